Context: an optimization exercise on an open-source flow, tuned for small area and a short achievable clock period. The choices shown serve that exercise and are no tape-out recipe. RTL that was checked went through simulation tests only; none was proved equivalent to the original. Runs are listed by start time; runs that overlapped did not see each other's results, and the first one shown may already differ from the original design. Not every run is shown, and edits may drop behaviour that the tests do not exercise. The RTL of runs 4, 5, 8 to 10 and 12 was laid out without a check of its function. No activity file was given, so power comes from the tool's default toggle rates.

File: design/flow/config.mk
export PLATFORM = sky130hd
export DESIGN_NAME = position_ledger
export DESIGN_NICKNAME = position_ledger
export VERILOG_FILES = /design/flow/design.v
export SDC_FILE = /design/flow/constraint.sdc
export NUM_CORES = 4
export LEC_CHECK = 0
export CAP_MARGIN = 20
export CORE_MARGIN = 2
export CORE_UTILIZATION = 40
export SETUP_SLACK_MARGIN = 0.3
export SLEW_MARGIN = 20
File: design/flow/constraint.sdc
create_clock -name core_clock -period 13.0 [get_ports {clk}]
set_input_delay 2.6000 -clock core_clock [delete_from_list [all_inputs] [get_ports {clk}]]
set_output_delay 2.6000 -clock core_clock [all_outputs]
set_load 0.01 [all_outputs]
File: design/flow/design.v
`default_nettype none
module position_ledger #(
    parameter int SYMBOL_WIDTH = 32,
    parameter int VOLUME_WIDTH = 32,
    parameter int POS_WIDTH    = 48,
    parameter int NUM_SLOTS    = 16,
    parameter int SLOT_W       = $clog2(NUM_SLOTS)
) (
    input  wire logic                    clk,
    input  wire logic                    rst_n,
    input  wire logic                    upd_valid,
    input  wire logic [SYMBOL_WIDTH-1:0] upd_symbol,
    input  wire logic [VOLUME_WIDTH-1:0] upd_quantity,
    input  wire logic                    upd_side,
    input  wire logic [POS_WIDTH-2:0]    pos_limit,
    input  wire logic                    clear,
    input  wire logic                    qry_valid,
    input  wire logic [SYMBOL_WIDTH-1:0] qry_symbol,
    output logic                         qry_resp_valid,
    output logic                         qry_found,
    output logic [POS_WIDTH-1:0]         qry_position,
    output logic                         rpt_valid,
    output logic [SYMBOL_WIDTH-1:0]      rpt_symbol,
    output logic [POS_WIDTH-1:0]         rpt_position,
    output logic [SLOT_W-1:0]            rpt_slot,
    output logic                         rpt_breach,
    output logic                         table_full,
    output logic [SLOT_W:0]              used_slots,
    output logic [31:0]                  drop_count,
    output logic [31:0]                  breach_count
);
    localparam int EXT_W = ((POS_WIDTH > VOLUME_WIDTH) ? POS_WIDTH : VOLUME_WIDTH) + 2;
    localparam logic signed [EXT_W-1:0] C_POS_MAX =
        {{(EXT_W-POS_WIDTH+1){1'b0}}, {(POS_WIDTH-1){1'b1}}};
    localparam logic signed [EXT_W-1:0] C_NEG_MAX = -C_POS_MAX;
    logic [NUM_SLOTS-1:0]    valid_q;
    logic [SYMBOL_WIDTH-1:0] sym_q [NUM_SLOTS];
    logic [POS_WIDTH-1:0]    pos_q [NUM_SLOTS];
    logic                    s1_valid_q;
    logic [SYMBOL_WIDTH-1:0] s1_symbol_q;
    logic [VOLUME_WIDTH-1:0] s1_qty_q;
    logic                    s1_side_q;
    logic                    rpt_valid_q, rpt_breach_q;
    logic [SYMBOL_WIDTH-1:0] rpt_symbol_q;
    logic [POS_WIDTH-1:0]    rpt_position_q;
    logic [SLOT_W-1:0]       rpt_slot_q;
    logic                    qry_resp_valid_q, qry_found_q;
    logic [POS_WIDTH-1:0]    qry_position_q;
    logic [SLOT_W:0]         used_q, used_d;
    logic                    table_full_q;
    logic [31:0]             drop_q, breach_cnt_q;
    logic                    hit, free_ok, write_en, drop, alloc, reclaim, breach;
    logic [SLOT_W-1:0]       hit_idx, free_idx, wr_idx;
    logic [POS_WIDTH-1:0]    base, new_pos, abs_pos;
    logic signed [EXT_W-1:0] base_ext, qty_ext, sum;
    logic                    q_found;
    logic [POS_WIDTH-1:0]    q_pos;
    always_comb begin
        hit      = 1'b0;
        hit_idx  = '0;
        free_ok  = 1'b0;
        free_idx = '0;
        q_found  = 1'b0;
        q_pos    = '0;
        for (int i = NUM_SLOTS - 1; i >= 0; i--) begin
            if (valid_q[i] && (sym_q[i] == s1_symbol_q)) begin
                hit     = 1'b1;
                hit_idx = SLOT_W'(i);
            end
            if (!valid_q[i]) begin
                free_ok  = 1'b1;
                free_idx = SLOT_W'(i);
            end
            if (valid_q[i] && (sym_q[i] == qry_symbol)) begin
                q_found = 1'b1;
                q_pos   = pos_q[i];
            end
        end
    end
    always_comb begin
        base     = hit ? pos_q[hit_idx] : '0;
        base_ext = {{(EXT_W-POS_WIDTH){base[POS_WIDTH-1]}}, base};
        qty_ext  = {{(EXT_W-VOLUME_WIDTH){1'b0}}, s1_qty_q};
        sum      = s1_side_q ? (base_ext - qty_ext) : (base_ext + qty_ext);
        if (sum > C_POS_MAX) begin
            new_pos = C_POS_MAX[POS_WIDTH-1:0];
        end else if (sum < C_NEG_MAX) begin
            new_pos = C_NEG_MAX[POS_WIDTH-1:0];
        end else begin
            new_pos = sum[POS_WIDTH-1:0];
        end
        abs_pos  = new_pos[POS_WIDTH-1] ? (~new_pos + 1'b1) : new_pos;
        breach   = abs_pos > {1'b0, pos_limit};
        write_en = s1_valid_q && (hit || free_ok) && !clear;
        drop     = s1_valid_q && !hit && !free_ok && !clear;
        wr_idx   = hit ? hit_idx : free_idx;
        alloc    = write_en && !hit;
        reclaim  = 1'b0;
        used_d   = used_q + {{SLOT_W{1'b0}}, alloc} - {{SLOT_W{1'b0}}, reclaim};
    end
    always_ff @(posedge clk or negedge rst_n) begin
        if (!rst_n) begin
            valid_q <= '0;
            for (int i = 0; i < NUM_SLOTS; i++) begin
                sym_q[i] <= '0;
                pos_q[i] <= '0;
            end
        end else if (clear) begin
            valid_q <= '0;
            for (int i = 0; i < NUM_SLOTS; i++) begin
                pos_q[i] <= '0;
            end
        end else if (write_en) begin
            valid_q[wr_idx] <= !reclaim;
            sym_q[wr_idx]   <= s1_symbol_q;
            pos_q[wr_idx]   <= new_pos;
        end
    end
    always_ff @(posedge clk or negedge rst_n) begin
        if (!rst_n) begin
            s1_valid_q  <= 1'b0;
            s1_symbol_q <= '0;
            s1_qty_q    <= '0;
            s1_side_q   <= 1'b0;
        end else begin
            s1_valid_q <= upd_valid && !clear;
            if (upd_valid) begin
                s1_symbol_q <= upd_symbol;
                s1_qty_q    <= upd_quantity;
                s1_side_q   <= upd_side;
            end
        end
    end
    always_ff @(posedge clk or negedge rst_n) begin
        if (!rst_n) begin
            rpt_valid_q      <= 1'b0;
            rpt_symbol_q     <= '0;
            rpt_position_q   <= '0;
            rpt_slot_q       <= '0;
            rpt_breach_q     <= 1'b0;
            qry_resp_valid_q <= 1'b0;
            qry_found_q      <= 1'b0;
            qry_position_q   <= '0;
            used_q           <= '0;
            table_full_q     <= 1'b0;
            drop_q           <= '0;
            breach_cnt_q     <= '0;
        end else if (clear) begin
            rpt_valid_q      <= 1'b0;
            qry_resp_valid_q <= 1'b0;
            used_q           <= '0;
            table_full_q     <= 1'b0;
        end else begin
            rpt_valid_q      <= write_en;
            qry_resp_valid_q <= qry_valid;
            used_q           <= used_d;
            table_full_q     <= (used_d == (SLOT_W+1)'(NUM_SLOTS));
            if (write_en) begin
                rpt_symbol_q   <= s1_symbol_q;
                rpt_position_q <= new_pos;
                rpt_slot_q     <= wr_idx;
                rpt_breach_q   <= breach;
            end
            if (qry_valid) begin
                qry_found_q    <= q_found;
                qry_position_q <= q_pos;
            end
            if (drop && (drop_q != 32'hFFFF_FFFF)) begin
                drop_q <= drop_q + 32'd1;
            end
            if (write_en && breach && (breach_cnt_q != 32'hFFFF_FFFF)) begin
                breach_cnt_q <= breach_cnt_q + 32'd1;
            end
        end
    end
    assign rpt_valid      = rpt_valid_q;
    assign rpt_symbol     = rpt_symbol_q;
    assign rpt_position   = rpt_position_q;
    assign rpt_slot       = rpt_slot_q;
    assign rpt_breach     = rpt_breach_q;
    assign qry_resp_valid = qry_resp_valid_q;
    assign qry_found      = qry_found_q;
    assign qry_position   = qry_position_q;
    assign used_slots     = used_q;
    assign table_full     = table_full_q;
    assign drop_count     = drop_q;
    assign breach_count   = breach_cnt_q;
endmodule
`default_nettype wire
File: design/flow/run.sh
#!/bin/bash
# synth_recipe.tcl (not shown) runs the flow's synth.tcl, then flattens the netlist and writes it again
# the make line also repeats each setting of config.mk as NAME=value (left out here)
make -C /OpenROAD-flow-scripts/flow DESIGN_CONFIG=/design/flow/config.mk WORK_HOME=/design/flow/orfs CLKGATE_MAP_FILE= SYNTH_SCRIPT=/design/flow/synth_recipe.tcl finish
==> summary.txt, run 1 <==
Drt wl/cell: 34.2 um
Largest net degree at the start of global routing: 195
CP dominant cell by count: buf_4
Fin util: 46.6%
Crit Reg-Reg Endpoint: breach_cnt_q[22]
Via-per-instance ratio: 6.58
Die area: 237000 um^2
Slew @ Worst Pin: 1240 ps
Reg2Reg Setup Slack: 620 ps
Worst min path class: flop to flop
Period utilization: 95.2%
Core ar.: 232000 um^2
Max-Cap Viols: 0
CTS root buf: clkbuf_16
Status: finished clean
H-tree Lvls: 4
RSZ-0062 raised after global routing: false
Dpl ws: -428 ps
Final Max Tran Viols: 0
Sequential share of power: 40.0%
Synth Instances: 10067
RePlAce Congestion: 1.04
Area of the multi-input gates: 50500 um^2
Mapped Nets: 10323
1st-pass router iterations: 8
Final #Nets: 10505
Initial core utilization: 40.2%
Worst slew margin: 16.9%
Area share of the largest cell type after synthesis: 42.0%
Crit path capture type: flop
Tot GR Track Use: 37.6%
VDD IR max: 0.103 mV
Critical Path AT: 13180 ps
Switching power: 0.00426 W
Leak Pwr: 46.7 nW
Fill count: 21967
CTS Sinks: 1568
Ys async rst share: 100%
CP Data Required Time: 13800 ps
GRT overflow: 0
Cell Area, Synth: 93400 um^2
Top cells by area, synth: dfrtp_1 (42%), xor2_1 (6.9%), a211oi_1 (4.8%)
R2R Path Start: s1_symbol_q[5]
Flops & latches, synth: 1568
Most numerous cell in the Yosys netlist: dfrtp_1
Fmax: 80.8 MHz
Clock Skew: 55.9 ps
First-pass GRT wire length: 646 mm
CP peak stage delay: 600 ps
Min Tclk post-route: 12380 ps
PwrDens: 123 nW/um^2
Commonest cells post-synth: dfrtp_1 (1568), nand2_1 (1099), nor2_1 (1004)
Vias in the first global route: 85123
CTS tree: done
Final setup fails: 0
Combinational Power Share: 19.1%
CP Launch Type: flop
Layout cell share with drive strength beyond 1: 13.5%
EDFF count, synth: 0
HPWL after detailed placement: 302 mm
# port buffers: 354
Die Y: 487 um
Clk buf depth: 3
# DRC: 0
1st-iter DRT viols: 13270
CP Max Fanout: 17
FF/Latch Area: 39300 um^2
Clock network power share: 40.9%
Final std cells w/o fill: 13455
Initial antenna violation count: 20
Worst Reg2Reg Path Length in Cells: 48
Yosys cell types: 105
Post-synth top area cell: dfrtp_1
Seq/Total Area, Yosys: 42.0%
CTS Buf Count: 183
DRT Wirelength: 460 mm
Inst Count DP: 13062
Hold Path Cell Cnt: 2
Avg Cell Area, Syn: 9.28 um^2
Die X: 487 um
Clock transition at path regs: 60 ps
Io pins: 355
Vias: 88576
Net Sw Frac: 32.1%
Routed Antenna Nets: 0
Synthesis-to-layout area growth: 15.9%
Critical path class: flop to flop
CP max-delay cell: a221oi_1
Power Internal: 0.00902 W
Hold Fails Final Rpt: 0
Synth warn: 3
Worst Hold Path EP: rpt_position_q[39]
Clock latency at the later pin of the worst-skew pair: 900 ps
# rows: 177
Final WS setup: 622 ps
Hold_sp: rpt_position_q[39]
Top_reg_cell synth: dfrtp_1
## worst max-delay path by stage
| stage | from | endpoint |
|---|---|---|
| after floorplan | s1_symbol_q[19] | breach_cnt_q[15] |
| after CTS | s1_symbol_q[1] | breach_cnt_q[22] |
| after detailed placement | s1_symbol_q[21] | breach_cnt_q[1] |
| after global routing | s1_symbol_q[21] | breach_cnt_q[6] |
| final | s1_symbol_q[5] | breach_cnt_q[22] |
| after global placement | s1_symbol_q[21] | breach_cnt_q[11] |
## layout make-up
class | instances | area share, %
antenna | 9 | 0.0208
clock buffer | 258 | 4.82
clock inverter | 81 | 0.904
inverter | 167 | 0.579
multi-input combinational | 7483 | 46.7
sequential | 1568 | 36.3
tap | 3043 | 3.52
timing repair buffer | 846 | 7.18
## worst max-delay path, delay by kind of cell, from the launching register on
kind | cells | cell delay [ps]
AND/OR/NAND/NOR | 18 | 4310
AO/OA/AOI/OAI | 14 | 3430
buffers and inverters | 10 | 2360
adder cells (fa/ha/maj) | 3 | 1090
flip-flops | 1 | 590
XOR/XNOR | 3 | 500
## state kept, by name, indices dropped and copies added, names as in the netlist, 4 cells and up
name	flops
s1_symbol_q	32
rpt_symbol_q	32
s1_qty_q	32
used_q	5
qry_position_q	48
breach_cnt_q	32
rpt_slot_q	4
pos_q	768
drop_q	32
valid_q	16
rpt_position_q	48
sym_q	512
## stage by stage
step                      total power [W]  cell area [um^2]  setup TNS, ps  hold WS, ps
after global placement            0.00779            101000         -13680          460
after detailed placement          0.00779            101000         -12080          464
after floorplan                   0.00659             93400              0          468
final                              0.0133            108000              0          475
after global routing               0.0136            108000              0          505
after CTS                          0.0132            108000              0          478
## per-layer routing
metal | track usage [%] | part of all wire (%) | vias up | wire, um
met5 | 0 | 0.020 | - | 91
met4 | 20.1 | 6.2 | 12 | 28700
met3 | 12.9 | 13 | 1459 | 60300
met2 | 53.2 | 41 | 6301 | 188000
met1 | 50.4 | 40 | 44081 | 183000
li1 | - | - | 36723 | -
## timing repair
action,in CTS,in global routing
hold buffers,0,0
pin swaps,3,10
setup endpoints to repair,33,33
resized for setup,6,91
setup buffers,10,31
cloned,1,1
## power groups by stage
stage,logic (W),registers (W),clock network (W)
3_5_place_dp,0.00240,0.00539,0
6_report,0.00253,0.00531,0.00544
3_3_place_gp,0.00240,0.00539,0
5_1_grt,0.00265,0.00533,0.00566
4_1_cts,0.00242,0.00531,0.00546
2_1_floorplan,0.00128,0.00530,0
## logic make-up (layout without fill, tap and decap cells)
group / count (synthesis) / after routing / synth area share [%]
buffers and inverters: 1017 / 1352 / 4.62
other: 0 / 9 / 0
adder cells (fa/ha/maj): 109 / 109 / 1.47
multiplexers: 510 / 510 / 5.95
AND/OR/NAND/NOR: 3282 / 3283 / 16.5
flip-flops: 1568 / 1568 / 42.0
XOR/XNOR: 1186 / 1186 / 11.1
AO/OA/AOI/OAI: 2395 / 2395 / 18.3
## layout by cell type, fill, tap and decap left out, types with 41 or more instances in the layout
master and n:
a211oi_1 591, dfrtp_1 1539, nand2b_1 41, ha_1 100
nand3_1 125, or4_1 47, a21oi_1 506, a22o_1 140
o21ai_0 263, or3_1 70, nand2_1 1092, nor4_1 282
inv_1 164, nor3_1 107, xor2_1 736, o211a_1 43
o2bb2ai_1 161, buf_4 442, clkdlybuf4s50_1 351, a31oi_1 66
mux2_2 358, o221ai_1 97, nor2_1 983, a21o_1 49
clkbuf_16 184, a221oi_1 202, xnor2_1 446, nand4_1 221
mux2i_1 151
==> inputs of run 2 (changes only) <==
==> design/flow/design.v (replaced) <==
`default_nettype none
module position_ledger #(
    parameter int SYMBOL_WIDTH = 32,
    parameter int VOLUME_WIDTH = 32,
    parameter int POS_WIDTH    = 48,
    parameter int NUM_SLOTS    = 16,
    parameter int SLOT_W       = $clog2(NUM_SLOTS)
) (
    input  wire logic                    clk,
    input  wire logic                    rst_n,
    input  wire logic                    upd_valid,
    input  wire logic [SYMBOL_WIDTH-1:0] upd_symbol,
    input  wire logic [VOLUME_WIDTH-1:0] upd_quantity,
    input  wire logic                    upd_side,
    input  wire logic [POS_WIDTH-2:0]    pos_limit,
    input  wire logic                    clear,
    input  wire logic                    qry_valid,
    input  wire logic [SYMBOL_WIDTH-1:0] qry_symbol,
    output logic                         qry_resp_valid,
    output logic                         qry_found,
    output logic [POS_WIDTH-1:0]         qry_position,
    output logic                         rpt_valid,
    output logic [SYMBOL_WIDTH-1:0]      rpt_symbol,
    output logic [POS_WIDTH-1:0]         rpt_position,
    output logic [SLOT_W-1:0]            rpt_slot,
    output logic                         rpt_breach,
    output logic                         table_full,
    output logic [SLOT_W:0]              used_slots,
    output logic [31:0]                  drop_count,
    output logic [31:0]                  breach_count
);
    localparam logic [POS_WIDTH-1:0] P_MAX = {1'b0, {(POS_WIDTH-1){1'b1}}};
    localparam logic [POS_WIDTH-1:0] N_MAX = {1'b1, {(POS_WIDTH-2){1'b0}}, 1'b1};
    logic [SYMBOL_WIDTH-1:0] sym_q [NUM_SLOTS];
    logic [POS_WIDTH-1:0]    pos_q [NUM_SLOTS];
    logic [SLOT_W:0]         used_q;
    logic                    s1_valid_q;
    logic [SYMBOL_WIDTH-1:0] s1_symbol_q;
    logic [VOLUME_WIDTH-1:0] s1_qty_q;
    logic                    s1_side_q;
    logic [NUM_SLOTS-1:0]    s1_match_q;
    logic                    rpt_valid_q, rpt_breach_q;
    logic [SYMBOL_WIDTH-1:0] rpt_symbol_q;
    logic [POS_WIDTH-1:0]    rpt_position_q;
    logic [SLOT_W-1:0]       rpt_slot_q;
    logic                    qry_resp_valid_q, qry_found_q;
    logic [POS_WIDTH-1:0]    qry_position_q;
    logic [31:0]             drop_q, breach_cnt_q;
    logic [NUM_SLOTS-1:0]    valid, first_free, upd_m, qry_m, match_d, pos_we;
    logic                    full, hit, write_en, alloc, drop, breach, eq_s1, q_found;
    logic [SLOT_W-1:0]       hit_idx, wr_idx;
    logic [POS_WIDTH-1:0]    base, new_pos, abs_pos, q_pos;
    logic [POS_WIDTH:0]      sum;
    logic                    ovf_pos, ovf_neg;
    assign full = used_q[SLOT_W];
    always_comb begin
        for (int i = 0; i < NUM_SLOTS; i++) begin
            valid[i]      = used_q > (SLOT_W+1)'(i);
            first_free[i] = used_q == (SLOT_W+1)'(i);
            upd_m[i]      = valid[i] && (sym_q[i] == upd_symbol);
            qry_m[i]      = valid[i] && (sym_q[i] == qry_symbol);
        end
    end
    always_comb begin
        hit      = s1_valid_q && (|s1_match_q);
        write_en = s1_valid_q && (hit || !full) && !clear;
        alloc    = s1_valid_q && !hit && !full && !clear;
        drop     = s1_valid_q && !hit && full && !clear;
        base     = '0;
        hit_idx  = '0;
        for (int i = 0; i < NUM_SLOTS; i++) begin
            base    = base | (s1_match_q[i] ? pos_q[i] : '0);
            hit_idx = hit_idx | (s1_match_q[i] ? SLOT_W'(i) : '0);
            pos_we[i] = (s1_valid_q && s1_match_q[i]) || first_free[i];
        end
        wr_idx = hit ? hit_idx : used_q[SLOT_W-1:0];
        sum    = s1_side_q ? ({base[POS_WIDTH-1], base} - {{(POS_WIDTH+1-VOLUME_WIDTH){1'b0}}, s1_qty_q})
                           : ({base[POS_WIDTH-1], base} + {{(POS_WIDTH+1-VOLUME_WIDTH){1'b0}}, s1_qty_q});
        ovf_pos = !sum[POS_WIDTH] && sum[POS_WIDTH-1];
        ovf_neg = sum[POS_WIDTH] && (!sum[POS_WIDTH-1] || (sum[POS_WIDTH-2:0] == '0));
        new_pos = ovf_pos ? P_MAX : (ovf_neg ? N_MAX : sum[POS_WIDTH-1:0]);
        abs_pos = new_pos[POS_WIDTH-1] ? (~new_pos + 1'b1) : new_pos;
        breach  = abs_pos > {1'b0, pos_limit};
    end
    always_comb begin
        eq_s1   = (upd_symbol == s1_symbol_q);
        match_d = upd_m | ((alloc && eq_s1) ? first_free : '0);
    end
    always_comb begin
        q_found = |qry_m;
        q_pos   = '0;
        for (int i = 0; i < NUM_SLOTS; i++)
            q_pos = q_pos | (qry_m[i] ? pos_q[i] : '0);
    end
    always_ff @(posedge clk) begin
        for (int i = 0; i < NUM_SLOTS; i++) begin
            if (first_free[i]) sym_q[i] <= s1_symbol_q;
            if (pos_we[i])     pos_q[i] <= new_pos;
        end
    end
    always_ff @(posedge clk) begin
        s1_symbol_q <= upd_symbol;
        s1_qty_q    <= upd_quantity;
        s1_side_q   <= upd_side;
        s1_match_q  <= match_d;
    end
    always_ff @(posedge clk or negedge rst_n) begin
        if (!rst_n) begin
            s1_valid_q       <= 1'b0;
            used_q           <= '0;
            rpt_valid_q      <= 1'b0;
            rpt_symbol_q     <= '0;
            rpt_position_q   <= '0;
            rpt_slot_q       <= '0;
            rpt_breach_q     <= 1'b0;
            qry_resp_valid_q <= 1'b0;
            qry_found_q      <= 1'b0;
            qry_position_q   <= '0;
            drop_q           <= '0;
            breach_cnt_q     <= '0;
        end else begin
            s1_valid_q       <= upd_valid && !clear;
            used_q           <= clear ? '0 : used_q + (SLOT_W+1)'(alloc);
            rpt_valid_q      <= write_en;
            qry_resp_valid_q <= qry_valid && !clear;
            if (write_en) begin
                rpt_symbol_q   <= s1_symbol_q;
                rpt_position_q <= new_pos;
                rpt_slot_q     <= wr_idx;
                rpt_breach_q   <= breach;
            end
            if (qry_valid && !clear) begin
                qry_found_q    <= q_found;
                qry_position_q <= q_pos;
            end
            if (drop && (drop_q != 32'hFFFF_FFFF))
                drop_q <= drop_q + 32'd1;
            if (write_en && breach && (breach_cnt_q != 32'hFFFF_FFFF))
                breach_cnt_q <= breach_cnt_q + 32'd1;
        end
    end
    assign rpt_valid      = rpt_valid_q;
    assign rpt_symbol     = rpt_symbol_q;
    assign rpt_position   = rpt_position_q;
    assign rpt_slot       = rpt_slot_q;
    assign rpt_breach     = rpt_breach_q;
    assign qry_resp_valid = qry_resp_valid_q;
    assign qry_found      = qry_found_q;
    assign qry_position   = qry_position_q;
    assign used_slots     = used_q;
    assign table_full     = full;
    assign drop_count     = drop_q;
    assign breach_count   = breach_cnt_q;
endmodule
`default_nettype wire
==> run 2 against run 1 <==
Compared with the run above: largest power group is now registers; critical path type unchanged; sequential share of layout area up 15 points; still clean on timing, DRC and antenna; first-iteration DRC count is 21% lower; die area shrank 18%.
==> summary.txt, run 2 <==
Period utilization: 93.5% (-1.7 points)
Die Y: 440 um (-9.7%)
Drt wl/cell: 37.2 um (+8.7%)
Final Max Tran Viols: 0 (unchanged)
Hold Fails Final Rpt: 0 (unchanged)
VDD IR max: 0.115 mV (+13%)
Avg Cell Area, Syn: 12.7 um^2 (+37%)
Most frequent cells in the layout: edfxtp_1 (1280), xnor2_1 (624), xor2_1 (588)
Die X: 440 um (-9.7%)
Area of the multi-input gates: 29300 um^2 (-42%)
Routed Antenna Nets: 0 (unchanged)
Commonest cells post-synth: edfxtp_1 (1280), xnor2_1 (625), xor2_1 (588)
First-pass GRT wire length: 454 mm (-30%)
Power Internal: 0.00876 W (-2.9%)
Final setup fails: 0 (unchanged)
Net Sw Frac: 25.4% (-6.7 points)
Combinational Power Share: 10.1% (-9.0 points)
WHS: 464 ps (-10.8 ps)
Clock Skew: 45.7 ps (-10.2 ps)
Max-Cap Viols: 0 (unchanged)
DRT Wirelength: 334 mm (-27%)
Vias: 59774 (-33%)
Seq/Total Area, Yosys: 59.5% (+17 points)
Largest net degree at the start of global routing: 75 (-62%)
PwrDens: 132 nW/um^2 (+7.5%)
CTS Buf Count: 170 (-7.1%)
Cts hold-fix bufs: 0 (unchanged)
CP peak stage delay: 650 ps (+50 ps)
Clk buf depth: 3 (unchanged)
Clock latency at the later pin of the worst-skew pair: 850 ps (-50 ps)
Min Tclk post-route: 12160 ps (-222 ps)
CP Max Fanout: 23 (+6)
CP dominant cell by count: a21oi_1
Initial antenna violation count: 24 (+20%)
CP max-delay cell: a2111oi_0
Cell Area, Synth: 76100 um^2 (-19%)
RePlAce Congestion: 0.944 (-9.1%)
Worst slew margin: 17.9% (+1.0 points)
Core ar.: 190000 um^2 (-18%)
Clock network power share: 41.5% (+0.6 points)
H-tree Lvls: 4 (unchanged)
CP Data Required Time: 13750 ps (-50 ps)
FF/Latch Area: 45300 um^2 (+15%)
Yosys cell types: 98 (-6.7%)
Io pins: 355 (unchanged)
Critical Path AT: 12900 ps (-280 ps)
Tot GR Track Use: 33.6% (-4.0 points)
Commonest non-fill, non-tap cell in the layout: edfxtp_1
# port buffers: 354 (unchanged)
Slew @ Worst Pin: 1230 ps (-12.1 ps)
RSZ-0062 raised after global routing: false
Top Registers: pos_q: 768 flops, sym_q: 512 flops
Critical path class: flop to flop
Max reg flops: 768 (unchanged)
Flops & latches, synth: 1567 (-0.064%)
Area share of the largest cell type after synthesis: 50.5% (+8.5 points)
CTS tree: done
# DRC: 0 (unchanged)
Crit path capture type: flop
Layout cell share with drive strength beyond 1: 10.3% (-3.2 points)
Family with the most delay on the worst path: simple AND/OR/NAND/NOR gates
GRT overflow: 0 (unchanged)
Synth warn: 3 (unchanged)
Ys async rst share: 13.1% (-87 points)
Top_reg_cell synth: edfxtp_1
WP buf/inv: 3 (-7)
HPWL after detailed placement: 198 mm (-35%)
Synth Instances: 5971 (-41%)
Final #Nets: 6587 (-37%)
# rows: 160 (-9.6%)
Sequential share of power: 48.3% (+8.3 points)
Status: finished clean
Top cells by area, synth: edfxtp_1 (51%), xnor2_1 (7.2%), dfrtp_1 (6.8%)
1st-pass router iterations: 9 (+1)
Via-per-instance ratio: 6.65 (+0.94%)
Most numerous cell in the Yosys netlist: edfxtp_1
CP Launch Type: flop
Mapped Nets: 6222 (-40%)
Synthesis-to-layout area growth: 17.1%
Worst min path class: flop to flop
Switching power: 0.00298 W (-30%)
CTS Sinks: 1567 (-0.064%)
Leak Pwr: 31.1 nW (-33%)
Vias in the first global route: 57368 (-33%)
EDFF count, synth: 1280 (+1280)
Clock transition at path regs: 60 ps (about the same)
Post-synth top area cell: edfxtp_1
Die area: 194000 um^2 (-18%)
Fill count: 16750 (-24%)
Fmax: 82.3 MHz (+1.8%)
Largest Register: pos_q
Initial core utilization: 40.1% (-0.083 points)
Setup_tns: 0 ps (unchanged)
1st-iter DRT viols: 10471 (-21%)
CTS root buf: clkbuf_16
run 2: what timing repair did:
item                                    CTS  global route
endpoints found under the setup margin    0            16
gates resized for setup                   0             2
setup buffers                             0             0
run 2: final timing paths:
kind / start / to / slack [ps] / cells after the start
min reg2reg: qry_position_q[37] / qry_position_q[37] / 460 / 2
max in group asynchronous: rst_n / rpt_symbol_q[16] / 8810 / 4
max: s1_qty_q[4] / breach_cnt_q[7] / 840 / 45
min in group asynchronous: rst_n / rpt_position_q[25] / 1750 / 1
max reg2reg: s1_qty_q[4] / breach_cnt_q[7] / 840 / 45
min: qry_position_q[37] / qry_position_q[37] / 460 / 2
run 2: kinds of logic (layout without fill, tap and decap cells):
| kind of cell | count (synthesis) | after routing | synth area share (%) |
|---|---|---|---|
| mux | 41 | 41 | 0.597 |
| compound gates | 1269 | 1269 | 13.0 |
| fa+ha+maj | 105 | 105 | 1.73 |
| simple gates | 1284 | 1284 | 8.80 |
| xor+xnor | 1213 | 1213 | 14.0 |
| other cells | 0 | 9 | 0 |
| flops | 1567 | 1567 | 59.5 |
| buf+inv | 492 | 996 | 2.47 |
run 2: power by group through the flow:
stage	clock, W	combinational [W]	sequential, W
3_5_place_dp	0	0.00116	0.00578
5_1_grt	0.00508	0.00123	0.00569
2_1_floorplan	0	0.000526	0.00578
6_report	0.00488	0.00119	0.00568
3_3_place_gp	0	0.00115	0.00578
4_1_cts	0.00489	0.00116	0.00568
run 2: worst min-delay path: stages, from the launching register on:
cell,delay [ps]
dfrtp_1,340
nand2_1,50
nand2_1,50
run 2: final cells by class:
type,instances,area share (%)
antenna,9,0.0253
clock buffer,236,5.40
clock inverter,75,0.847
inverter,101,0.428
multi-input combinational,3912,32.9
sequential,1567,50.8
tap,2511,3.53
timing repair buffer,584,6.06
run 2: layer usage:
metal | part of all wire [%] | GRT usage (%) | vias up
met5 | 0.027 | 0 | -
met4 | 7.2 | 19.4 | 12
met3 | 14 | 9.51 | 1145
met2 | 43 | 50.7 | 5179
met1 | 36 | 43.2 | 29708
li1 | - | - | 23730
run 2: through the flow:
step                cell area, um^2  utilization (%)  setup WS, ps  cells  power (W)
global placement              83400             44.0          1150   8672    0.00693
detailed placement            83400             44.0          1010   8674    0.00693
global route                  89100             47.0           342   8988     0.0120
finish                        89100             47.0           844   8995     0.0117
CTS                           89000             47.0           942   8985     0.0117
floorplan                     76100                -          2980   5971    0.00631
==> inputs of run 3 (changes only) <==
--- a/design/flow/design.v
+++ b/design/flow/design.v
@@ -49,9 +49,10 @@
     logic [NUM_SLOTS-1:0]    valid, first_free, upd_m, qry_m, match_d, pos_we;
     logic                    full, hit, write_en, alloc, drop, breach, eq_s1, q_found;
     logic [SLOT_W-1:0]       hit_idx, wr_idx;
-    logic [POS_WIDTH-1:0]    base, new_pos, abs_pos, q_pos;
+    logic [POS_WIDTH-1:0]    base, new_pos, q_pos;
     logic [POS_WIDTH:0]      sum;
-    logic                    ovf_pos, ovf_neg;
+    logic                    ovf_pos, ovf_neg, low_eq, gt_lim, lt_lim;
+    logic [POS_WIDTH:0]      lim_sum;
     assign full = used_q[SLOT_W];
     always_comb begin
         for (int i = 0; i < NUM_SLOTS; i++) begin
@@ -76,11 +77,14 @@
         wr_idx = hit ? hit_idx : used_q[SLOT_W-1:0];
         sum    = s1_side_q ? ({base[POS_WIDTH-1], base} - {{(POS_WIDTH+1-VOLUME_WIDTH){1'b0}}, s1_qty_q})
                            : ({base[POS_WIDTH-1], base} + {{(POS_WIDTH+1-VOLUME_WIDTH){1'b0}}, s1_qty_q});
+        low_eq  = (base[POS_WIDTH-2:0] == {{(POS_WIDTH-1-VOLUME_WIDTH){1'b0}}, s1_qty_q});
         ovf_pos = !sum[POS_WIDTH] && sum[POS_WIDTH-1];
-        ovf_neg = sum[POS_WIDTH] && (!sum[POS_WIDTH-1] || (sum[POS_WIDTH-2:0] == '0));
+        ovf_neg = s1_side_q && sum[POS_WIDTH] && (!sum[POS_WIDTH-1] || low_eq);
         new_pos = ovf_pos ? P_MAX : (ovf_neg ? N_MAX : sum[POS_WIDTH-1:0]);
-        abs_pos = new_pos[POS_WIDTH-1] ? (~new_pos + 1'b1) : new_pos;
-        breach  = abs_pos > {1'b0, pos_limit};
+        lim_sum = sum + {2'b00, pos_limit};
+        gt_lim  = !sum[POS_WIDTH] && (sum[POS_WIDTH-1:0] > {1'b0, pos_limit});
+        lt_lim  = lim_sum[POS_WIDTH];
+        breach  = (gt_lim || lt_lim) && !((ovf_pos || ovf_neg) && (&pos_limit));
     end
     always_comb begin
         eq_s1   = (upd_symbol == s1_symbol_q);
--- a/design/flow/config.mk
+++ b/design/flow/config.mk
@@ -8,5 +8,5 @@
 export CAP_MARGIN = 20
 export CORE_MARGIN = 2
 export CORE_UTILIZATION = 40
-export SETUP_SLACK_MARGIN = 0.3
+export SETUP_SLACK_MARGIN = 5
 export SLEW_MARGIN = 20
==> run 3 against run 2 <==
Compared with the run above: still clean; synthesized cell count down 2.7%; wire length down 4.8%; first-iteration DRC count down 0.11%; critical path depth down 19; setup slack better by 4500 ps; clock skew up 21 ps; cell count down 2.3%; sequential share of layout area up 0.33 points; clock-buffer cell count down 13; via count down 3.6%; utilization up 0.14 points; final area down 0.65%; largest power group unchanged.
==> summary.txt, run 3 <==
# port buffers: 354 (unchanged)
Final WS setup: 5320 ps (+4470 ps)
WP buf/inv: 4 (+1)
Seq/Total Area, Yosys: 59.8% (+0.30 points)
Clock network power share: 42.4% (+0.9 points)
CTS tree: done
Via-per-instance ratio: 6.56 (-1.3%)
Final #Nets: 6447 (-2.1%)
Routed Antenna Nets: 0 (unchanged)
Layout cell share with drive strength beyond 1: 9.90% (-0.37 points)
Vias: 57613 (-3.6%)
Die Y: 439 um (-0.25%)
Largest net degree at the start of global routing: 69 (-8.0%)
First-pass GRT wire length: 435 mm (-4.2%)
PwrDens: 133 nW/um^2 (+1.1%)
Synthesis-to-layout area growth: 17.0%
Max-Cap Viols: 0 (unchanged)
Sequential share of power: 48.4% (about the same)
CP Data Required Time: 13700 ps (-50 ps)
FF/Latch Area: 45300 um^2 (about the same)
Dpl cell area: 82500 um^2 (-1.1%)
Combinational Power Share: 9.2% (-0.9 points)
Finished Cell Area: 88500 um^2 (-0.65%)
Synth Instances: 5809 (-2.7%)
CP Launch Type: flop
Switching power: 0.00296 W (-0.78%)
H-tree Lvls: 4 (unchanged)
Commonest cells post-synth: edfxtp_1 (1280), xor2_1 (678), xnor2_1 (548)
Synth warn: 3 (unchanged)
Worst slew margin: 17.9% (-0.018 points)
Top_reg_cell synth: edfxtp_1
Critical Path AT: 8380 ps (-4520 ps)
Hold Fails Final Rpt: 0 (unchanged)
Final std cells w/o fill: 8786 (-2.3%)
CP Max Fanout: 30 (+30%)
Clock Skew: 66.5 ps (+20.8 ps)
Yosys cell types: 83 (-15%)
R2R Path Start: s1_match_q[7]
Hold Path Cell Cnt: 2 (unchanged)
VDD IR max: 0.113 mV (-2.3%)
Power Internal: 0.00884 W (+0.85%)
Clk buf depth: 3 (unchanged)
Dpl ws: 4360 ps (+3350 ps)
CTS Buf Count: 168 (-1.2%)
Setup_tns: 0 ps (unchanged)
Avg Cell Area, Syn: 13.0 um^2 (+2.3%)
Reg2Reg Setup Slack: 5320 ps (+4470 ps)
DRT Wirelength: 318 mm (-4.8%)
Critical path class: flop to flop
Die area: 193000 um^2 (-0.50%)
RSZ-0062 raised after global routing: false
Commonest non-fill, non-tap cell in the layout: edfxtp_1
Crit Reg-Reg Endpoint: breach_cnt_q[20]
Met2 GRT Util: 49.8% (-0.91 points)
Flops & latches, synth: 1567 (unchanged)
Gr busiest metal: met2
CTS Sinks: 1567 (unchanged)
Largest Register: pos_q
Pwr Total: 0.0118 W (+0.43%)
Top Registers: pos_q: 768 flops, sym_q: 512 flops
Area share of the largest cell type after synthesis: 50.8% (+0.25 points)
GRT overflow: 0 (unchanged)
# DRC: 0 (unchanged)
Fill count: 16658 (-0.55%)
Max reg flops: 768 (unchanged)
Area of the multi-input gates: 29000 um^2 (-1.1%)
Leak Pwr: 31.1 nW (-0.11%)
Vias in the first global route: 56073 (-2.3%)
Most numerous cell in the Yosys netlist: edfxtp_1
RePlAce Congestion: 0.930 (-1.5%)
Most frequent cells in the layout: edfxtp_1 (1280), xor2_1 (678), xnor2_1 (547)
Initial core utilization: 40.3% (+0.18 points)
Die X: 439 um (-0.25%)
Cell Area, Synth: 75700 um^2 (-0.50%)
Mapped Nets: 6116 (-1.7%)
Slew @ Worst Pin: 1230 ps (+0.268 ps)
Routing usage on met3: 8.16% (-1.4 points)
1st-iter DRT viols: 10459 (-0.11%)
Drt wl/cell: 36.2 um (-2.6%)
Hold_sp: qry_position_q[24]
Inst Count DP: 8456 (-2.5%)
Core ar.: 188000 um^2 (-0.94%)
Post-synth top area cell: edfxtp_1
Net Sw Frac: 25.1% (-0.31 points)
Period utilization: 59.1% (-34 points)
1st-pass router iterations: 19 (+10)
Top cells by area, synth: edfxtp_1 (51%), xor2_1 (7.8%), dfrtp_1 (6.8%)
CP max-delay cell: dfxtp_2
Fmax: 130 MHz (+58%)
CTS root buf: clkbuf_16
Crit path capture type: flop
Clock latency at the later pin of the worst-skew pair: 860 ps (about the same)
Clock transition at path regs: 70 ps (about the same)
Status: finished clean
Worst min path class: flop to flop
Family with the most delay on the worst path: compound AO/OA/AOI/OAI gates
Tot GR Track Use: 32.1% (-1.5 points)
Ys async rst share: 13.1% (unchanged)
Worst Hold Path EP: qry_position_q[24]
Final Max Tran Viols: 0 (unchanged)
Grt met1 use: 40.4% (-2.8 points)
# rows: 159 (-0.63%)
Io pins: 355 (unchanged)
HPWL after detailed placement: 184 mm (-6.8%)
Final setup fails: 0 (unchanged)
CP peak stage delay: 900 ps (+250 ps)
Worst Reg2Reg Path Length in Cells: 26 (-42%)
Initial antenna violation count: 14 (-42%)
EDFF count, synth: 1280 (unchanged)
Min Tclk post-route: 7680 ps (-4470 ps)
## run 3: how the worst max path moves through the flow
stage / from / endpoint / slack (ps) / depth (start not counted)
finish: s1_match_q[7] / breach_cnt_q[20] / 5320 / 26
global route: s1_match_q[7] / breach_cnt_q[22] / 5050 / 28
CTS: s1_match_q[8] / breach_cnt_q[20] / 5100 / 27
detailed placement: s1_qty_q[1] / breach_cnt_q[1] / 4360 / 31
global placement: s1_qty_q[1] / breach_cnt_q[1] / 4500 / 31
floorplan: s1_qty_q[18] / breach_cnt_q[10] / 6480 / 26
## run 3: logic make-up after synthesis
logic type / share of synthesized area, %
flops: 59.8
simple gates: 8.29
compound gates: 11.9
buf+inv: 2.47
mux: 0.772
xor+xnor: 14.2
fa+ha+maj: 2.62
## run 3: tightest hold or removal path: stages, from the launching register on
cell     delay (ps)
dfrtp_1         340
nand2_1          50
nand2_1          50
## run 3: layout make-up
type	count	share of cell area (%)
Sequential cell	1567	51.1
Antenna cell	6	0.0170
Timing Repair Buffer	535	5.58
Clock inverter	92	1.23
Inverter	114	0.486
Multi-Input combinational cell	3754	32.7
Tap cell	2495	3.53
Clock buffer	223	5.27
## run 3: routing by layer
| layer | wire length (um) | part of all wire [%] |
|---|---|---|
| met5 | 34 | 0.011 |
| met4 | 23100 | 7.3 |
| met3 | 41900 | 13 |
| met2 | 142000 | 45 |
| met1 | 111000 | 35 |
## run 3: stage by stage
step           hold slack, ps  util (%)
2_1_floorplan             507         -
3_3_place_gp              451      43.9
3_5_place_dp              457      43.9
4_1_cts                   470      47.0
5_1_grt                   499      47.1
6_report                  465      47.1
## run 3: power groups by stage
stage          sequential [W]  clock [W]  combinational, W
2_1_floorplan         0.00580          0          0.000488
3_3_place_gp          0.00581          0           0.00106
3_5_place_dp          0.00581          0           0.00106
4_1_cts               0.00571    0.00503           0.00107
5_1_grt               0.00572    0.00523           0.00113
6_report              0.00571    0.00500           0.00109
## run 3: timing repair
item / CTS / global route
gates resized for setup: 3 / 13
setup buffers: 3 / 3
hold buffers: 0 / 0
pin swaps: 1 / 2
setup endpoints to repair: 31 / 33
endpoints found under the hold margin: 0 / 0
==> inputs of run 4 (changes only) <==
--- a/design/flow/design.v
+++ b/design/flow/design.v
@@ -39,6 +39,7 @@
     logic [VOLUME_WIDTH-1:0] s1_qty_q;
     logic                    s1_side_q;
     logic [NUM_SLOTS-1:0]    s1_match_q;
+    logic [POS_WIDTH-1:0]    s1_base_q;      
     logic                    rpt_valid_q, rpt_breach_q;
     logic [SYMBOL_WIDTH-1:0] rpt_symbol_q;
     logic [POS_WIDTH-1:0]    rpt_position_q;
@@ -49,10 +50,13 @@
     logic [NUM_SLOTS-1:0]    valid, first_free, upd_m, qry_m, match_d, pos_we;
     logic                    full, hit, write_en, alloc, drop, breach, eq_s1, q_found;
     logic [SLOT_W-1:0]       hit_idx, wr_idx;
-    logic [POS_WIDTH-1:0]    base, new_pos, q_pos;
+    logic [POS_WIDTH-1:0]    base, base_d, new_pos, q_pos;
     logic [POS_WIDTH:0]      sum;
-    logic                    ovf_pos, ovf_neg, low_eq, gt_lim, lt_lim;
-    logic [POS_WIDTH:0]      lim_sum;
+    logic                    ovf_pos, ovf_neg, low_eq, lo_c;
+    logic [VOLUME_WIDTH+1:0] lo_sum;
+    logic [POS_WIDTH-VOLUME_WIDTH:0] hi_a, hi_p1, hi_m1, hi_sum;
+    logic [POS_WIDTH-1:0]    mag;
+    logic [POS_WIDTH+1:0]    cmp;
     assign full = used_q[SLOT_W];
     always_comb begin
         for (int i = 0; i < NUM_SLOTS; i++) begin
@@ -67,28 +71,37 @@
         write_en = s1_valid_q && (hit || !full) && !clear;
         alloc    = s1_valid_q && !hit && !full && !clear;
         drop     = s1_valid_q && !hit && full && !clear;
-        base     = '0;
+        base     = s1_base_q;
         hit_idx  = '0;
         for (int i = 0; i < NUM_SLOTS; i++) begin
-            base    = base | (s1_match_q[i] ? pos_q[i] : '0);
             hit_idx = hit_idx | (s1_match_q[i] ? SLOT_W'(i) : '0);
             pos_we[i] = (s1_valid_q && s1_match_q[i]) || first_free[i];
         end
         wr_idx = hit ? hit_idx : used_q[SLOT_W-1:0];
-        sum    = s1_side_q ? ({base[POS_WIDTH-1], base} - {{(POS_WIDTH+1-VOLUME_WIDTH){1'b0}}, s1_qty_q})
-                           : ({base[POS_WIDTH-1], base} + {{(POS_WIDTH+1-VOLUME_WIDTH){1'b0}}, s1_qty_q});
+        lo_sum  = {1'b0, base[VOLUME_WIDTH-1:0], 1'b1} + {1'b0, s1_qty_q ^ {VOLUME_WIDTH{s1_side_q}}, s1_side_q};
+        lo_c    = lo_sum[VOLUME_WIDTH+1];
+        hi_a    = {base[POS_WIDTH-1], base[POS_WIDTH-1:VOLUME_WIDTH]};
+        hi_p1   = hi_a + 1'b1;
+        hi_m1   = hi_a - 1'b1;
+        if (lo_c && !s1_side_q)      hi_sum = hi_p1;
+        else if (!lo_c && s1_side_q) hi_sum = hi_m1;
+        else                         hi_sum = hi_a;
+        sum     = {hi_sum, lo_sum[VOLUME_WIDTH:1]};
         low_eq  = (base[POS_WIDTH-2:0] == {{(POS_WIDTH-1-VOLUME_WIDTH){1'b0}}, s1_qty_q});
         ovf_pos = !sum[POS_WIDTH] && sum[POS_WIDTH-1];
         ovf_neg = s1_side_q && sum[POS_WIDTH] && (!sum[POS_WIDTH-1] || low_eq);
         new_pos = ovf_pos ? P_MAX : (ovf_neg ? N_MAX : sum[POS_WIDTH-1:0]);
-        lim_sum = sum + {2'b00, pos_limit};
-        gt_lim  = !sum[POS_WIDTH] && (sum[POS_WIDTH-1:0] > {1'b0, pos_limit});
-        lt_lim  = lim_sum[POS_WIDTH];
-        breach  = (gt_lim || lt_lim) && !((ovf_pos || ovf_neg) && (&pos_limit));
+        mag     = sum[POS_WIDTH-1:0] ^ {POS_WIDTH{sum[POS_WIDTH]}};
+        cmp     = {1'b0, mag, 1'b1} + {1'b0, ~{1'b0, pos_limit}, sum[POS_WIDTH]};
+        breach  = cmp[POS_WIDTH+1] && !((ovf_pos || ovf_neg) && (&pos_limit));
     end
     always_comb begin
         eq_s1   = (upd_symbol == s1_symbol_q);
         match_d = upd_m | ((alloc && eq_s1) ? first_free : '0);
+        base_d  = '0;
+        for (int i = 0; i < NUM_SLOTS; i++)
+            base_d = base_d | (upd_m[i] ? pos_q[i] : '0);
+        if (write_en && eq_s1) base_d = new_pos;
     end
     always_comb begin
         q_found = |qry_m;
@@ -107,6 +120,7 @@
         s1_qty_q    <= upd_quantity;
         s1_side_q   <= upd_side;
         s1_match_q  <= match_d;
+        s1_base_q   <= base_d;
     end
     always_ff @(posedge clk or negedge rst_n) begin
         if (!rst_n) begin
==> design/flow/flow/run.sh (new file) <==
#!/bin/bash
set -euo pipefail
sed -E 's/SETUP_SLACK_MARGIN=[^ ]+/SETUP_SLACK_MARGIN=8.5/' standard.sh > standard_tight.sh
grep -q 'SETUP_SLACK_MARGIN=8.5' standard_tight.sh
bash standard_tight.sh > make_finish.log 2>&1
==> design/flow/standard.sh (new file) <==
#!/bin/bash
# synth_recipe.tcl (not shown) runs the flow's synth.tcl, then flattens the netlist and writes it again
# the make line also repeats each setting of config.mk as NAME=value (left out here)
make -C /OpenROAD-flow-scripts/flow DESIGN_CONFIG=/design/flow/config.mk WORK_HOME=/design/flow/orfs CLKGATE_MAP_FILE= SYNTH_SCRIPT=/design/flow/synth_recipe.tcl "${@:-finish}"
removed: design/flow/run.sh
==> run 4 against run 3 <==
Compared with the run above: synthesized cell count increased by 0.50%; clock-buffer cell count rose by 1; hold slack improved by 9.8 ps; critical path type unchanged; largest power group unchanged.
==> summary.txt, run 4 <==
Status: finished clean
CP Max Fanout: 8 (-73%)
Worst slew margin: 6.78% (-11 points)
Period utilization: 44.8% (-14 points)
Fin util: 55.4% (+8.3 points)
Yosys cell types: 72 (-13%)
PwrDens: 122 nW/um^2 (-8.8%)
Dpl cell area: 83000 um^2 (+0.55%)
CTS root buf: clkbuf_16
RSZ-0062 raised after global routing: true
Crit path capture type: flop
Worst min path class: flop to flop
Layout cell share with drive strength beyond 1: 27.6% (+18 points)
Final Max Tran Viols: 0 (unchanged)
RePlAce Congestion: 0.946 (+1.7%)
Die Y: 438 um (-0.30%)
Area share of the largest cell type after synthesis: 51.1% (+0.31 points)
Largest Register: pos_q
Drt wl/cell: 40.7 um (+12%)
Max reg flops: 768 (unchanged)
VDD IR max: 0.154 mV (+36%)
Seq/Total Area, Yosys: 61.4% (+1.6 points)
Slew @ Worst Pin: 1400 ps (+167 ps)
Clock transition at path regs: 60 ps (about the same)
Largest net degree at the start of global routing: 79 (+14%)
Synth warn: 3 (unchanged)
1st-pass router iterations: 13 (-6)
Fmax: 172 MHz (+32%)
Cell Area, Synth: 75200 um^2 (-0.61%)
Finished Cell Area: 104000 um^2 (+17%)
Vias in the first global route: 61461 (+9.6%)
Clock latency at the later pin of the worst-skew pair: 900 ps (+40 ps)
CTS Buf Count: 172 (+2.4%)
Top cells by area, synth: edfxtp_1 (51%), xor2_1 (9.8%), dfrtp_1 (6.9%)
GRT overflow: 0 (unchanged)
Initial antenna violation count: 40 (+26)
Clock Skew: 54.9 ps (-11.5 ps)
Min Tclk post-route: 5830 ps (-1860 ps)
Die X: 438 um (-0.30%)
Most numerous cell in the Yosys netlist: edfxtp_1
Io pins: 355 (unchanged)
Max-Cap Viols: 0 (unchanged)
Commonest cells post-synth: edfxtp_1 (1280), xor2_1 (845), nand2_1 (435)
Final setup fails: 0 (unchanged)
CP Launch Type: flop
CTS tree: done
Final WS setup: 7170 ps (+1860 ps)
CP Data Required Time: 13730 ps (+30 ps)
Initial core utilization: 40.2% (-0.12 points)
EDFF count, synth: 1280 (unchanged)
Via-per-instance ratio: 6.91 (+5.3%)
Flops & latches, synth: 1615 (+3.1%)
HPWL after detailed placement: 185 mm (+0.54%)
Setup_tns: 0 ps (unchanged)
Tot GR Track Use: 38.9% (+6.8 points)
Synthesis-to-layout area growth: 37.9%
Avg Cell Area, Syn: 12.9 um^2 (-1.1%)
H-tree Lvls: 4 (unchanged)
# rows: 159 (unchanged)
Dpl ws: 6030 ps (+1670 ps)
Top Registers: pos_q: 768 flops, sym_q: 512 flops
Pwr Total: 0.0126 W (+6.8%)
Fill count: 14794 (-11%)
Core ar.: 187000 um^2 (-0.32%)
Critical path class: flop to flop
DRT Wirelength: 392 mm (+23%)
Vias: 66453 (+15%)
Top_reg_cell synth: edfxtp_1
Clk buf depth: 3 (unchanged)
Hold Fails Final Rpt: 0 (unchanged)
Leak Pwr: 38.2 nW (+23%)
Synth Instances: 5838 (+0.50%)
Die area: 191000 um^2 (-0.61%)
Routed Antenna Nets: 0 (unchanged)
First-pass GRT wire length: 513 mm (+18%)
Final #Nets: 7179 (+11%)
1st-iter DRT viols: 15424 (+47%)
Critical Path AT: 6560 ps (-1820 ps)
Post-synth top area cell: edfxtp_1
Mapped Nets: 6074 (-0.69%)
Commonest non-fill, non-tap cell in the layout: edfxtp_1
Ys async rst share: 12.8% (-0.39 points)
# DRC: 0 (unchanged)
CTS Sinks: 1615 (+3.1%)
# port buffers: 354 (unchanged)
Most frequent cells in the layout: edfxtp_1 (1280), xor2_1 (805), buf_4 (494)
## run 4: worst paths after layout
path,start,endpoint,slack (ps),cells after the start
max,s1_side_q,breach_cnt_q[1],7170,24
min,qry_position_q[31],qry_position_q[31],470,1
max reg2reg,s1_side_q,breach_cnt_q[1],7170,24
min reg2reg,qry_position_q[31],qry_position_q[31],470,1
max in group asynchronous,rst_n,qry_position_q[42],9170,3
min in group asynchronous,rst_n,rpt_position_q[15],1660,1
## run 4: stage by stage
stage          hold slack (ps)  instances
6_report                   475       9622
5_1_grt                    504       9595
4_1_cts                    471       9445
3_5_place_dp               463       8522
3_3_place_gp               456       8521
2_1_floorplan              504       5838
## run 4: area by class of cell
type / instances / area, um^2 / area share, %
flip-flops and latches: 1615 / 46200 / 44.6
multi-input cells: 3766 / 31400 / 30.3
repair buffers: 1304 / 16400 / 15.8
clock buffers: 224 / 4680 / 4.51
well taps: 2495 / 3120 / 3.01
clock inverters: 102 / 1450 / 1.39
inverters: 84 / 337 / 0.325
diodes: 32 / 80.1 / 0.0772
## run 4: logic make-up (layout without fill, tap and decap cells)
kind of cell	count (synthesis)	after routing	synth area share [%]
flops	1615	1615	61.4
simple gates	1335	1339	8.99
xor+xnor	1277	1277	14.9
compound gates	1055	1055	10.8
buf+inv	461	1714	2.41
fa+ha+maj	87	87	1.45
mux	8	8	0.113
other cells	0	32	0
## run 4: critical path, cell delays in order (launching register included)
cell       delay [ps]
dfxtp_4           390
bufbuf_16         290
xor2_1            160
ha_1              360
nand2_1            70
o21ai_1           280
a31oi_2           190
nor4_4            240
o21ai_2           140
a32oi_2           380
a31oi_4           160
o21ai_2           210
xor2_2            290
xnor2_1           150
ha_1              340
a21oi_2           120
nor2_1             60
a2111o_1          340
a2111oi_4         310
nor2_2            100
a21oi_2           160
nor3_2             70
o2111ai_4         270
or3_4             290
mux2_4            320
## run 4: what timing repair did
item,in CTS,in global routing
hold buffers,0,0
setup endpoints to repair,1025,936
gates resized for setup,1084,436
pin swaps,216,300
setup buffers,518,128
cloned,79,15
## run 4: per-layer routing
| layer | vias to the layer above | GRT usage, % | routed length, um |
|---|---|---|---|
| li1 | 24527 | - | - |
| met1 | 32047 | 46.5 | 127000 |
| met2 | 7536 | 51.6 | 149000 |
| met3 | 2309 | 21.0 | 74500 |
| met4 | 34 | 30.1 | 39700 |
| met5 | - | 1.26 | 820 |
## run 4: report_power, final
group          internal [W]  switching [W]
logic              0.000528       0.000859
registers           0.00573       0.000102
clock network       0.00310        0.00229
==> inputs of run 5 (changes only) <==
--- a/design/flow/design.v
+++ b/design/flow/design.v
@@ -39,7 +39,6 @@
     logic [VOLUME_WIDTH-1:0] s1_qty_q;
     logic                    s1_side_q;
     logic [NUM_SLOTS-1:0]    s1_match_q;
-    logic [POS_WIDTH-1:0]    s1_base_q;      
     logic                    rpt_valid_q, rpt_breach_q;
     logic [SYMBOL_WIDTH-1:0] rpt_symbol_q;
     logic [POS_WIDTH-1:0]    rpt_position_q;
@@ -50,7 +49,7 @@
     logic [NUM_SLOTS-1:0]    valid, first_free, upd_m, qry_m, match_d, pos_we;
     logic                    full, hit, write_en, alloc, drop, breach, eq_s1, q_found;
     logic [SLOT_W-1:0]       hit_idx, wr_idx;
-    logic [POS_WIDTH-1:0]    base, base_d, new_pos, q_pos;
+    logic [POS_WIDTH-1:0]    base, new_pos, q_pos;
     logic [POS_WIDTH:0]      sum;
     logic                    ovf_pos, ovf_neg, low_eq, lo_c;
     logic [VOLUME_WIDTH+1:0] lo_sum;
@@ -71,9 +70,10 @@
         write_en = s1_valid_q && (hit || !full) && !clear;
         alloc    = s1_valid_q && !hit && !full && !clear;
         drop     = s1_valid_q && !hit && full && !clear;
-        base     = s1_base_q;
+        base     = '0;
         hit_idx  = '0;
         for (int i = 0; i < NUM_SLOTS; i++) begin
+            base    = base | (s1_match_q[i] ? pos_q[i] : '0);
             hit_idx = hit_idx | (s1_match_q[i] ? SLOT_W'(i) : '0);
             pos_we[i] = (s1_valid_q && s1_match_q[i]) || first_free[i];
         end
@@ -98,10 +98,6 @@
     always_comb begin
         eq_s1   = (upd_symbol == s1_symbol_q);
         match_d = upd_m | ((alloc && eq_s1) ? first_free : '0);
-        base_d  = '0;
-        for (int i = 0; i < NUM_SLOTS; i++)
-            base_d = base_d | (upd_m[i] ? pos_q[i] : '0);
-        if (write_en && eq_s1) base_d = new_pos;
     end
     always_comb begin
         q_found = |qry_m;
@@ -120,7 +116,6 @@
         s1_qty_q    <= upd_quantity;
         s1_side_q   <= upd_side;
         s1_match_q  <= match_d;
-        s1_base_q   <= base_d;
     end
     always_ff @(posedge clk or negedge rst_n) begin
         if (!rst_n) begin
==> design/flow/flow/run.sh (replaced) <==
#!/bin/bash
set -euo pipefail
sed -E 's/SETUP_SLACK_MARGIN=[^ ]+/SETUP_SLACK_MARGIN=7/' standard.sh > standard_tight.sh
grep -q 'SETUP_SLACK_MARGIN=7' standard_tight.sh
bash standard_tight.sh > make_finish.log 2>&1
==> run 5 against run 4 <==
Compared with the run above: die area is 1.4% lower; area after synthesis is 1.4% lower; first-iteration DRC count is 30% lower; largest power group unchanged; cell count is 7.8% lower; largest cell class unchanged; combinational power is 19% lower; critical path depth is 7 higher; fmax is 16% lower.
==> summary.txt, run 5 <==
Status: finished clean
Via-per-instance ratio: 6.60 (-4.4%)
Initial core utilization: 40.1% (-0.049 points)
Largest Register: pos_q
Final Max Tran Viols: 0 (unchanged)
VDD IR max: 0.102 mV (-34%)
Die area: 189000 um^2 (-1.4%)
CP max-delay cell: xnor2_1
Vias in the first global route: 56442 (-8.2%)
RSZ-0062 raised after global routing: true
# DRC: 0 (unchanged)
Avg Cell Area, Syn: 13.1 um^2 (+1.6%)
Commonest non-fill, non-tap cell in the layout: edfxtp_1
CTS Sinks: 1567 (-3.0%)
PwrDens: 131 nW/um^2 (+8.1%)
R2R Path Start: s1_match_q[0]
Clock Skew: 63.9 ps (+8.98 ps)
CP Launch Type: flop
Leak Pwr: 32.7 nW (-14%)
Synthesis-to-layout area growth: 23.5%
Seq/Total Area, Yosys: 61.0% (-0.43 points)
CTS tree: done
Worst slew margin: 20.0% (+13 points)
Die X: 435 um (-0.69%)
Reg2Reg Setup Slack: 6100 ps (-1080 ps)
Top_reg_cell synth: edfxtp_1
Hold Path Cell Cnt: 2 (+1)
CP peak stage delay: 740 ps (+350 ps)
Synth Instances: 5666 (-2.9%)
Final #Nets: 6465 (-9.9%)
Synth warn: 3 (unchanged)
Most frequent cells in the layout: edfxtp_1 (1280), xor2_1 (738), xnor2_1 (521)
Fmax: 145 MHz (-16%)
Flops & latches, synth: 1567 (-3.0%)
Routed Antenna Nets: 0 (unchanged)
Layout cell share with drive strength beyond 1: 15.6% (-12 points)
Critical path class: flop to flop
Largest net degree at the start of global routing: 108 (+37%)
Core ar.: 185000 um^2 (-1.3%)
Mapped Nets: 5902 (-2.8%)
Initial antenna violation count: 9 (-78%)
Critical Path AT: 7680 ps (+1120 ps)
Final std cells w/o fill: 8868 (-7.8%)
Crit Reg-Reg Endpoint: breach_cnt_q[31]
EDFF count, synth: 1280 (unchanged)
First-pass GRT wire length: 444 mm (-13%)
Slew @ Worst Pin: 1200 ps (-198 ps)
CTS Buf Count: 172 (unchanged)
Max reg flops: 768 (unchanged)
GRT overflow: 0 (unchanged)
Final WS setup: 6100 ps (-1080 ps)
WHS: 469 ps (-6.21 ps)
Hold_sp: rpt_slot_q[2]
Worst min path class: flop to flop
Setup_tns: 0 ps (unchanged)
Inst Count DP: 8326 (-2.3%)
CP Max Fanout: 6 (-2)
Worst Reg2Reg Path Length in Cells: 31 (+29%)
H-tree Lvls: 4 (unchanged)
Top Registers: pos_q: 768 flops, sym_q: 512 flops
DR WL met3: 45.3 mm (-39%)
Top sig layer: met5
Period utilization: 53.1% (+8.3 points)
Drt wl/cell: 37.0 um (-9.2%)
Fin util: 49.5% (-5.8 points)
CP Data Required Time: 13780 ps (+50 ps)
Met1 wire length: 116 mm (-9.0%)
Vias: 58540 (-12%)
HPWL after detailed placement: 181 mm (-2.5%)
Post-synth top area cell: edfxtp_1
RePlAce Congestion: 0.944 (-0.25%)
Cts hold-fix bufs: 0 (unchanged)
Top cells by area, synth: edfxtp_1 (52%), xor2_1 (8.8%), dfrtp_1 (7.0%)
Most numerous cell in the Yosys netlist: edfxtp_1
Cell Area, Synth: 74200 um^2 (-1.4%)
Yosys cell types: 75 (+4.2%)
Clock latency at the later pin of the worst-skew pair: 880 ps (-20 ps)
Area share of the largest cell type after synthesis: 51.8% (+0.72 points)
Dpl ws: 4870 ps (-1160 ps)
Clock transition at path regs: 60 ps (about the same)
Hold Fails Final Rpt: 0 (unchanged)
Max-Cap Viols: 0 (unchanged)
Crit path capture type: flop
Worst Hold Path EP: rpt_slot_q[2]
CTS root buf: clkbuf_16
Ys async rst share: 13.1% (+0.39 points)
Final setup fails: 0 (unchanged)
Min Tclk post-route: 6900 ps (+1080 ps)
DRT Wirelength: 328 mm (-16%)
WL met2: 141 mm (-5.7%)
# port buffers: 354 (unchanged)
1st-iter DRT viols: 10867 (-30%)
Clk buf depth: 3 (unchanged)
Commonest cells post-synth: edfxtp_1 (1280), xor2_1 (745), xnor2_1 (531)
Tot GR Track Use: 33.8% (-5.1 points)
Die Y: 435 um (-0.69%)
Io pins: 355 (unchanged)
# rows: 158 (-0.63%)
1st-pass router iterations: 9 (-4)
run 5: cell types whose count changed after synthesis, moves of 40 or more:
cell	before	now
a22o_1	101	240
a221oi_1	115	248
a22oi_1	306	195
xor2_1	845	745
xnor2_1	432	531
nor2_1	159	67
a222oi_1	125	43
a21oi_1	128	61
a21o_1	40	88
dfxtp_1	129	81
a31oi_1	52	11
nand2_1	435	395
nand3_1	154	114
run 5: metrics by stage:
step	total power, W	instance area [um^2]
final	0.0120	91600
after global routing	0.0123	91600
after CTS	0.0120	91000
after detailed placement	0.00682	81400
after global placement	0.00681	81400
after floorplan	0.00626	74900
run 5: worst max-delay path by stage:
stage | startpoint | to | depth (start not counted)
6_report | s1_match_q[0] | breach_cnt_q[31] | 31
4_1_cts | s1_match_q[8] | breach_cnt_q[19] | 31
3_3_place_gp | s1_match_q[15] | breach_cnt_q[31] | 28
3_5_place_dp | s1_match_q[15] | breach_cnt_q[31] | 28
2_1_floorplan | s1_match_q[11] | breach_cnt_q[1] | 30
5_1_grt | s1_match_q[0] | breach_cnt_q[31] | 33
run 5: area by class of cell:
type	count	area (um^2)
timing repair buffer	759	7680
tap	2480	3100
inverter	98	400
clock buffer	225	4740
clock inverter	98	1320
multi-input combinational	3631	29000
fill	15960	93300
antenna	10	25.0
sequential	1567	45300
run 5: routing by layer:
| layer | vias up | track usage, % |
|---|---|---|
| li1 | 22814 | - |
| met3 | 1477 | 9.56 |
| met4 | 2 | 21.7 |
| met2 | 5491 | 50.7 |
| met5 | - | 0 |
| met1 | 28756 | 42.9 |
run 5: report_power, final:
group	switching, W	internal [W]
clock	0.00221	0.00301
combinational	0.000718	0.000408
sequential	0.000104	0.00558
total	0.00303	0.00901
run 5: cell families (layout without fill, tap and decap cells):
group                      Yosys count  in the layout  share of synthesized area [%]
xor gates and xnor gates          1277           1277                           15.1
adders and majority gates           87             87                           1.47
muxes                               15             15                          0.226
AOI/OAI and AO/OA                 1057           1057                           11.3
and+or+nand+nor                   1195           1195                           8.45
buffers and inverters              468           1180                           2.49
other                                0             10                              0
DFF                               1567           1567                           61.0
run 5: critical path: cells and delay by family, from the launching register on:
kind | cells | cell delay [ps]
AO/OA/AOI/OAI | 7 | 1390
XOR/XNOR | 3 | 1100
adder cells (fa/ha/maj) | 2 | 720
buffers and inverters | 6 | 950
flip-flops | 1 | 320
AND/OR/NAND/NOR | 13 | 2340
run 5: timing repair:
item,4_1_cts,5_1_grt
resized for setup,294,56
hold endpoints to repair,0,0
endpoints found under the setup margin,871,107
gates cloned,23,0
pin swaps,82,50
setup buffers,157,28
==> inputs of run 6 (changes only) <==
--- a/design/flow/design.v
+++ b/design/flow/design.v
@@ -36,9 +36,10 @@
     logic [SLOT_W:0]         used_q;
     logic                    s1_valid_q;
     logic [SYMBOL_WIDTH-1:0] s1_symbol_q;
-    logic [VOLUME_WIDTH-1:0] s1_qty_q;
+    logic [VOLUME_WIDTH-1:0] s1_qty_q;       
     logic                    s1_side_q;
     logic [NUM_SLOTS-1:0]    s1_match_q;
+    logic [POS_WIDTH-1:0]    s1_base_q;      
     logic                    rpt_valid_q, rpt_breach_q;
     logic [SYMBOL_WIDTH-1:0] rpt_symbol_q;
     logic [POS_WIDTH-1:0]    rpt_position_q;
@@ -49,13 +50,13 @@
     logic [NUM_SLOTS-1:0]    valid, first_free, upd_m, qry_m, match_d, pos_we;
     logic                    full, hit, write_en, alloc, drop, breach, eq_s1, q_found;
     logic [SLOT_W-1:0]       hit_idx, wr_idx;
-    logic [POS_WIDTH-1:0]    base, new_pos, q_pos;
+    logic [POS_WIDTH-1:0]    base, base_d, new_pos, q_pos;
     logic [POS_WIDTH:0]      sum;
     logic                    ovf_pos, ovf_neg, low_eq, lo_c;
     logic [VOLUME_WIDTH+1:0] lo_sum;
     logic [POS_WIDTH-VOLUME_WIDTH:0] hi_a, hi_p1, hi_m1, hi_sum;
-    logic [POS_WIDTH-1:0]    mag;
-    logic [POS_WIDTH+1:0]    cmp;
+    localparam int EXT_W = POS_WIDTH + 2;
+    logic [EXT_W-1:0]        op_a, op_q, lim_n, lim_p, gt_s, gt_c, gt_x, lt_s, lt_c, lt_x;
     assign full = used_q[SLOT_W];
     always_comb begin
         for (int i = 0; i < NUM_SLOTS; i++) begin
@@ -70,15 +71,14 @@
         write_en = s1_valid_q && (hit || !full) && !clear;
         alloc    = s1_valid_q && !hit && !full && !clear;
         drop     = s1_valid_q && !hit && full && !clear;
-        base     = '0;
+        base     = s1_base_q;
         hit_idx  = '0;
         for (int i = 0; i < NUM_SLOTS; i++) begin
-            base    = base | (s1_match_q[i] ? pos_q[i] : '0);
             hit_idx = hit_idx | (s1_match_q[i] ? SLOT_W'(i) : '0);
             pos_we[i] = (s1_valid_q && s1_match_q[i]) || first_free[i];
         end
         wr_idx = hit ? hit_idx : used_q[SLOT_W-1:0];
-        lo_sum  = {1'b0, base[VOLUME_WIDTH-1:0], 1'b1} + {1'b0, s1_qty_q ^ {VOLUME_WIDTH{s1_side_q}}, s1_side_q};
+        lo_sum  = {1'b0, base[VOLUME_WIDTH-1:0], 1'b1} + {1'b0, s1_qty_q, s1_side_q};
         lo_c    = lo_sum[VOLUME_WIDTH+1];
         hi_a    = {base[POS_WIDTH-1], base[POS_WIDTH-1:VOLUME_WIDTH]};
         hi_p1   = hi_a + 1'b1;
@@ -87,17 +87,29 @@
         else if (!lo_c && s1_side_q) hi_sum = hi_m1;
         else                         hi_sum = hi_a;
         sum     = {hi_sum, lo_sum[VOLUME_WIDTH:1]};
-        low_eq  = (base[POS_WIDTH-2:0] == {{(POS_WIDTH-1-VOLUME_WIDTH){1'b0}}, s1_qty_q});
+        low_eq  = (base[POS_WIDTH-2:0] == {{(POS_WIDTH-1-VOLUME_WIDTH){1'b0}}, ~s1_qty_q});
         ovf_pos = !sum[POS_WIDTH] && sum[POS_WIDTH-1];
         ovf_neg = s1_side_q && sum[POS_WIDTH] && (!sum[POS_WIDTH-1] || low_eq);
         new_pos = ovf_pos ? P_MAX : (ovf_neg ? N_MAX : sum[POS_WIDTH-1:0]);
-        mag     = sum[POS_WIDTH-1:0] ^ {POS_WIDTH{sum[POS_WIDTH]}};
-        cmp     = {1'b0, mag, 1'b1} + {1'b0, ~{1'b0, pos_limit}, sum[POS_WIDTH]};
-        breach  = cmp[POS_WIDTH+1] && !((ovf_pos || ovf_neg) && (&pos_limit));
+        op_a    = {{(EXT_W-POS_WIDTH){base[POS_WIDTH-1]}}, base};
+        op_q    = {{(EXT_W-VOLUME_WIDTH){s1_side_q}}, s1_qty_q};
+        lim_n   = ~{{(EXT_W-POS_WIDTH+1){1'b0}}, pos_limit};
+        lim_p   = {{(EXT_W-POS_WIDTH+1){1'b0}}, pos_limit};
+        gt_s    = op_a ^ op_q ^ lim_n;
+        gt_c    = (op_a & op_q) | (op_a & lim_n) | (op_q & lim_n);
+        gt_x    = gt_s + {gt_c[EXT_W-2:0], s1_side_q};
+        lt_s    = op_a ^ op_q ^ lim_p;
+        lt_c    = (op_a & op_q) | (op_a & lim_p) | (op_q & lim_p);
+        lt_x    = lt_s + {lt_c[EXT_W-2:0], s1_side_q};
+        breach  = (!gt_x[EXT_W-1] || lt_x[EXT_W-1]) && !((ovf_pos || ovf_neg) && (&pos_limit));
     end
     always_comb begin
         eq_s1   = (upd_symbol == s1_symbol_q);
         match_d = upd_m | ((alloc && eq_s1) ? first_free : '0);
+        base_d  = '0;
+        for (int i = 0; i < NUM_SLOTS; i++)
+            base_d = base_d | (upd_m[i] ? pos_q[i] : '0);
+        if (write_en && eq_s1) base_d = new_pos;
     end
     always_comb begin
         q_found = |qry_m;
@@ -113,9 +125,10 @@
     end
     always_ff @(posedge clk) begin
         s1_symbol_q <= upd_symbol;
-        s1_qty_q    <= upd_quantity;
+        s1_qty_q    <= upd_quantity ^ {VOLUME_WIDTH{upd_side}};
         s1_side_q   <= upd_side;
         s1_match_q  <= match_d;
+        s1_base_q   <= base_d;
     end
     always_ff @(posedge clk or negedge rst_n) begin
         if (!rst_n) begin
==> design/flow/flow/run.sh (replaced) <==
#!/bin/bash
set -euo pipefail
sed -E 's/SETUP_SLACK_MARGIN=[^ ]+/SETUP_SLACK_MARGIN=8.3/' standard.sh > standard_tight.sh
grep -q 'SETUP_SLACK_MARGIN=8.3' standard_tight.sh
bash standard_tight.sh > make_finish.log 2>&1
==> run 6 against run 5 <==
Compared with the run above: still clean on timing, DRC and antenna; combinational power grew 31%; final area up 14%; via count rose by 16%; area after synthesis rose by 5.9%; utilization rose by 3.8 points; clock-buffer cell count increased by 8.
==> summary.txt, run 6 <==
Status: finished clean
Final Max Tran Viols: 0 (unchanged)
1st-pass router iterations: 14 (+5)
Ys async rst share: 12.8% (-0.39 points)
HPWL after detailed placement: 187 mm (+3.6%)
Setup_tns: 0 ps (unchanged)
DRT Wirelength: 385 mm (+17%)
Synthesis-to-layout area growth: 32.5%
CTS Buf Count: 172 (unchanged)
Reg2Reg Setup Slack: 8430 ps (+2330 ps)
Clk buf depth: 3 (unchanged)
RSZ-0062 raised after global routing: true
RePlAce Congestion: 0.928 (-1.7%)
CP Max Fanout: 6 (unchanged)
Top_reg_cell synth: edfxtp_1
Crit Reg-Reg Endpoint: s1_base_q[15]
Critical Path Sink: breach_cnt_q[1]
Inst Count DP: 9045 (+8.6%)
1st-iter DRT viols: 15793 (+45%)
Via-per-instance ratio: 6.72 (+1.9%)
Largest Register: pos_q
CP Launch Point: pos_limit[19]
Initial antenna violation count: 53 (+44)
Cell Area, Synth: 78600 um^2 (+5.9%)
Layout cell share with drive strength beyond 1: 21.7% (+6.1 points)
CP Data Required Time: 13760 ps (-20 ps)
Vias: 67629 (+16%)
Initial core utilization: 40.3% (+0.17 points)
Worst slew margin: 13.0% (-7.0 points)
Pwr Total: 0.0126 W (+4.6%)
Most frequent cells in the layout: edfxtp_1 (1280), xor2_1 (915), buf_4 (497)
Die Y: 447 um (+2.9%)
Synth Instances: 6231 (+10%)
H-tree Lvls: 4 (unchanged)
Die X: 447 um (+2.9%)
Avg Cell Area, Syn: 12.6 um^2 (-3.7%)
Clock latency at the later pin of the worst-skew pair: 880 ps (about the same)
Post-synth top area cell: edfxtp_1
Area share of the largest cell type after synthesis: 48.9% (-2.9 points)
Worst Reg2Reg Path Length in Cells: 12 (-61%)
VDD IR max: 0.0992 mV (-2.9%)
Leak Pwr: 39.6 nW (+21%)
Seq/Total Area, Yosys: 58.8% (-2.2 points)
Clock transition at path regs: 60 ps (about the same)
Yosys cell types: 83 (+11%)
CTS Sinks: 1615 (+3.1%)
Fmax: 194 MHz (+34%)
Final std cells w/o fill: 10057 (+13%)
Period utilization: 39.7% (-13 points)
Largest net degree at the start of global routing: 84 (-22%)
Routed Antenna Nets: 0 (unchanged)
Clock Skew: 47.3 ps (-16.6 ps)
Critical path class: input pin to flop
Worst min path class: flop to flop
Critical Path AT: 5910 ps (-1770 ps)
Synth warn: 3 (unchanged)
Max reg flops: 768 (unchanged)
# DRC: 0 (unchanged)
Flops & latches, synth: 1615 (+3.1%)
PwrDens: 121 nW/um^2 (-8.0%)
Mapped Nets: 6609 (+12%)
Crit path capture type: flop
Top cells by area, synth: edfxtp_1 (49%), xor2_1 (10%), dfrtp_1 (6.6%)
CTS tree: done
CTS root buf: clkbuf_16
Max-Cap Viols: 0 (unchanged)
Commonest cells post-synth: edfxtp_1 (1280), xor2_1 (918), nand2_1 (472)
Most numerous cell in the Yosys netlist: edfxtp_1
Tot GR Track Use: 35.8% (+2.0 points)
Die area: 200000 um^2 (+5.9%)
First-pass GRT wire length: 494 mm (+11%)
# port buffers: 354 (unchanged)
R2R Path Start: s1_base_q[10]
Drt wl/cell: 38.2 um (+3.5%)
Slew @ Worst Pin: 1310 ps (+105 ps)
Final #Nets: 7630 (+18%)
Core ar.: 195000 um^2 (+5.5%)
GRT overflow: 0 (unchanged)
CP Launch Type: input pin
Hold Fails Final Rpt: 0 (unchanged)
Io pins: 355 (unchanged)
Commonest non-fill, non-tap cell in the layout: edfxtp_1
Final setup fails: 0 (unchanged)
Min Tclk post-route: 5160 ps (-1750 ps)
# rows: 162 (+2.5%)
Top Registers: pos_q: 768 flops, sym_q: 512 flops
Vias in the first global route: 61595 (+9.1%)
EDFF count, synth: 1280 (unchanged)
Fill count: 15905 (-0.34%)
-- run 6: cells by family after synthesis --
logic type	Yosys count	share of synthesized area, %
and+or+nand+nor	1397	9.19
adders and majority gates	229	4.55
muxes	17	0.237
AOI/OAI and AO/OA	1089	10.6
buffers and inverters	692	3.41
DFF	1615	58.8
xor gates and xnor gates	1192	13.3
-- run 6: worst min path at each step --
stage,endpoint,cells past startpoint,slack [ps],start
final,qry_position_q[43],2,470,qry_position_q[43]
after floorplan,s1_base_q[37],2,510,pos_q[1][37]
after global routing,qry_position_q[11],1,490,qry_position_q[11]
after CTS,qry_position_q[43],2,470,qry_position_q[43]
after detailed placement,qry_position_q[43],2,460,qry_position_q[43]
after global placement,qry_position_q[35],2,450,qry_position_q[35]
-- run 6: critical path: stages --
cell      delay [ps]
buf_6             90
inv_2             40
fa_1             590
inv_2             60
ha_4             210
and4_1           200
and4_4           190
a22oi_2          130
o211ai_1         190
a211oi_2         270
mux2i_1          140
a221oi_4         320
buf_12           170
nand2_8           80
buf_4            210
nor2_4           100
mux2_4           300
-- run 6: routing by layer --
metal  GRT usage [%]  share of wire [%]
met1            44.7                 33
met2            49.5                 39
met3            15.8                 18
met4            24.3                9.3
met5               0               0.16
-- run 6: cell type report --
type	instances	area (um^2)	area share, %
Antenna cell	31	77.6	0.0745
Clock buffer	233	4830	4.64
Clock inverter	91	1180	1.14
Inverter	319	1210	1.17
Multi-Input combinational cell	3927	32100	30.8
Sequential cell	1615	46200	44.4
Tap cell	2624	3280	3.15
Timing Repair Buffer	1217	15200	14.6
-- run 6: metrics by stage --
| stage | setup slack (ps) | instance area (um^2) | hold slack [ps] | utilization [%] |
|---|---|---|---|---|
| after floorplan | 7520 | 79300 | 507 | - |
| after global placement | 5810 | 86200 | 450 | 44.2 |
| after detailed placement | 5760 | 86200 | 458 | 44.2 |
| after CTS | 7940 | 100000 | 471 | 51.5 |
| after global routing | 7750 | 104000 | 487 | 53.4 |
| final | 7840 | 104000 | 467 | 53.4 |
-- run 6: what timing repair did --
item                       in CTS  in global routing
setup buffers                 331                228
gates resized for setup       754                304
hold buffers                    0                  0
pin swaps                     160                148
gates cloned                   67                 30
setup endpoints to repair     169                599
-- run 6: power by group --
part,switching [W],leakage (nW),internal [W]
Clock,0.00224,2.92,0.00303
Combinational,0.000914,21.4,0.000566
Sequential,0.000105,15.3,0.00574
==> inputs of run 7 (changes only) <==
--- a/design/flow/config.mk
+++ b/design/flow/config.mk
@@ -7,6 +7,7 @@
 export LEC_CHECK = 0
 export CAP_MARGIN = 20
 export CORE_MARGIN = 2
-export CORE_UTILIZATION = 40
+export CORE_UTILIZATION = 65
+export PLACE_DENSITY = 0.75
 export SETUP_SLACK_MARGIN = 5
 export SLEW_MARGIN = 20
==> run 7 against run 6 <==
Compared with the run above: the run now fails in global routing; area after synthesis is the same; synthesized cell count unchanged.
==> summary.txt, run 7 <==
Status: did not finish
Last stage: global routing
Error msg: [ERROR GRT-0232] Routing congestion too high. Check the congestion heatmap in the GUI.
Synth warn: 3 (unchanged)
Largest family of logic cells by synthesized area: XOR/XNOR gates
Commonest cells post-synth: edfxtp_1 (1280), xor2_1 (918), nand2_1 (472)
Top cells by area, synth: edfxtp_1 (49%), xor2_1 (10%), dfrtp_1 (6.6%)
Ys async rst share: 12.8% (unchanged)
Initial core utilization: 65.5% (+25 points)
Die Y: 352 um (-21%)
Clk buf depth: 3 (unchanged)
H-tree Lvls: 4 (unchanged)
Largest net degree at the start of global routing: 91
Mapped Nets: 6609 (unchanged)
Seq/Total Area, Yosys: 58.8% (unchanged)
Dpl ws: 5620 ps (-134 ps)
Die X: 352 um (-21%)
Cts hold-fix bufs: 0 (unchanged)
Tot GR Track Use: 79.6%
Compound-Gate Fraction of Synth Area: 10.6% (unchanged)
WEP type: sequential cell input
RePlAce Congestion: 0.950 (+2.3%)
Worst Endpoint after GRT Repair: breach_cnt_q[14]$_DFFE_PN0P_/D
Xor and xnor area share after synthesis: 13.3% (unchanged)
Initial antenna violation count: 97
HPWL after detailed placement: 170 mm (-9.1%)
Dpl cell area: 84800 um^2 (-1.6%)
Simple-Gate Fraction of Synth Area: 9.19% (unchanged)
CTS Sinks: 1615 (unchanged)
Post-synth top area cell: edfxtp_1
Post-synthesis mux area share: 0.237% (unchanged)
Avg Cell Area, Syn: 12.6 um^2 (unchanged)
Cell Area, Synth: 78600 um^2 (unchanged)
CTS Buf Count: 162 (-5.8%)
Area share of the largest cell type after synthesis: 48.9% (unchanged)
# rows: 127 (-22%)
Yosys cell types: 83 (unchanged)
Top_reg_cell synth: edfxtp_1
Io pins: 355 (unchanged)
Most numerous cell in the Yosys netlist: edfxtp_1
GRT overflow: 164
EDFF count, synth: 1280 (unchanged)
Flops & latches, synth: 1615 (unchanged)
Adder-Cell Fraction of Synth Area: 4.55% (unchanged)
Synth Instances: 6231 (unchanged)
CTS root buf: clkbuf_16
# port buffers: 354 (unchanged)
==> run 7: cell counts after synthesis <==
No cell type changed its count.
==> run 7: kinds of logic after synthesis <==
logic type,Yosys count
buffers and inverters,692
and+or+nand+nor,1397
DFF,1615
xor gates and xnor gates,1192
muxes,17
AOI/OAI and AO/OA,1089
adders and majority gates,229
==> run 7: power groups by stage <==
stage / combinational, W / sequential, W / clock [W]
global placement: 0.00108 / 0.00595 / 0
CTS: 0.00136 / 0.00585 / 0.00483
floorplan: 0.000539 / 0.00594 / 0
detailed placement: 0.00109 / 0.00596 / 0
==> run 7: per-stage QoR <==
| step | power [W] | instances |
|---|---|---|
| floorplan | 0.00648 | 6231 |
| global placement | 0.00703 | 8005 |
| detailed placement | 0.00705 | 8005 |
| CTS | 0.0120 | 8892 |
==> run 7: how the worst min path moves through the flow <==
| stage | from | end | slack [ps] | cells after the start |
|---|---|---|---|---|
| floorplan | pos_q[1][37] | s1_base_q[37] | 510 | 2 |
| global placement | qry_position_q[42] | qry_position_q[42] | 450 | 2 |
| detailed placement | qry_position_q[29] | qry_position_q[29] | 450 | 2 |
| CTS | qry_position_q[29] | qry_position_q[29] | 470 | 2 |
==> run 7: repair_timing <==
| action | 4_1_cts |
|---|---|
| setup buffers | 499 |
| endpoints found under the setup margin | 233 |
| gates resized for setup | 916 |
| cloned | 84 |
| pin swaps | 200 |
==> run 7: per-layer routing <==
| layer | overflow | track usage, % |
|---|---|---|
| met1 | 4 | 81.0 |
| met4 | 75 | 71.7 |
| met2 | 78 | 89.3 |
| met3 | 6 | 72.3 |
| met5 | 1 | 60.4 |
==> inputs of run 8 (changes only) <==
--- a/design/flow/design.v
+++ b/design/flow/design.v
@@ -40,13 +40,14 @@
     logic                    s1_side_q;
     logic [NUM_SLOTS-1:0]    s1_match_q;
     logic [POS_WIDTH-1:0]    s1_base_q;      
+    logic [POS_WIDTH-1:0]    s1_bxq_q;       
     logic                    rpt_valid_q, rpt_breach_q;
     logic [SYMBOL_WIDTH-1:0] rpt_symbol_q;
     logic [POS_WIDTH-1:0]    rpt_position_q;
     logic [SLOT_W-1:0]       rpt_slot_q;
     logic                    qry_resp_valid_q, qry_found_q;
     logic [POS_WIDTH-1:0]    qry_position_q;
-    logic [31:0]             drop_q, breach_cnt_q;
+    logic [31:0]             drop_q, breach_cnt_q, breach_inc;
     logic [NUM_SLOTS-1:0]    valid, first_free, upd_m, qry_m, match_d, pos_we;
     logic                    full, hit, write_en, alloc, drop, breach, eq_s1, q_found;
     logic [SLOT_W-1:0]       hit_idx, wr_idx;
@@ -56,7 +57,8 @@
     logic [VOLUME_WIDTH+1:0] lo_sum;
     logic [POS_WIDTH-VOLUME_WIDTH:0] hi_a, hi_p1, hi_m1, hi_sum;
     localparam int EXT_W = POS_WIDTH + 2;
-    logic [EXT_W-1:0]        op_a, op_q, lim_n, lim_p, gt_s, gt_c, gt_x, lt_s, lt_c, lt_x;
+    logic [EXT_W-1:0]        op_a, op_q, op_x, op_and, op_or, lim, gt_s, gt_c, gt_x, lt_s, lt_c, lt_x;
+    logic [POS_WIDTH-1:0]    qty_ext_d;
     assign full = used_q[SLOT_W];
     always_comb begin
         for (int i = 0; i < NUM_SLOTS; i++) begin
@@ -93,13 +95,15 @@
         new_pos = ovf_pos ? P_MAX : (ovf_neg ? N_MAX : sum[POS_WIDTH-1:0]);
         op_a    = {{(EXT_W-POS_WIDTH){base[POS_WIDTH-1]}}, base};
         op_q    = {{(EXT_W-VOLUME_WIDTH){s1_side_q}}, s1_qty_q};
-        lim_n   = ~{{(EXT_W-POS_WIDTH+1){1'b0}}, pos_limit};
-        lim_p   = {{(EXT_W-POS_WIDTH+1){1'b0}}, pos_limit};
-        gt_s    = op_a ^ op_q ^ lim_n;
-        gt_c    = (op_a & op_q) | (op_a & lim_n) | (op_q & lim_n);
+        op_x    = {{(EXT_W-POS_WIDTH){base[POS_WIDTH-1] ^ s1_side_q}}, s1_bxq_q};
+        op_and  = op_a & op_q;
+        op_or   = op_a | op_q;
+        lim     = {{(EXT_W-POS_WIDTH+1){1'b0}}, pos_limit};
+        gt_s    = ~(op_x ^ lim);
+        gt_c    = (op_and & lim) | (op_or & ~lim);
         gt_x    = gt_s + {gt_c[EXT_W-2:0], s1_side_q};
-        lt_s    = op_a ^ op_q ^ lim_p;
-        lt_c    = (op_a & op_q) | (op_a & lim_p) | (op_q & lim_p);
+        lt_s    = op_x ^ lim;
+        lt_c    = (op_or & lim) | (op_and & ~lim);
         lt_x    = lt_s + {lt_c[EXT_W-2:0], s1_side_q};
         breach  = (!gt_x[EXT_W-1] || lt_x[EXT_W-1]) && !((ovf_pos || ovf_neg) && (&pos_limit));
     end
@@ -110,6 +114,7 @@
         for (int i = 0; i < NUM_SLOTS; i++)
             base_d = base_d | (upd_m[i] ? pos_q[i] : '0);
         if (write_en && eq_s1) base_d = new_pos;
+        qty_ext_d = {{(POS_WIDTH-VOLUME_WIDTH){upd_side}}, upd_quantity ^ {VOLUME_WIDTH{upd_side}}};
     end
     always_comb begin
         q_found = |qry_m;
@@ -129,6 +134,7 @@
         s1_side_q   <= upd_side;
         s1_match_q  <= match_d;
         s1_base_q   <= base_d;
+        s1_bxq_q    <= base_d ^ qty_ext_d;
     end
     always_ff @(posedge clk or negedge rst_n) begin
         if (!rst_n) begin
@@ -161,8 +167,8 @@
             end
             if (drop && (drop_q != 32'hFFFF_FFFF))
                 drop_q <= drop_q + 32'd1;
-            if (write_en && breach && (breach_cnt_q != 32'hFFFF_FFFF))
-                breach_cnt_q <= breach_cnt_q + 32'd1;
+            if (write_en && breach)
+                breach_cnt_q <= breach_inc;
         end
     end
     assign rpt_valid      = rpt_valid_q;
@@ -173,6 +179,7 @@
     assign qry_resp_valid = qry_resp_valid_q;
     assign qry_found      = qry_found_q;
     assign qry_position   = qry_position_q;
+    assign breach_inc     = breach_cnt_q + {31'd0, breach_cnt_q != 32'hFFFF_FFFF};
     assign used_slots     = used_q;
     assign table_full     = full;
     assign drop_count     = drop_q;
==> design/flow/flow/run.sh (replaced) <==
#!/bin/bash
set -euo pipefail
MARGIN=8.3
sed -E \
  -e "s/SETUP_SLACK_MARGIN=[^ ']+/SETUP_SLACK_MARGIN=${MARGIN}/" \
  -e "s/\"\\$\\{@:-finish\\}\"/MATCH_CELL_FOOTPRINT=0 'BUFFER_PORTS_ARGS=-buffer_cell sky130_fd_sc_hd__buf_4' \"\${@:-finish}\"/" \
  standard.sh > standard_tight.sh
grep -q "SETUP_SLACK_MARGIN=${MARGIN}" standard_tight.sh
grep -q "MATCH_CELL_FOOTPRINT=0" standard_tight.sh
bash standard_tight.sh > make_finish.log 2>&1
--- a/design/flow/config.mk
+++ b/design/flow/config.mk
@@ -7,7 +7,6 @@
 export LEC_CHECK = 0
 export CAP_MARGIN = 20
 export CORE_MARGIN = 2
-export CORE_UTILIZATION = 65
-export PLACE_DENSITY = 0.75
+export CORE_UTILIZATION = 40
 export SETUP_SLACK_MARGIN = 5
 export SLEW_MARGIN = 20
==> run 8 against run 7 <==
Compared with the run above: now clean on timing, DRC and antenna; area after synthesis increased by 7.9%; synthesized cell count rose by 14%.
==> summary.txt, run 8 <==
Status: finished clean
Commonest non-fill, non-tap cell in the layout: edfxtp_1
CP peak stage delay: 360 ps
VDD IR max: 0.155 mV
WP buf/inv: 2
DRT Wirelength: 422 mm
Clk buf depth: 3 (unchanged)
Most numerous cell in the Yosys netlist: edfxtp_1
EDFF count, synth: 1280 (unchanged)
Vias in the first global route: 68913
Largest Register: pos_q
Leak Pwr: 36.7 nW
Setup_tns: 0 ps
Initial antenna violation count: 19
Critical path class: input pin to flop
Ys async rst share: 12.4% (-0.37 points)
Seq/Total Area, Yosys: 55.6% (-3.2 points)
Family with the most delay on the worst path: compound AO/OA/AOI/OAI gates
Largest family of logic cells by synthesized area: compound AO/OA/AOI/OAI gates
Post-synthesis mux area share: 0.873% (+0.64 points)
Layout cell share with drive strength beyond 1: 18.3%
Worst slew margin: 16.9%
CP Data Required Time: 13780 ps
Flops & latches, synth: 1663 (+3.0%)
H-tree Lvls: 4 (unchanged)
Fill count: 18583
Yosys cell types: 94 (+13%)
Min Tclk post-route: 5020 ps
Reg2Reg Setup Slack: 8190 ps
Final setup fails: 0
# port buffers: 354 (unchanged)
Max reg flops: 768
Cts hold-fix bufs: 0 (unchanged)
Die area: 216000 um^2
CTS Sinks: 1663 (+3.0%)
Synthesis-to-layout area growth: 21.1%
Xor and xnor area share after synthesis: 13.4% (+0.098 points)
Worst min path class: flop to flop
1st-iter DRT viols: 17144
Largest net degree at the start of global routing: 70
Top Registers: pos_q: 768 flops, sym_q: 512 flops
Cell Area, Synth: 84800 um^2 (+7.9%)
Drt wl/cell: 40.4 um
Fmax: 199 MHz
Post-synth top area cell: edfxtp_1
Pwr Total: 0.0129 W
# DRC: 0
CP Cell Sequence: buf_8 -> xor2_2 -> ha_1 -> a211o_1 -> a221o_1 -> a221oi_4 -> o2111ai_4 -> a2111oi_4 -> nor2_1 -> o2111a_2 -> buf_16 -> nor3_4 -> mux2_4
Die X: 464 um (+32%)
Adder-Cell Fraction of Synth Area: 2.75% (-1.8 points)
Compound-Gate Fraction of Synth Area: 13.6% (+3.1 points)
# rows: 169 (+33%)
Tot GR Track Use: 36.7%
Via-per-instance ratio: 7.05
CTS Buf Count: 181 (+12%)
CP Launch Type: input pin
Vias: 73641
Clock transition at path regs: 60 ps
Clock Skew: 68.4 ps
Critical Path AT: 5800 ps
Top_reg_cell synth: edfxtp_1
Io pins: 355 (unchanged)
HPWL after detailed placement: 229 mm (+35%)
Core ar.: 211000 um^2
Top cells by area, synth: edfxtp_1 (45%), xor2_1 (7.5%), dfrtp_1 (6.1%)
CP Max Fanout: 4
Max-Cap Viols: 0
Synth warn: 3 (unchanged)
Hold Fails Final Rpt: 0
CTS root buf: clkbuf_16
CP max-delay cell: a221oi_4
Commonest cells post-synth: edfxtp_1 (1280), xor2_1 (725), xnor2_1 (571)
RePlAce Congestion: 0.981 (+3.3%)
Crit path capture type: flop
CTS tree: done
Final #Nets: 7756
Area share of the largest cell type after synthesis: 45.3% (-3.6 points)
Mapped Nets: 7394 (+12%)
Period utilization: 38.6%
Initial core utilization: 40.1% (-25 points)
First-pass GRT wire length: 556 mm
GRT overflow: 0
1st-pass router iterations: 15
Most frequent cells in the layout: edfxtp_1 (1280), xor2_1 (719), xnor2_1 (526)
Routed Antenna Nets: 0
RSZ-0062 raised after global routing: true
Die Y: 464 um (+32%)
Clock latency at the later pin of the worst-skew pair: 900 ps
PwrDens: 126 nW/um^2
Slew @ Worst Pin: 1240 ps
Final Max Tran Viols: 0
Simple-Gate Fraction of Synth Area: 10.5% (+1.4 points)
Avg Cell Area, Syn: 12.0 um^2 (-5.0%)
Synth Instances: 7077 (+14%)
run 8: cell count changes after synthesis, sizes merged, moves of 48 or more:
cell,before,now
a221oi,132,196
a22o,116,167
a22oi,283,400
and3,30,95
buf,96,155
dfxtp,129,177
fa,95,1
inv,319,212
nand2,473,413
nand3,146,209
nand4,225,328
xnor2,274,571
xor2,918,725
run 8: timing repair:
item                       4_1_cts  5_1_grt
gates resized for setup        429      265
pin swaps                       44       45
cloned                          16       19
setup buffers                   51       38
setup endpoints to repair      849      655
run 8: area by class of cell:
class                           instances  area (um^2)  area share, %
Multi-Input combinational cell       4726        37600           36.7
Antenna cell                           20         50.0         0.0487
Sequential cell                      1663        47200           45.9
Clock inverter                        129         1570           1.53
Timing Repair Buffer                  654         7150           6.96
Clock buffer                          214         4760           4.64
Inverter                              213          812          0.791
Tap cell                             2821         3530           3.44
run 8: power breakdown:
part	internal, W	total, W	switching, W	leakage [nW]
Clock	0.00319	0.00558	0.00239	3.09
Combinational	0.000448	0.00135	0.000906	17.8
Sequential	0.00590	0.00602	0.000111	15.8
run 8: kinds of logic (layout without fill, tap and decap cells):
group,count (synthesis),count (layout)
buffers and inverters,692,1210
multiplexers,70,70
flip-flops,1663,1663
AO/OA/AOI/OAI,1512,1512
other,0,20
XOR/XNOR,1296,1296
adder cells (fa/ha/maj),190,190
AND/OR/NAND/NOR,1654,1658
run 8: layer usage:
layer	up-vias	track usage (%)	part of all wire (%)
met5	-	0.201	0.11
met4	24	22.4	8.5
met3	2095	16.0	17
met2	7774	50.7	39
met1	35613	47.1	35
li1	28135	-	-
run 8: through the flow:
stage	utilization, %	hold WS (ps)	instances	cell area (um^2)	worst slack, ps
global placement	43.4	458	9952	91800	6230
floorplan	-	507	7077	86900	7750
global route	48.5	499	10427	103000	7940
detailed placement	43.4	463	9953	91900	6220
CTS	47.6	475	10363	101000	7930
finish	48.6	469	10440	103000	7980
run 8: final timing paths:
path / cells past startpoint / startpoint / endpoint
min in group asynchronous: 1 / rst_n / qry_position_q[25]
max: 13 / pos_limit[4] / breach_cnt_q[1]
min reg2reg: 2 / qry_position_q[9] / qry_position_q[9]
max reg2reg: 11 / s1_base_q[20] / s1_bxq_q[22]
min: 2 / qry_position_q[9] / qry_position_q[9]
max in group asynchronous: 3 / rst_n / rpt_symbol_q[17]
run 8: worst reg2reg max path: stages (launching register included):
cell and delay (ps):
dfxtp_1 400, inv_1 70, ha_1 500, nand4_1 310, buf_4 240, or4_1 580, nor3_1 550, nor2_1 170
xor2_1 960, o221ai_2 390, o31a_2 350, xor2_1 190
==> inputs of run 9 (changes only) <==
--- a/design/flow/design.v
+++ b/design/flow/design.v
@@ -57,7 +57,32 @@
     logic [VOLUME_WIDTH+1:0] lo_sum;
     logic [POS_WIDTH-VOLUME_WIDTH:0] hi_a, hi_p1, hi_m1, hi_sum;
     localparam int EXT_W = POS_WIDTH + 2;
-    logic [EXT_W-1:0]        op_a, op_q, op_x, op_and, op_or, lim, gt_s, gt_c, gt_x, lt_s, lt_c, lt_x;
+    logic [EXT_W-1:0]        op_a, op_q, op_x, op_and, op_or, lim, gt_s, gt_c, lt_s, lt_c;
+    logic                    gt_neg, lt_neg;
+    function automatic logic carry_out(input logic [EXT_W-2:0] x, input logic [EXT_W-2:0] y);
+        logic [63:0] g, p;
+        int n;
+        g = '0;
+        p = '0;
+        for (int i = 0; i < EXT_W-1; i++) begin
+            g[i] = x[i] & y[i];
+            p[i] = x[i] | y[i];
+        end
+        n = EXT_W-1;
+        for (int l = 0; l < 6; l++) begin
+            for (int j = 0; j < 32; j++) begin
+                if (2*j+1 < n) begin
+                    g[j] = g[2*j+1] | (p[2*j+1] & g[2*j]);
+                    p[j] = p[2*j+1] & p[2*j];
+                end else if (2*j < n) begin
+                    g[j] = g[2*j];
+                    p[j] = p[2*j];
+                end
+            end
+            n = (n + 1) / 2;
+        end
+        carry_out = g[0];
+    endfunction
     logic [POS_WIDTH-1:0]    qty_ext_d;
     assign full = used_q[SLOT_W];
     always_comb begin
@@ -101,11 +126,11 @@
         lim     = {{(EXT_W-POS_WIDTH+1){1'b0}}, pos_limit};
         gt_s    = ~(op_x ^ lim);
         gt_c    = (op_and & lim) | (op_or & ~lim);
-        gt_x    = gt_s + {gt_c[EXT_W-2:0], s1_side_q};
         lt_s    = op_x ^ lim;
         lt_c    = (op_or & lim) | (op_and & ~lim);
-        lt_x    = lt_s + {lt_c[EXT_W-2:0], s1_side_q};
-        breach  = (!gt_x[EXT_W-1] || lt_x[EXT_W-1]) && !((ovf_pos || ovf_neg) && (&pos_limit));
+        gt_neg  = gt_s[EXT_W-1] ^ gt_c[EXT_W-2] ^ carry_out(gt_s[EXT_W-2:0], {gt_c[EXT_W-3:0], s1_side_q});
+        lt_neg  = lt_s[EXT_W-1] ^ lt_c[EXT_W-2] ^ carry_out(lt_s[EXT_W-2:0], {lt_c[EXT_W-3:0], s1_side_q});
+        breach  = (!gt_neg || lt_neg) && !((ovf_pos || ovf_neg) && (&pos_limit));
     end
     always_comb begin
         eq_s1   = (upd_symbol == s1_symbol_q);
==> design/flow/flow/run.sh (replaced) <==
#!/bin/bash
set -euo pipefail
MARGIN=8.3
EXTRA="MATCH_CELL_FOOTPRINT=0 'BUFFER_PORTS_ARGS=-buffer_cell sky130_fd_sc_hd__buf_4' 'CTS_ARGS=-sink_clustering_enable -repair_clock_nets -dont_use_dummy_load'"
sed -E \
  -e "s/SETUP_SLACK_MARGIN=[^ ']+/SETUP_SLACK_MARGIN=${MARGIN}/" \
  -e "s/\"\\$\\{@:-finish\\}\"/${EXTRA} \"\${@:-finish}\"/" \
  standard.sh > standard_tight.sh
grep -q "SETUP_SLACK_MARGIN=${MARGIN}" standard_tight.sh
grep -q "dont_use_dummy_load" standard_tight.sh
bash standard_tight.sh > make_finish.log 2>&1
==> run 9 against run 8 <==
Compared with the run above: wire length down 12%; area after synthesis down 5.9%; via count down 10%; utilization up 1.3 points; first-iteration DRC count down 15%; flip-flop and latch count unchanged; global-route usage down 2.3 points; critical path type unchanged; critical endpoint is now s1_bxq_q[44].
==> summary.txt, run 9 <==
Status: finished clean
Area share of the largest cell type after synthesis: 48.2% (+2.8 points)
Switching power: 0.00296 W (-13%)
WP buf/inv: 5 (+3)
Worst min path class: flop to flop
First-pass GRT wire length: 490 mm (-12%)
Layout cell share with drive strength beyond 1: 20.4% (+2.0 points)
Final #Nets: 7311 (-5.7%)
Max-Cap Viols: 0 (unchanged)
Leak Pwr: 35.7 nW (-2.7%)
Die Y: 451 um (-3.0%)
Ys async rst share: 12.4% (unchanged)
Via-per-instance ratio: 6.77 (-4.0%)
Fmax: 201 MHz (+0.78%)
Most frequent cells in the layout: edfxtp_1 (1280), xor2_1 (845), buf_4 (558)
CP Cell Sequence: buf_16 -> buf_16 -> buf_12 -> xor2_1 -> nor4_1 -> nand4_1 -> nor3_4 -> buf_12 -> buf_12 -> a22oi_1 -> nand4_1 -> a2111oi_4 -> a21oi_2 -> xor2_1
Io pins: 355 (unchanged)
Initial core utilization: 40.3% (+0.23 points)
Sequential share of power: 51.4% (+4.9 points)
CP Launch Type: input pin
Cell Area, Synth: 79800 um^2 (-5.9%)
CP dominant cell by count: buf_12
Clk buf depth: 3 (unchanged)
Clock network power share: 37.6% (-5.5 points)
Top cells by area, synth: edfxtp_1 (48%), xor2_1 (9.6%), dfrtp_1 (6.5%)
Hold_sp: qry_position_q[23]
PwrDens: 119 nW/um^2 (-5.8%)
Fill count: 16877 (-9.2%)
Min Tclk post-route: 4980 ps (-39.1 ps)
HPWL after detailed placement: 199 mm (-13%)
Crit path capture type: flop
Hold Path Cell Cnt: 2 (unchanged)
Synthesis-to-layout area growth: 23.7%
Tot GR Track Use: 34.4% (-2.3 points)
CTS root buf: clkbuf_16
Largest Register: pos_q
Vias in the first global route: 61346 (-11%)
Worst Reg2Reg Path Length in Cells: 10 (-1)
Drt wl/cell: 38.0 um (-5.9%)
Critical path class: input pin to flop
Reg2Reg Setup Slack: 8360 ps (+170 ps)
Clock Skew: 98.5 ps (+30.1 ps)
Inst Count DP: 9198 (-7.6%)
Final std cells w/o fill: 9737 (-6.7%)
Family with the most delay on the worst path: compound AO/OA/AOI/OAI gates
Core ar.: 198000 um^2 (-6.4%)
Largest net degree at the start of global routing: 67 (-4.3%)
Top_reg_cell synth: edfxtp_1
Net Sw Frac: 25.3% (-0.99 points)
Avg Cell Area, Syn: 12.3 um^2 (+2.8%)
1st-iter DRT viols: 14598 (-15%)
Synth Instances: 6476 (-8.5%)
Most numerous cell in the Yosys netlist: edfxtp_1
Max reg flops: 768 (unchanged)
CTS Buf Count: 180 (-0.55%)
Dpl ws: 6120 ps (-101 ps)
CP Max Fanout: 20 (+16)
Vias: 65943 (-10%)
Die area: 203000 um^2 (-5.9%)
# port buffers: 354 (unchanged)
# rows: 163 (-3.6%)
Top Registers: pos_q: 768 flops, sym_q: 512 flops
VDD IR max: 0.169 mV (+8.8%)
Mapped Nets: 6701 (-9.4%)
Finished Cell Area: 98700 um^2 (-3.9%)
Final Max Tran Viols: 0 (unchanged)
Worst Hold Path EP: qry_position_q[23]
Setup_tns: 0 ps (unchanged)
Cts hold-fix bufs: 0 (unchanged)
Routed Antenna Nets: 0 (unchanged)
Hold Fails Final Rpt: 0 (unchanged)
EDFF count, synth: 1280 (unchanged)
Worst slew margin: 12.9% (-4.0 points)
Period utilization: 38.3% (-0.30 points)
Clock latency at the later pin of the worst-skew pair: 890 ps (about the same)
Die X: 451 um (-3.0%)
Flops & latches, synth: 1663 (unchanged)
Clock transition at path regs: 60 ps (about the same)
Dpl cell area: 86100 um^2 (-6.2%)
Pwr Total: 0.0117 W (-9.5%)
Synth warn: 3 (unchanged)
Commonest non-fill, non-tap cell in the layout: edfxtp_1
CP peak stage delay: 950 ps (+590 ps)
GRT overflow: 0 (unchanged)
Final WS setup: 8020 ps (+39.1 ps)
Post-synth top area cell: edfxtp_1
H-tree Lvls: 4 (unchanged)
# DRC: 0 (unchanged)
RSZ-0062 raised after global routing: true
Final setup fails: 0 (unchanged)
Critical Path AT: 5650 ps (-150 ps)
R2R Path Start: s1_base_q[6]
Power Internal: 0.00875 W (-8.2%)
CP Data Required Time: 13660 ps (-120 ps)
Commonest cells post-synth: edfxtp_1 (1280), xor2_1 (876), nand2_1 (473)
Slew @ Worst Pin: 1310 ps (+64.6 ps)
DRT Wirelength: 370 mm (-12%)
Initial antenna violation count: 27 (+8)
CTS tree: done
Combinational Power Share: 11.0% (+0.5 points)
Crit Reg-Reg Endpoint: pos_q[11][12]
Yosys cell types: 92 (-2.1%)
1st-pass router iterations: 14 (-1)
CP max-delay cell: a2111oi_4
CTS Sinks: 1663 (unchanged)
RePlAce Congestion: 0.942 (-4.0%)
Seq/Total Area, Yosys: 59.1% (+3.5 points)
run 9: final cells by class:
class / instances / area, um^2 / share of cell area (%)
antenna: 13 / 32.5 / 0.0330
clock buffer: 180 / 4500 / 4.56
inverter: 137 / 527 / 0.534
multi-input combinational: 4247 / 33100 / 33.5
sequential: 1663 / 47200 / 47.8
tap: 2640 / 3300 / 3.35
timing repair buffer: 857 / 10100 / 10.2
run 9: worst max-delay path by stage:
stage | from | to | slack (ps) | cells past startpoint
6_report | upd_symbol[7] | s1_bxq_q[44] | 8020 | 14
5_1_grt | pos_limit[45] | breach_cnt_q[29] | 7940 | 13
4_1_cts | pos_limit[45] | breach_cnt_q[29] | 8020 | 13
3_5_place_dp | pos_limit[46] | breach_cnt_q[0] | 6120 | 13
3_3_place_gp | pos_limit[46] | breach_cnt_q[0] | 6130 | 13
2_1_floorplan | pos_limit[45] | breach_cnt_q[31] | 7830 | 11
run 9: stage by stage:
step	util (%)	hold slack, ps
2_1_floorplan	-	507
3_3_place_gp	43.5	457
3_5_place_dp	43.5	459
4_1_cts	48.2	470
5_1_grt	49.9	496
6_report	49.9	466
run 9: cell families (layout without fill, tap and decap cells):
group / count (synthesis) / in the layout / synth area share, %
muxes: 29 / 29 / 0.395
xor gates and xnor gates: 1293 / 1293 / 14.2
buffers and inverters: 569 / 1174 / 2.80
AOI/OAI and AO/OA: 1278 / 1279 / 12.0
other: 0 / 13 / 0
and+or+nand+nor: 1533 / 1535 / 9.87
adders and majority gates: 111 / 111 / 1.64
DFF: 1663 / 1663 / 59.1
run 9: metal layers:
metal | share of wire (%) | wire (um) | up-vias | global-route usage (%)
met3 | 17 | 62000 | 1639 | 12.8
met1 | 35 | 131000 | 31966 | 44.8
met2 | 40 | 149000 | 6654 | 48.6
li1 | - | - | 25668 | -
met5 | 0.052 | 192 | - | 0.497
met4 | 7.7 | 28500 | 16 | 20.5
run 9: tightest hold or removal path: stages (launching register included):
cell     delay, ps
dfrtp_1        340
nand2_1         50
nand2_1         50
run 9: power groups by stage:
| stage | sequential, W | clock (W) | combinational [W] |
|---|---|---|---|
| floorplan | 0.00610 | 0 | 0.000589 |
| global placement | 0.00612 | 0 | 0.00108 |
| detailed placement | 0.00612 | 0 | 0.00110 |
| CTS | 0.00602 | 0.00441 | 0.00120 |
| global route | 0.00603 | 0.00462 | 0.00133 |
| finish | 0.00602 | 0.00441 | 0.00128 |
run 9: timing repair:
item	4_1_cts	5_1_grt
gates resized for setup	543	281
gates cloned	34	23
hold endpoints to repair	0	0
pin swaps	86	162
setup endpoints to repair	301	487
setup buffers	149	140
==> inputs of run 10 (changes only) <==
--- a/design/flow/design.v
+++ b/design/flow/design.v
@@ -47,7 +47,9 @@
     logic [SLOT_W-1:0]       rpt_slot_q;
     logic                    qry_resp_valid_q, qry_found_q;
     logic [POS_WIDTH-1:0]    qry_position_q;
-    logic [31:0]             drop_q, breach_cnt_q, breach_inc;
+    logic [31:0]             drop_q;
+    logic [31:0]             breach_cnt_q, breach_nxt_q, breach_cnt;
+    logic                    breach_pend_q;
     logic [NUM_SLOTS-1:0]    valid, first_free, upd_m, qry_m, match_d, pos_we;
     logic                    full, hit, write_en, alloc, drop, breach, eq_s1, q_found;
     logic [SLOT_W-1:0]       hit_idx, wr_idx;
@@ -175,6 +177,8 @@
             qry_position_q   <= '0;
             drop_q           <= '0;
             breach_cnt_q     <= '0;
+            breach_nxt_q     <= 32'd1;
+            breach_pend_q    <= 1'b0;
         end else begin
             s1_valid_q       <= upd_valid && !clear;
             used_q           <= clear ? '0 : used_q + (SLOT_W+1)'(alloc);
@@ -192,8 +196,9 @@
             end
             if (drop && (drop_q != 32'hFFFF_FFFF))
                 drop_q <= drop_q + 32'd1;
-            if (write_en && breach)
-                breach_cnt_q <= breach_inc;
+            breach_cnt_q  <= breach_cnt;
+            breach_nxt_q  <= breach_cnt + {31'd0, breach_cnt != 32'hFFFF_FFFF};
+            breach_pend_q <= write_en && breach;
         end
     end
     assign rpt_valid      = rpt_valid_q;
@@ -204,10 +209,10 @@
     assign qry_resp_valid = qry_resp_valid_q;
     assign qry_found      = qry_found_q;
     assign qry_position   = qry_position_q;
-    assign breach_inc     = breach_cnt_q + {31'd0, breach_cnt_q != 32'hFFFF_FFFF};
+    assign breach_cnt     = breach_pend_q ? breach_nxt_q : breach_cnt_q;
     assign used_slots     = used_q;
     assign table_full     = full;
     assign drop_count     = drop_q;
-    assign breach_count   = breach_cnt_q;
+    assign breach_count   = breach_cnt;
 endmodule
 `default_nettype wire
==> run 10 against run 9 <==
Compared with the run above: clock-buffer cell count is 5 lower; hold slack better by 2.4 ps; combinational power hardly changed; still clean; power is 0.18% higher; critical path type unchanged; setup slack better by 24 ps.
==> summary.txt, run 10 <==
Ys async rst share: 14.1% (+1.7 points)
HPWL after detailed placement: 198 mm (-0.44%)
RSZ-0062 raised after global routing: true
Avg Cell Area, Syn: 12.5 um^2 (+1.7%)
Top Registers: pos_q: 768 flops, sym_q: 512 flops
GRT overflow: 0 (unchanged)
Routed Antenna Nets: 0 (unchanged)
H-tree Lvls: 4 (unchanged)
Max-Cap Viols: 0 (unchanged)
Critical Path AT: 5630 ps (-20 ps)
Die Y: 455 um (+0.97%)
Synth warn: 3 (unchanged)
Sequential share of power: 52.2% (+0.8 points)
Setup_tns: 0 ps (unchanged)
Min Tclk post-route: 4960 ps (-24.1 ps)
# DRC: 0 (unchanged)
Worst slew margin: 16.5% (+3.6 points)
Vias: 64312 (-2.5%)
Io pins: 355 (unchanged)
Fmax: 202 MHz (+0.49%)
CTS Sinks: 1696 (+2.0%)
Die X: 455 um (+0.97%)
Drt wl/cell: 36.6 um (-3.7%)
Post-synthesis mux area share: 0.844% (+0.45 points)
Fill count: 17596 (+4.3%)
Crit path capture type: flop
Clock latency at the later pin of the worst-skew pair: 850 ps (-40 ps)
Switching power: 0.00297 W (about the same)
Largest net degree at the start of global routing: 100 (+49%)
Final Max Tran Viols: 0 (unchanged)
Simple-Gate Fraction of Synth Area: 9.06% (-0.82 points)
Synth Instances: 6494 (+0.28%)
PwrDens: 122 nW/um^2 (+2.4%)
Vias in the first global route: 60056 (-2.1%)
Power Internal: 0.00877 W (+0.23%)
Mapped Nets: 6719 (+0.27%)
Commonest non-fill, non-tap cell in the layout: edfxtp_1
CTS tree: done
Largest Register: pos_q
Worst min path class: flop to flop
Adder-Cell Fraction of Synth Area: 1.55% (-0.095 points)
Max reg flops: 768 (unchanged)
Top cells by area, synth: edfxtp_1 (47%), xor2_1 (10%), dfrtp_1 (7.3%)
Leak Pwr: 35.4 nW (-0.90%)
Most frequent cells in the layout: edfxtp_1 (1280), xor2_1 (933), buf_4 (522)
Area share of the largest cell type after synthesis: 47.2% (-0.93 points)
CTS Buf Count: 175 (-2.8%)
CP Launch Type: input pin
Status: finished clean
Tot GR Track Use: 32.5% (-1.9 points)
Seq/Total Area, Yosys: 58.9% (-0.13 points)
Top_reg_cell synth: edfxtp_1
Largest family of logic cells by synthesized area: XOR/XNOR gates
RePlAce Congestion: 0.949 (+0.82%)
Post-synth top area cell: edfxtp_1
Initial antenna violation count: 28 (+3.7%)
Die area: 207000 um^2 (+2.0%)
Final #Nets: 7202 (-1.5%)
# port buffers: 354 (unchanged)
Clock Skew: 86.2 ps (-12.3 ps)
Cell Area, Synth: 81400 um^2 (+2.0%)
Clock network power share: 37.0% (-0.6 points)
Xor and xnor area share after synthesis: 13.9% (-0.31 points)
Synthesis-to-layout area growth: 18.7%
Cts hold-fix bufs: 0 (unchanged)
Dpl ws: 6120 ps (+4.74 ps)
Yosys cell types: 101 (+9.8%)
CTS root buf: clkbuf_16
Via-per-instance ratio: 6.65 (-1.8%)
EDFF count, synth: 1280 (unchanged)
Initial core utilization: 40.3% (-0.076 points)
Clock transition at path regs: 60 ps (about the same)
Slew @ Worst Pin: 1250 ps (-53.3 ps)
Combinational Power Share: 10.8% (-0.2 points)
# rows: 165 (+1.2%)
Flops & latches, synth: 1696 (+2.0%)
Critical path class: input pin to flop
Period utilization: 38.1% (-0.19 points)
Clk buf depth: 3 (unchanged)
Final WS setup: 8040 ps (+24.1 ps)
Layout cell share with drive strength beyond 1: 17.0% (-3.3 points)
VDD IR max: 0.161 mV (-4.7%)
CP Data Required Time: 13680 ps (+20 ps)
Final setup fails: 0 (unchanged)
Core ar.: 202000 um^2 (+2.2%)
Commonest cells post-synth: edfxtp_1 (1280), xor2_1 (950), nand2_1 (452)
DRT Wirelength: 354 mm (-4.3%)
First-pass GRT wire length: 473 mm (-3.6%)
Most numerous cell in the Yosys netlist: edfxtp_1
1st-iter DRT viols: 12959 (-11%)
Compound-Gate Fraction of Synth Area: 12.5% (+0.50 points)
Hold Fails Final Rpt: 0 (unchanged)
1st-pass router iterations: 15 (+1)
CP Max Fanout: 18 (-10%)
Net Sw Frac: 25.3% (-0.035 points)
==> run 10: cell types whose count changed after synthesis, moves of 73 or more <==
cell and change:
clkbuf_1 -168, buf_2 +142, nand4_1 -91, xnor2_1 -77, xor2_1 +74, a22o_1 +73
==> run 10: timing repair <==
action	4_1_cts	5_1_grt
endpoints found under the setup margin	747	387
pin swaps	30	23
setup buffers	53	140
gates cloned	14	14
resized for setup	435	157
==> run 10: cells by family after synthesis <==
group	after synthesis
adders and majority gates	106
AOI/OAI and AO/OA	1293
xor gates and xnor gates	1290
muxes	65
buffers and inverters	593
DFF	1696
and+or+nand+nor	1451
==> run 10: layout make-up <==
class,instances,area (um^2),share of cell area [%]
sequential,1696,48000,49.7
antenna,23,57.6,0.0596
multi-input combinational,4207,32400,33.5
clock buffer,175,4380,4.53
inverter,184,701,0.725
timing repair buffer,713,7750,8.02
tap,2672,3340,3.46
==> run 10: power groups by stage <==
stage	clock network, W	logic, W	registers [W]
after floorplan	0	0.000599	0.00621
after global placement	0	0.00112	0.00623
after detailed placement	0	0.00113	0.00623
after CTS	0.00435	0.00118	0.00612
after global routing	0.00455	0.00132	0.00613
final	0.00435	0.00127	0.00613
==> run 10: path summary, 6_finish.rpt <==
check | start | to | slack, ps | cells after the start
worst min-delay path | qry_position_q[12] | qry_position_q[12] | 470 | 2
worst max register to register | s1_base_q[15] | s1_bxq_q[4] | 8280 | 13
worst min register to register | qry_position_q[12] | qry_position_q[12] | 470 | 2
max in group asynchronous | rst_n | drop_q[18] | 8980 | 3
min in group asynchronous | rst_n | rpt_position_q[28] | 1820 | 1
worst max-delay path | upd_symbol[10] | s1_bxq_q[4] | 8040 | 12
==> run 10: metrics by stage <==
step	utilization [%]	instances	hold WS (ps)	instance area [um^2]	power (W)
2_1_floorplan	-	6494	507	82300	0.00681
5_1_grt	47.8	9651	490	96600	0.0120
3_3_place_gp	43.1	9248	456	87200	0.00735
6_report	47.8	9670	469	96600	0.0117
4_1_cts	46.6	9490	474	94100	0.0117
3_5_place_dp	43.1	9248	461	87200	0.00736
==> run 10: per-layer routing <==
layer / up-vias / global-route usage, % / part of all wire, %
li1: 25410 / - / -
met1: 31605 / 42.0 / 36
met2: 5986 / 47.1 / 42
met3: 1301 / 12.0 / 16
met4: 10 / 18.1 / 6.5
met5: - / 0 / 0.023
==> run 10: critical path, cell delays in order <==
cell and delay (ps):
buf_16 240, xor2_1 280, nor4_1 100, nand4_1 160, nor3_4 70, buf_8 210, buf_16 230, a22o_1 260
a221oi_1 250, nand4_1 490, mux2_4 510, xor2_1 180
==> inputs of run 11 (changes only) <==
==> design/flow/design.v: back to that of run 6 <==
==> design/flow/flow/run.sh (replaced) <==
#!/bin/bash
set -euo pipefail
MARGIN=8.3
sed -E \
  -e "s/SETUP_SLACK_MARGIN=[^ ']+/SETUP_SLACK_MARGIN=${MARGIN}/" \
  -e "s/\"\\$\\{@:-finish\\}\"/MATCH_CELL_FOOTPRINT=0 'BUFFER_PORTS_ARGS=-buffer_cell sky130_fd_sc_hd__buf_4' \"\${@:-finish}\"/" \
  standard.sh > standard_tight.sh
grep -q "SETUP_SLACK_MARGIN=${MARGIN}" standard_tight.sh
grep -q "MATCH_CELL_FOOTPRINT=0" standard_tight.sh
bash standard_tight.sh > make_finish.log 2>&1
==> run 11 against run 10 <==
Compared with the run above: still clean; setup slack worse by 75 ps; hold slack worse by 0.98 ps; combinational power is 7% lower; power is 2.8% higher; critical path depth is 5 higher; utilization is 0.094 points higher; critical path type unchanged.
==> summary.txt, run 11 <==
Status: finished clean
Final setup fails: 0 (unchanged)
HPWL after detailed placement: 187 mm (-5.5%)
CTS tree: done
Die Y: 447 um (-1.7%)
Yosys cell types: 83 (-18%)
Drt wl/cell: 35.5 um (-3.2%)
Post-synth top area cell: edfxtp_1
CTS root buf: clkbuf_16
Clock latency at the later pin of the worst-skew pair: 870 ps (+20 ps)
Avg Cell Area, Syn: 12.6 um^2 (+0.64%)
Dpl ws: 6200 ps (+76.5 ps)
Min Tclk post-route: 5030 ps (+74.7 ps)
Slew @ Worst Pin: 1260 ps (+7.69 ps)
Cell Area, Synth: 78600 um^2 (-3.4%)
EDFF count, synth: 1280 (unchanged)
Ys async rst share: 12.8% (-1.3 points)
Final #Nets: 6971 (-3.2%)
CP peak stage delay: 550 ps (+40 ps)
Via-per-instance ratio: 6.47 (-2.8%)
Routing usage on met3: 10.3% (-1.7 points)
Top_reg_cell synth: edfxtp_1
DRT Wirelength: 333 mm (-6.2%)
Seq/Total Area, Yosys: 58.8% (-0.18 points)
Largest Register: pos_q
Area share of the largest cell type after synthesis: 48.9% (+1.7 points)
PwrDens: 129 nW/um^2 (+6.3%)
Pwr Total: 0.0121 W (+2.8%)
Period utilization: 38.7% (+0.57 points)
Synth Instances: 6231 (-4.0%)
Flops & latches, synth: 1615 (-4.8%)
Synthesis-to-layout area growth: 18.9%
CP Launch Type: input pin
CP dominant cell by count: buf_12
Worst min path class: flop to flop
Commonest cells post-synth: edfxtp_1 (1280), xor2_1 (918), nand2_1 (472)
Die area: 200000 um^2 (-3.4%)
CP Cell Sequence: buf_8 -> inv_2 -> fa_1 -> inv_1 -> ha_4 -> and4_1 -> and4_4 -> a22oi_2 -> o211ai_1 -> a211oi_2 -> mux2i_2 -> a221oi_4 -> buf_12 -> nand2_8 -> buf_12 -> nor4b_4 -> xor2_1
Io pins: 355 (unchanged)
Setup_tns: 0 ps (unchanged)
WHS: 468 ps (-0.977 ps)
Crit path capture type: flop
CP max-delay cell: fa_1
Commonest non-fill, non-tap cell in the layout: edfxtp_1
Clock transition at path regs: 60 ps (about the same)
1st-pass router iterations: 13 (-2)
Initial core utilization: 40.3% (about the same)
Die X: 447 um (-1.7%)
Critical Path AT: 5820 ps (+190 ps)
# rows: 162 (-1.8%)
# port buffers: 354 (unchanged)
Grt met1 use: 42.5% (+0.48 points)
RSZ-0062 raised after global routing: true
Leak Pwr: 34.8 nW (-1.7%)
Core ar.: 195000 um^2 (-3.5%)
Top cells by area, synth: edfxtp_1 (49%), xor2_1 (10%), dfrtp_1 (6.6%)
Initial antenna violation count: 27 (-3.6%)
RePlAce Congestion: 0.938 (-1.2%)
Final Max Tran Viols: 0 (unchanged)
WP buf/inv: 5 (+2)
Gr busiest metal: met2
# DRC: 0 (unchanged)
Hold Fails Final Rpt: 0 (unchanged)
Fmax: 199 MHz (-1.5%)
CTS Buf Count: 169 (-3.4%)
Vias in the first global route: 58293 (-2.9%)
Largest net degree at the start of global routing: 103 (+3.0%)
Clk buf depth: 3 (unchanged)
Synth warn: 3 (unchanged)
Vias: 60623 (-5.7%)
Most numerous cell in the Yosys netlist: edfxtp_1
1st-iter DRT viols: 12196 (-5.9%)
Critical path class: input pin to flop
First-pass GRT wire length: 451 mm (-4.5%)
CTS Sinks: 1615 (-4.8%)
Mapped Nets: 6609 (-1.6%)
CP Max Fanout: 5 (-13)
Worst slew margin: 15.9% (-0.51 points)
VDD IR max: 0.0963 mV (-40%)
Clock Skew: 51.1 ps (-35.1 ps)
Fin util: 47.9% (+0.094 points)
Met2 GRT Util: 46.3% (-0.76 points)
Layout cell share with drive strength beyond 1: 16.3% (-0.73 points)
CP Data Required Time: 13790 ps (+110 ps)
Final WS setup: 7970 ps (-74.7 ps)
Max reg flops: 768 (unchanged)
Family with the most delay on the worst path: compound AO/OA/AOI/OAI gates
GRT overflow: 0 (unchanged)
Most frequent cells in the layout: edfxtp_1 (1280), xor2_1 (918), nand2_1 (455)
Routed Antenna Nets: 0 (unchanged)
H-tree Lvls: 4 (unchanged)
Top Registers: pos_q: 768 flops, sym_q: 512 flops
Max-Cap Viols: 0 (unchanged)
Tot GR Track Use: 32.2% (-0.36 points)
-- run 11: per-layer routing --
metal | routed length [um] | share of wire, % | up-vias
li1 | - | - | 24058
met1 | 121000 | 36 | 29766
met2 | 139000 | 42 | 5578
met3 | 50800 | 15 | 1213
met4 | 22200 | 6.7 | 8
met5 | 50 | 0.015 | -
-- run 11: path summary, 6_finish.rpt --
| path | start | endpoint | slack [ps] | depth (start not counted) |
|---|---|---|---|---|
| max | pos_limit[19] | breach_cnt_q[13] | 7970 | 17 |
| max in group asynchronous | rst_n | qry_position_q[27] | 9030 | 3 |
| min in group asynchronous | rst_n | breach_cnt_q[22] | 1760 | 1 |
| min | qry_position_q[35] | qry_position_q[35] | 470 | 2 |
| min reg2reg | qry_position_q[35] | qry_position_q[35] | 470 | 2 |
| max reg2reg | s1_base_q[19] | pos_q[9][28] | 8410 | 11 |
-- run 11: final cells by class --
type / instances / area (um^2)
clock buffer: 225 / 4740
tap: 2624 / 3280
timing repair buffer: 561 / 5570
multi-input combinational: 3927 / 31400
sequential: 1615 / 46200
antenna: 13 / 32.5
inverter: 319 / 1220
fill: 17167 / 102000
clock inverter: 93 / 997
-- run 11: kinds of logic after synthesis --
family                   after synthesis  synth area share, %
adder cells (fa/ha/maj)              229                 4.55
buffers and inverters                692                 3.41
AO/OA/AOI/OAI                       1089                 10.6
AND/OR/NAND/NOR                     1397                 9.19
XOR/XNOR                            1192                 13.3
flip-flops                          1615                 58.8
multiplexers                          17                0.237
-- run 11: what timing repair did --
| item | 4_1_cts | 5_1_grt |
|---|---|---|
| hold buffers | 0 | 0 |
| resized for setup | 364 | 151 |
| setup buffers | 27 | 19 |
| endpoints found under the setup margin | 163 | 446 |
| pin swaps | 86 | 50 |
| cloned | 6 | 5 |
-- run 11: tightest hold or removal path, cell delays in order (launching register included) --
cell and delay [ps]:
dfrtp_1 340, nand2_1 50, nand2_1 50
-- run 11: report_power, final --
| group | leakage, nW | internal (W) | switching, W |
|---|---|---|---|
| Sequential | 15.3 | 0.00574 | 0.000119 |
| Clock | 2.83 | 0.00285 | 0.00218 |
| Combinational | 16.6 | 0.000390 | 0.000793 |
-- run 11: stage by stage --
step | cell area, um^2 | instances
2_1_floorplan | 79300 | 6231
3_3_place_gp | 85000 | 8989
3_5_place_dp | 85000 | 8989
4_1_cts | 92400 | 9340
5_1_grt | 93400 | 9367
6_report | 93400 | 9377
==> inputs of run 12 (changes only) <==
==> design/flow/design.v: back to that of run 10 <==
==> design/flow/flow/run.sh (replaced) <==
#!/bin/bash
set -euo pipefail
MARGIN=8.3
EXTRA="MATCH_CELL_FOOTPRINT=0 'BUFFER_PORTS_ARGS=-buffer_cell sky130_fd_sc_hd__buf_2' 'CTS_ARGS=-sink_clustering_enable -repair_clock_nets -dont_use_dummy_load -buf_list sky130_fd_sc_hd__clkbuf_8'"
sed -E \
  -e "s/SETUP_SLACK_MARGIN=[^ ']+/SETUP_SLACK_MARGIN=${MARGIN}/" \
  -e "s/\"\\$\\{@:-finish\\}\"/${EXTRA} \"\${@:-finish}\"/" \
  standard.sh > standard_tight.sh
grep -q "SETUP_SLACK_MARGIN=${MARGIN}" standard_tight.sh
grep -q "dont_use_dummy_load" standard_tight.sh
bash standard_tight.sh > make_finish.log 2>&1
--- a/design/flow/config.mk
+++ b/design/flow/config.mk
@@ -7,6 +7,6 @@
 export LEC_CHECK = 0
 export CAP_MARGIN = 20
 export CORE_MARGIN = 2
-export CORE_UTILIZATION = 40
+export CORE_UTILIZATION = 50
 export SETUP_SLACK_MARGIN = 5
 export SLEW_MARGIN = 20
==> run 12 against run 11 <==
Compared with the run above: still clean on timing, DRC and antenna; wire length rose by 6.0%; global-route usage rose by 8.1 points; clock skew rose by 51 ps; power fell by 5.4%; area after synthesis rose by 3.6%; die area fell by 17%; first-iteration DRC count rose by 12%; register-to-register slack got worse by 50 ps; critical path type unchanged.
==> summary.txt, run 12 <==
Status: finished clean
1st-iter DRT viols: 13712 (+12%)
Min Tclk post-route: 4920 ps (-107 ps)
PwrDens: 121 nW/um^2 (-6.3%)
Worst Reg2Reg Path Length in Cells: 13 (+2)
Period utilization: 37.9% (-0.82 points)
CP Data Required Time: 13890 ps (+100 ps)
Final WS setup: 8080 ps (+107 ps)
Worst slew margin: 13.8% (-2.2 points)
WP buf/inv: 4 (-1)
CP max-delay cell: nand4_1
CTS root buf: clkbuf_8
Critical Path AT: 5810 ps (about the same)
GRT overflow: 0 (unchanged)
Hold Path Cell Cnt: 2 (unchanged)
CP peak stage delay: 620 ps (+70 ps)
Routed Antenna Nets: 0 (unchanged)
Top cells by area, synth: edfxtp_1 (47%), xor2_1 (10%), dfrtp_1 (7.3%)
Worst Hold Path EP: qry_position_q[26]
VDD IR max: 0.117 mV (+21%)
Seq/Total Area, Yosys: 58.9% (+0.18 points)
Initial antenna violation count: 33 (+22%)
Synth warn: 3 (unchanged)
CP Max Fanout: 20 (+15)
Area share of the largest cell type after synthesis: 47.2% (-1.7 points)
CTS Sinks: 1696 (+5.0%)
Final #Nets: 7304 (+4.8%)
Crit path capture type: flop
Synth Instances: 6494 (+4.2%)
Clk buf depth: 4 (+1)
Cell Area, Synth: 81400 um^2 (+3.6%)
# DRC: 0 (unchanged)
Most frequent cells in the layout: edfxtp_1 (1280), xor2_1 (947), nand2_1 (435)
Family with the most delay on the worst path: simple AND/OR/NAND/NOR gates
First-pass GRT wire length: 472 mm (+4.5%)
CTS Buf Count: 300 (+78%)
Fill count: 13303 (-23%)
Clock latency at the later pin of the worst-skew pair: 1080 ps (+210 ps)
Core ar.: 162000 um^2 (-17%)
Top Registers: pos_q: 768 flops, sym_q: 512 flops
Post-synth top area cell: edfxtp_1
R2R Path Start: s1_base_q[17]
# port buffers: 354 (unchanged)
Vias: 64937 (+7.1%)
CP Launch Type: input pin
CTS tree: done
EDFF count, synth: 1280 (unchanged)
Leak Pwr: 34.9 nW (+0.53%)
Crit Reg-Reg Endpoint: s1_bxq_q[0]
Dpl ws: 5530 ps (-672 ps)
Io pins: 355 (unchanged)
Flops & latches, synth: 1696 (+5.0%)
Ys async rst share: 14.1% (+1.3 points)
Layout cell share with drive strength beyond 1: 18.0% (+1.7 points)
Max reg flops: 768 (unchanged)
Vias in the first global route: 61019 (+4.7%)
Die area: 166000 um^2 (-17%)
Final Max Tran Viols: 0 (unchanged)
Worst min path class: flop to flop
Die Y: 407 um (-8.9%)
RePlAce Congestion: 0.941 (+0.23%)
Avg Cell Area, Syn: 12.5 um^2 (-0.64%)
Largest Register: pos_q
Clock transition at path regs: 60 ps (about the same)
Setup_tns: 0 ps (unchanged)
Fmax: 203 MHz (+2.2%)
Commonest non-fill, non-tap cell in the layout: edfxtp_1
Largest net degree at the start of global routing: 126 (+22%)
Hold Fails Final Rpt: 0 (unchanged)
Max-Cap Viols: 0 (unchanged)
Tot GR Track Use: 40.3% (+8.1 points)
Reg2Reg Setup Slack: 8360 ps (-50 ps)
Synthesis-to-layout area growth: 15.9%
Most numerous cell in the Yosys netlist: edfxtp_1
HPWL after detailed placement: 200 mm (+7.0%)
Initial core utilization: 50.2% (+9.9 points)
Slew @ Worst Pin: 1290 ps (+32.7 ps)
Critical path class: input pin to flop
1st-pass router iterations: 9 (-4)
RSZ-0062 raised after global routing: true
Drt wl/cell: 38.1 um (+7.3%)
Die X: 407 um (-8.9%)
DRT Wirelength: 352 mm (+6.0%)
Yosys cell types: 101 (+22%)
Hold_sp: qry_position_q[26]
Clock Skew: 102 ps (+51.3 ps)
CP Cell Sequence: buf_2 -> buf_12 -> xor2_1 -> nor4_2 -> nand3_1 -> nor4_4 -> buf_12 -> buf_16 -> a22o_1 -> a221oi_1 -> nand4_1 -> mux2_2 -> xor2_1
Mapped Nets: 6719 (+1.7%)
Final setup fails: 0 (unchanged)
Top_reg_cell synth: edfxtp_1
# rows: 148 (-8.6%)
H-tree Lvls: 5 (+1)
Commonest cells post-synth: edfxtp_1 (1280), xor2_1 (950), nand2_1 (452)
Via-per-instance ratio: 7.01 (+8.5%)
run 12: changes by cell type in the layout (fill, tap and decap cells not counted), moves of 48 or more:
cell       change
a221oi_1      +48
a22o_1        +51
buf_2        +323
buf_4        -216
clkbuf_16    -156
clkbuf_8     +265
dfxtp_1       +50
fa_1          -94
inv_1        -111
nand4_1       -59
xnor2_1       +60
run 12: kinds of logic (layout without fill, tap and decap cells):
kind of cell | Yosys count | count (layout) | share of synthesized area [%]
AOI/OAI and AO/OA | 1293 | 1295 | 12.5
xor gates and xnor gates | 1290 | 1290 | 13.9
adders and majority gates | 106 | 106 | 1.55
buffers and inverters | 593 | 1174 | 3.19
DFF | 1696 | 1696 | 58.9
muxes | 65 | 65 | 0.844
other | 0 | 9 | 0
and+or+nand+nor | 1451 | 1451 | 9.06
run 12: routing by layer:
| layer | global-route usage (%) | up-vias | part of all wire (%) | wire length, um |
|---|---|---|---|---|
| li1 | - | 25593 | - | - |
| met1 | 54.7 | 31872 | 37 | 129000 |
| met2 | 56.3 | 6279 | 41 | 144000 |
| met3 | 16.1 | 1181 | 17 | 61300 |
| met4 | 18.7 | 12 | 5.1 | 18000 |
| met5 | 0 | - | 0.073 | 257 |
run 12: cell type report:
class                           instances  area, um^2  share of cell area (%)
Antenna cell                            9        22.5                  0.0239
Clock buffer                          300        4130                    4.38
Inverter                              184         701                   0.743
Multi-Input combinational cell       4207       32300                    34.3
Sequential cell                      1696       48000                    50.9
Tap cell                             2175        2720                    2.89
Timing Repair Buffer                  690        6410                    6.80
run 12: worst max-delay path by stage:
stage | start | end | slack (ps) | cells past startpoint
after global routing | breach_pend_q | breach_count[8] | 8110 | 3
after CTS | breach_pend_q | breach_count[1] | 8110 | 3
final | upd_symbol[27] | s1_bxq_q[37] | 8080 | 13
after global placement | upd_symbol[14] | s1_bxq_q[2] | 5490 | 12
after detailed placement | upd_symbol[0] | s1_bxq_q[2] | 5530 | 12
after floorplan | upd_symbol[14] | s1_bxq_q[26] | 8250 | 13
run 12: per-stage QoR:
| step | util, % | total power [W] | hold WS (ps) | instance area [um^2] | std cells |
|---|---|---|---|---|---|
| after floorplan | - | 0.00681 | 507 | 82300 | 6494 |
| after global placement | 53.0 | 0.00729 | 445 | 85900 | 8786 |
| after detailed placement | 53.0 | 0.00730 | 452 | 85900 | 8786 |
| after CTS | 56.8 | 0.0113 | 463 | 92100 | 9143 |
| after global routing | 58.1 | 0.0117 | 486 | 94300 | 9253 |
| final | 58.1 | 0.0114 | 461 | 94300 | 9261 |
run 12: worst reg2reg max path: stages (launching register included):
cell      delay [ps]
dfxtp_1          530
inv_1            100
ha_1             430
a21oi_1          280
o21ai_1          130
a21oi_1          250
o211ai_1         120
buf_4            210
or2_2            390
a21oi_4          320
a21bo_4          390
nand3_2          570
mux2_2           570
xor2_1           170
run 12: timing repair:
action	4_1_cts	5_1_grt
pin swaps	25	43
gates resized for setup	349	207
setup endpoints to repair	696	496
gates cloned	7	21
hold buffers	0	0
setup buffers	50	87
run 12: where the power goes:
part | total [W] | internal [W] | switching [W]
Sequential | 0.00612 | 0.00601 | 0.000116
Combinational | 0.00120 | 0.000371 | 0.000832
Clock | 0.00408 | 0.00204 | 0.00205
==> inputs of run 13 (changes only) <==
==> design/flow/design.v: back to that of run 6 <==
--- a/design/flow/flow/run.sh
+++ b/design/flow/flow/run.sh
@@ -1,6 +1,6 @@
 #!/bin/bash
 set -euo pipefail
-MARGIN=8.3
+MARGIN=8.0
 EXTRA="MATCH_CELL_FOOTPRINT=0 'BUFFER_PORTS_ARGS=-buffer_cell sky130_fd_sc_hd__buf_2' 'CTS_ARGS=-sink_clustering_enable -repair_clock_nets -dont_use_dummy_load -buf_list sky130_fd_sc_hd__clkbuf_8'"
 sed -E \
   -e "s/SETUP_SLACK_MARGIN=[^ ']+/SETUP_SLACK_MARGIN=${MARGIN}/" \
--- a/design/flow/config.mk
+++ b/design/flow/config.mk
@@ -5,8 +5,8 @@
 export SDC_FILE = /design/flow/constraint.sdc
 export NUM_CORES = 4
 export LEC_CHECK = 0
-export CAP_MARGIN = 20
+export CAP_MARGIN = 15
 export CORE_MARGIN = 2
 export CORE_UTILIZATION = 50
 export SETUP_SLACK_MARGIN = 5
-export SLEW_MARGIN = 20
+export SLEW_MARGIN = 15
==> run 13 against run 12 <==
Compared with the run above: still clean on timing, DRC and antenna; sequential share of layout area is 1.1 points higher; via count is 5.8% lower; clock power is 4% lower; critical path type unchanged; critical endpoint is now s1_base_q[14].
==> summary.txt, run 13 <==
WHS: 460 ps (-0.558 ps)
Hold Path Cell Cnt: 2 (unchanged)
Max reg flops: 768 (unchanged)
VDD IR max: 0.120 mV (+2.7%)
CTS root buf: clkbuf_8
Combinational Power Share: 10.4% (about the same)
Initial antenna violation count: 23 (-30%)
Fill count: 12878 (-3.2%)
Final setup fails: 0 (unchanged)
Sequential share of power: 53.7% (about the same)
CTS Buf Count: 290 (-3.3%)
Largest family of logic cells by synthesized area: XOR/XNOR gates
Min Tclk post-route: 5130 ps (+211 ps)
# DRC: 0 (unchanged)
Largest net degree at the start of global routing: 74 (-41%)
Seq/Total Area, Yosys: 58.8% (-0.18 points)
Worst slew margin: 13.5% (-0.25 points)
Core ar.: 156000 um^2 (-3.7%)
Area share of the largest cell type after synthesis: 48.9% (+1.7 points)
Largest Register: pos_q
H-tree Lvls: 5 (unchanged)
Die Y: 400 um (-1.7%)
Leak Pwr: 33.5 nW (-4.0%)
# rows: 145 (-2.0%)
Flops & latches, synth: 1615 (-4.8%)
CP Data Required Time: 13880 ps (about the same)
Top cells by area, synth: edfxtp_1 (49%), xor2_1 (10%), dfrtp_1 (6.6%)
Worst Reg2Reg Path Length in Cells: 11 (-2)
1st-iter DRT viols: 11711 (-15%)
# port buffers: 354 (unchanged)
Top Registers: pos_q: 768 flops, sym_q: 512 flops
Worst min path class: flop to flop
Post-synth top area cell: edfxtp_1
Io pins: 355 (unchanged)
Initial core utilization: 50.3% (+0.14 points)
Net Sw Frac: 26.0% (-0.22 points)
Adder-Cell Fraction of Synth Area: 4.55% (+3.0 points)
Setup_tns: 0 ps (unchanged)
Die area: 160000 um^2 (-3.4%)
Commonest non-fill, non-tap cell in the layout: edfxtp_1
Max-Cap Viols: 0 (unchanged)
Slew @ Worst Pin: 1300 ps (+3.78 ps)
Compound-Gate Fraction of Synth Area: 10.6% (-2.0 points)
PwrDens: 123 nW/um^2 (+1.2%)
Avg Cell Area, Syn: 12.6 um^2 (+0.64%)
Vias: 61190 (-5.8%)
Clk buf depth: 4 (unchanged)
Critical Path AT: 6020 ps (+210 ps)
RePlAce Congestion: 0.934 (-0.66%)
Fmax: 195 MHz (-4.1%)
Post-synthesis mux area share: 0.237% (-0.61 points)
Simple-Gate Fraction of Synth Area: 9.19% (+0.13 points)
1st-pass router iterations: 10 (+1)
First-pass GRT wire length: 448 mm (-5.1%)
Die X: 400 um (-1.7%)
Routed Antenna Nets: 0 (unchanged)
Cell Area, Synth: 78600 um^2 (-3.4%)
Switching power: 0.00284 W (-5.4%)
Critical path class: input pin to flop
Drt wl/cell: 37.1 um (-2.4%)
CTS Sinks: 1615 (-4.8%)
Via-per-instance ratio: 6.95 (-0.82%)
CP Launch Type: input pin
Synthesis-to-layout area growth: 13.1%
DRT Wirelength: 327 mm (-7.3%)
Synth warn: 3 (unchanged)
Crit path capture type: flop
Clock Skew: 87.0 ps (-15.4 ps)
RSZ-0062 raised after global routing: true
Synth Instances: 6231 (-4.0%)
HPWL after detailed placement: 187 mm (-6.7%)
Final #Nets: 7113 (-2.6%)
Tot GR Track Use: 39.6% (-0.67 points)
Yosys cell types: 83 (-18%)
Layout cell share with drive strength beyond 1: 16.1% (-2.0 points)
Period utilization: 39.5% (+1.6 points)
Clock network power share: 35.9% (about the same)
Commonest cells post-synth: edfxtp_1 (1280), xor2_1 (918), nand2_1 (472)
Power Internal: 0.00806 W (-4.3%)
Final Max Tran Viols: 0 (unchanged)
Clock transition at path regs: 50 ps (about the same)
Mapped Nets: 6609 (-1.6%)
Most frequent cells in the layout: edfxtp_1 (1280), xor2_1 (918), nand2_1 (460)
Ys async rst share: 12.8% (-1.3 points)
CTS tree: done
CP Max Fanout: 25 (+25%)
Hold Fails Final Rpt: 0 (unchanged)
GRT overflow: 0 (unchanged)
Cts hold-fix bufs: 0 (unchanged)
Top_reg_cell synth: edfxtp_1
Xor and xnor area share after synthesis: 13.3% (-0.60 points)
EDFF count, synth: 1280 (unchanged)
Vias in the first global route: 59038 (-3.2%)
Most numerous cell in the Yosys netlist: edfxtp_1
Clock latency at the later pin of the worst-skew pair: 1030 ps (-50 ps)
Status: finished clean
==> run 13: worst max-delay path: stages <==
cell and delay (ps):
buf_2 70, buf_4 470, xor2_1 150, nor4_1 310, nand4_1 200, nor4_2 360, buf_6 490, buf_6 450
a22o_1 230, a221oi_1 60, a41oi_1 440
==> run 13: area by class of cell <==
cell class                 count  area [um^2]  share of cell area (%)
timing repair buffer         585         4100                    4.61
antenna                        8         20.0                  0.0225
inverter                     319         1210                    1.36
tap                         2058         2570                    2.90
multi-input combinational   3924        30800                    34.7
clock buffer                 290         3990                    4.49
sequential                  1615        46200                    51.9
==> run 13: worst paths after layout <==
path                                    start                 end  slack [ps]
setup / recovery                upd_symbol[3]       s1_base_q[14]        7870
hold / removal             qry_position_q[12]  qry_position_q[12]         460
setup reg to reg                 s1_base_q[9]       pos_q[13][10]        7930
hold reg to reg            qry_position_q[12]  qry_position_q[12]         460
max in group asynchronous               rst_n  qry_position_q[15]        9890
min in group asynchronous               rst_n    breach_cnt_q[30]        1550
==> run 13: cell families after synthesis <==
| logic type | count (synthesis) |
|---|---|
| DFF | 1615 |
| adders and majority gates | 229 |
| buffers and inverters | 692 |
| muxes | 17 |
| xor gates and xnor gates | 1192 |
| AOI/OAI and AO/OA | 1089 |
| and+or+nand+nor | 1397 |
==> run 13: repair_timing <==
item,CTS,global route
endpoints found under the setup margin,144,282
resized for setup,80,167
gates cloned,2,1
setup buffers,12,8
pin swaps,20,62
==> run 13: power groups by stage <==
| stage | logic (W) | registers [W] | clock network [W] |
|---|---|---|---|
| after floorplan | 0.000532 | 0.00594 | 0 |
| after global placement | 0.00104 | 0.00594 | 0 |
| after detailed placement | 0.00104 | 0.00594 | 0 |
| after CTS | 0.00106 | 0.00584 | 0.00392 |
| after global routing | 0.00119 | 0.00585 | 0.00413 |
| final | 0.00114 | 0.00585 | 0.00391 |
==> run 13: per-stage QoR <==
stage	power (W)	util [%]	instances	worst slack, ps	area [um^2]
4_1_cts	0.0108	56.4	8782	8000	88200
5_1_grt	0.0112	56.9	8792	7810	88900
3_5_place_dp	0.00699	53.6	8478	6400	83700
3_3_place_gp	0.00698	53.6	8476	5720	83700
2_1_floorplan	0.00647	-	6231	7520	79000
6_report	0.0109	56.9	8799	7870	88900
==> run 13: layer usage <==
| metal | vias up | global-route usage [%] | part of all wire [%] |
|---|---|---|---|
| met5 | - | 0 | 0.049 |
| met4 | 12 | 18.8 | 5.5 |
| met3 | 1178 | 14.6 | 17 |
| met2 | 5860 | 54.8 | 40 |
| met1 | 30032 | 55.0 | 37 |
| li1 | 24108 | - | - |
==> inputs of run 14 (changes only) <==
--- a/design/flow/flow/run.sh
+++ b/design/flow/flow/run.sh
@@ -1,6 +1,6 @@
 #!/bin/bash
 set -euo pipefail
-MARGIN=8.0
+MARGIN=8.3
 EXTRA="MATCH_CELL_FOOTPRINT=0 'BUFFER_PORTS_ARGS=-buffer_cell sky130_fd_sc_hd__buf_2' 'CTS_ARGS=-sink_clustering_enable -repair_clock_nets -dont_use_dummy_load -buf_list sky130_fd_sc_hd__clkbuf_8'"
 sed -E \
   -e "s/SETUP_SLACK_MARGIN=[^ ']+/SETUP_SLACK_MARGIN=${MARGIN}/" \
--- a/design/flow/config.mk
+++ b/design/flow/config.mk
@@ -5,8 +5,8 @@
 export SDC_FILE = /design/flow/constraint.sdc
 export NUM_CORES = 4
 export LEC_CHECK = 0
-export CAP_MARGIN = 15
+export CAP_MARGIN = 20
 export CORE_MARGIN = 2
 export CORE_UTILIZATION = 50
 export SETUP_SLACK_MARGIN = 5
-export SLEW_MARGIN = 15
+export SLEW_MARGIN = 20
==> run 14 against run 13 <==
Compared with the run above: combinational power about the same; wire length down 0.11%; hold slack worse by 2.9 ps; clock-buffer cell count down 1; non-clock buffer count up 9; largest power group unchanged; power up 0.31%; critical path type unchanged; area after synthesis unchanged; flip-flop and latch count unchanged.
==> summary.txt, run 14 <==
Status: finished clean
CP Max Fanout: 8 (-68%)
CTS tree: done
Min Tclk post-route: 5060 ps (-75.5 ps)
Crit Reg-Reg Endpoint: s1_base_q[15]
R2R Path Start: s1_base_q[10]
RePlAce Congestion: 0.932 (-0.24%)
Worst slew margin: 14.2% (+0.71 points)
CTS root buf: clkbuf_8
Cell count along the critical path: 18 (+7)
Worst Reg2Reg Path Length in Cells: 12 (+1)
Period utilization: 38.9% (-0.58 points)
Yosys cell types: 83 (unchanged)
Largest net degree at the start of global routing: 85 (+15%)
Post-synth top area cell: edfxtp_1
Most numerous cell in the Yosys netlist: edfxtp_1
CTS Buf Count: 289 (-0.34%)
Largest Register: pos_q
DRT Wirelength: 326 mm (-0.11%)
Routed Antenna Nets: 0 (unchanged)
CP dominant cell by count: buf_12
Vias in the first global route: 58755 (-0.48%)
Final WS setup: 7940 ps (+75.5 ps)
CP Launch Type: input pin
Hold Path Cell Cnt: 2 (unchanged)
# port buffers: 354 (unchanged)
Critical path class: input pin to flop
Hold_sp: qry_position_q[36]
CP max-delay cell: fa_1
Setup_tns: 0 ps (unchanged)
Clock transition at path regs: 50 ps (about the same)
1st-iter DRT viols: 12914 (+10%)
Synthesis-to-layout area growth: 14.7%
# DRC: 0 (unchanged)
Clock latency at the later pin of the worst-skew pair: 1060 ps (+30 ps)
HPWL after detailed placement: 183 mm (-2.2%)
Final #Nets: 7124 (+0.15%)
WP buf/inv: 6 (+2)
Flops & latches, synth: 1615 (unchanged)
Seq/Total Area, Yosys: 58.8% (unchanged)
Critical Path AT: 5950 ps (-70 ps)
Die X: 400 um (unchanged)
Vias: 61094 (-0.16%)
RSZ-0062 raised after global routing: true
Fmax: 198 MHz (+1.5%)
Worst min path class: flop to flop
Core ar.: 156000 um^2 (unchanged)
GRT overflow: 0 (unchanged)
Commonest non-fill, non-tap cell in the layout: edfxtp_1
Initial core utilization: 50.3% (unchanged)
Final setup fails: 0 (unchanged)
Hold Fails Final Rpt: 0 (unchanged)
Max-Cap Viols: 0 (unchanged)
VDD IR max: 0.117 mV (-2.5%)
CP peak stage delay: 580 ps (+90 ps)
EDFF count, synth: 1280 (unchanged)
Via-per-instance ratio: 6.93 (-0.30%)
Max reg flops: 768 (unchanged)
First-pass GRT wire length: 448 mm (about the same)
Clock Skew: 135 ps (+47.7 ps)
Most frequent cells in the layout: edfxtp_1 (1280), xor2_1 (918), nand2_1 (452)
Top cells by area, synth: edfxtp_1 (49%), xor2_1 (10%), dfrtp_1 (6.6%)
Ys async rst share: 12.8% (unchanged)
Initial antenna violation count: 26 (+13%)
Synth warn: 3 (unchanged)
1st-pass router iterations: 10 (unchanged)
H-tree Lvls: 5 (unchanged)
CTS Sinks: 1615 (unchanged)
Die Y: 400 um (unchanged)
Family with the most delay on the worst path: simple AND/OR/NAND/NOR gates
Worst Hold Path EP: qry_position_q[36]
Leak Pwr: 33.9 nW (+1.1%)
Reg2Reg Setup Slack: 8330 ps (+400 ps)
Top Registers: pos_q: 768 flops, sym_q: 512 flops
Top_reg_cell synth: edfxtp_1
# rows: 145 (unchanged)
Die area: 160000 um^2 (unchanged)
Slew @ Worst Pin: 1290 ps (-10.7 ps)
Final Max Tran Viols: 0 (unchanged)
Crit path capture type: flop
Mapped Nets: 6609 (unchanged)
Tot GR Track Use: 39.6% (about the same)
PwrDens: 121 nW/um^2 (-1.0%)
CP Cell Sequence: buf_8 -> inv_2 -> fa_1 -> inv_1 -> ha_4 -> and4_1 -> nor4bb_4 -> buf_4 -> nand3_4 -> a21oi_2 -> a211oi_2 -> mux2i_2 -> a221oi_4 -> buf_12 -> buf_12 -> nand2_8 -> nor4_4 -> xor2_1
Area share of the largest cell type after synthesis: 48.9% (unchanged)
Cell Area, Synth: 78600 um^2 (unchanged)
Clk buf depth: 4 (unchanged)
CP Data Required Time: 13890 ps (about the same)
Layout cell share with drive strength beyond 1: 17.0% (+0.89 points)
Dpl ws: 5990 ps (-401 ps)
Commonest cells post-synth: edfxtp_1 (1280), xor2_1 (918), nand2_1 (472)
Avg Cell Area, Syn: 12.6 um^2 (unchanged)
Drt wl/cell: 37.0 um (-0.26%)
Io pins: 355 (unchanged)
Synth Instances: 6231 (unchanged)
## run 14: report_power, final
part / internal, W / switching [W] / leakage, nW / total, W
clock network: 0.00196 / 0.00197 / 2.08 / 0.00393
registers: 0.00575 / 0.000101 / 15.3 / 0.00585
logic: 0.000352 / 0.000800 / 16.5 / 0.00115
## run 14: worst reg2reg max path, stage by stage (launching register included)
cell       delay, ps
dfxtp_1          410
ha_1             500
nand4_1          190
nor3_2           340
nand3_1          250
a31oi_4          350
nor2_2           140
or4_1            640
o2bb2ai_4        280
buf_4            390
o21ai_2          510
nor2_1           120
a41oi_2          380
## run 14: stage by stage
step / cells / hold slack, ps / util [%] / total power [W] / cell area (um^2)
3_5_place_dp: 8451 / 450 / 53.5 / 0.00699 / 83600
4_1_cts: 8779 / 462 / 57.1 / 0.0109 / 89200
6_report: 8812 / 458 / 57.7 / 0.0109 / 90100
5_1_grt: 8805 / 482 / 57.7 / 0.0112 / 90100
2_1_floorplan: 6231 / 507 / - / 0.00648 / 79300
3_3_place_gp: 8451 / 446 / 53.5 / 0.00698 / 83600
## run 14: cells by family after synthesis
| family | after synthesis | synth area share, % |
|---|---|---|
| mux | 17 | 0.237 |
| simple gates | 1397 | 9.19 |
| flops | 1615 | 58.8 |
| fa+ha+maj | 229 | 4.55 |
| xor+xnor | 1192 | 13.3 |
| buf+inv | 692 | 3.41 |
| compound gates | 1089 | 10.6 |
## run 14: what timing repair did
action | in CTS | in global routing
endpoints found under the setup margin | 232 | 453
resized for setup | 344 | 153
gates cloned | 4 | 5
hold buffers | 0 | 0
pin swaps | 103 | 16
setup buffers | 35 | 16
## run 14: final cells by class
| type | instances | area [um^2] |
|---|---|---|
| Clock buffer | 289 | 3980 |
| Timing Repair Buffer | 594 | 4790 |
| Sequential cell | 1615 | 46200 |
| Antenna cell | 10 | 25.0 |
| Tap cell | 2058 | 2570 |
| Fill cell | 12829 | 66100 |
| Multi-Input combinational cell | 3927 | 31300 |
| Inverter | 319 | 1210 |
## run 14: metal layers
metal	wire [um]	part of all wire (%)	global-route usage, %	vias to the layer above
met4	19100	5.9	18.2	16
met2	133000	41	56.4	5773
met5	294	0.090	0.684	-
met1	120000	37	54.8	29860
met3	53800	16	13.0	1320
li1	-	-	-	24125
## run 14: worst max path at each step
stage | from | end | slack [ps]
finish | pos_limit[38] | breach_cnt_q[19] | 7940
global route | pos_limit[39] | breach_cnt_q[28] | 7790
CTS | pos_limit[39] | breach_cnt_q[1] | 8080
detailed placement | pos_limit[36] | breach_cnt_q[1] | 5990
global placement | pos_limit[36] | breach_cnt_q[1] | 6020
floorplan | pos_limit[24] | breach_cnt_q[13] | 7520
==> inputs of run 15 (changes only) <==
==> design/flow/flow/run.sh (replaced) <==
#!/bin/bash
set -euo pipefail
MARGIN=8.3
EXTRA="MATCH_CELL_FOOTPRINT=0 'BUFFER_PORTS_ARGS=-buffer_cell sky130_fd_sc_hd__buf_2' 'CTS_ARGS=-sink_clustering_enable -repair_clock_nets -dont_use_dummy_load -buf_list sky130_fd_sc_hd__clkbuf_8 -sink_clustering_size 16 -sink_clustering_max_diameter 80'"
sed -E \
  -e "s/SETUP_SLACK_MARGIN=[^ ']+/SETUP_SLACK_MARGIN=${MARGIN}/" \
  -e "s/\"\\$\\{@:-finish\\}\"/${EXTRA} \"\${@:-finish}\"/" \
  standard.sh > standard_tight.sh
grep -q "SETUP_SLACK_MARGIN=${MARGIN}" standard_tight.sh
grep -q "dont_use_dummy_load" standard_tight.sh
bash standard_tight.sh > make_finish.log 2>&1
==> run 15 against run 14 <==
Compared with the run above: power is 14% lower; non-clock buffer count is 27 higher; clock power is 38% lower; critical path type unchanged; largest cell class unchanged; largest power group unchanged; highest routed layer unchanged.
==> summary.txt, run 15 <==
Max-Cap Viols: 0 (unchanged)
CP Launch Type: input pin
Top cells by area, synth: edfxtp_1 (49%), xor2_1 (10%), dfrtp_1 (6.6%)
Worst min path class: flop to flop
Initial core utilization: 50.3% (unchanged)
Synth warn: 3 (unchanged)
DRT Wirelength: 328 mm (+0.60%)
PwrDens: 107 nW/um^2 (-12%)
Final setup fails: 0 (unchanged)
Setup_tns: 0 ps (unchanged)
1st-iter DRT viols: 12748 (-1.3%)
Top_reg_cell synth: edfxtp_1
H-tree Lvls: 3 (-2)
Die area: 160000 um^2 (unchanged)
Post-synthesis mux area share: 0.237% (unchanged)
Most numerous cell in the Yosys netlist: edfxtp_1
Vias in the first global route: 57456 (-2.2%)
Io pins: 355 (unchanged)
Simple-Gate Fraction of Synth Area: 9.19% (unchanged)
Initial antenna violation count: 22 (-15%)
CTS Buf Count: 116 (-60%)
Tot GR Track Use: 39.3% (-0.32 points)
VDD IR max: 0.0917 mV (-22%)
Flops & latches, synth: 1615 (unchanged)
Layout cell share with drive strength beyond 1: 15.3% (-1.7 points)
CP Max Fanout: 8 (unchanged)
Yosys cell types: 83 (unchanged)
Largest family of logic cells by synthesized area: XOR/XNOR gates
First-pass GRT wire length: 444 mm (-0.80%)
1st-pass router iterations: 16 (+6)
Critical path class: input pin to flop
RePlAce Congestion: 0.932 (unchanged)
Largest Register: pos_q
Commonest non-fill, non-tap cell in the layout: edfxtp_1
Mapped Nets: 6609 (unchanged)
Compound-Gate Fraction of Synth Area: 10.6% (unchanged)
# port buffers: 354 (unchanged)
GRT overflow: 0 (unchanged)
Drt wl/cell: 37.9 um (+2.3%)
Vias: 60240 (-1.4%)
Dpl ws: 5990 ps (unchanged)
CTS tree: done
Post-synth top area cell: edfxtp_1
Commonest cells post-synth: edfxtp_1 (1280), xor2_1 (918), nand2_1 (472)
Clock Skew: 161 ps (+26.6 ps)
# DRC: 0 (unchanged)
Routed Antenna Nets: 0 (unchanged)
Critical Path AT: 6020 ps (+70 ps)
# rows: 145 (unchanged)
Seq/Total Area, Yosys: 58.8% (unchanged)
Adder-Cell Fraction of Synth Area: 4.55% (unchanged)
Top Registers: pos_q: 768 flops, sym_q: 512 flops
Worst slew margin: 14.1% (-0.15 points)
Final #Nets: 6978 (-2.0%)
Final WS setup: 7730 ps (-209 ps)
Status: finished clean
Period utilization: 40.5% (+1.6 points)
Hold Fails Final Rpt: 0 (unchanged)
Clock transition at path regs: 100 ps (+50 ps)
Max reg flops: 768 (unchanged)
Synthesis-to-layout area growth: 12.5%
Die Y: 400 um (unchanged)
Synth Instances: 6231 (unchanged)
Cts hold-fix bufs: 0 (unchanged)
HPWL after detailed placement: 183 mm (unchanged)
Final Max Tran Viols: 0 (unchanged)
Fmax: 190 MHz (-4.0%)
Xor and xnor area share after synthesis: 13.3% (unchanged)
Cell Area, Synth: 78600 um^2 (unchanged)
Avg Cell Area, Syn: 12.6 um^2 (unchanged)
Leak Pwr: 33.0 nW (-2.8%)
EDFF count, synth: 1280 (unchanged)
Crit path capture type: flop
Slew @ Worst Pin: 1290 ps (+2.20 ps)
Clk buf depth: 3 (-1)
CTS Sinks: 1615 (unchanged)
CTS root buf: clkbuf_8
CP Data Required Time: 13760 ps (-130 ps)
Via-per-instance ratio: 6.95 (+0.26%)
RSZ-0062 raised after global routing: true
Core ar.: 156000 um^2 (unchanged)
Clock latency at the later pin of the worst-skew pair: 970 ps (-90 ps)
Largest net degree at the start of global routing: 85 (unchanged)
Most frequent cells in the layout: edfxtp_1 (1280), xor2_1 (918), nand2_1 (456)
Die X: 400 um (unchanged)
Ys async rst share: 12.8% (unchanged)
Area share of the largest cell type after synthesis: 48.9% (unchanged)
Min Tclk post-route: 5270 ps (+209 ps)
run 15: cell counts after synthesis:
Identical to the previous run, type by type.
run 15: cell families (layout without fill, tap and decap cells):
group                      Yosys count  count (layout)
DFF                               1615            1615
and+or+nand+nor                   1397            1400
xor gates and xnor gates          1192            1192
AOI/OAI and AO/OA                 1089            1089
buffers and inverters              692            1056
adders and majority gates          229             229
muxes                               17              17
other                                0              10
run 15: final timing paths:
kind / cells past startpoint / from / slack, ps / to
max: 19 / pos_limit[46] / 7730 / breach_cnt_q[12]
min: 2 / qry_position_q[36] / 470 / qry_position_q[36]
max reg2reg: 19 / s1_side_q / 8060 / breach_cnt_q[12]
min reg2reg: 2 / qry_position_q[36] / 470 / qry_position_q[36]
max in group asynchronous: 3 / rst_n / 9030 / drop_q[27]
min in group asynchronous: 1 / rst_n / 1710 / qry_position_q[8]
run 15: per-layer routing:
metal | track usage (%) | up-vias | share of wire, %
met5 | 0 | - | 0.044
met4 | 16.7 | 10 | 5.8
met3 | 13.3 | 1178 | 17
met2 | 56.1 | 5639 | 41
met1 | 54.6 | 29589 | 37
li1 | - | 23824 | -
run 15: report_power, final:
part / switching [W] / leakage, nW / internal [W]
logic: 0.000803 / 16.8 / 0.000355
clock network: 0.00164 / 0.834 / 0.000793
registers: 0.000101 / 15.3 / 0.00573
run 15: timing repair:
action,CTS,global route
setup endpoints to repair,214,400
setup buffers,36,33
cloned,6,13
endpoints found under the hold margin,0,0
resized for setup,410,170
pin swaps,101,31
run 15: layout make-up:
type / instances / area, um^2
Antenna cell: 10 / 25.0
Clock buffer: 116 / 1600
Fill cell: 12903 / 67800
Inverter: 319 / 1220
Multi-Input combinational cell: 3927 / 31400
Sequential cell: 1615 / 46200
Tap cell: 2058 / 2570
Timing Repair Buffer: 621 / 5380
run 15: stage by stage:
step | cells | hold WS, ps | power [W] | util [%] | area [um^2]
3_5_place_dp | 8451 | 450 | 0.00699 | 53.5 | 83600
2_1_floorplan | 6231 | 507 | 0.00648 | - | 79300
5_1_grt | 8658 | 491 | 0.00966 | 56.6 | 88400
4_1_cts | 8609 | 473 | 0.00937 | 55.8 | 87100
3_3_place_gp | 8451 | 446 | 0.00698 | 53.5 | 83600
6_report | 8666 | 468 | 0.00943 | 56.6 | 88400
run 15: critical path, cell delays in order:
cell and delay [ps]:
buf_8 90, inv_4 40, fa_1 560, inv_2 60, ha_4 260, nand4b_1 190
nor4bb_4 320, buf_4 180, nand3_4 80, a21oi_2 120, a211oi_2 60, mux2i_2 190
a221oi_4 310, buf_12 180, buf_6 120, nand2_8 100, buf_4 240, nor4_4 150
xnor2_1 150
==> inputs of run 16 (changes only) <==
==> design/flow/flow/run.sh (replaced) <==
#!/bin/bash
set -euo pipefail
MARGIN=8.6
EXTRA="MATCH_CELL_FOOTPRINT=0 'BUFFER_PORTS_ARGS=-buffer_cell sky130_fd_sc_hd__buf_2' 'CTS_ARGS=-sink_clustering_enable -repair_clock_nets -dont_use_dummy_load -buf_list sky130_fd_sc_hd__clkbuf_8'"
sed -E \
  -e "s/SETUP_SLACK_MARGIN=[^ ']+/SETUP_SLACK_MARGIN=${MARGIN}/" \
  -e "s/\"\\$\\{@:-finish\\}\"/${EXTRA} \"\${@:-finish}\"/" \
  standard.sh > standard_tight.sh
grep -q "SETUP_SLACK_MARGIN=${MARGIN}" standard_tight.sh
grep -q "dont_use_dummy_load" standard_tight.sh
bash standard_tight.sh > make_finish.log 2>&1
--- a/design/flow/config.mk
+++ b/design/flow/config.mk
@@ -5,8 +5,8 @@
 export SDC_FILE = /design/flow/constraint.sdc
 export NUM_CORES = 4
 export LEC_CHECK = 0
-export CAP_MARGIN = 20
+export CAP_MARGIN = 15
 export CORE_MARGIN = 2
 export CORE_UTILIZATION = 50
 export SETUP_SLACK_MARGIN = 5
-export SLEW_MARGIN = 20
+export SLEW_MARGIN = 15
==> run 16 against run 15 <==
Compared with the run above: fmax rose by 5.2%; wire length increased by 5.1%; cell count grew 3.3%; first-iteration DRC count increased by 7.1%; combinational power is essentially flat; hold slack worse by 1.4 ps; flip-flop and latch count is the same; final area grew 5.3%; utilization up 3.0 points; synthesized cell count stayed put; setup slack improved by 260 ps; sequential share of layout area down 2.6 points; critical path type unchanged; critical endpoint is now breach_cnt_q[1].
==> summary.txt, run 16 <==
Hold Path Cell Cnt: 2 (unchanged)
Synthesis-to-layout area growth: 18.5%
Pwr Total: 0.0110 W (+17%)
RePlAce Congestion: 0.934 (+0.21%)
# port buffers: 354 (unchanged)
Core ar.: 156000 um^2 (unchanged)
Crit path capture type: flop
Max-Cap Viols: 0 (unchanged)
1st-iter DRT viols: 13653 (+7.1%)
Routed Antenna Nets: 0 (unchanged)
R2R Path Start: s1_side_q
Via-per-instance ratio: 6.99 (+0.52%)
VDD IR max: 0.122 mV (+33%)
Clock transition at path regs: 50 ps (-50 ps)
Clk buf depth: 4 (+1)
Worst slew margin: 15.4% (+1.3 points)
Die X: 400 um (unchanged)
Adder-Cell Fraction of Synth Area: 4.55% (unchanged)
Worst Hold Path EP: qry_position_q[12]
Switching power: 0.00291 W (+14%)
H-tree Lvls: 5 (+2)
Die area: 160000 um^2 (unchanged)
Commonest non-fill, non-tap cell in the layout: edfxtp_1
Vias in the first global route: 59816 (+4.1%)
CP max-delay cell: fa_1
Mapped Nets: 6609 (unchanged)
CP Launch Type: input pin
Cell Area, Synth: 78600 um^2 (unchanged)
Largest Register: pos_q
GRT overflow: 0 (unchanged)
Top Registers: pos_q: 768 flops, sym_q: 512 flops
Simple-Gate Fraction of Synth Area: 9.19% (unchanged)
CTS root buf: clkbuf_8
CP dominant cell by count: inv_2
Sequential share of power: 53.2% (-8.7 points)
1st-pass router iterations: 10 (-6)
Clock network power share: 35.9% (+10 points)
Area share of the largest cell type after synthesis: 48.9% (unchanged)
Period utilization: 38.5% (-2.0 points)
Hold Fails Final Rpt: 0 (unchanged)
Io pins: 355 (unchanged)
CP Launch Point: pos_limit[37]
Clock Skew: 92.6 ps (-68.6 ps)
Synth warn: 3 (unchanged)
Hold_sp: qry_position_q[12]
Yosys cell types: 83 (unchanged)
Top_reg_cell synth: edfxtp_1
EDFF count, synth: 1280 (unchanged)
Initial core utilization: 50.3% (unchanged)
Drt wl/cell: 38.5 um (+1.7%)
Final setup fails: 0 (unchanged)
Final #Nets: 7263 (+4.1%)
Largest family of logic cells by synthesized area: XOR/XNOR gates
CP Cell Sequence: buf_6 -> inv_2 -> fa_1 -> inv_2 -> ha_4 -> and4_4 -> nor4bb_4 -> buf_4 -> nand3_4 -> a21oi_4 -> a211oi_2 -> mux2i_2 -> a221oi_4 -> buf_12 -> nand2_8 -> nor2_4 -> mux2_4
Post-synth top area cell: edfxtp_1
CTS Buf Count: 292 (+150%)
Slew @ Worst Pin: 1270 ps (-20.1 ps)
Critical Path AT: 5900 ps (-120 ps)
Leak Pwr: 35.3 nW (+6.9%)
Most frequent cells in the layout: edfxtp_1 (1280), xor2_1 (917), nand2_1 (433)
CP Data Required Time: 13900 ps (+140 ps)
Status: finished clean
DRT Wirelength: 345 mm (+5.1%)
Fmax: 200 MHz (+5.2%)
Seq/Total Area, Yosys: 58.8% (unchanged)
Most numerous cell in the Yosys netlist: edfxtp_1
Min Tclk post-route: 5010 ps (-261 ps)
Clock latency at the later pin of the worst-skew pair: 1070 ps (+100 ps)
# DRC: 0 (unchanged)
PwrDens: 118 nW/um^2 (+11%)
Ys async rst share: 12.8% (unchanged)
Largest net degree at the start of global routing: 78 (-8.2%)
Max reg flops: 768 (unchanged)
CTS tree: done
RSZ-0062 raised after global routing: true
Worst min path class: flop to flop
Initial antenna violation count: 24 (+9.1%)
Commonest cells post-synth: edfxtp_1 (1280), xor2_1 (918), nand2_1 (472)
Final Max Tran Viols: 0 (unchanged)
Avg Cell Area, Syn: 12.6 um^2 (unchanged)
Layout cell share with drive strength beyond 1: 20.5% (+5.2 points)
Flops & latches, synth: 1615 (unchanged)
Xor and xnor area share after synthesis: 13.3% (unchanged)
Critical path class: input pin to flop
Post-synthesis mux area share: 0.237% (unchanged)
Combinational Power Share: 10.8% (-1.5 points)
CTS Sinks: 1615 (unchanged)
Tot GR Track Use: 41.3% (+2.0 points)
Crit Reg-Reg Endpoint: breach_cnt_q[1]
Die Y: 400 um (unchanged)
Setup_tns: 0 ps (unchanged)
Synth Instances: 6231 (unchanged)
Reg2Reg Setup Slack: 8440 ps (+380 ps)
CP peak stage delay: 580 ps (+20 ps)
Top cells by area, synth: edfxtp_1 (49%), xor2_1 (10%), dfrtp_1 (6.6%)
Vias: 62538 (+3.8%)
Worst Reg2Reg Path Length in Cells: 17 (-2)
First-pass GRT wire length: 464 mm (+4.5%)
# rows: 145 (unchanged)
CP Max Fanout: 8 (unchanged)
HPWL after detailed placement: 188 mm (+2.9%)
Power Internal: 0.00811 W (+18%)
Net Sw Frac: 26.4% (-0.57 points)
Compound-Gate Fraction of Synth Area: 10.6% (unchanged)
[run 16: cell counts after synthesis]
No cell type changed its count.
[run 16: metrics by stage]
stage          hold WS, ps  std cells  area (um^2)  util [%]  setup slack [ps]
2_1_floorplan          506       6231        81000         -              7520
3_3_place_gp           451       8462        84000      53.8              6100
3_5_place_dp           458       8462        84000      53.8              6040
4_1_cts                471       8817        90700      58.1              8030
5_1_grt                486       8944        93100      59.6              7920
6_report               466       8950        93100      59.6              7990
[run 16: routing by layer]
| metal | up-vias | global-route usage (%) | share of wire [%] |
|---|---|---|---|
| met5 | - | 0 | 0.074 |
| met4 | 24 | 20.0 | 6.2 |
| met3 | 1388 | 17.3 | 18 |
| met2 | 6110 | 57.5 | 40 |
| met1 | 30590 | 55.4 | 36 |
| li1 | 24426 | - | - |
[run 16: cells by family (layout without fill, tap and decap cells)]
group	after synthesis	after routing
mux	17	17
simple gates	1397	1399
flops	1615	1615
buf+inv	692	1342
fa+ha+maj	229	229
xor+xnor	1192	1192
compound gates	1089	1089
other cells	0	9
[run 16: repair_timing]
| item | CTS | global route |
|---|---|---|
| setup buffers | 45 | 108 |
| hold buffers | 0 | 0 |
| cloned | 18 | 15 |
| pin swaps | 72 | 66 |
| gates resized for setup | 521 | 265 |
| setup endpoints to repair | 551 | 637 |
[run 16: power by group through the flow]
| stage | sequential, W | clock (W) | combinational [W] |
|---|---|---|---|
| 2_1_floorplan | 0.00594 | 0 | 0.000568 |
| 3_3_place_gp | 0.00596 | 0 | 0.00104 |
| 3_5_place_dp | 0.00596 | 0 | 0.00104 |
| 4_1_cts | 0.00586 | 0.00396 | 0.00109 |
| 5_1_grt | 0.00587 | 0.00418 | 0.00125 |
| 6_report | 0.00587 | 0.00396 | 0.00119 |
[run 16: critical path, delay by kind of cell]
family / cells / cell delay [ps]
simple gates: 5 / 880
fa+ha+maj: 2 / 830
buf+inv: 5 / 550
compound gates: 3 / 520
mux: 2 / 490
[run 16: how the worst max path moves through the flow]
stage | to | slack, ps
floorplan | breach_cnt_q[13] | 7520
global placement | breach_cnt_q[1] | 6100
detailed placement | breach_cnt_q[1] | 6040
CTS | breach_cnt_q[1] | 8030
global route | breach_cnt_q[1] | 7920
finish | breach_cnt_q[1] | 7990
[run 16: cell type report]
cell class                      instances  area [um^2]
Fill cell                           12377        63100
Sequential cell                      1615        46200
Multi-Input combinational cell       3926        32000
Timing Repair Buffer                  731         7050
Clock buffer                          292         4020
Tap cell                             2058         2570
Inverter                              319         1220
Antenna cell                            9         22.5
==> inputs of run 17 (changes only) <==
--- a/design/flow/design.v
+++ b/design/flow/design.v
@@ -46,7 +46,9 @@
     logic [SLOT_W-1:0]       rpt_slot_q;
     logic                    qry_resp_valid_q, qry_found_q;
     logic [POS_WIDTH-1:0]    qry_position_q;
-    logic [31:0]             drop_q, breach_cnt_q;
+    logic [31:0]             drop_q;
+    logic [31:0]             breach_cnt_q, breach_nxt_q, breach_cnt;
+    logic                    breach_pend_q;
     logic [NUM_SLOTS-1:0]    valid, first_free, upd_m, qry_m, match_d, pos_we;
     logic                    full, hit, write_en, alloc, drop, breach, eq_s1, q_found;
     logic [SLOT_W-1:0]       hit_idx, wr_idx;
@@ -144,6 +146,8 @@
             qry_position_q   <= '0;
             drop_q           <= '0;
             breach_cnt_q     <= '0;
+            breach_nxt_q     <= 32'd1;
+            breach_pend_q    <= 1'b0;
         end else begin
             s1_valid_q       <= upd_valid && !clear;
             used_q           <= clear ? '0 : used_q + (SLOT_W+1)'(alloc);
@@ -161,8 +165,9 @@
             end
             if (drop && (drop_q != 32'hFFFF_FFFF))
                 drop_q <= drop_q + 32'd1;
-            if (write_en && breach && (breach_cnt_q != 32'hFFFF_FFFF))
-                breach_cnt_q <= breach_cnt_q + 32'd1;
+            breach_cnt_q  <= breach_cnt;
+            breach_nxt_q  <= breach_cnt + {31'd0, breach_cnt != 32'hFFFF_FFFF};
+            breach_pend_q <= write_en && breach;
         end
     end
     assign rpt_valid      = rpt_valid_q;
@@ -176,6 +181,7 @@
     assign used_slots     = used_q;
     assign table_full     = full;
     assign drop_count     = drop_q;
-    assign breach_count   = breach_cnt_q;
+    assign breach_cnt     = breach_pend_q ? breach_nxt_q : breach_cnt_q;
+    assign breach_count   = breach_cnt;
 endmodule
 `default_nettype wire
--- a/design/flow/flow/run.sh
+++ b/design/flow/flow/run.sh
@@ -1,6 +1,6 @@
 #!/bin/bash
 set -euo pipefail
-MARGIN=8.6
+MARGIN=8.3
 EXTRA="MATCH_CELL_FOOTPRINT=0 'BUFFER_PORTS_ARGS=-buffer_cell sky130_fd_sc_hd__buf_2' 'CTS_ARGS=-sink_clustering_enable -repair_clock_nets -dont_use_dummy_load -buf_list sky130_fd_sc_hd__clkbuf_8'"
 sed -E \
   -e "s/SETUP_SLACK_MARGIN=[^ ']+/SETUP_SLACK_MARGIN=${MARGIN}/" \
==> run 17 against run 16 <==
Compared with the run above: still clean on timing, DRC and antenna; synthesized cell count increased by 0.11%; first-iteration DRC count decreased by 12%; die area increased by 1.5%; final area decreased by 3.0%; combinational power decreased by 7%; hold slack got worse by 34 ps; setup slack improved by 140 ps; critical path type is now flop to output port; critical endpoint is now breach_count[13]; largest power group unchanged.
==> summary.txt, run 17 <==
Most numerous cell in the Yosys netlist: edfxtp_1
Worst slew margin: 14.6% (-0.82 points)
Die X: 403 um (+0.74%)
Fill count: 12949 (+4.6%)
# DRC: 0 (unchanged)
Io pins: 355 (unchanged)
CTS Buf Count: 295 (+1.0%)
Critical path class: flop to output port
Synth warn: 3 (unchanged)
Ys async rst share: 14.5% (+1.7 points)
Initial antenna violation count: 20 (-17%)
Drt wl/cell: 36.9 um (-4.4%)
Layout cell share with drive strength beyond 1: 16.4% (-4.1 points)
Top_reg_cell synth: edfxtp_1
Most frequent cells in the layout: edfxtp_1 (1280), xor2_1 (862), nand2_1 (389)
Vias: 60858 (-2.7%)
Routed Antenna Nets: 0 (unchanged)
CP peak stage delay: 520 ps (-60 ps)
CP Launch Type: flop
1st-iter DRT viols: 12017 (-12%)
Avg Cell Area, Syn: 12.8 um^2 (+1.4%)
Hold_sp: s1_symbol_q[4]
# rows: 146 (+0.69%)
Final Max Tran Viols: 0 (unchanged)
Cell Area, Synth: 79700 um^2 (+1.5%)
VDD IR max: 0.109 mV (-11%)
Mapped Nets: 6617 (+0.12%)
Die area: 163000 um^2 (+1.5%)
Clock latency at the later pin of the worst-skew pair: 1050 ps (-20 ps)
Initial core utilization: 50.4% (+0.052 points)
Setup_tns: 0 ps (unchanged)
Max reg flops: 768 (unchanged)
Top Registers: pos_q: 768 flops, sym_q: 512 flops
Period utilization: 37.5% (-1.1 points)
CTS tree: done
Fin util: 57.0% (-2.6 points)
R2R Path Start: s1_base_q[10]
Top cells by area, synth: edfxtp_1 (48%), xor2_1 (9.5%), dfrtp_1 (7.5%)
RSZ-0062 raised after global routing: true
Leak Pwr: 34.1 nW (-3.3%)
Commonest non-fill, non-tap cell in the layout: edfxtp_1
CP Data Required Time: 10400 ps (-3500 ps)
CP max-delay cell: dfrtp_4
Clk buf depth: 4 (unchanged)
Yosys cell types: 81 (-2.4%)
Slew @ Worst Pin: 1280 ps (+12.4 ps)
WHS: 432 ps (-33.8 ps)
Vias in the first global route: 58488 (-2.2%)
CP Launch Point: breach_pend_q
CP Cell Sequence: buf_12 -> clkbuf_16 -> mux2i_2 -> inv_1 -> buf_6
Tot GR Track Use: 39.0% (-2.2 points)
EDFF count, synth: 1280 (unchanged)
Clock transition at path regs: 60 ps (about the same)
Critical Path AT: 2270 ps (-3630 ps)
First-pass GRT wire length: 445 mm (-4.1%)
Status: finished clean
Worst min path class: flop to flop
Final #Nets: 7126 (-1.9%)
Post-synth top area cell: edfxtp_1
Crit path capture type: output port
Fmax: 205 MHz (+2.8%)
Core ar.: 158000 um^2 (+1.4%)
CTS Sinks: 1648 (+2.0%)
Seq/Total Area, Yosys: 58.9% (+0.17 points)
CTS root buf: clkbuf_8
Synth Instances: 6238 (+0.11%)
Via-per-instance ratio: 6.90 (-1.3%)
H-tree Lvls: 5 (unchanged)
Flops & latches, synth: 1648 (+2.0%)
# port buffers: 354 (unchanged)
Hold Fails Final Rpt: 0 (unchanged)
Max-Cap Viols: 0 (unchanged)
HPWL after detailed placement: 185 mm (-1.4%)
PwrDens: 122 nW/um^2 (+3.4%)
Clock Skew: 80.9 ps (-11.8 ps)
Min Tclk post-route: 4870 ps (-138 ps)
1st-pass router iterations: 13 (+3)
RePlAce Congestion: 0.935 (+0.12%)
GRT overflow: 0 (unchanged)
Cts hold-fix bufs: 0 (unchanged)
Synthesis-to-layout area growth: 13.2%
Largest net degree at the start of global routing: 133 (+71%)
Die Y: 403 um (+0.74%)
Commonest cells post-synth: edfxtp_1 (1280), xor2_1 (862), nand2_1 (409)
Final setup fails: 0 (unchanged)
DRT Wirelength: 325 mm (-5.7%)
Area share of the largest cell type after synthesis: 48.2% (-0.72 points)
CP Max Fanout: 6 (-2)
Largest Register: pos_q
run 17: changes by cell type after synthesis, moves of 29 or more:
cell / delta
dfrtp_1: +32
nand4_1: -29
a2111oi_0: +40
xor2_1: -56
nand3_1: +36
a22oi_1: +67
clkbuf_1: -132
nand2_1: -63
a21oi_2: +39
xnor2_1: +54
buf_2: +137
run 17: final cells by class:
cell class / count / area, um^2 / share of cell area [%]
clock buffers: 295 / 4060 / 4.50
multi-input cells: 3913 / 30900 / 34.2
well taps: 2072 / 2590 / 2.87
diodes: 7 / 17.5 / 0.0194
inverters: 305 / 1150 / 1.28
repair buffers: 584 / 4550 / 5.04
flip-flops and latches: 1648 / 47000 / 52.1
run 17: final timing paths:
path | to | slack [ps] | cells after the start
worst min-delay path | sym_q[4][4] | 430 | 0
min in group asynchronous | qry_position_q[15] | 1560 | 1
worst max-delay path | breach_count[13] | 8130 | 5
worst min register to register | sym_q[4][4] | 430 | 0
max in group asynchronous | drop_q[27] | 9430 | 3
worst max register to register | s1_base_q[20] | 8450 | 14
run 17: worst max-delay path, delay by kind of cell (launching register included):
family / cells / cell delay (ps)
muxes: 1 / 180
DFF: 1 / 520
buffers and inverters: 4 / 540
run 17: power by group:
group          total (W)  switching (W)  internal (W)  leakage (nW)
clock network    0.00399        0.00199       0.00200          2.12
logic            0.00111       0.000771      0.000340          16.2
registers        0.00595      0.0000956       0.00585          15.8
total             0.0111        0.00286       0.00819          34.1
run 17: per-stage QoR:
stage	cell area, um^2	setup WS [ps]	cells	power [W]
6_report	90300	8130	8824	0.0111
5_1_grt	90300	8060	8818	0.0114
4_1_cts	89600	8050	8799	0.0110
3_5_place_dp	84300	6270	8470	0.00707
3_3_place_gp	84300	6280	8469	0.00706
2_1_floorplan	80100	7840	6238	0.00660
run 17: cells by family after synthesis:
group                      Yosys count  synth area share, %
and+or+nand+nor                   1313                 8.35
buffers and inverters              677                 3.64
adders and majority gates          230                 4.50
muxes                               32                0.442
AOI/OAI and AO/OA                 1148                 11.1
xor gates and xnor gates          1190                 13.1
DFF                               1648                 58.9
run 17: layer usage:
layer	part of all wire, %	track usage, %	up-vias
li1	-	-	24196
met1	38	54.4	29836
met2	40	53.9	5614
met3	17	15.2	1198
met4	5.2	16.8	14
met5	0.084	0.268	-
run 17: what timing repair did:
| action | in CTS | in global routing |
|---|---|---|
| endpoints found under the setup margin | 643 | 922 |
| pin swaps | 3 | 15 |
| setup buffers | 31 | 16 |
| cloned | 3 | 2 |
| gates resized for setup | 235 | 170 |
==> inputs of run 18 (changes only) <==
--- a/design/flow/config.mk
+++ b/design/flow/config.mk
@@ -5,8 +5,8 @@
 export SDC_FILE = /design/flow/constraint.sdc
 export NUM_CORES = 4
 export LEC_CHECK = 0
-export CAP_MARGIN = 15
+export CAP_MARGIN = 20
 export CORE_MARGIN = 2
 export CORE_UTILIZATION = 50
 export SETUP_SLACK_MARGIN = 5
-export SLEW_MARGIN = 15
+export SLEW_MARGIN = 20
==> run 18 against run 17 <==
Compared with the run above: synthesized cell count unchanged; combinational power about the same; utilization down 0.11 points; still clean on timing, DRC and antenna; critical endpoint is now qry_position_q[30]; fmax up 0.86%; wire length down 0.60%; clock skew up 34 ps; clock power about the same; area after synthesis unchanged; first-iteration DRC count down 4.1%; final area down 0.19%.
==> summary.txt, run 18 <==
Max reg flops: 768 (unchanged)
# rows: 146 (unchanged)
Die area: 163000 um^2 (unchanged)
Slew @ Worst Pin: 1260 ps (-20.0 ps)
Vias: 60627 (-0.38%)
Drt wl/cell: 36.7 um (-0.39%)
Final WS setup: 8170 ps (+41.8 ps)
Yosys cell types: 81 (unchanged)
Area share of the largest cell type after synthesis: 48.2% (unchanged)
CTS root buf: clkbuf_8
Worst min path class: flop to flop
Most frequent cells in the layout: edfxtp_1 (1280), xor2_1 (862), nand2_1 (383)
Clk buf depth: 4 (unchanged)
CP Launch Type: input pin
Layout cell share with drive strength beyond 1: 16.3% (-0.13 points)
Avg Cell Area, Syn: 12.8 um^2 (unchanged)
Tot GR Track Use: 38.9% (-0.12 points)
Finished Cell Area: 90100 um^2 (-0.19%)
Core ar.: 158000 um^2 (unchanged)
Family with the most delay on the worst path: buffers and inverters
Critical Path AT: 5720 ps (+3450 ps)
Synth warn: 3 (unchanged)
CP peak stage delay: 450 ps (-70 ps)
Seq/Total Area, Yosys: 58.9% (unchanged)
Die Y: 403 um (unchanged)
CP Cell Sequence: buf_2 -> buf_4 -> xor2_1 -> nor4_1 -> nand4_1 -> nor4_4 -> buf_4 -> buf_12 -> a22o_1 -> a221oi_1 -> nand3_1 -> o21ai_0 -> nand2_1
VDD IR max: 0.125 mV (+15%)
Routed Antenna Nets: 0 (unchanged)
Clock transition at path regs: 60 ps (about the same)
H-tree Lvls: 5 (unchanged)
Fmax: 207 MHz (+0.86%)
HPWL after detailed placement: 185 mm (about the same)
WHS: 439 ps (+6.68 ps)
Crit path capture type: flop
Vias in the first global route: 58681 (+0.33%)
DRT Wirelength: 323 mm (-0.60%)
Status: finished clean
Synth Instances: 6238 (unchanged)
Pwr Total: 0.0110 W (-0.30%)
Initial antenna violation count: 17 (-15%)
Clock latency at the later pin of the worst-skew pair: 1070 ps (+20 ps)
Max-Cap Viols: 0 (unchanged)
Commonest non-fill, non-tap cell in the layout: edfxtp_1
RSZ-0062 raised after global routing: true
Leak Pwr: 34.0 nW (-0.25%)
Setup_tns: 0 ps (unchanged)
Largest net degree at the start of global routing: 133 (unchanged)
Top_reg_cell synth: edfxtp_1
Period utilization: 37.1% (-0.32 points)
1st-pass router iterations: 10 (-3)
Final #Nets: 7107 (-0.27%)
Worst slew margin: 15.9% (+1.3 points)
Largest Register: pos_q
# DRC: 0 (unchanged)
Mapped Nets: 6617 (unchanged)
Reg2Reg Setup Slack: 8380 ps (-70 ps)
WP buf/inv: 4 (unchanged)
Die X: 403 um (unchanged)
Final Max Tran Viols: 0 (unchanged)
Synthesis-to-layout area growth: 13.0%
CP dominant cell by count: buf_4
Top cells by area, synth: edfxtp_1 (48%), xor2_1 (9.5%), dfrtp_1 (7.5%)
Io pins: 355 (unchanged)
Most numerous cell in the Yosys netlist: edfxtp_1
GRT overflow: 0 (unchanged)
CP Data Required Time: 13890 ps (+3490 ps)
Dpl ws: 6270 ps (-5.98 ps)
1st-iter DRT viols: 11525 (-4.1%)
Dpl cell area: 84300 um^2 (unchanged)
CP Max Fanout: 38 (+32)
CP max-delay cell: buf_4
Cell Area, Synth: 79700 um^2 (unchanged)
Flops & latches, synth: 1648 (unchanged)
Via-per-instance ratio: 6.89 (-0.16%)
Post-synth top area cell: edfxtp_1
Commonest cells post-synth: edfxtp_1 (1280), xor2_1 (862), nand2_1 (409)
Fill count: 12937 (-0.093%)
CTS Sinks: 1648 (unchanged)
CTS Buf Count: 293 (-0.68%)
Cts hold-fix bufs: 0 (unchanged)
Clock Skew: 115 ps (+34.3 ps)
Hold Fails Final Rpt: 0 (unchanged)
Ys async rst share: 14.5% (unchanged)
Initial core utilization: 50.4% (unchanged)
CTS tree: done
First-pass GRT wire length: 444 mm (-0.15%)
PwrDens: 122 nW/um^2 (-0.11%)
RePlAce Congestion: 0.935 (unchanged)
EDFF count, synth: 1280 (unchanged)
Critical path class: input pin to flop
Top Registers: pos_q: 768 flops, sym_q: 512 flops
Min Tclk post-route: 4830 ps (-41.8 ps)
Final setup fails: 0 (unchanged)
# port buffers: 354 (unchanged)
## run 18: kinds of logic after synthesis
logic type / synth area share, %
compound gates: 11.1
xor+xnor: 13.1
fa+ha+maj: 4.50
buf+inv: 3.64
flops: 58.9
mux: 0.442
simple gates: 8.35
## run 18: worst reg2reg max path: cells and delay by family (launching register included)
kind                     cells  cell delay, ps
AO/OA/AOI/OAI                6            1510
adder cells (fa/ha/maj)      1             370
buffers and inverters        3             980
flip-flops                   1             530
multiplexers                 1             140
AND/OR/NAND/NOR              3             870
## run 18: layout make-up
type | instances | area, um^2 | share of cell area, %
flip-flops and latches | 1648 | 47000 | 52.2
inverters | 305 | 1150 | 1.28
well taps | 2072 | 2590 | 2.88
repair buffers | 567 | 4370 | 4.84
diodes | 7 | 17.5 | 0.0194
clock buffers | 293 | 4030 | 4.47
multi-input cells | 3913 | 31000 | 34.3
## run 18: through the flow
stage / cells / util (%)
final: 8805 / 56.9
after global routing: 8802 / 56.9
after CTS: 8785 / 56.5
after detailed placement: 8469 / 53.2
after global placement: 8469 / 53.2
after floorplan: 6238 / -
## run 18: power breakdown
part / leakage (nW) / internal [W] / switching, W
Clock: 2.11 / 0.00199 / 0.00198
Sequential: 15.8 / 0.00585 / 0.0000963
Combinational: 16.1 / 0.000340 / 0.000768
## run 18: timing repair
item / 4_1_cts / 5_1_grt
gates cloned: 3 / 0
setup buffers: 20 / 12
endpoints found under the hold margin: 0 / 0
setup endpoints to repair: 666 / 904
pin swaps: 14 / 19
gates resized for setup: 239 / 178
## run 18: layer usage
layer  GRT usage (%)  part of all wire [%]  routed length (um)  vias to the layer above
met5           0.238                 0.031                  99                        -
met4            16.9                   5.2               16800                       10
met3            15.1                    16               53200                     1175
met2            53.9                    40              130000                     5542
met1            54.1                    38              123000                    29754
li1                -                     -                   -                    24146
## run 18: final timing paths
kind	from	to	depth (start not counted)
max in group asynchronous	rst_n	drop_q[31]	3
setup reg to reg	s1_base_q[17]	s1_base_q[20]	14
hold / removal	s1_symbol_q[4]	sym_q[4][4]	0
min in group asynchronous	rst_n	qry_position_q[11]	1
setup / recovery	qry_symbol[28]	qry_position_q[30]	13
hold reg to reg	s1_symbol_q[4]	sym_q[4][4]	0

==> static timing again, ports no longer ideal <==
The results above use ideal ports. As a check the final layouts listed here were re-extracted and re-timed, cells and wires unchanged. Step 1, drivers: a clkbuf_16 drives clk and a buf_2 each remaining input, both assumed. Step 2, shift: input delay + t, output delay - t, t = (earliest + latest rising clock arrival at the registers) / 2. This alone moves slack from input paths to output paths. Slacks: ideal / step 1 / step 2; pairs: ideal / step 1.
run	t, ns	setup WS [ns]	worst hold slack (ns)	slew at the worst register clock pin (ns)
run 1	0.959	0.622 / 0.622 / 0.622	0.475 / 0.475 / 0.475	0.07 / 0.07
run 2	0.922	0.844 / 0.844 / 0.844	0.464 / 0.464 / 0.464	0.06 / 0.06
run 3	0.915	5.315 / 5.315 / 5.315	0.465 / 0.465 / 0.465	0.07 / 0.07
run 4	0.974	7.174 / 7.174 / 7.105	0.475 / 0.475 / 0.475	0.08 / 0.08
run 5	0.939	6.099 / 6.099 / 5.917	0.469 / 0.469 / 0.469	0.07 / 0.07
run 6	0.944	7.844 / 7.860 / 6.916	0.467 / 0.467 / 0.467	0.07 / 0.07
run 8	0.964	7.980 / 8.040 / 7.077	0.469 / 0.469 / 0.469	0.07 / 0.07
run 9	0.924	8.019 / 8.007 / 7.083	0.466 / 0.466 / 0.466	0.06 / 0.06
run 10	0.898	8.044 / 8.052 / 7.154	0.469 / 0.469 / 0.469	0.07 / 0.07
run 11	0.930	7.969 / 7.947 / 7.016	0.468 / 0.468 / 0.468	0.07 / 0.07
run 12	1.123	8.076 / 8.074 / 6.982	0.461 / 0.461 / 0.461	0.07 / 0.07
run 13	1.067	7.865 / 7.911 / 6.844	0.460 / 0.460 / 0.460	0.07 / 0.07
run 14	1.074	7.941 / 7.971 / 6.898	0.458 / 0.458 / 0.458	0.07 / 0.07
run 15	0.972	7.732 / 7.766 / 6.794	0.468 / 0.468 / 0.468	0.12 / 0.12
run 16	1.111	7.993 / 8.005 / 6.895	0.466 / 0.466 / 0.466	0.07 / 0.07
run 17	1.103	8.131 / 8.040 / 7.143	0.432 / 0.432 / 0.432	0.07 / 0.07
run 18	1.089	8.173 / 8.112 / 7.119	0.439 / 0.439 / 0.439	0.07 / 0.07
After both steps setup and hold are still met in every run listed. For run 16, which loses most, drivers alone change the setup slack by +0.012 ns; drivers and shift together by -1.098 ns.
